This design comes from an exercise in tuning for small area on the open sky130 flow, not from production work. The RTL was checked by simulation tests, not by an equivalence proof against the original design. Runs are listed by start time; runs that overlapped did not see each other's results, and the first one shown may already differ from the original design. Not every run is shown, and edits may drop behaviour that the tests do not exercise. Power figures rest on the tool's default switching activity, not on a simulated workload.

[run.sh]
#!/bin/bash
# synth_recipe.tcl (not shown) runs the flow's synth.tcl, then flattens the netlist and writes it again
# the make line also repeats each setting of config.mk as NAME=value (left out here)
make -C /OpenROAD-flow-scripts/flow DESIGN_CONFIG=/design/flow/config.mk WORK_HOME=/design/flow/orfs CLKGATE_MAP_FILE= SYNTH_SCRIPT=/design/flow/synth_recipe.tcl finish
[constraint.sdc]
create_clock -name core_clock -period 5.0 [get_ports {clk}]
set_input_delay 1.0000 -clock core_clock [delete_from_list [all_inputs] [get_ports {clk}]]
set_output_delay 1.0000 -clock core_clock [all_outputs]
set_load 0.01 [all_outputs]
[design.v]
package dmem_pkg;
  localparam logic [2:0] F3_B  = 3'b000;
  localparam logic [2:0] F3_H  = 3'b001;
  localparam logic [2:0] F3_W  = 3'b010;
  localparam logic [2:0] F3_BU = 3'b100;
  localparam logic [2:0] F3_HU = 3'b101;
  typedef enum logic {
    CLEAR,
    READY
  } dmem_state_t;
endpackage
module dmem_lane_align
(
  input  logic        we,
  input  logic [2:0]  funct3,
  input  logic [1:0]  addr_lo,
  input  logic [31:0] wdata,
  input  logic [31:0] rword,
  output logic [3:0]  be,
  output logic [31:0] wdata_lane,
  output logic [31:0] rdata_ext,
  output logic        misaligned,
  output logic        illegal
);
  logic [7:0]  rbyte;
  logic [15:0] rhalf;
  assign rbyte = rword[{addr_lo, 3'b000} +: 8];
  assign rhalf = rword[{addr_lo[1], 4'b0000} +: 16];
  always_comb begin
    be         = '0;
    wdata_lane = '0;
    rdata_ext  = '0;
    misaligned = 1'b0;
    illegal    = 1'b0;
    case (funct3)
      dmem_pkg::F3_B: begin
        be         = 4'b0001 << addr_lo;
        wdata_lane = {4{wdata[7:0]}};
        rdata_ext  = {{24{rbyte[7]}}, rbyte};
      end
      dmem_pkg::F3_H: begin
        misaligned = addr_lo[0];
        be         = addr_lo[1] ? 4'b1100 : 4'b0011;
        wdata_lane = {2{wdata[15:0]}};
        rdata_ext  = {{16{rhalf[15]}}, rhalf};
      end
      dmem_pkg::F3_W: begin
        misaligned = |addr_lo;
        be         = '1;
        wdata_lane = wdata;
        rdata_ext  = rword;
      end
      dmem_pkg::F3_BU: begin
        illegal   = we;
        rdata_ext = {24'h000000, rbyte};
      end
      dmem_pkg::F3_HU: begin
        illegal    = we;
        misaligned = addr_lo[0];
        rdata_ext  = {16'h0000, rhalf};
      end
      default: illegal = 1'b1;
    endcase
  end
endmodule
module byte_data_memory
#(
  parameter int unsigned DEPTH          = 64,
  parameter bit          CLEAR_ON_RESET = 1'b1
) (
  input  logic        clk,
  input  logic        reset,
  input  logic        req_valid,
  output logic        req_ready,
  input  logic        req_we,
  input  logic [2:0]  req_funct3,
  input  logic [31:0] req_addr,
  input  logic [31:0] req_wdata,
  output logic        rsp_valid,
  output logic [31:0] rsp_rdata,
  output logic        rsp_err,
  output logic        clear_busy
);
  localparam int unsigned AW = $clog2(DEPTH);
  logic [31:0]   mem [DEPTH];
  dmem_pkg::dmem_state_t   state, state_nxt;
  logic [AW-1:0] sweep_cnt;
  logic [AW-1:0] idx;
  logic          out_of_range;
  logic [31:0]   rword;
  logic [3:0]    be;
  logic [31:0]   wdata_lane;
  logic [31:0]   rdata_ext;
  logic          misaligned;
  logic          illegal;
  logic          accept;
  logic          err;
  assign idx          = req_addr[2 +: AW];
  assign out_of_range = |req_addr[31:2+AW];
  assign rword        = mem[idx];
  dmem_lane_align u_align (
    .we         (req_we),
    .funct3     (req_funct3),
    .addr_lo    (req_addr[1:0]),
    .wdata      (req_wdata),
    .rword      (rword),
    .be         (be),
    .wdata_lane (wdata_lane),
    .rdata_ext  (rdata_ext),
    .misaligned (misaligned),
    .illegal    (illegal)
  );
  assign req_ready  = (state == dmem_pkg::READY);
  assign clear_busy = (state == dmem_pkg::CLEAR);
  assign accept     = req_valid && req_ready;
  assign err        = out_of_range || misaligned || illegal;
  always_comb begin
    state_nxt = state;
    if (state == dmem_pkg::CLEAR && sweep_cnt == AW'(DEPTH - 1)) begin
      state_nxt = dmem_pkg::READY;
    end
  end
  always_ff @(posedge clk) begin
    if (reset) begin
      state     <= CLEAR_ON_RESET ? dmem_pkg::CLEAR : dmem_pkg::READY;
      sweep_cnt <= '0;
      rsp_valid <= 1'b0;
      rsp_err   <= 1'b0;
      rsp_rdata <= '0;
    end else begin
      state     <= state_nxt;
      if (state == dmem_pkg::CLEAR) begin
        sweep_cnt <= sweep_cnt + 1'b1;
      end
      rsp_valid <= accept;
      rsp_err   <= accept && err;
      rsp_rdata <= (accept && !req_we && !err) ? rdata_ext : '0;
    end
  end
  always_ff @(posedge clk) begin
    if (!reset) begin
      if (state == dmem_pkg::CLEAR) begin
        mem[sweep_cnt] <= '0;
      end else if (accept && req_we && !err) begin
        for (int unsigned i = 0; i < 4; i++) begin
          if (be[i]) begin
            mem[idx][8*i +: 8] <= wdata_lane[8*i +: 8];
          end
        end
      end
    end
  end
endmodule
[config.mk]
export PLATFORM = sky130hd
export DESIGN_NAME = byte_data_memory
export DESIGN_NICKNAME = byte_data_memory
export VERILOG_FILES = /design/flow/design.v
export SDC_FILE = /design/flow/constraint.sdc
export NUM_CORES = 4
export LEC_CHECK = 0
export CAP_MARGIN = 20
export CORE_MARGIN = 2
export CORE_UTILIZATION = 40
export SLEW_MARGIN = 20
==> summary.md, run 1 <==
| Metric | Value |
|---|---|
| Post-synth net total | `roughly 4200` |
| Pre-CTS WS | `-0.00267 ns` |
| Combinational share of power | `under 10%` |
| Hold Path Stages | `2` |
| Internal power | `roughly 28 mW` |
| Largest net degree at the start of global routing | `between 60 and 70` |
| #FFs+latches synth | `between 2000 and 2500` |
| Fin crit period | `4.28 ns` |
| GRT Total Usage | `about 23%` |
| Initial core utilization | `40.3%` |
| WS Path Type | `input pin to flip-flop` |
| DR vias/cell | `a little under 6` |
| Mapped Area | `0.0826 sq mm` |
| Syn avg cell area | `19.9 sq um` |
| CP Capture Type | `flip-flop` |
| Postcts setup bufs | `0` |
| Reg2Reg Launch Point | `state` |
| Post-synthesis sequential area ratio | `between 70 and 80%` |
| Final slew viol count | `0` |
| Placed cell count | `approximately 7200` |
| Share of cells above drive strength 1 | `27.2%` |
| CP max stage delay | `~0.90 ns` |
| Top cells by count, synth | `edfxtp_1, mux4_2, nor2_1, mux2i_1, a21oi_1` |
| Sw frac | `between 20% and 30%` |
| Worst Path Max Fanout | `24` |
| Area leader, netlist | `edfxtp_1` |
| Die H | `between 400 and 500 microns` |
| Fin. Hold Viols | `0` |
| Hold Path End | `rsp_valid` |
| Top Ports | `107` |
| Via count | `between 40000 and 50000` |
| Total power | `about 36 mW` |
| 1st-iter DRT viols | `a little under 6000` |
| PostCTS Resize Cnt | `0` |
| Hold Crit Start | `state` |
| CTS H-tree depth | `4` |
| Yosys cell types | `76` |
| Clock Skews | `0.0543 ns` |
| Nets@finish | `about 4800` |
| Synth area leaders | `edfxtp_1, mux4_2, mux2i_1, nor2_1, dfxtp_1` |
| Setup violations, final | `0` |
| Lkg Pwr | `28.0 nW` |
| DP Area | `0.0905 sq mm` |
| Clk slew on worst S/H paths | `0.06 ns` |
| FMAX | `0.234 GHz` |
| Row cnt | `approximately 170` |
| PD cells | `372 mW/mm^2` |
| Vias in the first global route | `44344` |
| Clock Latency Late Sink | `between 0.8 and 0.9 ns` |
| Reg-to-reg setup timing slack | `roughly 1.2 ns` |
| Area Overhead vs Synth | `17.8%` |
| Core Region | `between 0.2 and 0.25 sq mm` |
| Hold buffer count at CTS | `0` |
| Antenna violations before repair | `8` |
| Register-to-Register Path Depth | `6` |
| Clk sink count | `about 2100` |
| CP required | `roughly 5.5 ns` |
| Sw power | `approximately 7.9 mW` |
| Fin cells | `~7600` |
| First-pass GRT wire length | `about 340000 microns` |
| Maximum vdd ir drop | `~0.38 mV` |
| HPWL Detailed | `161000 microns` |
| WL final | `around 240000 microns` |
| Startpoint Class | `input pin` |
| Root Buffer | `clkbuf_16` |
| Number of routed nets with antenna violations | `0` |
| DRC | `0` |
| Critical Path Most Common Cell | `nor2_1` |
| Sequential share of power | `52.6%` |
| Max Cap Viol | `0` |
| Mapped Cells | `~4100` |
| TritonCTS clock tree | `built` |
| Die width | `approximately 460 microns` |
| Die Area | `0.210 sq mm` |
| Final Wtd Congestion | `about 0.97` |
| Clock power share | `42.6%` |
| Port Buf Inserts | `~110` |
| Worst Tran Pin Value | `1.28 ns` |
| Asr flop ratio synth | `0%` |
| Ys flop type | `edfxtp_1` |
| Final period util | `85.6%` |
| Final WS setup | `0.720 ns` |
| End of the worst register-to-register path | `mem[52][14]` |
| CP arrival | `4.76 ns` |
| EDFF count, synth | `2048` |
| Num CTS Buffers | `210` |
| Cells along the critical path | `clkdlybuf4s50_1 -> buf_12 -> nand2_1 -> nor2_1 -> a21oi_1 -> nor2_1` |
| Top cell type's share of synthesized area | `~74%` |
| Worst hold margin | `0.534 ns` |
| CP max-delay cell | `nor2_1` |
| Clock Path Buffers | `3` |
| RSZ-0062 raised after global routing | `false` |
| Worst Hold Class | `flip-flop to flip-flop` |
| Max-slew headroom | `around 15%` |
| Syn. warnings | `2` |
| Grt total ovfl | `0` |
| Count leader, synth | `edfxtp_1` |
| Post-route design area | `roughly 0.097 sq mm` |
| Status | `timing/DRC/antenna clean` |
| DRT Pass-1 Iters | `6` |
| Wire per inst | `~32 microns` |
-- sequential cells by signal, summed over array words and instances, names as in the netlist --
register / count
rsp_err: 1
mem: 2048
state: 1
rsp_rdata: 32
sweep_cnt: 6
rsp_valid: 1
-- power groups by stage --
stage	clock network (mW)	logic, mW	registers (mW)
detailed placement	0	1.70	19.4
global route	16.3	1.76	19.0
global placement	0	1.70	19.4
finish	15.4	1.74	19.0
CTS	15.6	1.70	19.0
floorplan	0	0.896	19.4
-- cell usage in the layout (no fill, tap or decap), drive strengths merged, types with 7 or more instances in the layout --
cell type / n
nor2b: 21
clkdlybuf4s50: 100
a31oi: 18
nand2b: 14
nor2: 369
bufinv: 14
nand3: 39
o221ai: 10
nor3: 27
mux4: 432
mux2: 20
mux2i: 300
a221oi: 15
clkinv: 110
o22ai: 61
inv: 14
a21oi: 143
and2: 22
edfxtp: 2048
nand4: 9
a211oi: 23
nand2: 82
diode: 7
o21ai: 27
a22oi: 94
buf: 525
dfxtp: 41
nor4: 16
clkbuf: 262
-- critical path: cells and delay by family --
kind | cells | cell delay [ns]
buffers and inverters | 2 | 1.14
AO/OA/AOI/OAI | 1 | 0.61
AND/OR/NAND/NOR | 3 | 1.96
-- worst max path at each step --
stage	cells after the start	slack, ns	endpoint	from
final	6	0.72	mem[52][14]	req_addr[7]
after global routing	11	0.67	mem[22][27]	req_addr[9]
after CTS	7	0.88	mem[34][2]	req_addr[7]
after detailed placement	7	-0.003	mem[36][0]	req_addr[7]
after global placement	5	-0.16	mem[26][3]	reset
after floorplan	8	0.31	mem[0][13]	req_addr[0]
-- stage by stage --
stage | util, % | setup TNS, ns
after floorplan | - | 0
final | 47.5 | 0
after global placement | 44.1 | -1.92
after detailed placement | 44.1 | -0.0243
after CTS | 47.5 | 0
after global routing | 47.5 | 0
-- layer usage --
metal / share of wire, % / track usage [%] / routed length, microns
met4: 5.7 / 11.6 / 13800
met2: 48 / 36.7 / 116000
met3: 8.0 / 4.65 / 19500
met1: 39 / 30.4 / 94600
met5: 0.016 / 0 / 40
-- final cells by class --
type | instances | area (sq um)
inverters | 9 | 41.3
fillers | 16744 | 108000
clock buffers | 261 | 5560
flip-flops and latches | 2089 | 62300
clock inverters | 134 | 1250
multi-input cells | 1809 | 19000
well taps | 2688 | 3360
repair buffers | 626 | 5740
diodes | 7 | 17.5
-- kinds of logic after synthesis --
logic type	count (synthesis)	share of synthesized area (%)
xor gates and xnor gates	4	0.0424
adders and majority gates	1	0.0151
AOI/OAI and AO/OA	427	3.42
buffers and inverters	251	1.93
DFF	2089	75.5
muxes	752	15.8
and+or+nand+nor	625	3.34
==> run 2, diff against run 1 <==
==> design.v (replaced) <==
package dmem_pkg;
  localparam logic [2:0] F3_B  = 3'b000;
  localparam logic [2:0] F3_H  = 3'b001;
  localparam logic [2:0] F3_W  = 3'b010;
  localparam logic [2:0] F3_BU = 3'b100;
  localparam logic [2:0] F3_HU = 3'b101;
  typedef enum logic {
    CLEAR,
    READY
  } dmem_state_t;
endpackage
module dmem_rd_pair
(
  input  logic q0,
  input  logic sel0_n,
  input  logic q1,
  input  logic sel1_n,
  output logic y
);
  assign y = ~((q0 | sel0_n) & (q1 | sel1_n));
endmodule
module dmem_rd_col
#(
  parameter int unsigned DEPTH = 64
) (
  input  logic [DEPTH-1:0] q,
  input  logic [DEPTH-1:0] sel_n,
  output logic             y_n
);
  logic [DEPTH/2-1:0] p;
  for (genvar k = 0; k < DEPTH/2; k++) begin : g_pair
    dmem_rd_pair u_pair (
      .q0     (q[2*k]),
      .sel0_n (sel_n[2*k]),
      .q1     (q[2*k+1]),
      .sel1_n (sel_n[2*k+1]),
      .y      (p[k])
    );
  end
  assign y_n = |p;
endmodule
module byte_data_memory
#(
  parameter int unsigned DEPTH          = 64,
  parameter bit          CLEAR_ON_RESET = 1'b1
) (
  input  logic        clk,
  input  logic        reset,
  input  logic        req_valid,
  output logic        req_ready,
  input  logic        req_we,
  input  logic [2:0]  req_funct3,
  input  logic [31:0] req_addr,
  input  logic [31:0] req_wdata,
  output logic        rsp_valid,
  output logic [31:0] rsp_rdata,
  output logic        rsp_err,
  output logic        clear_busy
);
  localparam int unsigned AW = $clog2(DEPTH);
  logic [32*DEPTH-1:0]   mem_q;
  dmem_pkg::dmem_state_t state;
  logic [AW-1:0] sweep_cnt;
  logic          phase;
  logic          clearing;
  logic [AW-1:0] idx;
  logic          out_of_range;
  logic          misaligned;
  logic          illegal;
  logic          err;
  logic          accept;
  logic [3:0]    be;
  logic [31:0]   wdata_lane;
  logic          rload_q;
  logic [AW-1:0] ridx_q;
  logic [2:0]    rf3_q;
  logic [1:0]    rlo_q;
  assign clearing   = (state == dmem_pkg::CLEAR);
  assign req_ready  = (state == dmem_pkg::READY);
  assign clear_busy = clearing;
  assign phase      = sweep_cnt[0];
  assign accept     = req_valid && req_ready;
  assign idx          = req_addr[2 +: AW];
  assign out_of_range = |req_addr[31:2+AW];
  always_comb begin
    be         = '0;
    wdata_lane = '0;
    misaligned = 1'b0;
    illegal    = 1'b0;
    case (req_funct3)
      dmem_pkg::F3_B: begin
        be         = 4'b0001 << req_addr[1:0];
        wdata_lane = {4{req_wdata[7:0]}};
      end
      dmem_pkg::F3_H: begin
        misaligned = req_addr[0];
        be         = req_addr[1] ? 4'b1100 : 4'b0011;
        wdata_lane = {2{req_wdata[15:0]}};
      end
      dmem_pkg::F3_W: begin
        misaligned = |req_addr[1:0];
        be         = '1;
        wdata_lane = req_wdata;
      end
      dmem_pkg::F3_BU: begin
        illegal = req_we;
      end
      dmem_pkg::F3_HU: begin
        illegal    = req_we;
        misaligned = req_addr[0];
      end
      default: illegal = 1'b1;
    endcase
  end
  assign err = out_of_range || misaligned || illegal;
  always_ff @(posedge clk) begin
    if (reset) begin
      state     <= CLEAR_ON_RESET ? dmem_pkg::CLEAR : dmem_pkg::READY;
      sweep_cnt <= '0;
      rsp_valid <= 1'b0;
      rsp_err   <= 1'b0;
      rload_q   <= 1'b0;
    end else begin
      if (clearing && sweep_cnt == AW'(DEPTH - 1)) begin
        state <= dmem_pkg::READY;
      end
      sweep_cnt <= sweep_cnt + 1'b1;
      rsp_valid <= accept;
      rsp_err   <= accept && err;
      rload_q   <= accept && !req_we && !err;
    end
  end
  always_ff @(posedge clk) begin
    ridx_q <= idx;
    rf3_q  <= req_funct3;
    rlo_q  <= req_addr[1:0];
  end
  logic          wen;
  logic [AW-1:0] widx;
  logic [3:0]    lane_on;
  logic [31:0]   col_n;
  logic [DEPTH-1:0] wrow;
  assign wen  = clearing || (accept && req_we && !err);
  assign widx = clearing ? sweep_cnt : idx;
  always_comb begin
    for (int l = 0; l < 4; l++) begin
      lane_on[l] = clearing || be[l];
      for (int b = 8*l; b < 8*l + 8; b++) begin
        col_n[b] = lane_on[l] ? ((!clearing && wdata_lane[b]) ^ phase) : 1'b1;
      end
    end
    for (int r = 0; r < DEPTH; r++) wrow[r] = wen && (widx == AW'(r));
  end
  always_ff @(posedge clk) begin
    for (int r = 0; r < DEPTH; r++) begin
      for (int l = 0; l < 4; l++) begin
        for (int b = 8*l; b < 8*l + 8; b++) begin
          mem_q[32*r + b] <= ~((mem_q[32*r + b] | (wrow[r] && lane_on[l])) &
                               (col_n[b] | !wrow[r]));
        end
      end
    end
  end
  logic [DEPTH-1:0] rsel_n;
  logic [31:0]      rcol_n;
  logic [31:0]      rword;
  logic [7:0]       rbyte;
  logic [15:0]      rhalf;
  logic             rsign;
  always_comb begin
    for (int r = 0; r < DEPTH; r++) rsel_n[r] = !(rload_q && ridx_q == AW'(r));
  end
  for (genvar b = 0; b < 32; b++) begin : g_col
    logic [DEPTH-1:0] q;
    for (genvar r = 0; r < DEPTH; r++) begin : g_q
      assign q[r] = mem_q[32*r + b];
    end
    dmem_rd_col #(.DEPTH(DEPTH)) u_col (
      .q     (q),
      .sel_n (rsel_n),
      .y_n   (rcol_n[b])
    );
  end
  assign rword = rcol_n ^ {32{rload_q && !phase}};
  assign rbyte = rword[{rlo_q, 3'b000} +: 8];
  assign rhalf = rword[{rlo_q[1], 4'b0000} +: 16];
  always_comb begin
    rsign = !rf3_q[2] && (rf3_q[0] ? rhalf[15] : rbyte[7]);
    if (rf3_q[1])      rsp_rdata = rword;
    else if (rf3_q[0]) rsp_rdata = {{16{rsign}}, rhalf};
    else               rsp_rdata = {{24{rsign}}, rbyte};
  end
endmodule
--- a/config.mk
+++ b/config.mk
@@ -10,2 +10,3 @@
 export CORE_UTILIZATION = 40
 export SLEW_MARGIN = 20
+export SYNTH_HIERARCHICAL = 1
==> run 2 against run 1 <==
The layout now fails its checks (negative setup slack). Count of clock-buffer cells in the layout up 24. Critical path depth up 9. Critical endpoint is now rsp_rdata[30]. Synthesized area down 13%.
==> summary.md, run 2 <==
| Metric | Value |
|---|---|
| Die width | `around 430 microns` |
| CP required | `4.00 ns` |
| Die Area | `between 0.15 and 0.2 sq mm` |
| Syn. warnings | `7` |
| Max-slew headroom | `about 20%` |
| Clock Skews | `around 0.06 ns` |
| Area leader, netlist | `dfxtp_1` |
| Lkg Pwr | `approximately 33 nW` |
| Setup violations, final | `32` |
| Syn avg cell area | `around 10 sq um` |
| Commonest cells after routing, fill and taps aside | `o22ai_1, dfxtp_1, buf_4` |
| Ys flop type | `dfxtp_1` |
| WL final | `about 320000 microns` |
| Fin cells | `about 10000` |
| First-pass GRT wire length | `460000 microns` |
| 1st-iter DRT viols | `8981` |
| CP Capture Type | `primary output` |
| Initial core utilization | `around 40%` |
| Die H | `between 400 and 500 microns` |
| Critical Path Most Common Cell | `buf_6` |
| CP max-delay cell | `mux4_2` |
| Max FFs per register | `roughly 2000` |
| Synth area leaders | `dfxtp_1, o22ai_1, o32ai_1, nor4_1, clkbuf_1` |
| Mapped Cells | `about 7000` |
| Asr flop ratio synth | `0%` |
| WP buf/inv | `4` |
| Worst hold margin | `roughly 0.43 ns` |
| Worst Path Max Fanout | `13` |
| Number of routed nets with antenna violations | `0` |
| WS Path Type | `flip-flop to primary output` |
| Final Wtd Congestion | `between 1 and 1.5` |
| CP arrival | `~4.8 ns` |
| EDFF count, synth | `0` |
| Count leader, synth | `o22ai_1` |
| Setup TNS | `-22.13 ns` |
| Nets@finish | `7609` |
| FMAX | `0.172 GHz` |
| DRC | `0` |
| Row cnt | `between 150 and 200` |
| Port Buf Inserts | `106` |
| Post-synth net total | `approximately 7000` |
| Top flop regs | `mem_q x2048, ridx_q x6, sweep_cnt x6` |
| Clk slew on worst S/H paths | `0.07 ns` |
| DRT Pass-1 Iters | `6` |
| Grt total ovfl | `0` |
| Share of cells above drive strength 1 | `about a fifth` |
| #FFs+latches synth | `around 2100` |
| Antenna violations before repair | `18` |
| Top cells by count, synth | `o22ai_1, dfxtp_1, o32ai_1, clkbuf_1, a21oi_1` |
| Top Ports | `between 100 and 150` |
| Yosys cell types | `55` |
| Final WS setup | `-0.806 ns` |
| Worst Tran Pin Value | `around 1.2 ns` |
| Vias in the first global route | `67430` |
| Root Buffer | `clkbuf_16` |
| CTS H-tree depth | `4` |
| Max Cap Viol | `0` |
| Fin crit period | `roughly 5.8 ns` |
| Fillers | `between 15000 and 20000` |
| PD cells | `roughly 400 mW/mm^2` |
| Maximum vdd ir drop | `around 0.33 mV` |
| Top cell family by delay on the critical path | `simple AND/OR/NAND/NOR gates` |
| Clock Latency Late Sink | `0.87 ns` |
| Grt met1 use | `between 40% and 50%` |
| Worst Hold Class | `flip-flop to flip-flop` |
| Clock Path Buffers | `3` |
| Largest net degree at the start of global routing | `76` |
| Most common cell after layout, fill and taps aside | `o22ai_1` |
| Startpoint Class | `flip-flop` |
| Final design utilization | `between 50% and 60%` |
| Via count | `~71000` |
| Busiest grt layer | `met2` |
| Mapped Area | `0.0722 sq mm` |
| Final period util | `116%` |
| Top cell type's share of synthesized area | `57.3%` |
| Met2 Use GR | `49.9%` |
| Violated checks | `negative setup slack` |
| Fin. Hold Viols | `0` |
| Clk sink count | `2069` |
| TritonCTS clock tree | `built` |
| DR vias/cell | `~7` |
| CP max stage delay | `~0.55 ns` |
| Num CTS Buffers | `204` |
| Wire per inst | `roughly 31 microns` |
| Pre-CTS WS | `-0.863 ns` |
| Met3 usage | `just over 7%` |
| Cells along the critical path | `and3_4 -> buf_4 -> nand2_1 -> buf_6 -> o22ai_1 -> nor4_2 -> nand4_1 -> or2_1 -> mux4_2 -> mux2i_1 -> xor2_1 -> or3_4 -> buf_6 -> o21ai_1 -> buf_2` |
| Core Region | `~0.18 sq mm` |
| Placed cell count | `~9700` |
| Final slew viol count | `0` |
| GRT Total Usage | `about a third` |
| Post-synthesis sequential area ratio | `a little under three fifths` |
| Area Overhead vs Synth | `24.6%` |
| Status | `complete, but fails checks` |
| HPWL Detailed | `roughly 210000 microns` |
| Most flop-heavy register | `mem_q` |
| RSZ-0062 raised after global routing | `true` |
[run 2: what timing repair did]
action,in CTS,in global routing
pin swaps,59,23
gates resized for setup,359,64
setup endpoints to repair,32,32
setup buffers,18,13
hold buffers,0,0
cloned,2,0
[run 2: logic make-up (layout without fill, tap and decap cells)]
kind of cell / count (synthesis) / after routing / synth area share, %
adder cells (fa/ha/maj): 1 / 1 / 0.0173
other: 0 / 25 / 0
flip-flops: 2069 / 2069 / 57.3
buffers and inverters: 563 / 1339 / 3.67
XOR/XNOR: 46 / 46 / 0.558
multiplexers: 26 / 26 / 0.381
AND/OR/NAND/NOR: 715 / 717 / 5.58
AO/OA/AOI/OAI: 3509 / 3509 / 32.5
[run 2: area by class of cell]
class	instances	area (sq um)	share of cell area, %
clock inverters	91	1170	1.30
well taps	2355	2950	3.27
repair buffers	949	8450	9.39
multi-input cells	4299	30000	33.3
clock buffers	285	5910	6.56
flip-flops and latches	2069	41400	46.0
diodes	25	62.6	0.0695
inverters	14	52.6	0.0584
[run 2: power by group]
group          total [mW]  internal [mW]  switching (mW)  leakage [nW]
clock                16.2           9.40            6.80          3.48
sequential           18.5           17.8           0.737          17.4
combinational        2.17          0.728            1.44          12.0
total                36.9           27.9            8.98          32.9
[run 2: worst paths after layout]
path | startpoint | to | slack [ns] | depth (start not counted)
worst max register to register | state | mem_q[92] | 1.22 | 8
worst min-delay path | mem_q[600] | mem_q[600] | 0.43 | 1
worst max-delay path | ridx_q[4] | rsp_rdata[30] | -0.81 | 15
worst min register to register | mem_q[600] | mem_q[600] | 0.43 | 1
[run 2: per-layer routing]
metal  wire length (microns)  up-vias
li1                        -    30059
met1                  121000    35024
met2                  138000     4603
met3                   31700     1090
met4                   27300        4
met5                      28        -
[run 2: through the flow]
step / power, mW / area (sq um)
floorplan: 19.9 / 72200
global placement: 20.8 / 81000
detailed placement: 20.9 / 81100
CTS: 36.8 / 89500
global route: 37.8 / 90000
finish: 36.9 / 90000
[run 2: Yosys stat by module, one instance, submodules excluded, excerpt]
module	area (sq um)	cells
byte_data_memory	63400	5553
dmem_rd_pair	6.26	1
==> run 3, diff against run 2 <==
--- a/design.v
+++ b/design.v
@@ -10,4 +10,14 @@
   } dmem_state_t;
 endpackage
+module dmem_bit_next
+(
+  input  logic q,
+  input  logic wr,
+  input  logic col_n,
+  input  logic hold,
+  output logic d
+);
+  assign d = ~((q | wr) & (col_n | hold));
+endmodule
 module dmem_rd_pair
 (
@@ -64,4 +74,5 @@
   logic          phase;
   logic          clearing;
+  logic          sweep_sel;
   logic [AW-1:0] idx;
   logic          out_of_range;
@@ -72,8 +83,6 @@
   logic [3:0]    be;
   logic [31:0]   wdata_lane;
-  logic          rload_q;
-  logic [AW-1:0] ridx_q;
-  logic [2:0]    rf3_q;
-  logic [1:0]    rlo_q;
+  logic [31:0]   rword;
+  logic [31:0]   rdata_ext;
   assign clearing   = (state == dmem_pkg::CLEAR);
   assign req_ready  = (state == dmem_pkg::READY);
@@ -84,6 +93,11 @@
   assign out_of_range = |req_addr[31:2+AW];
   always_comb begin
+    logic [7:0]  rbyte;
+    logic [15:0] rhalf;
+    rbyte      = rword[{req_addr[1:0], 3'b000} +: 8];
+    rhalf      = rword[{req_addr[1], 4'b0000} +: 16];
     be         = '0;
     wdata_lane = '0;
+    rdata_ext  = '0;
     misaligned = 1'b0;
     illegal    = 1'b0;
@@ -92,4 +106,5 @@
         be         = 4'b0001 << req_addr[1:0];
         wdata_lane = {4{req_wdata[7:0]}};
+        rdata_ext  = {{24{rbyte[7]}}, rbyte};
       end
       dmem_pkg::F3_H: begin
@@ -97,4 +112,5 @@
         be         = req_addr[1] ? 4'b1100 : 4'b0011;
         wdata_lane = {2{req_wdata[15:0]}};
+        rdata_ext  = {{16{rhalf[15]}}, rhalf};
       end
       dmem_pkg::F3_W: begin
@@ -102,11 +118,14 @@
         be         = '1;
         wdata_lane = req_wdata;
+        rdata_ext  = rword;
       end
       dmem_pkg::F3_BU: begin
-        illegal = req_we;
+        illegal   = req_we;
+        rdata_ext = {24'h000000, rbyte};
       end
       dmem_pkg::F3_HU: begin
         illegal    = req_we;
         misaligned = req_addr[0];
+        rdata_ext  = {16'h0000, rhalf};
       end
       default: illegal = 1'b1;
@@ -118,29 +137,29 @@
       state     <= CLEAR_ON_RESET ? dmem_pkg::CLEAR : dmem_pkg::READY;
       sweep_cnt <= '0;
+      sweep_sel <= CLEAR_ON_RESET;
       rsp_valid <= 1'b0;
       rsp_err   <= 1'b0;
-      rload_q   <= 1'b0;
+      rsp_rdata <= '0;
     end else begin
       if (clearing && sweep_cnt == AW'(DEPTH - 1)) begin
-        state <= dmem_pkg::READY;
+        state     <= dmem_pkg::READY;
+        sweep_sel <= 1'b0;
       end
       sweep_cnt <= sweep_cnt + 1'b1;
       rsp_valid <= accept;
       rsp_err   <= accept && err;
-      rload_q   <= accept && !req_we && !err;
-    end
-  end
-  always_ff @(posedge clk) begin
-    ridx_q <= idx;
-    rf3_q  <= req_funct3;
-    rlo_q  <= req_addr[1:0];
+      rsp_rdata <= (accept && !req_we && !err) ? rdata_ext : '0;
+    end
+  end
+  logic [AW-1:0]    widx;
+  logic [DEPTH-1:0] wsel;
+  assign widx = sweep_sel ? sweep_cnt : idx;
+  always_comb begin
+    for (int r = 0; r < DEPTH; r++) wsel[r] = (widx == AW'(r));
   end
   logic          wen;
-  logic [AW-1:0] widx;
   logic [3:0]    lane_on;
   logic [31:0]   col_n;
-  logic [DEPTH-1:0] wrow;
-  assign wen  = clearing || (accept && req_we && !err);
-  assign widx = clearing ? sweep_cnt : idx;
+  assign wen = clearing || (accept && req_we && !err);
   always_comb begin
     for (int l = 0; l < 4; l++) begin
@@ -150,25 +169,27 @@
       end
     end
-    for (int r = 0; r < DEPTH; r++) wrow[r] = wen && (widx == AW'(r));
+  end
+  logic [32*DEPTH-1:0] mem_d;
+  for (genvar r = 0; r < DEPTH; r++) begin : g_row
+    logic       hold;
+    logic [3:0] wr;
+    assign hold = !(wen && wsel[r]);
+    assign wr   = {4{wen && wsel[r]}} & lane_on;
+    for (genvar b = 0; b < 32; b++) begin : g_bit
+      dmem_bit_next u_next (
+        .q     (mem_q[32*r + b]),
+        .wr    (wr[b/8]),
+        .col_n (col_n[b]),
+        .hold  (hold),
+        .d     (mem_d[32*r + b])
+      );
+    end
   end
   always_ff @(posedge clk) begin
-    for (int r = 0; r < DEPTH; r++) begin
-      for (int l = 0; l < 4; l++) begin
-        for (int b = 8*l; b < 8*l + 8; b++) begin
-          mem_q[32*r + b] <= ~((mem_q[32*r + b] | (wrow[r] && lane_on[l])) &
-                               (col_n[b] | !wrow[r]));
-        end
-      end
-    end
+    mem_q <= mem_d;
   end
   logic [DEPTH-1:0] rsel_n;
   logic [31:0]      rcol_n;
-  logic [31:0]      rword;
-  logic [7:0]       rbyte;
-  logic [15:0]      rhalf;
-  logic             rsign;
-  always_comb begin
-    for (int r = 0; r < DEPTH; r++) rsel_n[r] = !(rload_q && ridx_q == AW'(r));
-  end
+  assign rsel_n = ~wsel;
   for (genvar b = 0; b < 32; b++) begin : g_col
     logic [DEPTH-1:0] q;
@@ -182,12 +203,4 @@
     );
   end
-  assign rword = rcol_n ^ {32{rload_q && !phase}};
-  assign rbyte = rword[{rlo_q, 3'b000} +: 8];
-  assign rhalf = rword[{rlo_q[1], 4'b0000} +: 16];
-  always_comb begin
-    rsign = !rf3_q[2] && (rf3_q[0] ? rhalf[15] : rbyte[7]);
-    if (rf3_q[1])      rsp_rdata = rword;
-    else if (rf3_q[0]) rsp_rdata = {{16{rsign}}, rhalf};
-    else               rsp_rdata = {{24{rsign}}, rbyte};
-  end
-endmodule
+  assign rword = ~rcol_n ^ {32{phase}};
+endmodule
==> run 3 against run 2 <==
Now clean on timing, DRC and antenna. Clock power barely moved. Combinational power up 74%. Power up 5.9%. Setup slack improved by 0.87 ns. First-iteration DRC count down 6.0%. Count of clock-buffer cells in the layout increased by 11. Routed wire length up 3.6%. Flip-flop and latch count increased by 21. Critical endpoint is now rsp_rdata[19]. Largest power group unchanged.
==> summary.md, run 3 <==
| Metric | Value |
|---|---|
| Top flop regs | `mem_q x2048, rsp_rdata x32, sweep_cnt x6` |
| Grt total ovfl | `0` |
| CP arrival | `between 5 and 6 ns` |
| Top cells by count, synth | `o22ai_1, dfxtp_1, nor4_1, nor3_1` |
| Lkg Pwr | `approximately 34 nW` |
| Maximum vdd ir drop | `roughly 0.32 mV` |
| Fillers | `approximately 15000` |
| Clock Path Buffers | `3` |
| DRT Pass-1 Iters | `6` |
| Most common cell after layout, fill and taps aside | `o22ai_1` |
| HPWL Detailed | `230000 microns` |
| Syn. warnings | `7` |
| RSZ-0062 raised after global routing | `false` |
| Syn avg cell area | `about 11 sq um` |
| Ys flop type | `dfxtp_1` |
| Clk slew on worst S/H paths | `0.06 ns` |
| Setup violations, final | `0` |
| CP max-delay cell | `nor4_2` |
| Num CTS Buffers | `210` |
| Largest net degree at the start of global routing | `about 90` |
| Final slew viol count | `0` |
| #FFs+latches synth | `around 2100` |
| Critical Path Most Common Cell | `buf_4` |
| FMAX | `approximately 0.20 GHz` |
| Root Buffer | `clkbuf_16` |
| Cells along the critical path | `clkdlybuf4s50_1 -> buf_4 -> a32o_1 -> buf_12 -> buf_4 -> nand2_1 -> buf_4 -> o22ai_1 -> nor4_2 -> buf_4 -> nand4_1 -> or2_1 -> mux4_2 -> buf_4 -> a211oi_4 -> buf_4 -> buf_6 -> a22oi_1 -> a211oi_2` |
| Antenna violations before repair | `20` |
| Mapped Cells | `6533` |
| Via count | `around 71000` |
| Initial core utilization | `40.3%` |
| Multi-input logic area | `between 0.02 and 0.03 sq mm` |
| Synth area leaders | `dfxtp_1, o22ai_1, nor4_1, nor3_1, clkbuf_1` |
| Die width | `about 420 microns` |
| Worst hold margin | `0.442 ns` |
| Share of cells above drive strength 1 | `19.0%` |
| PD cells | `438 mW/mm^2` |
| Setup TNS | `0 ns` |
| Hold buffer count at CTS | `0` |
| First-pass GRT wire length | `469000 microns` |
| Yosys cell types | `59` |
| Wire per inst | `32.3 microns` |
| Startpoint Class | `input pin` |
| Fin. Hold Viols | `0` |
| Nets@finish | `~7800` |
| Final Wtd Congestion | `about 1.0` |
| Fin crit period | `about 4.9 ns` |
| Number of routed nets with antenna violations | `0` |
| CTS H-tree depth | `4` |
| Area Overhead vs Synth | `28.8%` |
| Vias in the first global route | `around 66000` |
| Mapped Area | `between 0.06 and 0.07 sq mm` |
| CP Capture Type | `flip-flop` |
| DRC | `0` |
| CP required | `about 5.8 ns` |
| 1st-iter DRT viols | `roughly 8400` |
| Worst Path Max Fanout | `25` |
| Asr flop ratio synth | `0%` |
| Post-synth net total | `about 6600` |
| Commonest cells after routing, fill and taps aside | `o22ai_1, dfxtp_1, buf_4` |
| Top cell family by delay on the critical path | `buffers and inverters` |
| FF+latch area | `between 0.04 and 0.05 sq mm` |
| Clk sink count | `2090` |
| TritonCTS clock tree | `built` |
| WL final | `329000 microns` |
| Core Region | `about 0.17 sq mm` |
| DR vias/cell | `just under 7` |
| Port Buf Inserts | `approximately 110` |
| Count leader, synth | `o22ai_1` |
| Clock Latency Late Sink | `about 0.87 ns` |
| Max Cap Viol | `0` |
| GRT Total Usage | `between 30% and 40%` |
| Top Ports | `between 100 and 150` |
| Worst Tran Pin Value | `1.31 ns` |
| Worst Hold Class | `flip-flop to flip-flop` |
| Die H | `about 420 microns` |
| Top cell type's share of synthesized area | `roughly 60%` |
| EDFF count, synth | `0` |
| Area leader, netlist | `dfxtp_1` |
| Max FFs per register | `around 2000` |
| WP buf/inv | `9` |
| Status | `timing/DRC/antenna clean` |
| Clock Skews | `between 0.02 and 0.025 ns` |
| Row cnt | `about 150` |
| Most flop-heavy register | `mem_q` |
| Die Area | `0.176 sq mm` |
| CP max stage delay | `around 0.63 ns` |
| Max-slew headroom | `12.0%` |
| Post-synthesis sequential area ratio | `around 60%` |
| Total power | `39.1 mW` |
| WS Path Type | `input pin to flip-flop` |
| Final period util | `between 90% and 100%` |
-- run 3: report_power, final --
part	internal, mW	switching, mW	total, mW
logic	1.59	2.19	3.78
clock network	9.35	6.94	16.3
registers	18.2	0.829	19.0
-- run 3: cell families after synthesis --
kind of cell | synth area share [%]
xor+xnor | 0.279
fa+ha+maj | 0.0181
flops | 60.5
compound gates | 29.8
mux | 0.420
buf+inv | 1.01
simple gates | 7.95
-- run 3: final timing paths --
check / startpoint / end / slack [ns] / cells past startpoint
hold / removal: mem_q[24] / mem_q[24] / 0.44 / 1
hold reg to reg: mem_q[24] / mem_q[24] / 0.44 / 1
setup / recovery: req_addr[7] / rsp_rdata[19] / 0.06 / 19
setup reg to reg: sweep_sel / rsp_rdata[19] / 0.13 / 19
-- run 3: per-module statistics from Yosys (local to each module, per instance), a selection --
module | cells | area [sq um]
byte_data_memory | 3109 | 47600
dmem_rd_pair | 1 | 6.26
dmem_bit_next | 1 | 6.26
-- run 3: metrics by stage --
stage | cells | util (%) | setup WS [ns] | cell area (sq um)
4_1_cts | 10181 | 51.8 | 0.00259 | 89000
6_report | 10192 | 51.9 | 0.0618 | 89100
3_5_place_dp | 9800 | 47.6 | -1.36 | 81800
3_3_place_gp | 9799 | 47.6 | -1.37 | 81700
5_1_grt | 10184 | 51.9 | 0.0328 | 89100
2_1_floorplan | 6533 | - | 0.379 | 69200
-- run 3: metal layers --
metal  routed length [microns]  vias up  GRT usage [%]
met3                     32500     1081           8.53
met1                    126000    35082           44.9
met4                     29400       10           27.5
met2                    141000     4371           53.9
li1                          -    30098              -
met5                        63        -              0
-- run 3: final cells by class --
cell class / count / area share, %
clock inverters: 85 / 1.22
flip-flops and latches: 2090 / 46.9
clock buffers: 296 / 6.80
repair buffers: 1115 / 11.0
multi-input cells: 4263 / 30.7
inverters: 24 / 0.101
well taps: 2310 / 3.24
diodes: 9 / 0.0253
-- run 3: repair_timing --
action                                  in CTS  in global routing
gates cloned                                 0                  1
setup buffers                                0                  1
gates resized for setup                      6                 17
endpoints found under the hold margin        0                  0
pin swaps                                    0                  6
endpoints found under the setup margin      24                 24
==> run 4, diff against run 3 <==
==> flow/run.sh (new file) <==
#!/bin/bash
# Own layout flow: the standard ORFS flow (standard synthesis unchanged),
# with clock tree synthesis told not to add dummy balancing loads and to use
# larger sink clusters.
set -euo pipefail
cd "$(dirname "$0")/.."
bash standard.sh finish \
  "CTS_ARGS=-sink_clustering_enable -repair_clock_nets -dont_use_dummy_load -sink_clustering_size 30 -sink_clustering_max_diameter 80" \
  > standard_flow.log 2>&1
==> standard.sh (new file) <==
#!/bin/bash
# synth_recipe.tcl (not shown) runs the flow's synth.tcl, then flattens the netlist and writes it again
# the make line also repeats each setting of config.mk as NAME=value (left out here)
make -C /OpenROAD-flow-scripts/flow DESIGN_CONFIG=/design/flow/config.mk WORK_HOME=/design/flow/orfs CLKGATE_MAP_FILE= SYNTH_SCRIPT=/design/flow/synth_recipe.tcl "${@:-finish}"
--- a/config.mk
+++ b/config.mk
@@ -9,4 +9,5 @@
 export CORE_MARGIN = 2
 export CORE_UTILIZATION = 40
+export GPL_TIMING_DRIVEN = 0
 export SLEW_MARGIN = 20
 export SYNTH_HIERARCHICAL = 1
removed: run.sh
==> run 4 against run 3 <==
The layout now fails its checks (negative setup slack). Via count decreased by 3.1%. Highest routed layer unchanged. Global-route usage decreased by 0.57 points. Design area decreased by 4.3%. Combinational power decreased by 3%. Worst hold slack improved by 0.0014 ns. Die area unchanged.
==> summary.md, run 4 <==
| Metric | Value |
|---|---|
| Status | `complete, but fails checks` |
| Violated checks | `negative setup slack` |
| WS Path Type | `input pin to flip-flop` |
| CP arrival | `approximately 6 ns` |
| Root Buffer | `clkbuf_16` |
| #FFs+latches synth | `approximately 2100` |
| Multi-input logic area | `approximately 0.031 sq mm` |
| Yosys cell types | `between 50 and 60` |
| TritonCTS clock tree | `built` |
| HPWL Detailed | `about 220000 microns` |
| WL final | `approximately 330000 microns` |
| Clk slew on worst S/H paths | `roughly 0.09 ns` |
| Startpoint Class | `input pin` |
| PD cells | `about 370 mW/mm^2` |
| Largest net degree at the start of global routing | `49` |
| Most common cell after layout, fill and taps aside | `o22ai_1` |
| Clock Path Buffers | `3` |
| Mapped Cells | `6533` |
| Post-synthesis sequential area ratio | `60.5%` |
| Most flop-heavy register | `mem_q` |
| DRC | `0` |
| Worst hold margin | `around 0.44 ns` |
| Via count | `68419` |
| Placed cell count | `9212` |
| Clock power share | `between 20% and 30%` |
| Initial core utilization | `40.3%` |
| CP max stage delay | `0.98 ns` |
| Grt total ovfl | `0` |
| Max Cap Viol | `0` |
| Crit path capture | `mem_q[1945]` |
| Mapped Area | `roughly 0.069 sq mm` |
| Clock Latency Late Sink | `0.84 ns` |
| CP Launch Point | `req_funct3[0]` |
| Top cell family by delay on the critical path | `buffers and inverters` |
| CTS H-tree depth | `3` |
| Share of cells above drive strength 1 | `16.4%` |
| Die H | `around 420 microns` |
| Hold Crit Start | `mem_q[1185]` |
| DRT Pass-1 Iters | `8` |
| Cells along the critical path | `clkdlybuf4s50_1 -> or3b_2 -> clkbuf_1 -> o2111ai_1 -> o41a_1 -> buf_1 -> buf_1 -> nor3_1 -> o22ai_1` |
| End of the worst register-to-register path | `rsp_rdata[1]` |
| Top flop regs | `mem_q x2048, rsp_rdata x32, sweep_cnt x6` |
| Num CTS Buffers | `96` |
| CP Capture Type | `flip-flop` |
| Top Ports | `approximately 110` |
| FMAX | `approximately 0.19 GHz` |
| Maximum vdd ir drop | `between 0.3 and 0.4 mV` |
| Final WS setup | `-0.377 ns` |
| GRT Total Usage | `between 30% and 40%` |
| Commonest cells after routing, fill and taps aside | `o22ai_1, dfxtp_1, nor4_2` |
| First-pass GRT wire length | `459000 microns` |
| Antenna violations before repair | `21` |
| Syn. warnings | `7` |
| Core Region | `0.172 sq mm` |
| Top cells by count, synth | `o22ai_1, dfxtp_1, nor4_1, nor3_1` |
| Worst Hold Class | `flip-flop to flip-flop` |
| Setup TNS | `-51.18 ns` |
| Row cnt | `152` |
| Wire per inst | `34.9 microns` |
| Lkg Pwr | `between 30 and 40 nW` |
| Max-slew headroom | `under 10%` |
| Area Overhead vs Synth | `23.3%` |
| Fillers | `15305` |
| 1st-iter DRT viols | `8710` |
| Vias in the first global route | `around 64000` |
| Top cell type's share of synthesized area | `60.5%` |
| Combinational share of power | `a little under an eighth` |
| Ys flop type | `dfxtp_1` |
| Number of routed nets with antenna violations | `0` |
| Synth area leaders | `dfxtp_1, o22ai_1, nor4_1, nor3_1, clkbuf_1` |
| Sw frac | `a little over a quarter` |
| Die width | `approximately 420 microns` |
| Nets@finish | `slightly above 7000` |
| Clock Skews | `0.0885 ns` |
| RSZ-0062 raised after global routing | `true` |
| Final slew viol count | `0` |
| Reg2Reg Launch Point | `sweep_sel` |
| Reg-to-reg setup timing slack | `-0.14 ns` |
| Area leader, netlist | `dfxtp_1` |
| Worst Path Max Fanout | `10` |
| Max FFs per register | `a little over 2000` |
| EDFF count, synth | `0` |
| CP required | `~5.7 ns` |
| Syn avg cell area | `about 11 sq um` |
| Internal power | `23.0 mW` |
| Fin cells | `around 9400` |
| Fin crit period | `roughly 5.4 ns` |
| Sequential share of power | `about 60%` |
| FF+latch area | `0.0419 sq mm` |
| Clk sink count | `2090` |
| Final Wtd Congestion | `slightly above 1` |
| Register-to-Register Path Depth | `19` |
| Critical Path Most Common Cell | `buf_1` |
| Post-synth net total | `6605` |
| WP buf/inv | `4` |
| DR vias/cell | `about 7.3` |
| Final period util | `108%` |
| Cell depth of the worst setup path | `9` |
| Setup violations, final | `414` |
| Asr flop ratio synth | `0%` |
| Port Buf Inserts | `just over 100` |
| Fin. Hold Viols | `0` |
| Die Area | `approximately 0.18 sq mm` |
| Count leader, synth | `o22ai_1` |
| CP max-delay cell | `buf_1` |
| Sw power | `a little over 8 mW` |
| Worst Tran Pin Value | `1.37 ns` |
## run 4: cell counts after synthesis
No cell type changed its count.
## run 4: worst min path at each step
stage,end,depth (start not counted)
final,mem_q[1185],1
after global routing,mem_q[354],1
after CTS,mem_q[213],1
after detailed placement,mem_q[619],1
after global placement,mem_q[308],1
after floorplan,mem_q[1000],1
## run 4: worst register-to-register path, delay by kind of cell (launching register included)
family / cells / cell delay, ns
buffers and inverters: 8 / 1.24
AND/OR/NAND/NOR: 7 / 2.62
flip-flops: 1 / 0.39
multiplexers: 1 / 0.49
AO/OA/AOI/OAI: 3 / 0.23
## run 4: Yosys stat by module (local to each module, per instance), a selection
| module | copies in the design | flops+latches |
|---|---|---|
| byte_data_memory | 1 | 2090 |
| dmem_bit_next | 2048 | 0 |
| dmem_rd_pair | 1024 | 0 |
## run 4: layout make-up
cell class	count	share of cell area (%)
Sequential cell	2090	49.1
Multi-Input combinational cell	4279	36.7
Timing Repair Buffer	479	7.04
Tap cell	2310	3.39
Clock buffer	96	2.82
Buffer	147	0.857
Inverter	24	0.106
Antenna cell	8	0.0235
## run 4: kinds of logic after synthesis
| family | share of synthesized area [%] |
|---|---|
| xor gates and xnor gates | 0.279 |
| muxes | 0.420 |
| and+or+nand+nor | 7.95 |
| buffers and inverters | 1.01 |
| DFF | 60.5 |
| AOI/OAI and AO/OA | 29.8 |
| adders and majority gates | 0.0181 |
## run 4: power by group through the flow
stage               Clock [mW]  Combinational [mW]  Sequential (mW)
floorplan                    0                1.81             19.1
global placement             0                2.94             19.2
detailed placement           0                3.27             19.2
CTS                       8.67                3.42             18.9
global route              9.27                3.75             19.1
finish                    8.68                3.67             18.9
## run 4: repair_timing
action	4_1_cts	5_1_grt
hold buffers	0	0
endpoints found under the setup margin	56	518
cloned	10	11
pin swaps	48	52
resized for setup	277	91
setup buffers	60	46
## run 4: stage by stage
stage	total power [mW]	setup WS (ns)	util (%)	area, sq um
after floorplan	20.9	0.379	-	69200
final	31.2	-0.377	49.7	85300
after CTS	31.0	0.000441	49.0	84100
after global placement	22.1	-5.66	42.6	73100
after global routing	32.1	-0.179	49.6	85300
after detailed placement	22.5	-3.14	46.2	79400
## run 4: routing by layer
metal  track usage [%]  vias to the layer above  wire length, microns
li1                  -                    28761                     -
met1              41.9                    34052                118000
met2              52.4                     4404                140000
met3              11.6                     1190                 38400
met4              29.4                       12                 33400
met5            0.0834                        -                    88
==> run 5, diff against run 4 <==
==> run.sh (new file) <==
#!/bin/bash
# synth_recipe.tcl (not shown) runs the flow's synth.tcl, then flattens the netlist and writes it again
# the make line also repeats each setting of config.mk as NAME=value (left out here)
make -C /OpenROAD-flow-scripts/flow DESIGN_CONFIG=/design/flow/config.mk WORK_HOME=/design/flow/orfs CLKGATE_MAP_FILE= SYNTH_SCRIPT=/design/flow/synth_recipe.tcl finish
--- a/config.mk
+++ b/config.mk
@@ -9,4 +9,6 @@
 export CORE_MARGIN = 2
 export CORE_UTILIZATION = 40
+export CTS_CLUSTER_DIAMETER = 80
+export CTS_CLUSTER_SIZE = 30
 export GPL_TIMING_DRIVEN = 0
 export SLEW_MARGIN = 20
removed: flow/run.sh
removed: standard.sh
==> run 5 against run 4 <==
The layout still fails its checks (negative setup slack). Cell count up 0.35%. Maximum frequency up 4.3%. Sequential power about the same. Utilization up 0.22 points. Power up 4.0%. Flip-flop and latch count unchanged. Critical endpoint is now mem_q[455]. Sequential share of layout area down 0.23 points. Worst hold slack better by 0.0027 ns.
==> summary.md, run 5 <==
| Metric | Value |
|---|---|
| Status | `complete, but fails checks` |
| Violated checks | `negative setup slack` |
| Fin. Hold Viols | `0` |
| Num CTS Buffers | `96` |
| CTS H-tree depth | `3` |
| Via count | `just under 70000` |
| Mapped Cells | `about 6500` |
| WS Path Type | `input pin to flip-flop` |
| Final WS setup | `-0.155 ns` |
| CP Capture Type | `flip-flop` |
| #FFs+latches synth | `between 2000 and 2500` |
| Top Ports | `between 100 and 150` |
| Final Wtd Congestion | `a little over 1` |
| Core Region | `roughly 0.17 sq mm` |
| Grt met1 use | `42.0%` |
| CP arrival | `5.86 ns` |
| TritonCTS clock tree | `built` |
| Die H | `420 microns` |
| WL final | `approximately 330000 microns` |
| Largest net degree at the start of global routing | `between 40 and 50` |
| Commonest cells after routing, fill and taps aside | `o22ai_1, dfxtp_1, nor4_2` |
| Nets@finish | `slightly above 7000` |
| Antenna violations before repair | `20` |
| Vias in the first global route | `between 60000 and 70000` |
| DR vias/cell | `about 7.2` |
| Area Overhead vs Synth | `23.8%` |
| Clk slew on worst S/H paths | `~0.10 ns` |
| Die width | `between 400 and 500 microns` |
| Top flop regs | `mem_q x2048, rsp_rdata x32, sweep_cnt x6` |
| Number of routed nets with antenna violations | `0` |
| Die Area | `roughly 0.18 sq mm` |
| Mapped Area | `0.0692 sq mm` |
| 1st-iter DRT viols | `about 8600` |
| Setup violations, final | `between 200 and 250` |
| Yosys cell types | `between 50 and 60` |
| CP required | `approximately 5.7 ns` |
| Initial core utilization | `about 40%` |
| Fillers | `between 15000 and 20000` |
| Syn. warnings | `7` |
| First-pass GRT wire length | `roughly 460000 microns` |
| Max-slew headroom | `between 10 and 15%` |
| DRT Pass-1 Iters | `7` |
| Final slew viol count | `0` |
| Clk sink count | `between 2000 and 2500` |
| PD cells | `about 380 mW/mm^2` |
| Worst hold margin | `roughly 0.45 ns` |
| Ys flop type | `dfxtp_1` |
| Fin crit period | `approximately 5.2 ns` |
| Setup TNS | `-11.29 ns` |
| Startpoint Class | `input pin` |
| Max FFs per register | `2048` |
| Cells along the critical path | `clkdlybuf4s50_1 -> or3b_2 -> clkbuf_1 -> o2111ai_1 -> o41ai_4 -> buf_6 -> clkbuf_1 -> nand3_2 -> o22ai_1` |
| Post-synthesis sequential area ratio | `60.5%` |
| Grt total ovfl | `0` |
| Most flop-heavy register | `mem_q` |
| Asr flop ratio synth | `0%` |
| Busiest grt layer | `met2` |
| Clock Skews | `0.0509 ns` |
| Worst Tran Pin Value | `1.35 ns` |
| FMAX | `around 0.19 GHz` |
| Maximum vdd ir drop | `around 0.3 mV` |
| Post-synth net total | `6605` |
| RSZ-0062 raised after global routing | `true` |
| Wire per inst | `34.4 microns` |
| Lkg Pwr | `slightly above 30 nW` |
| Clock Path Buffers | `3` |
| EDFF count, synth | `0` |
| GRT Total Usage | `35.5%` |
| Area leader, netlist | `dfxtp_1` |
| Met3 usage | `between 10% and 20%` |
| Clock Latency Late Sink | `a little over 0.8 ns` |
| Worst Path Max Fanout | `32` |
| Count leader, synth | `o22ai_1` |
| CP max stage delay | `slightly above 0.9 ns` |
| Multi-input logic area | `approximately 0.031 sq mm` |
| Top cells by count, synth | `o22ai_1, dfxtp_1, nor4_1, nor3_1` |
| Most common cell after layout, fill and taps aside | `o22ai_1` |
| CP max-delay cell | `nand3_2` |
| Synth area leaders | `dfxtp_1, o22ai_1, nor4_1, nor3_1, clkbuf_1` |
| Met2 Use GR | `between 50% and 60%` |
| FF+latch area | `0.0418 sq mm` |
| Final period util | `103%` |
| Worst Hold Class | `flip-flop to flip-flop` |
| HPWL Detailed | `approximately 220000 microns` |
| Syn avg cell area | `around 11 sq um` |
| Row cnt | `~150` |
| Max Cap Viol | `0` |
| Top cell type's share of synthesized area | `60.5%` |
| Port Buf Inserts | `102` |
| Root Buffer | `clkbuf_16` |
| Critical Path Most Common Cell | `clkbuf_1` |
| Share of cells above drive strength 1 | `about 17%` |
| WP buf/inv | `4` |
| Top cell family by delay on the critical path | `buffers and inverters` |
| DRC | `0` |
[run 5: cell counts after synthesis]
No cell type changed its count.
[run 5: cell type report]
type / instances / area share [%]
flip-flops and latches: 2090 / 48.9
diodes: 8 / 0.0234
inverters: 24 / 0.105
multi-input cells: 4273 / 36.4
plain buffers: 149 / 0.844
well taps: 2310 / 3.37
repair buffers: 448 / 6.61
clock buffers: 109 / 2.97
clock inverters: 55 / 0.840
[run 5: modules after synthesis, one instance, submodules excluded, a selection]
module	flops+latches	cells	area [sq um]
dmem_rd_pair	0	1	6.26
byte_data_memory	2090	3109	47600
dmem_bit_next	0	1	6.26
[run 5: power by group]
group	switching, mW	internal [mW]
Sequential	0.759	18.1
Clock	5.91	4.02
Combinational	2.27	1.39
[run 5: worst paths after layout]
| path | to | slack (ns) | cells after the start | start |
|---|---|---|---|---|
| min | mem_q[288] | 0.45 | 1 | mem_q[288] |
| max reg2reg | rsp_rdata[11] | -0.10 | 17 | sweep_sel |
| max | mem_q[455] | -0.15 | 9 | req_funct3[0] |
| min reg2reg | mem_q[288] | 0.45 | 1 | mem_q[288] |
[run 5: logic make-up (layout without fill, tap and decap cells)]
kind of cell	Yosys count	after routing	share of synthesized area (%)
buffers and inverters	180	785	1.01
and+or+nand+nor	947	957	7.95
xor gates and xnor gates	22	22	0.279
DFF	2090	2090	60.5
other	0	8	0
muxes	19	19	0.420
adders and majority gates	1	1	0.0181
AOI/OAI and AO/OA	3274	3274	29.8
[run 5: repair_timing]
action                     in CTS  in global routing
hold buffers                    0                  0
pin swaps                      45                 36
resized for setup             269                 99
setup endpoints to repair      56                766
cloned                          9                  4
setup buffers                  61                 15
[run 5: routing by layer]
layer  wire (microns)  vias to the layer above  part of all wire, %
met3            36000                     1161                   11
met4            33600                       10                   10
li1                 -                    28760                    -
met1           118000                    33886                   36
met5               76                        -                0.023
met2           138000                     4381                   42
[run 5: stage by stage]
stage / instance area [sq um] / instances / setup WS [ns] / total power [mW] / utilization, %
2_1_floorplan: 69200 / 6533 / 0.379 / 20.9 / -
3_3_place_gp: 73100 / 8945 / -5.66 / 22.1 / 42.6
3_5_place_dp: 79400 / 9212 / -3.14 / 22.5 / 46.2
4_1_cts: 84900 / 9441 / 0.000675 / 32.2 / 49.4
5_1_grt: 85600 / 9460 / -0.0569 / 33.4 / 49.9
6_report: 85700 / 9466 / -0.155 / 32.5 / 49.9
==> run 6, diff against run 5 <==
--- a/design.v
+++ b/design.v
@@ -84,5 +84,8 @@
   logic [31:0]   wdata_lane;
   logic [31:0]   rword;
-  logic [31:0]   rdata_ext;
+  logic          rload_q;
+  logic [31:0]   rcol_q;
+  logic [2:0]    rf3_q;
+  logic [1:0]    rlo_q;
   assign clearing   = (state == dmem_pkg::CLEAR);
   assign req_ready  = (state == dmem_pkg::READY);
@@ -93,11 +96,6 @@
   assign out_of_range = |req_addr[31:2+AW];
   always_comb begin
-    logic [7:0]  rbyte;
-    logic [15:0] rhalf;
-    rbyte      = rword[{req_addr[1:0], 3'b000} +: 8];
-    rhalf      = rword[{req_addr[1], 4'b0000} +: 16];
     be         = '0;
     wdata_lane = '0;
-    rdata_ext  = '0;
     misaligned = 1'b0;
     illegal    = 1'b0;
@@ -106,5 +104,4 @@
         be         = 4'b0001 << req_addr[1:0];
         wdata_lane = {4{req_wdata[7:0]}};
-        rdata_ext  = {{24{rbyte[7]}}, rbyte};
       end
       dmem_pkg::F3_H: begin
@@ -112,5 +109,4 @@
         be         = req_addr[1] ? 4'b1100 : 4'b0011;
         wdata_lane = {2{req_wdata[15:0]}};
-        rdata_ext  = {{16{rhalf[15]}}, rhalf};
       end
       dmem_pkg::F3_W: begin
@@ -118,14 +114,11 @@
         be         = '1;
         wdata_lane = req_wdata;
-        rdata_ext  = rword;
       end
       dmem_pkg::F3_BU: begin
-        illegal   = req_we;
-        rdata_ext = {24'h000000, rbyte};
+        illegal = req_we;
       end
       dmem_pkg::F3_HU: begin
         illegal    = req_we;
         misaligned = req_addr[0];
-        rdata_ext  = {16'h0000, rhalf};
       end
       default: illegal = 1'b1;
@@ -140,5 +133,5 @@
       rsp_valid <= 1'b0;
       rsp_err   <= 1'b0;
-      rsp_rdata <= '0;
+      rload_q   <= 1'b0;
     end else begin
       if (clearing && sweep_cnt == AW'(DEPTH - 1)) begin
@@ -149,5 +142,5 @@
       rsp_valid <= accept;
       rsp_err   <= accept && err;
-      rsp_rdata <= (accept && !req_we && !err) ? rdata_ext : '0;
+      rload_q   <= accept && !req_we && !err;
     end
   end
@@ -203,4 +196,20 @@
     );
   end
-  assign rword = ~rcol_n ^ {32{phase}};
-endmodule
+  always_ff @(posedge clk) begin
+    rcol_q <= rcol_n;
+    rf3_q  <= req_funct3;
+    rlo_q  <= req_addr[1:0];
+  end
+  assign rword = (rcol_q ^ {32{phase}}) & {32{rload_q}};
+  always_comb begin
+    logic [7:0]  rbyte;
+    logic [15:0] rhalf;
+    logic        rsign;
+    rbyte = rword[{rlo_q, 3'b000} +: 8];
+    rhalf = rword[{rlo_q[1], 4'b0000} +: 16];
+    rsign = !rf3_q[2] && (rf3_q[0] ? rhalf[15] : rbyte[7]);
+    if (rf3_q[1])      rsp_rdata = rword;
+    else if (rf3_q[0]) rsp_rdata = {{16{rsign}}, rhalf};
+    else               rsp_rdata = {{24{rsign}}, rbyte};
+  end
+endmodule
--- a/config.mk
+++ b/config.mk
@@ -10,6 +10,5 @@
 export CORE_UTILIZATION = 40
 export CTS_CLUSTER_DIAMETER = 80
-export CTS_CLUSTER_SIZE = 30
-export GPL_TIMING_DRIVEN = 0
+export CTS_CLUSTER_SIZE = 24
 export SLEW_MARGIN = 20
 export SYNTH_HIERARCHICAL = 1
==> run 6 against run 5 <==
Still fails the layout checks on negative setup slack. Count of clock-buffer cells in the layout is 14 higher. Maximum frequency is 0.80% higher. Die area barely moved. Global-route usage decreased by 1.6 points. Highest routed layer unchanged.
==> summary.md, run 6 <==
| Metric | Value |
|---|---|
| Status | `complete, but fails checks` |
| Violated checks | `negative setup slack` |
| Total power | `~32 mW` |
| Register-to-Register Path Depth | `9` |
| Clock Latency Late Sink | `0.79 ns` |
| Top cells by count, synth | `o22ai_1, dfxtp_1, nor4_1, nor2_1, nand2_1` |
| WP buf/inv | `3` |
| Num CTS Buffers | `between 100 and 150` |
| WL final | `between 300000 and 400000 microns` |
| Fin cells | `roughly 9600` |
| Final slew viol count | `0` |
| Root Buffer | `clkbuf_16` |
| Simple-gate share of the synthesized area | `approximately 8%` |
| CTS H-tree depth | `3` |
| Mapped Area | `between 0.06 and 0.07 sq mm` |
| Top flop regs | `mem_q x2048, rcol_q x32, sweep_cnt x6` |
| Fin crit period | `around 5.1 ns` |
| CP required | `5.68 ns` |
| Final period util | `102%` |
| Commonest cells after routing, fill and taps aside | `o22ai_1, dfxtp_1, buf_4` |
| CP arrival | `5.79 ns` |
| Post-route design area | `slightly above 0.08 sq mm` |
| 1st-iter DRT viols | `8705` |
| CP Capture Type | `flip-flop` |
| RSZ-0062 raised after global routing | `false` |
| WS Path Type | `input pin to flip-flop` |
| Top cell family by delay on the critical path | `simple AND/OR/NAND/NOR gates` |
| Vias in the first global route | `61712` |
| Clock Path Buffers | `3` |
| Area leader, netlist | `dfxtp_1` |
| Setup TNS | `-0.156 ns` |
| Final Wtd Congestion | `roughly 1` |
| Core Region | `between 0.15 and 0.2 sq mm` |
| Final WS setup | `-0.114 ns` |
| DR vias/cell | `between 6 and 7` |
| FMAX | `between 0.15 and 0.2 GHz` |
| Maximum vdd ir drop | `around 0.25 mV` |
| Clock Skews | `roughly 0.042 ns` |
| Max FFs per register | `between 2000 and 2500` |
| Asr flop ratio synth | `0%` |
| TritonCTS clock tree | `built` |
| Die width | `about 420 microns` |
| Adder-cell share of the synthesized area | `less than 1%` |
| Die H | `about 420 microns` |
| Largest family of logic cells by synthesized area | `compound AO/OA/AOI/OAI gates` |
| Share of cells above drive strength 1 | `between 10% and 20%` |
| #FFs+latches synth | `roughly 2100` |
| HPWL Detailed | `between 200000 and 250000 microns` |
| DRT Pass-1 Iters | `8` |
| PD cells | `just under 400 mW/mm^2` |
| Lkg Pwr | `30.9 nW` |
| Cell depth of the worst setup path | `10` |
| Antenna violations before repair | `37` |
| First-pass GRT wire length | `442000 microns` |
| Number of routed nets with antenna violations | `0` |
| Mapped Cells | `between 6000 and 7000` |
| Wire per inst | `32.6 microns` |
| Most flop-heavy register | `mem_q` |
| Most common cell after layout, fill and taps aside | `o22ai_1` |
| GRT Total Usage | `about a third` |
| Initial core utilization | `between 40% and 50%` |
| Cells along the critical path | `clkdlybuf4s50_1 -> or3b_1 -> a22oi_2 -> buf_4 -> nand2_1 -> buf_4 -> o22ai_1 -> nor4_1 -> nand4_1 -> or2_1` |
| Post-synthesis compound-gate area fraction | `approximately 30%` |
| Area Overhead vs Synth | `18.2%` |
| Hold Path Stages | `1` |
| Startpoint Class | `input pin` |
| Nets@finish | `just over 7000` |
| Count leader, synth | `o22ai_1` |
| Max-slew headroom | `15.1%` |
| Yosys cell types | `60` |
| Post-synthesis sequential area ratio | `a little over 60%` |
| Worst hold margin | `about 0.45 ns` |
| Top cell type's share of synthesized area | `between 60 and 70%` |
| Worst Hold Class | `flip-flop to flip-flop` |
| Syn avg cell area | `10.7 sq um` |
| Clk slew on worst S/H paths | `about 0.09 ns` |
| Placed cell count | `between 9000 and 10000` |
| Hold buffer count at CTS | `0` |
| Synth area leaders | `dfxtp_1, o22ai_1, nor4_1, nand3_1, nor3_1` |
| DRC | `0` |
| Grt total ovfl | `0` |
| Die Area | `about 0.18 sq mm` |
| Final design utilization | `about 48%` |
| Mux share of post-synthesis cell area | `less than 1%` |
| Pre-CTS WS | `-0.883 ns` |
| Worst Path Max Fanout | `15` |
| CP max stage delay | `0.94 ns` |
| DP Area | `a little under 0.08 sq mm` |
| Fillers | `~16000` |
| Worst Tran Pin Value | `around 1.3 ns` |
| Via count | `66793` |
| Clk sink count | `~2100` |
| Fin. Hold Viols | `0` |
| Row cnt | `around 150` |
| Max Cap Viol | `0` |
| Setup violations, final | `2` |
| Post-synth net total | `around 6600` |
| Port Buf Inserts | `roughly 110` |
| EDFF count, synth | `0` |
| Largest net degree at the start of global routing | `65` |
| XOR/XNOR Fraction of Synth Area | `0.683%` |
| CP max-delay cell | `nor4_1` |
| Critical Path Most Common Cell | `buf_4` |
| Ys flop type | `dfxtp_1` |
| Top Ports | `107` |
| Syn. warnings | `7` |
[run 6: power by group]
part           total (mW)  internal, mW  switching [mW]
clock network        10.0          4.35            5.67
registers            18.8          17.9           0.828
logic                2.98          1.20            1.78
[run 6: per-module statistics from Yosys (local to each module, per instance), a selection]
module	times used	flops+latches	cell area, sq um
byte_data_memory	1	2096	47600
dmem_bit_next	2048	0	6.26
dmem_rd_pair	1024	0	6.26
[run 6: worst register-to-register path, cell delays in order (launching register included)]
cell	delay, ns
dfxtp_4	0.85
nand3b_1	0.41
a22oi_2	0.14
buf_4	0.21
nand2_1	0.64
buf_4	0.31
o22ai_1	0.12
nor4_1	0.94
nand4_1	0.80
or2_1	0.46
[run 6: final timing paths]
| kind | end | slack [ns] | start |
|---|---|---|---|
| max | rcol_q[10] | -0.11 | req_addr[5] |
| min reg2reg | mem_q[652] | 0.45 | mem_q[652] |
| min | mem_q[652] | 0.45 | mem_q[652] |
| max reg2reg | rcol_q[10] | 0.02 | sweep_cnt[0] |
[run 6: final cells by class]
cell class | count | area [sq um] | area share, %
Sequential cell | 2096 | 42000 | 51.3
Multi-Input combinational cell | 4252 | 27200 | 33.2
Timing Repair Buffer | 723 | 6470 | 7.90
Tap cell | 2310 | 2890 | 3.53
Clock buffer | 123 | 2820 | 3.44
Clock inverter | 31 | 425 | 0.520
Inverter | 11 | 41.3 | 0.0505
Antenna cell | 12 | 30.0 | 0.0367
[run 6: logic make-up after synthesis]
kind of cell             after synthesis
adder cells (fa/ha/maj)                1
flip-flops                          2096
XOR/XNOR                              54
buffers and inverters                136
AO/OA/AOI/OAI                       3244
AND/OR/NAND/NOR                      935
multiplexers                          17
[run 6: metal layers]
| layer | global-route usage [%] | share of wire, % | vias up | routed length, microns |
|---|---|---|---|---|
| met5 | 0 | 0.11 | - | 330 |
| met4 | 20.2 | 6.8 | 44 | 21100 |
| met3 | 10.3 | 12 | 794 | 36600 |
| met2 | 48.1 | 41 | 3950 | 129000 |
| met1 | 45.2 | 40 | 33394 | 124000 |
| li1 | - | - | 28611 | - |
[run 6: what timing repair did]
| item | 4_1_cts | 5_1_grt |
|---|---|---|
| resized for setup | 1 | 2 |
| hold endpoints to repair | 0 | 0 |
| pin swaps | 0 | 2 |
| setup buffers | 0 | 0 |
| cloned | 0 | 1 |
| setup endpoints to repair | 1 | 4 |
==> run 7, diff against run 6 <==
--- a/config.mk
+++ b/config.mk
@@ -11,4 +11,6 @@
 export CTS_CLUSTER_DIAMETER = 80
 export CTS_CLUSTER_SIZE = 24
+export GPL_TIMING_DRIVEN = 0
+export SETUP_SLACK_MARGIN = 0.3
 export SLEW_MARGIN = 20
 export SYNTH_HIERARCHICAL = 1
==> run 7 against run 6 <==
Fails layout checks on max-capacitance violations, max-slew violations. Worst hold slack better by 0.0012 ns. Flip-flop and latch count unchanged. Sequential share of layout area up 0.51 points. Setup slack better by 0.23 ns. Critical endpoint is now rcol_q[30].
==> summary.md, run 7 <==
| Metric | Value |
|---|---|
| Ys flop type | `dfxtp_1` |
| Fin cells | `approximately 9200` |
| Asr flop ratio synth | `0%` |
| Sw power | `8.03 mW` |
| CP max stage delay | `roughly 1 ns` |
| Post-synthesis sequential area ratio | `60.6%` |
| Reg2Reg Launch Point | `sweep_sel` |
| Clock Path Buffers | `3` |
| Worst Hold Class | `flip-flop to flip-flop` |
| Crit path capture | `rcol_q[30]` |
| Cell depth of the worst setup path | `10` |
| DR vias/cell | `roughly 7.2` |
| PD cells | `384 mW/mm^2` |
| Final period util | `between 90 and 100%` |
| HPWL Detailed | `around 220000 microns` |
| Count leader, synth | `o22ai_1` |
| Max Cap Viol | `1` |
| WS Path Type | `input pin to flip-flop` |
| Syn. warnings | `7` |
| Worst hold margin | `around 0.45 ns` |
| Grt total ovfl | `0` |
| #FFs+latches synth | `2096` |
| Row cnt | `between 150 and 200` |
| Final slew viol count | `3` |
| Top flop regs | `mem_q x2048, rcol_q x32, sweep_cnt x6` |
| Yosys cell types | `60` |
| Num CTS Buffers | `102` |
| Clock Skews | `roughly 0.033 ns` |
| Setup violations, final | `0` |
| WP buf/inv | `3` |
| Reg-to-reg setup timing slack | `approximately 0.30 ns` |
| Fin crit period | `a little under 5 ns` |
| Clk sink count | `2096` |
| Die width | `420 microns` |
| Via count | `roughly 66000` |
| Fin. Hold Viols | `0` |
| Violated checks | `max-capacitance violations, max-slew violations` |
| Die Area | `approximately 0.18 sq mm` |
| First-pass GRT wire length | `between 400000 and 500000 microns` |
| Area leader, netlist | `dfxtp_1` |
| End of the worst register-to-register path | `rcol_q[11]` |
| Root Buffer | `clkbuf_16` |
| Worst Path Max Fanout | `32` |
| Core Region | `roughly 0.17 sq mm` |
| Maximum vdd ir drop | `between 0.2 and 0.3 mV` |
| Commonest cells after routing, fill and taps aside | `o22ai_1, dfxtp_1, nor4_1` |
| Initial core utilization | `40.3%` |
| Post-synth net total | `about 6600` |
| Top Ports | `between 100 and 150` |
| Syn avg cell area | `roughly 11 sq um` |
| Clock power share | `between 30 and 40%` |
| Top cell family by delay on the critical path | `simple AND/OR/NAND/NOR gates` |
| Die H | `between 400 and 500 microns` |
| Clk slew on worst S/H paths | `approximately 0.090 ns` |
| Wire per inst | `~34 microns` |
| Combinational share of power | `9.3%` |
| Startpoint Class | `input pin` |
| RSZ-0062 raised after global routing | `true` |
| Worst Tran Pin Value | `approximately 1.9 ns` |
| Multi-input logic area | `about 0.029 sq mm` |
| Status | `complete, but fails checks` |
| Antenna violations before repair | `39` |
| Mapped Cells | `around 6500` |
| WL final | `~310000 microns` |
| Lkg Pwr | `29.8 nW` |
| CP Launch Point | `req_addr[3]` |
| CP arrival | `between 5 and 6 ns` |
| Register-to-Register Path Depth | `10` |
| EDFF count, synth | `0` |
| DRT Pass-1 Iters | `8` |
| Fillers | `between 15000 and 20000` |
| Clock Latency Late Sink | `~0.80 ns` |
| 1st-iter DRT viols | `9101` |
| Max FFs per register | `between 2000 and 2500` |
| Largest net degree at the start of global routing | `41` |
| CP required | `roughly 5.7 ns` |
| Final Wtd Congestion | `1.02` |
| Vias in the first global route | `approximately 60000` |
| Hold buffer count at CTS | `0` |
| FF+latch area | `between 0.04 and 0.05 sq mm` |
| Top cells by count, synth | `o22ai_1, dfxtp_1, nor4_1, nor2_1, nand2_1` |
| Setup TNS | `0 ns` |
| FMAX | `0.205 GHz` |
| Area Overhead vs Synth | `17.0%` |
| Cells along the critical path | `clkdlybuf4s50_1 -> or3b_1 -> buf_1 -> a22oi_2 -> buf_6 -> nand2_2 -> o22ai_1 -> nor4_1 -> nand4_1 -> or2_1` |
| GRT Total Usage | `between 30% and 40%` |
| CTS H-tree depth | `3` |
| TritonCTS clock tree | `built` |
| Placed cell count | `between 9000 and 10000` |
| Top cell type's share of synthesized area | `between 60 and 70%` |
| Sequential share of power | `roughly 60%` |
| DRC | `0` |
| Port Buf Inserts | `roughly 110` |
| Max-slew headroom | `-29.0%` |
| Synth area leaders | `dfxtp_1, o22ai_1, nor4_1, nand3_1, nor3_1` |
| Most flop-heavy register | `mem_q` |
| Number of routed nets with antenna violations | `0` |
| Internal power | `approximately 23 mW` |
| Share of cells above drive strength 1 | `approximately 11%` |
| Mapped Area | `~0.07 sq mm` |
| Sw frac | `25.8%` |
| CP Capture Type | `flip-flop` |
| CP max-delay cell | `nor4_1` |
| Most common cell after layout, fill and taps aside | `o22ai_1` |
| Nets@finish | `6926` |
## run 7: metal layers
layer / track usage, % / routed length [microns]
met5: 0 / 266
met1: 43.0 / 120000
met3: 12.0 / 38000
met4: 20.6 / 21700
met2: 48.6 / 131000
## run 7: cell type report
| cell class | count | share of cell area (%) |
|---|---|---|
| flip-flops and latches | 2096 | 51.8 |
| multi-input cells | 4252 | 35.2 |
| repair buffers | 266 | 4.85 |
| well taps | 2310 | 3.57 |
| clock buffers | 112 | 3.31 |
| plain buffers | 125 | 0.772 |
| clock inverters | 24 | 0.355 |
| diodes | 21 | 0.0649 |
| inverters | 11 | 0.0510 |
## run 7: what timing repair did
action / 4_1_cts / 5_1_grt
pin swaps: 8 / 4
setup endpoints to repair: 379 / 363
resized for setup: 37 / 20
cloned: 0 / 1
hold endpoints to repair: 0 / 0
setup buffers: 0 / 0
## run 7: metrics by stage
| step | util [%] | area, sq um | total power, mW | worst slack, ns |
|---|---|---|---|---|
| 5_1_grt | 47.1 | 81000 | 31.9 | 0.296 |
| 6_report | 47.2 | 81000 | 31.1 | 0.118 |
| 4_1_cts | 46.9 | 80600 | 31.0 | 0.307 |
| 2_1_floorplan | - | 69200 | 20.4 | 1.32 |
| 3_3_place_gp | 42.6 | 73200 | 21.5 | -2.46 |
| 3_5_place_dp | 45.1 | 77500 | 21.8 | -1.08 |
## run 7: worst register-to-register path: stages, from the launching register on
cell	delay [ns]
dfxtp_1	0.46
buf_2	0.26
nor3_1	0.13
or2_2	0.29
clkbuf_1	0.17
clkbuf_2	0.40
nand2_4	0.54
o22ai_1	0.22
nor4_2	0.90
nand4_1	0.69
or2_1	0.50
## run 7: cells by family (layout without fill, tap and decap cells)
logic type      after synthesis  count (layout)  synth area share, %
compound gates             3244            3244                 29.7
xor+xnor                     54              54                0.683
fa+ha+maj                     1               1               0.0181
buf+inv                     136             538                0.914
flops                      2096            2096                 60.6
mux                          17              17                0.246
other cells                   0              21                    0
simple gates                935             936                 7.83
## run 7: power by group through the flow
stage | Clock [mW] | Combinational [mW] | Sequential (mW)
global placement | 0 | 2.56 | 19.0
detailed placement | 0 | 2.76 | 19.0
global route | 10.1 | 2.95 | 18.8
CTS | 9.58 | 2.76 | 18.6
floorplan | 0 | 1.56 | 18.8
finish | 9.55 | 2.90 | 18.6
## run 7: how the worst min path moves through the flow
stage / startpoint / end / cells after the start
detailed placement: mem_q[113] / mem_q[113] / 1
finish: mem_q[198] / mem_q[198] / 1
CTS: mem_q[1634] / mem_q[1634] / 1
global route: mem_q[1325] / mem_q[1325] / 1
floorplan: mem_q[1000] / mem_q[1000] / 1
global placement: mem_q[670] / mem_q[670] / 1
## run 7: modules after synthesis, one instance, submodules excluded, a selection
module,times used,flops+latches,cell area [sq um]
dmem_rd_pair,1024,0,6.26
dmem_bit_next,2048,0,6.26
byte_data_memory,1,2096,47600
==> run 8, diff against run 7 <==
--- a/design.v
+++ b/design.v
@@ -146,16 +146,14 @@
   end
   logic [AW-1:0]    widx;
-  logic [DEPTH-1:0] wsel;
+  logic [DEPTH-1:0] row_n;
   assign widx = sweep_sel ? sweep_cnt : idx;
   always_comb begin
-    for (int r = 0; r < DEPTH; r++) wsel[r] = (widx == AW'(r));
-  end
-  logic          wen;
+    for (int r = 0; r < DEPTH; r++) row_n[r] = (widx != AW'(r));
+  end
   logic [3:0]    lane_on;
   logic [31:0]   col_n;
-  assign wen = clearing || (accept && req_we && !err);
   always_comb begin
     for (int l = 0; l < 4; l++) begin
-      lane_on[l] = clearing || be[l];
+      lane_on[l] = clearing || (accept && req_we && !err && be[l]);
       for (int b = 8*l; b < 8*l + 8; b++) begin
         col_n[b] = lane_on[l] ? ((!clearing && wdata_lane[b]) ^ phase) : 1'b1;
@@ -165,8 +163,6 @@
   logic [32*DEPTH-1:0] mem_d;
   for (genvar r = 0; r < DEPTH; r++) begin : g_row
-    logic       hold;
     logic [3:0] wr;
-    assign hold = !(wen && wsel[r]);
-    assign wr   = {4{wen && wsel[r]}} & lane_on;
+    assign wr = {4{!row_n[r]}} & lane_on;
     for (genvar b = 0; b < 32; b++) begin : g_bit
       dmem_bit_next u_next (
@@ -174,5 +170,5 @@
         .wr    (wr[b/8]),
         .col_n (col_n[b]),
-        .hold  (hold),
+        .hold  (row_n[r]),
         .d     (mem_d[32*r + b])
       );
@@ -182,7 +178,5 @@
     mem_q <= mem_d;
   end
-  logic [DEPTH-1:0] rsel_n;
   logic [31:0]      rcol_n;
-  assign rsel_n = ~wsel;
   for (genvar b = 0; b < 32; b++) begin : g_col
     logic [DEPTH-1:0] q;
@@ -192,5 +186,5 @@
     dmem_rd_col #(.DEPTH(DEPTH)) u_col (
       .q     (q),
-      .sel_n (rsel_n),
+      .sel_n (row_n),
       .y_n   (rcol_n[b])
     );
--- a/config.mk
+++ b/config.mk
@@ -12,5 +12,4 @@
 export CTS_CLUSTER_SIZE = 24
 export GPL_TIMING_DRIVEN = 0
-export SETUP_SLACK_MARGIN = 0.3
 export SLEW_MARGIN = 20
 export SYNTH_HIERARCHICAL = 1
==> run 8 against run 7 <==
The run now finishes clean. Sequential share of layout area increased by 1.7 points. Die area decreased by 1.7%. Global-route usage decreased by 8.6 points. Non-clock buffer count decreased by 45. Largest cell class unchanged. First-iteration DRC count decreased by 38%. Cell count decreased by 3.2%.
==> summary.md, run 8 <==
| Metric | Value |
|---|---|
| Syn avg cell area | `approximately 11 sq um` |
| Port Buf Inserts | `105` |
| Asr flop ratio synth | `0%` |
| EDFF count, synth | `0` |
| XOR/XNOR Fraction of Synth Area | `less than 1%` |
| Placed cell count | `8778` |
| Startpoint Class | `flip-flop` |
| Hold buffer count at CTS | `0` |
| Top Ports | `~110` |
| Largest net degree at the start of global routing | `59` |
| Pre-CTS WS | `-0.335 ns` |
| CP max stage delay | `between 0.6 and 0.7 ns` |
| Final slew viol count | `0` |
| FF+latch area | `roughly 0.042 sq mm` |
| Register-to-Register Path Depth | `10` |
| Row cnt | `151` |
| Ys flop type | `dfxtp_1` |
| Worst Hold Class | `flip-flop to flip-flop` |
| End of the worst register-to-register path | `rcol_q[3]` |
| Commonest cells after routing, fill and taps aside | `o22ai_1, dfxtp_1, nor4_1` |
| #FFs+latches synth | `between 2000 and 2500` |
| Top cells by count, synth | `o22ai_1, dfxtp_1, nor4_1, nor2_1, nand3_1` |
| Simple-gate share of the synthesized area | `about 6.4%` |
| DRT Pass-1 Iters | `6` |
| Largest family of logic cells by synthesized area | `compound AO/OA/AOI/OAI gates` |
| Cells along the critical path | `buf_4 -> buf_2 -> buf_4 -> clkbuf_1 -> xnor2_1 -> o22ai_1 -> clkdlybuf4s50_1` |
| Final WS setup | `slightly below 0.06 ns` |
| Max-slew headroom | `approximately an eighth` |
| Reg2Reg Launch Point | `sweep_sel` |
| Most common cell after layout, fill and taps aside | `o22ai_1` |
| Clock Latency Late Sink | `~0.76 ns` |
| Max Cap Viol | `0` |
| Postcts setup bufs | `0` |
| Mapped Area | `0.0680 sq mm` |
| Setup TNS | `0 ns` |
| Lkg Pwr | `between 20 and 30 nW` |
| Mapped Cells | `between 6000 and 7000` |
| RSZ-0062 raised after global routing | `false` |
| First-pass GRT wire length | `342000 microns` |
| Fin. Hold Viols | `0` |
| Maximum vdd ir drop | `0.290 mV` |
| Syn. warnings | `7` |
| Post-synthesis compound-gate area fraction | `a little under a third` |
| Nets@finish | `6738` |
| Yosys cell types | `48` |
| Hold Path Stages | `1` |
| Reg-to-reg setup timing slack | `~0.46 ns` |
| Most flop-heavy register | `mem_q` |
| Post-synth net total | `about 6400` |
| Hold Crit Start | `mem_q[641]` |
| Multi-input logic area | `about 0.027 sq mm` |
| FMAX | `0.202 GHz` |
| Share of cells above drive strength 1 | `7.13%` |
| Num CTS Buffers | `between 100 and 150` |
| Count leader, synth | `o22ai_1` |
| Core Region | `0.169 sq mm` |
| Fillers | `between 15000 and 20000` |
| WS Path Type | `flip-flop to primary output` |
| Area leader, netlist | `dfxtp_1` |
| Status | `timing/DRC/antenna clean` |
| Clock Path Buffers | `3` |
| Final design utilization | `between 40% and 50%` |
| CP arrival | `3.94 ns` |
| Hold Path End | `mem_q[641]` |
| Fin crit period | `approximately 4.9 ns` |
| Die width | `~420 microns` |
| Worst Path Max Fanout | `10` |
| GRT Total Usage | `about a quarter` |
| Synth area leaders | `dfxtp_1, o22ai_1, nor4_1, nor2_1, nor4_2` |
| CP required | `about 4 ns` |
| Adder-cell share of the synthesized area | `less than 1%` |
| Die Area | `between 0.15 and 0.2 sq mm` |
| DRC | `0` |
| Worst Tran Pin Value | `around 1.3 ns` |
| 1st-iter DRT viols | `around 5600` |
| Antenna violations before repair | `16` |
| Top flop regs | `mem_q x2048, rcol_q x32, sweep_cnt x6` |
| Vias in the first global route | `around 55000` |
| Clk sink count | `around 2100` |
| Top cell type's share of synthesized area | `around three fifths` |
| CTS H-tree depth | `3` |
| HPWL Detailed | `about 160000 microns` |
| CP max-delay cell | `clkbuf_1` |
| Via count | `58973` |
| Die H | `~420 microns` |
| Root Buffer | `clkbuf_16` |
| Wire per inst | `~25 microns` |
| Final Wtd Congestion | `about 0.95` |
| CP Launch Point | `sweep_cnt[0]` |
| Number of routed nets with antenna violations | `0` |
| DR vias/cell | `roughly 6.6` |
| Initial core utilization | `~40%` |
| Clock Skews | `0.0487 ns` |
| Area Overhead vs Synth | `15.3%` |
| Critical Path Most Common Cell | `buf_4` |
| Mux share of post-synthesis cell area | `less than 1%` |
| Post-synthesis sequential area ratio | `61.7%` |
| Fin cells | `8924` |
| Clk slew on worst S/H paths | `around 0.10 ns` |
| Max FFs per register | `2048` |
| TritonCTS clock tree | `built` |
| Setup violations, final | `0` |
| CP Capture Type | `primary output` |
| Grt total ovfl | `0` |
| WL final | `approximately 230000 microns` |
| Final period util | `a little over nine tenths` |
| PD cells | `roughly 400 mW/mm^2` |
| Total power | `31.5 mW` |
## run 8: cell types whose count changed after synthesis, moves of 30 or more
| cell | previous run | this run |
|---|---|---|
| nor3_2 | 30 | 0 |
| nand2_1 | 116 | 35 |
| a21oi_1 | 14 | 73 |
| nor2_1 | 130 | 205 |
| nor3_1 | 100 | 9 |
| clkbuf_1 | 75 | 45 |
## run 8: cells by family (layout without fill, tap and decap cells)
| kind of cell | after synthesis | count (layout) |
|---|---|---|
| other | 0 | 4 |
| AOI/OAI and AO/OA | 3258 | 3258 |
| adders and majority gates | 1 | 1 |
| muxes | 19 | 19 |
| and+or+nand+nor | 768 | 768 |
| DFF | 2096 | 2096 |
| xor gates and xnor gates | 55 | 55 |
| buffers and inverters | 107 | 505 |
## run 8: modules after synthesis, one instance, submodules excluded, excerpt
module	times used	cells
dmem_bit_next	2048	1
dmem_rd_pair	1024	1
byte_data_memory	1	2880
## run 8: where the power goes
group / leakage (nW) / total, mW / switching (mW) / internal (mW)
Sequential: 18.6 / 19.1 / 0.905 / 18.2
Combinational: 9.14 / 2.84 / 1.63 / 1.21
Clock: 1.50 / 9.57 / 5.45 / 4.12
Total: 29.2 / 31.5 / 7.99 / 23.5
## run 8: how the worst max path moves through the flow
stage                     to  cells past startpoint
2_1_floorplan    mem_q[1000]                      8
3_3_place_gp      mem_q[812]                      7
3_5_place_dp     mem_q[1323]                      7
4_1_cts        rsp_rdata[23]                      5
5_1_grt        rsp_rdata[26]                      7
6_report       rsp_rdata[26]                      7
## run 8: critical path, delay by kind of cell, from the launching register on
family | cells | cell delay (ns)
AO/OA/AOI/OAI | 1 | 0.51
buffers and inverters | 5 | 2.15
flip-flops | 1 | 0.35
XOR/XNOR | 1 | 0.16
## run 8: stage by stage
stage,hold slack (ns),cell area (sq um)
6_report,0.445,78500
5_1_grt,0.458,78400
4_1_cts,0.448,78400
3_5_place_dp,0.438,75300
3_3_place_gp,0.430,71900
2_1_floorplan,0.422,68000
## run 8: repair_timing
action / 4_1_cts / 5_1_grt
setup endpoints to repair: 0 / 17
gates resized for setup: 0 / 4
endpoints found under the hold margin: 0 / 0
## run 8: layout make-up
cell class              instances  area share, %
clock buffers                 113           3.45
inverters                      17         0.0813
plain buffers                  90          0.611
diodes                          4         0.0128
well taps                    2218           3.54
flip-flops and latches       2096           53.5
clock inverters                29          0.483
repair buffers                256           4.34
multi-input cells            4101           34.0
## run 8: per-layer routing
layer / routed length (microns) / vias to the layer above / GRT usage [%] / share of wire, %
li1: - / 27361 / - / -
met1: 97200 / 29108 / 33.5 / 43
met2: 105000 / 2100 / 40.3 / 46
met3: 13700 / 398 / 3.06 / 6.0
met4: 11900 / 6 / 12.5 / 5.2
met5: 34 / - / 0 / 0.015
==> run 9, diff against run 8 <==
==> flow/run.sh (new file) <==
#!/bin/bash
# Own layout flow: the standard ORFS flow, standard synthesis unchanged.
# Changes from the standard layout:
#  - ports are buffered with plain buf_1 cells (the default pick is a
#    clkdlybuf4s50 delay cell, which is slow and twice the area; the
#    resizer can still upsize a plain buffer where timing needs it);
#  - clock tree synthesis adds no dummy balancing loads.
# The full make output goes to standard_flow.log; each ORFS step keeps its
# own log under orfs/logs/.
set -euo pipefail
cd "$(dirname "$0")/.."
bash standard.sh finish \
  "BUFFER_PORTS_ARGS=-buffer_cell sky130_fd_sc_hd__buf_1" \
  "CTS_ARGS=-sink_clustering_enable -repair_clock_nets -dont_use_dummy_load -sink_clustering_size 24 -sink_clustering_max_diameter 80" \
  > standard_flow.log 2>&1
==> standard.sh (new file) <==
#!/bin/bash
# synth_recipe.tcl (not shown) runs the flow's synth.tcl, then flattens the netlist and writes it again
# the make line also repeats each setting of config.mk as NAME=value (left out here)
make -C /OpenROAD-flow-scripts/flow DESIGN_CONFIG=/design/flow/config.mk WORK_HOME=/design/flow/orfs CLKGATE_MAP_FILE= SYNTH_SCRIPT=/design/flow/synth_recipe.tcl "${@:-finish}"
removed: run.sh
==> run 9 against run 8 <==
Still clean on timing, DRC and antenna. Count of clock-buffer cells in the layout decreased by 7. Sequential power about the same. First-iteration DRC count increased by 4.8%. Global-route usage about the same. Synthesized cell count unchanged. Flip-flop and latch count unchanged. Critical path type unchanged.
==> summary.md, run 9 <==
| Metric | Value |
|---|---|
| Status | `timing/DRC/antenna clean` |
| Core Region | `~0.17 sq mm` |
| GRT Total Usage | `between 20% and 30%` |
| FMAX | `~0.21 GHz` |
| Antenna violations before repair | `17` |
| DR vias/cell | `6.64` |
| Grt total ovfl | `0` |
| Wire per inst | `between 20 and 30 microns` |
| Top cells by count, synth | `o22ai_1, dfxtp_1, nor4_1, nor2_1, nand3_1` |
| Syn. warnings | `7` |
| WS Path Type | `flip-flop to primary output` |
| Asr flop ratio synth | `0%` |
| CP arrival | `3.66 ns` |
| Most flop-heavy register | `mem_q` |
| Total power | `approximately 31 mW` |
| Postcts setup bufs | `0` |
| Lkg Pwr | `between 20 and 30 nW` |
| Internal power | `around 23 mW` |
| Setup violations, final | `0` |
| Sw power | `between 7 and 8 mW` |
| Initial core utilization | `around two fifths` |
| CP required | `4.00 ns` |
| Combinational share of power | `around 9.0%` |
| Mapped Area | `just under 0.07 sq mm` |
| Final WS setup | `between 0.3 and 0.4 ns` |
| Fin. Hold Viols | `0` |
| Nets@finish | `between 6000 and 7000` |
| Count leader, synth | `o22ai_1` |
| Sw frac | `about a quarter` |
| Worst Tran Pin Value | `~1.3 ns` |
| 1st-iter DRT viols | `5894` |
| Final Wtd Congestion | `slightly above 0.9` |
| First-pass GRT wire length | `~340000 microns` |
| Clock Latency Late Sink | `around 0.76 ns` |
| Final slew viol count | `0` |
| Top flop regs | `mem_q x2048, rcol_q x32, sweep_cnt x6` |
| Maximum vdd ir drop | `~0.25 mV` |
| Vias in the first global route | `54283` |
| Clock Skews | `around 0.11 ns` |
| Max-slew headroom | `about 15%` |
| Post-synthesis sequential area ratio | `slightly above 60%` |
| CP max stage delay | `~0.65 ns` |
| Pre-CTS WS | `about 0.11 ns` |
| Row cnt | `151` |
| Syn avg cell area | `roughly 11 sq um` |
| Clk sink count | `about 2100` |
| Root Buffer | `clkbuf_16` |
| Final design utilization | `45.8%` |
| Max FFs per register | `~2000` |
| HPWL Detailed | `159000 microns` |
| EDFF count, synth | `0` |
| PD cells | `~400 mW/mm^2` |
| Die width | `about 420 microns` |
| Startpoint Class | `flip-flop` |
| Via count | `between 50000 and 60000` |
| Cells along the critical path | `clkbuf_1 -> nand2_1 -> clkbuf_1 -> o22ai_1 -> buf_1` |
| Worst Hold Class | `flip-flop to flip-flop` |
| Clock Path Buffers | `3` |
| Most common cell after layout, fill and taps aside | `o22ai_1` |
| Clk slew on worst S/H paths | `0.09 ns` |
| Area leader, netlist | `dfxtp_1` |
| Top cell family by delay on the critical path | `buffers and inverters` |
| Clock power share | `between 20% and 30%` |
| CP max-delay cell | `dfxtp_1` |
| Worst Path Max Fanout | `10` |
| Top cell type's share of synthesized area | `61.7%` |
| Commonest cells after routing, fill and taps aside | `o22ai_1, dfxtp_1, nor4_1` |
| Critical Path Most Common Cell | `clkbuf_1` |
| Yosys cell types | `48` |
| Number of routed nets with antenna violations | `0` |
| Final period util | `93.2%` |
| Post-synth net total | `about 6400` |
| CTS H-tree depth | `3` |
| Die Area | `0.173 sq mm` |
| WL final | `between 200000 and 250000 microns` |
| TritonCTS clock tree | `built` |
| Fillers | `around 16000` |
| PostCTS Resize Cnt | `0` |
| Mapped Cells | `between 6000 and 7000` |
| Hold buffer count at CTS | `0` |
| DRC | `0` |
| Ys flop type | `dfxtp_1` |
| RSZ-0062 raised after global routing | `false` |
| Area Overhead vs Synth | `13.7%` |
| #FFs+latches synth | `approximately 2100` |
| Num CTS Buffers | `around 110` |
| WP buf/inv | `3` |
| Share of cells above drive strength 1 | `between 6 and 7%` |
| Sequential share of power | `62.1%` |
| Fin crit period | `around 4.7 ns` |
| Largest net degree at the start of global routing | `60` |
| Synth area leaders | `dfxtp_1, o22ai_1, nor4_1, nor2_1, nor4_2` |
| Max Cap Viol | `0` |
| Port Buf Inserts | `approximately 110` |
| Top Ports | `107` |
| CP Capture Type | `primary output` |
| Die H | `between 400 and 500 microns` |
| DRT Pass-1 Iters | `6` |
run 9: final timing paths:
| kind | start | end | slack (ns) | cells past startpoint |
|---|---|---|---|---|
| worst max-delay path | rload_q | rsp_rdata[23] | 0.34 | 5 |
| worst min-delay path | mem_q[934] | mem_q[934] | 0.44 | 1 |
| worst max register to register | sweep_sel | rcol_q[3] | 0.52 | 10 |
| worst min register to register | mem_q[934] | mem_q[934] | 0.44 | 1 |
run 9: per-stage QoR:
stage | hold WS [ns] | cell area [sq um] | std cells | setup TNS [ns]
2_1_floorplan | 0.422 | 68000 | 6304 | 0
3_3_place_gp | 0.430 | 71200 | 8627 | -3657.85
3_5_place_dp | 0.438 | 74700 | 8774 | 0
4_1_cts | 0.428 | 77300 | 8880 | 0
5_1_grt | 0.453 | 77400 | 8886 | 0
6_report | 0.443 | 77400 | 8891 | 0
run 9: power by group through the flow:
stage	clock network, mW	logic, mW	registers, mW
detailed placement	0	2.70	19.5
global placement	0	2.44	19.4
global route	9.68	2.93	19.3
floorplan	0	1.71	19.2
finish	8.91	2.78	19.1
CTS	9.08	2.70	19.1
run 9: worst register-to-register path: cells and delay by family (launching register included):
kind            cells  cell delay (ns)
buf+inv             3             1.18
simple gates        5             1.99
compound gates      2             0.70
flops               1             0.47
run 9: logic make-up after synthesis:
group                      count (synthesis)  synth area share, %
xor gates and xnor gates                  55                0.708
adders and majority gates                  1               0.0184
muxes                                     19                0.280
buffers and inverters                    107                0.794
and+or+nand+nor                          768                 6.41
DFF                                     2096                 61.7
AOI/OAI and AO/OA                       3258                 30.1
run 9: routing by layer:
| layer | GRT usage, % | part of all wire (%) | routed length, microns | vias up |
|---|---|---|---|---|
| met5 | 0 | 0.0057 | 13 | - |
| met4 | 12.4 | 5.3 | 12100 | 2 |
| met3 | 3.18 | 6.2 | 14100 | 395 |
| met2 | 39.9 | 46 | 104000 | 2072 |
| met1 | 33.7 | 43 | 97700 | 29204 |
| li1 | - | - | - | 27357 |
run 9: final cells by class:
class | instances | area, sq um | share of cell area [%]
Antenna cell | 10 | 25.0 | 0.0323
Multi-Input combinational cell | 4101 | 26700 | 34.5
Clock buffer | 106 | 2650 | 3.43
Tap cell | 2218 | 2780 | 3.59
Sequential cell | 2096 | 42000 | 54.2
Buffer | 90 | 480 | 0.621
Inverter | 17 | 63.8 | 0.0825
Timing Repair Buffer | 253 | 2750 | 3.55
run 9: Yosys stat by module (local to each module, per instance), excerpt:
module	cells	copies in the design
dmem_bit_next	1	2048
dmem_rd_pair	1	1024
byte_data_memory	2880	1
==> run 10, diff against run 9 <==
--- a/config.mk
+++ b/config.mk
@@ -8,5 +8,5 @@
 export CAP_MARGIN = 20
 export CORE_MARGIN = 2
-export CORE_UTILIZATION = 40
+export CORE_UTILIZATION = 55
 export CTS_CLUSTER_DIAMETER = 80
 export CTS_CLUSTER_SIZE = 24
==> run 10 against run 9 <==
Via count increased by 0.79%. Die area shrank 27%. Cell count is 6.6% lower. Utilization up 16 points. Synthesized area is the same. Clock skew shrank 0.051 ns. Critical path type is now flip-flop to flip-flop.
==> summary.md, run 10 <==
| Metric | Value |
|---|---|
| Status | `timing/DRC/antenna clean` |
| Initial core utilization | `between 50% and 60%` |
| Top flop regs | `mem_q x2048, rcol_q x32, sweep_cnt x6` |
| Sw frac | `24.6%` |
| Port Buf Inserts | `between 100 and 150` |
| CTS H-tree depth | `3` |
| HPWL Detailed | `around 160000 microns` |
| Vias in the first global route | `approximately 54000` |
| Worst Tran Pin Value | `approximately 1.3 ns` |
| RSZ-0062 raised after global routing | `false` |
| Final period util | `96.5%` |
| Mapped Cells | `roughly 6300` |
| Total power | `30.5 mW` |
| Clock Path Buffers | `3` |
| First-pass GRT wire length | `335000 microns` |
| Final Wtd Congestion | `about 0.96` |
| Final slew viol count | `0` |
| Die width | `roughly 360 microns` |
| Number of routed nets with antenna violations | `0` |
| Commonest cells after routing, fill and taps aside | `o22ai_1, dfxtp_1, nor4_1` |
| Ys flop type | `dfxtp_1` |
| Wire per inst | `approximately 27 microns` |
| FMAX | `between 0.2 and 0.25 GHz` |
| Internal power | `23.0 mW` |
| Area Overhead vs Synth | `12.5%` |
| Maximum vdd ir drop | `0.330 mV` |
| Startpoint Class | `flip-flop` |
| Max FFs per register | `~2000` |
| Highest metal used | `met5` |
| Share of cells above drive strength 1 | `6.64%` |
| Yosys cell types | `48` |
| Nets@finish | `between 6000 and 7000` |
| Die H | `between 300 and 400 microns` |
| Setup violations, final | `0` |
| Syn avg cell area | `roughly 11 sq um` |
| Root Buffer | `clkbuf_16` |
| Worst Path Max Fanout | `35` |
| Sequential share of power | `between 60% and 70%` |
| Core Region | `0.123 sq mm` |
| Count leader, synth | `o22ai_1` |
| Syn. warnings | `7` |
| Top Ports | `107` |
| Num CTS Buffers | `100` |
| Met3 WL post-DR | `between 15000 and 20000 microns` |
| Reg-to-reg setup timing slack | `0.18 ns` |
| Final design utilization | `about 62%` |
| TritonCTS clock tree | `built` |
| Grt total ovfl | `0` |
| Max-slew headroom | `between 10% and 20%` |
| Clock Skews | `~0.055 ns` |
| Via count | `between 50000 and 60000` |
| CP required | `5.57 ns` |
| 1st-iter DRT viols | `~6200` |
| Hold buffer count at CTS | `0` |
| Fin crit period | `about 4.8 ns` |
| Antenna violations before repair | `17` |
| Combinational share of power | `approximately 9.0%` |
| WS Path Type | `flip-flop to flip-flop` |
| Postcts setup bufs | `0` |
| PD cells | `a little under 400 mW/mm^2` |
| Post-synthesis sequential area ratio | `~62%` |
| Clk slew on worst S/H paths | `approximately 0.09 ns` |
| Top cell type's share of synthesized area | `about three fifths` |
| PostCTS Resize Cnt | `0` |
| Worst Hold Class | `flip-flop to flip-flop` |
| CP arrival | `~5.4 ns` |
| WL final | `about 230000 microns` |
| DRT Pass-1 Iters | `6` |
| Mapped Area | `slightly below 0.07 sq mm` |
| Metal2 WL | `between 90000 and 100000 microns` |
| Largest net degree at the start of global routing | `55` |
| Post-synth net total | `6376` |
| CP Capture Type | `flip-flop` |
| Clk sink count | `2096` |
| Max Cap Viol | `0` |
| Sw power | `7.49 mW` |
| DRC | `0` |
| Most flop-heavy register | `mem_q` |
| Clock Latency Late Sink | `~0.73 ns` |
| Asr flop ratio synth | `0%` |
| Most common cell after layout, fill and taps aside | `o22ai_1` |
| Clock power share | `between 20 and 30%` |
| Area leader, netlist | `dfxtp_1` |
| Antenna diodes | `0` |
| Synth area leaders | `dfxtp_1, o22ai_1, nor4_1, nor2_1, nor4_2` |
| Top cells by count, synth | `o22ai_1, dfxtp_1, nor4_1, nor2_1, nand3_1` |
| DR vias/cell | `between 7 and 8` |
| #FFs+latches synth | `between 2000 and 2500` |
| Lkg Pwr | `28.7 nW` |
| Fin. Hold Viols | `0` |
| Die Area | `between 0.1 and 0.15 sq mm` |
| WL met1 | `100000 microns` |
| GRT Total Usage | `around 34%` |
| Row cnt | `between 100 and 150` |
| EDFF count, synth | `0` |
-- run 10: per-module statistics from Yosys, one instance, submodules excluded, a selection --
module | copies in the design | flops+latches
dmem_rd_pair | 1024 | 0
dmem_bit_next | 2048 | 0
byte_data_memory | 1 | 2096
-- run 10: path summary, 6_finish.rpt --
kind	endpoint	cells past startpoint	from
min	mem_q[1548]	1	mem_q[1548]
max reg2reg	rcol_q[5]	10	sweep_sel
min reg2reg	mem_q[1548]	1	mem_q[1548]
max	rcol_q[5]	10	sweep_sel
-- run 10: worst max-delay path, stage by stage, from the launching register on --
cell and delay, ns:
dfxtp_1 0.51, buf_2 0.43, nor2_1 0.09, a32o_1 0.48
clkbuf_2 0.48, nand3_4 0.52, buf_12 0.28, o22ai_1 0.19
nor4_1 0.65, nand4_1 0.58, or2_1 0.44
-- run 10: area by class of cell --
class | count | area (sq um)
buffer | 90 | 479
clock buffer | 100 | 2500
fill | 10131 | 46600
inverter | 17 | 63.8
multi-input combinational | 4101 | 26700
sequential | 2096 | 42000
tap | 1637 | 2050
timing repair buffer | 263 | 2790
-- run 10: cell families after synthesis --
logic type	after synthesis	synth area share, %
muxes	19	0.280
AOI/OAI and AO/OA	3258	30.1
buffers and inverters	107	0.794
DFF	2096	61.7
adders and majority gates	1	0.0184
xor gates and xnor gates	55	0.708
and+or+nand+nor	768	6.41
-- run 10: power by group through the flow --
stage	Sequential [mW]	Combinational (mW)	Clock [mW]
after floorplan	19.2	1.71	0
after global placement	19.4	2.41	0
after detailed placement	19.4	2.68	0
after CTS	19.1	2.69	8.76
after global routing	19.2	2.91	9.35
final	19.1	2.75	8.63
-- run 10: stage by stage --
| step | std cells | area, sq um | TNS, ns | worst slack, ns | hold slack, ns |
|---|---|---|---|---|---|
| global route | 8304 | 76500 | 0 | 0.158 | 0.456 |
| finish | 8304 | 76500 | 0 | 0.176 | 0.444 |
| CTS | 8301 | 76500 | 0 | 0.255 | 0.415 |
| global placement | 8046 | 70500 | -2841.25 | -2.20 | 0.429 |
| floorplan | 6304 | 68000 | 0 | 0.469 | 0.422 |
| detailed placement | 8201 | 74000 | -7.47 | -0.231 | 0.438 |
-- run 10: layer usage --
metal,global-route usage [%],up-vias
met4,10.8,14
met5,0,-
met2,51.8,2437
met1,49.8,29339
li1,-,27316
met3,6.08,393
==> run 11, diff against run 10 <==
==> flow/run.sh (replaced) <==
#!/bin/bash
# Own layout flow: the standard ORFS flow, standard synthesis unchanged.
# Changes from the standard layout:
#  - the storage array (flip-flops, their next-state gates, read-pair gates)
#    is placed as a regular grid before global placement (array_place.tcl)
#    and released again after it (array_unfix.tcl);
#  - ports are buffered with plain buf_1 cells (the default pick is a
#    clkdlybuf4s50 delay cell, slow and twice the area; the resizer can
#    still upsize a plain buffer where timing needs it);
#  - clock tree synthesis adds no dummy balancing loads.
# The full make output goes to standard_flow.log; each ORFS step keeps its
# own log under orfs/logs/.
set -euo pipefail
cd "$(dirname "$0")/.."
here=$(pwd)
bash standard.sh finish \
  "BUFFER_PORTS_ARGS=-buffer_cell sky130_fd_sc_hd__buf_1" \
  "CTS_ARGS=-sink_clustering_enable -repair_clock_nets -dont_use_dummy_load -sink_clustering_size 24 -sink_clustering_max_diameter 80" \
  "PRE_GLOBAL_PLACE_SKIP_IO_TCL=$here/flow/array_place.tcl" \
  "POST_GLOBAL_PLACE_TCL=$here/flow/array_unfix.tcl" \
  > standard_flow.log 2>&1
==> flow/array_place.tcl (new file) <==
# Structured placement of the storage array, run as a hook before the first
# global placement. Each word's flip-flops, their next-state gates and the
# read-pair gates are put in a regular grid:
#   word 2k   bits  0..15 : row base + 4k + 0     word 2k   bits 16..31 : row base + 4k + 2
#   word 2k+1 bits  0..15 : row base + 4k + 1     word 2k+1 bits 16..31 : row base + 4k + 3
# bit b sits in slot b % 16 of its row: flip-flop, next-state gate, and (for
# the row of word 2k when b is even, of word 2k+1 when b is odd) the read-pair
# gate joining words 2k and 2k+1. The rest of each column's read tree and the
# per-word-lane write-enable gates are then put in the free sites nearest to
# the cells they connect. All these cells are FIRM during global placement
# (array_unfix.tcl makes them PLACED again afterwards), so the placer puts
# the remaining logic around them. Tap cells are stepped over.
set block [ord::get_db_block]
# first array row, sites left of the array, sites per bit slot
set base_row   16
set left_sites 90
set slot_sites 30

set rows [lsort -integer -index 0 [lmap r [$block getRows] {list [lindex [$r getOrigin] 1] $r}]]
set rows [lmap e $rows {lindex $e 1}]
set nrows [llength $rows]
set site_w [[[lindex $rows 0] getSite] getWidth]
set ox [lindex [[lindex $rows 0] getOrigin] 0]
set nsites [[lindex $rows 0] getSiteCount]

# ---------------------------------------------------------------- occupancy
for {set ri 0} {$ri < $nrows} {incr ri} { set occ($ri) [lrepeat $nsites 0] }
foreach inst [$block getInsts] {
  if {![$inst isFixed]} continue
  set bb [$inst getBBox]
  for {set ri 0} {$ri < $nrows} {incr ri} {
    if {[lindex [[lindex $rows $ri] getOrigin] 1] == [$bb yMin]} break
  }
  if {$ri >= $nrows} continue
  for {set s [expr {([$bb xMin]-$ox)/$site_w}]} {$s < ([$bb xMax]-$ox+$site_w-1)/$site_w} {incr s} {
    lset occ($ri) $s 1
  }
}
proc fits {ri x wid} {
  global occ nsites
  if {$x < 0 || $x + $wid > $nsites} { return 0 }
  for {set s $x} {$s < $x + $wid} {incr s} { if {[lindex $occ($ri) $s]} { return 0 } }
  return 1
}
proc put {inst ri x} {
  global occ rows ox site_w
  set row [lindex $rows $ri]
  set wid [expr {[[$inst getMaster] getWidth] / $site_w}]
  for {set s $x} {$s < $x + $wid} {incr s} { lset occ($ri) $s 1 }
  $inst setOrient [$row getOrient]
  $inst setLocation [expr {$ox + $x*$site_w}] [lindex [$row getOrigin] 1]
  $inst setPlacementStatus FIRM
}
# first free spot at or right of x in row ri (grid cells: step over taps)
proc put_right {inst ri x} {
  global site_w nsites
  set wid [expr {[[$inst getMaster] getWidth] / $site_w}]
  while {![fits $ri $x $wid]} {
    incr x
    if {$x + $wid > $nsites} { error "array_place: row $ri overflows" }
  }
  put $inst $ri $x
}
# nearest free spot to (ri, x), searching outwards over rows and sites
proc put_near {inst ri x} {
  global site_w nrows
  set wid [expr {[[$inst getMaster] getWidth] / $site_w}]
  for {set d 0} {$d < 700} {incr d} {
    foreach dr {0 1 -1 2 -2 3 -3 4 -4} {
      set r [expr {$ri + $dr}]
      if {$r < 0 || $r >= $nrows} continue
      foreach xx [list [expr {$x + $d}] [expr {$x - $d}]] {
        if {[fits $r $xx $wid]} { put $inst $r $xx; return }
      }
    }
  }
  error "array_place: no room near row $ri site $x for [$inst getName] [[$inst getMaster] getName] wid $wid"
}

# ---------------------------------------------------------------- netlist
foreach inst [$block getInsts] {
  if {[regexp {^mem_q\\?\[([0-9]+)\\?\]} [$inst getName] -> i]} { set ff($i) $inst }
}
if {[array size ff] != 2048} { error "array_place: found [array size ff] array flip-flops" }

proc driver_of {net} {
  if {$net eq "NULL" || $net eq ""} { return "" }
  foreach it [$net getITerms] { if {[$it isOutputSignal]} { return [$it getInst] } }
  return ""
}
proc out_net {inst} {
  foreach it [$inst getITerms] { if {[$it isOutputSignal]} { return [$it getNet] } }
  return ""
}
proc in_nets {inst} {
  set l {}
  foreach it [$inst getITerms] {
    if {[$it isInputSignal] && [$it getNet] ne "NULL"} { lappend l [$it getNet] }
  }
  return $l
}
foreach i [array names ff] {
  set gate($i) [driver_of [[$ff($i) findITerm D] getNet]]
  set loads($i) {}
  foreach it [[[$ff($i) findITerm Q] getNet] getITerms] {
    set in [$it getInst]
    if {$in ne $ff($i) && $in ne $gate($i) && [$it isInputSignal]} { lappend loads($i) [$in getName] }
  }
}

proc slot_x {b} {
  global left_sites slot_sites
  return [expr {$left_sites + ($b % 16)*$slot_sites}]
}
proc word_row {word b} {
  global base_row
  set k [expr {$word / 2}]
  return [expr {$base_row + 4*$k + 2*($b / 16) + ($word % 2)}]
}

# ---------------------------------------------------------------- grid
set placed 0
for {set word 0} {$word < 64} {incr word} {
  for {set b 0} {$b < 32} {incr b} {
    set i [expr {32*$word + $b}]
    set ri [word_row $word $b]
    set x [slot_x $b]
    put_right $ff($i) $ri $x
    incr placed
    if {$gate($i) ne ""} { put_right $gate($i) $ri [expr {$x + 16}]; incr placed }
    if {($b % 2) == ($word % 2)} {
      set k [expr {$word / 2}]
      set i0 [expr {32*(2*$k) + $b}]
      set i1 [expr {32*(2*$k+1) + $b}]
      foreach n $loads($i0) {
        if {[lsearch -exact $loads($i1) $n] >= 0} {
          set pinst [$block findInst $n]
          put_right $pinst $ri [expr {$x + 21}]
          set pairpos([$pinst getName]) [list $ri [expr {$x + 21}]]
          set paircol([$pinst getName]) $b
          incr placed
          break
        }
      }
    }
  }
}

# ---------------------------------------------------------------- read trees
# Walk each column's read tree upwards from its pairs; put every tree cell at
# the mean position of the pairs below it, nearest free sites.
set level [array names pairpos]
set npairs_done 0
for {set lv 0} {$lv < 6 && [llength $level] > 0} {incr lv} {
  array unset acc
  foreach pn $level {
    set net [out_net [$block findInst $pn]]
    if {$net eq "" || $net eq "NULL"} continue
    foreach it [$net getITerms] {
      if {![$it isInputSignal]} continue
      set up [$it getInst]
      set un [$up getName]
      if {[$up isFixed] || [info exists pairpos($un)]} continue
      if {[regexp {^rcol_q} $un]} continue
      if {[[$up getMaster] isSequential]} continue
      lappend acc($un) $pairpos($pn)
      set upcol($un) $paircol($pn)
    }
  }
  set next {}
  foreach un [array names acc] {
    set sr 0; set sx 0; set n 0
    foreach p $acc($un) { incr sr [lindex $p 0]; incr sx [lindex $p 1]; incr n }
    set r [expr {int(round(double($sr)/$n))}]
    set x [expr {int(round(double($sx)/$n))}]
    set inst [$block findInst $un]
    put_near $inst $r $x
    set bb [$inst getBBox]
    set pairpos($un) [list $r [expr {([$bb xMin]-$ox)/$site_w}]]
    set paircol($un) $upcol($un)
    lappend next $un
    incr placed
  }
  set level $next
}

# ---------------------------------------------------------------- write enables
# wr[word][lane] drives the next-state gates of 8 bits: the input net of a
# next-state gate with about 8 next-state-gate loads.
for {set word 0} {$word < 64} {incr word} {
  for {set l 0} {$l < 4} {incr l} {
    set i [expr {32*$word + 8*$l}]
    if {$gate($i) eq ""} continue
    foreach net [in_nets $gate($i)] {
      if {$net eq [[$ff($i) findITerm Q] getNet]} continue
      set n [llength [$net getITerms]]
      if {$n >= 8 && $n <= 12} {
        set d [driver_of $net]
        if {$d ne "" && ![$d isFixed]} {
          put_near $d [word_row $word [expr {8*$l}]] [expr {[slot_x [expr {8*$l + 4}]] + 21}]
          incr placed
        }
      }
    }
  }
}
puts "array_place: placed $placed cells"
==> flow/array_unfix.tcl (new file) <==
# Make the array cells placed by array_place.tcl movable again (PLACED), so
# resizing and detailed placement treat them like every other cell.
set n 0
foreach inst [[ord::get_db_block] getInsts] {
  if {[$inst getPlacementStatus] eq "FIRM" && ![string match "*TAP*" [$inst getName]] && ![string match "*tap*" [[$inst getMaster] getName]]} {
    $inst setPlacementStatus PLACED
    incr n
  }
}
puts "array_unfix: $n cells made movable"
--- a/config.mk
+++ b/config.mk
@@ -7,8 +7,8 @@
 export LEC_CHECK = 0
 export CAP_MARGIN = 20
-export CORE_MARGIN = 2
-export CORE_UTILIZATION = 55
+export CORE_AREA = 3.68 2.72 282.44 405.28
 export CTS_CLUSTER_DIAMETER = 80
 export CTS_CLUSTER_SIZE = 24
+export DIE_AREA = 0 0 286 408
 export GPL_TIMING_DRIVEN = 0
 export SLEW_MARGIN = 20
==> run 11 against run 10 <==
Synthesized cell count unchanged. The run now fails in global placement without I/O. Synthesized area unchanged.
==> summary.md, run 11 <==
| Metric | Value |
|---|---|
| Status | `stopped before the end` |
| Exit stage | `global placement without I/O` |
| Run Error | `Error: global_place_skip_io.tcl, 4 can't read "base_row": no such variable` |
| #FFs+latches synth | `approximately 2100` |
| Mapped Cells | `between 6000 and 7000` |
| Ys flop type | `dfxtp_1` |
| Row cnt | `about 150` |
| Top cells by count, synth | `o22ai_1, dfxtp_1, nor4_1, nor2_1, nand3_1` |
| Die width | `286 microns` |
| Syn avg cell area | `~11 sq um` |
| Initial core utilization | `around 60%` |
| Die H | `between 400 and 500 microns` |
| Yosys cell types | `48` |
| EDFF count, synth | `0` |
| Post-synth net total | `6376` |
| Asr flop ratio synth | `0%` |
| Synth area leaders | `dfxtp_1, o22ai_1, nor4_1, nor2_1, nor4_2` |
| Post-synthesis sequential area ratio | `61.7%` |
| Syn. warnings | `7` |
| Count leader, synth | `o22ai_1` |
| Top cell type's share of synthesized area | `approximately three fifths` |
| Area leader, netlist | `dfxtp_1` |
| Mapped Area | `around 0.068 sq mm` |
run 11: kinds of logic after synthesis:
logic type | count (synthesis) | synth area share, %
buffers and inverters | 107 | 0.794
xor gates and xnor gates | 55 | 0.708
muxes | 19 | 0.280
and+or+nand+nor | 768 | 6.41
DFF | 2096 | 61.7
AOI/OAI and AO/OA | 3258 | 30.1
adders and majority gates | 1 | 0.0184
run 11: per-module statistics from Yosys (local to each module, per instance), excerpt:
| module | cells inside | area [sq um] |
|---|---|---|
| byte_data_memory | 2880 | 46400 |
| dmem_bit_next | 1 | 6.26 |
| dmem_rd_pair | 1 | 6.26 |
==> run 12, diff against run 11 <==
==> flow/run.sh (replaced) <==
#!/bin/bash
# Own layout flow: the standard ORFS flow, standard synthesis unchanged.
# Changes from the standard layout:
#  - ports are buffered with plain buf_1 cells (the default pick is a
#    clkdlybuf4s50 delay cell, which is slow and twice the area; the
#    resizer can still upsize a plain buffer where timing needs it);
#  - clock tree synthesis adds no dummy balancing loads.
# The full make output goes to standard_flow.log; each ORFS step keeps its
# own log under orfs/logs/.
set -euo pipefail
cd "$(dirname "$0")/.."
bash standard.sh finish \
  "BUFFER_PORTS_ARGS=-buffer_cell sky130_fd_sc_hd__buf_1" \
  "CTS_ARGS=-sink_clustering_enable -repair_clock_nets -dont_use_dummy_load -sink_clustering_size 32 -sink_clustering_max_diameter 60" \
  > standard_flow.log 2>&1
--- a/config.mk
+++ b/config.mk
@@ -7,8 +7,8 @@
 export LEC_CHECK = 0
 export CAP_MARGIN = 20
-export CORE_AREA = 3.68 2.72 282.44 405.28
-export CTS_CLUSTER_DIAMETER = 80
-export CTS_CLUSTER_SIZE = 24
-export DIE_AREA = 0 0 286 408
+export CORE_MARGIN = 2
+export CORE_UTILIZATION = 40
+export CTS_CLUSTER_DIAMETER = 60
+export CTS_CLUSTER_SIZE = 32
 export GPL_TIMING_DRIVEN = 0
 export SLEW_MARGIN = 20
removed: flow/array_place.tcl
removed: flow/array_unfix.tcl
==> run 12 against run 11 <==
Synthesized cell count stayed put. The run now finishes clean. Synthesized area stayed put.
==> summary.md, run 12 <==
| Metric | Value |
|---|---|
| Status | `timing/DRC/antenna clean` |
| Syn avg cell area | `about 11 sq um` |
| DRC | `0` |
| Root Buffer | `clkbuf_16` |
| DRT Pass-1 Iters | `6` |
| Max-slew headroom | `between 10% and 20%` |
| Clock Path Buffers | `3` |
| Worst Path Max Fanout | `10` |
| Number of routed nets with antenna violations | `0` |
| Top cell type's share of synthesized area | `61.7%` |
| #FFs+latches synth | `between 2000 and 2500` |
| Row cnt | `151` |
| FMAX | `0.213 GHz` |
| Final Wtd Congestion | `around 0.9` |
| Met2 Use GR | `between 40% and 50%` |
| Final slew viol count | `0` |
| Top flop regs | `mem_q x2048, rcol_q x32, sweep_cnt x6` |
| Fin crit period | `~4.7 ns` |
| CP max stage delay | `~0.65 ns` |
| Top Ports | `107` |
| Commonest cells after routing, fill and taps aside | `o22ai_1, dfxtp_1, nor4_1` |
| Maximum vdd ir drop | `about 0.27 mV` |
| Busiest grt layer | `met2` |
| Asr flop ratio synth | `0%` |
| Worst Tran Pin Value | `approximately 1.2 ns` |
| Initial core utilization | `40.2%` |
| CP max-delay cell | `dfxtp_1` |
| Critical Path Most Common Cell | `clkbuf_1` |
| Clk slew on worst S/H paths | `approximately 0.050 ns` |
| EDFF count, synth | `0` |
| PostCTS Resize Cnt | `0` |
| Top cells by count, synth | `o22ai_1, dfxtp_1, nor4_1, nor2_1, nand3_1` |
| Fin. Hold Viols | `0` |
| Vias in the first global route | `about 55000` |
| Met3 usage | `3.59%` |
| Post-synth net total | `about 6400` |
| RSZ-0062 raised after global routing | `false` |
| CP Launch Point | `rload_q` |
| Ys flop type | `dfxtp_1` |
| Max FFs per register | `2048` |
| First-pass GRT wire length | `between 300000 and 400000 microns` |
| Final period util | `about 94%` |
| Mapped Area | `roughly 0.068 sq mm` |
| Synth area leaders | `dfxtp_1, o22ai_1, nor4_1, nor2_1, nor4_2` |
| Die width | `around 420 microns` |
| Multi-input logic area | `0.0267 sq mm` |
| WL final | `roughly 230000 microns` |
| Pre-CTS WS | `between 0.1 and 0.15 ns` |
| Fin cells | `roughly 8900` |
| Reg2Reg Launch Point | `sweep_sel` |
| Startpoint Class | `flip-flop` |
| Fillers | `15571` |
| Grt total ovfl | `0` |
| Max Cap Viol | `0` |
| Via count | `59431` |
| Port Buf Inserts | `105` |
| Core Region | `~0.17 sq mm` |
| Postcts setup bufs | `0` |
| Final WS setup | `about 0.30 ns` |
| Lkg Pwr | `29.1 nW` |
| Hold Crit Start | `mem_q[692]` |
| Area Overhead vs Synth | `14.8%` |
| Clk sink count | `approximately 2100` |
| Placed cell count | `between 8000 and 9000` |
| Grt met1 use | `approximately a third` |
| Yosys cell types | `48` |
| Clock Latency Late Sink | `just over 0.8 ns` |
| CTS H-tree depth | `4` |
| Most common cell after layout, fill and taps aside | `o22ai_1` |
| WS Path Type | `flip-flop to primary output` |
| Die Area | `about 0.17 sq mm` |
| Count leader, synth | `o22ai_1` |
| DR vias/cell | `around 6.7` |
| FF+latch area | `around 0.042 sq mm` |
| Cells along the critical path | `clkbuf_1 -> nand2_1 -> clkbuf_1 -> o22ai_1 -> buf_1` |
| Largest net degree at the start of global routing | `60` |
| 1st-iter DRT viols | `~5600` |
| Nets@finish | `6765` |
| Hold buffer count at CTS | `0` |
| Syn. warnings | `7` |
| TritonCTS clock tree | `built` |
| Worst Hold Class | `flip-flop to flip-flop` |
| Mapped Cells | `roughly 6300` |
| Clock Skews | `0.0602 ns` |
| Most flop-heavy register | `mem_q` |
| Post-synthesis sequential area ratio | `61.7%` |
| CP Capture Type | `primary output` |
| Share of cells above drive strength 1 | `7.04%` |
| Area leader, netlist | `dfxtp_1` |
| PD cells | `between 400 and 500 mW/mm^2` |
| Wire per inst | `25.7 microns` |
| Setup violations, final | `0` |
| Die H | `416 microns` |
| Antenna violations before repair | `17` |
| GRT Total Usage | `around a quarter` |
| Num CTS Buffers | `around 130` |
| CP required | `4.00 ns` |
| HPWL Detailed | `159000 microns` |
| CP arrival | `3.70 ns` |
## run 12: cell counts after synthesis
Identical to the previous run, type by type.
## run 12: cell type report
type | instances | area share (%)
Inverter | 17 | 0.0817
Timing Repair Buffer | 253 | 3.52
Multi-Input combinational cell | 4101 | 34.2
Buffer | 90 | 0.615
Sequential cell | 2096 | 53.7
Clock buffer | 134 | 4.29
Tap cell | 2218 | 3.55
Antenna cell | 6 | 0.0192
## run 12: path summary, 6_finish.rpt
| check | to | slack (ns) | cells after the start |
|---|---|---|---|
| hold / removal | mem_q[692] | 0.44 | 1 |
| setup / recovery | rsp_rdata[23] | 0.30 | 5 |
| setup reg to reg | rcol_q[2] | 0.44 | 10 |
| hold reg to reg | mem_q[692] | 0.44 | 1 |
## run 12: metrics by stage
| stage | total power [mW] | utilization (%) | hold WS (ns) | setup TNS [ns] | cell area [sq um] |
|---|---|---|---|---|---|
| after floorplan | 20.9 | - | 0.422 | 0 | 68000 |
| after global placement | 21.9 | 42.1 | 0.430 | -3657.85 | 71200 |
| after detailed placement | 22.2 | 44.2 | 0.438 | 0 | 74700 |
| after CTS | 32.1 | 46.2 | 0.405 | 0 | 78000 |
| after global routing | 33.1 | 46.2 | 0.434 | 0 | 78100 |
| final | 32.0 | 46.2 | 0.442 | 0 | 78100 |
## run 12: cell families after synthesis
group / count (synthesis) / share of synthesized area [%]
muxes: 19 / 0.280
AOI/OAI and AO/OA: 3258 / 30.1
and+or+nand+nor: 768 / 6.41
xor gates and xnor gates: 55 / 0.708
adders and majority gates: 1 / 0.0184
buffers and inverters: 107 / 0.794
DFF: 2096 / 61.7
## run 12: worst max-delay path, delay by kind of cell (launching register included)
kind / cells / cell delay (ns)
DFF: 1 / 0.65
buffers and inverters: 3 / 1.04
AOI/OAI and AO/OA: 1 / 0.64
and+or+nand+nor: 1 / 0.58
## run 12: metal layers
layer  vias up  share of wire, %
li1      27402                 -
met1     29317                42
met2      2292                46
met3       418               6.7
met4         2               4.7
met5         -            0.0057
## run 12: per-module statistics from Yosys, one instance, submodules excluded, excerpt
| module | area [sq um] | flops+latches | cells inside |
|---|---|---|---|
| dmem_rd_pair | 6.26 | 0 | 1 |
| byte_data_memory | 46400 | 2096 | 2880 |
| dmem_bit_next | 6.26 | 0 | 1 |
## run 12: power breakdown
| part | leakage [nW] | internal [mW] | total (mW) | switching (mW) |
|---|---|---|---|---|
| sequential | 18.6 | 18.2 | 19.1 | 0.910 |
| combinational | 8.88 | 1.17 | 2.78 | 1.62 |
| clock | 1.65 | 4.75 | 10.1 | 5.35 |
==> run 13, diff against run 12 <==
==> flow/run.sh (replaced) <==
#!/bin/bash
# Own layout flow: the standard ORFS flow, standard synthesis unchanged.
# Changes from the standard layout:
#  - the storage array (flip-flops, their next-state gates, read-pair gates)
#    is placed as a regular grid before global placement (array_place.tcl)
#    and released again after it (array_unfix.tcl);
#  - ports are buffered with plain buf_1 cells (the default pick is a
#    clkdlybuf4s50 delay cell, slow and twice the area; the resizer can
#    still upsize a plain buffer where timing needs it);
#  - clock tree synthesis adds no dummy balancing loads.
# The full make output goes to standard_flow.log; each ORFS step keeps its
# own log under orfs/logs/.
set -euo pipefail
cd "$(dirname "$0")/.."
here=$(pwd)
bash standard.sh finish \
  "BUFFER_PORTS_ARGS=-buffer_cell sky130_fd_sc_hd__buf_1" \
  "CTS_ARGS=-sink_clustering_enable -repair_clock_nets -dont_use_dummy_load -sink_clustering_size 24 -sink_clustering_max_diameter 80" \
  "PRE_GLOBAL_PLACE_SKIP_IO_TCL=$here/flow/array_place.tcl" \
  "POST_GLOBAL_PLACE_TCL=$here/flow/array_unfix.tcl" \
  > standard_flow.log 2>&1
==> flow/array_place.tcl (new file) <==
# Structured placement of the storage array, run as a hook before the first
# global placement. Each word's flip-flops, their next-state gates and the
# read-pair gates are put in a regular grid:
#   word 2k   bits  0..15 : row base + 4k + 0     word 2k   bits 16..31 : row base + 4k + 2
#   word 2k+1 bits  0..15 : row base + 4k + 1     word 2k+1 bits 16..31 : row base + 4k + 3
# bit b sits in slot b % 16 of its row: flip-flop, next-state gate, and (for
# the row of word 2k when b is even, of word 2k+1 when b is odd) the read-pair
# gate joining words 2k and 2k+1. The rest of each column's read tree and the
# per-word-lane write-enable gates are then put in the free sites nearest to
# the cells they connect. All these cells are FIRM during global placement
# (array_unfix.tcl makes them PLACED again afterwards), so the placer puts
# the remaining logic around them. Tap cells are stepped over.
global base_row left_sites slot_sites rows nrows site_w ox nsites occ
set block [ord::get_db_block]
# first array row, sites left of the array, sites per bit slot
set base_row   16
set left_sites 90
set slot_sites 30

set rows [lsort -integer -index 0 [lmap r [$block getRows] {list [lindex [$r getOrigin] 1] $r}]]
set rows [lmap e $rows {lindex $e 1}]
set nrows [llength $rows]
set site_w [[[lindex $rows 0] getSite] getWidth]
set ox [lindex [[lindex $rows 0] getOrigin] 0]
set nsites [[lindex $rows 0] getSiteCount]

# ---------------------------------------------------------------- occupancy
for {set ri 0} {$ri < $nrows} {incr ri} { set occ($ri) [lrepeat $nsites 0] }
foreach inst [$block getInsts] {
  if {![$inst isFixed]} continue
  set bb [$inst getBBox]
  for {set ri 0} {$ri < $nrows} {incr ri} {
    if {[lindex [[lindex $rows $ri] getOrigin] 1] == [$bb yMin]} break
  }
  if {$ri >= $nrows} continue
  for {set s [expr {([$bb xMin]-$ox)/$site_w}]} {$s < ([$bb xMax]-$ox+$site_w-1)/$site_w} {incr s} {
    lset occ($ri) $s 1
  }
}
proc fits {ri x wid} {
  global occ nsites
  if {$x < 0 || $x + $wid > $nsites} { return 0 }
  for {set s $x} {$s < $x + $wid} {incr s} { if {[lindex $occ($ri) $s]} { return 0 } }
  return 1
}
proc put {inst ri x} {
  global occ rows ox site_w
  set row [lindex $rows $ri]
  set wid [expr {[[$inst getMaster] getWidth] / $site_w}]
  for {set s $x} {$s < $x + $wid} {incr s} { lset occ($ri) $s 1 }
  $inst setOrient [$row getOrient]
  $inst setLocation [expr {$ox + $x*$site_w}] [lindex [$row getOrigin] 1]
  $inst setPlacementStatus FIRM
}
# first free spot at or right of x in row ri (grid cells: step over taps)
proc put_right {inst ri x} {
  global site_w nsites
  set wid [expr {[[$inst getMaster] getWidth] / $site_w}]
  while {![fits $ri $x $wid]} {
    incr x
    if {$x + $wid > $nsites} { error "array_place: row $ri overflows" }
  }
  put $inst $ri $x
}
# nearest free spot to (ri, x), searching outwards over rows and sites
proc put_near {inst ri x} {
  global site_w nrows
  set wid [expr {[[$inst getMaster] getWidth] / $site_w}]
  for {set d 0} {$d < 700} {incr d} {
    foreach dr {0 1 -1 2 -2 3 -3 4 -4} {
      set r [expr {$ri + $dr}]
      if {$r < 0 || $r >= $nrows} continue
      foreach xx [list [expr {$x + $d}] [expr {$x - $d}]] {
        if {[fits $r $xx $wid]} { put $inst $r $xx; return }
      }
    }
  }
  error "array_place: no room near row $ri site $x for [$inst getName] [[$inst getMaster] getName] wid $wid"
}

# ---------------------------------------------------------------- netlist
foreach inst [$block getInsts] {
  if {[regexp {^mem_q\\?\[([0-9]+)\\?\]} [$inst getName] -> i]} { set ff($i) $inst }
}
if {[array size ff] != 2048} { error "array_place: found [array size ff] array flip-flops" }

proc driver_of {net} {
  if {$net eq "NULL" || $net eq ""} { return "" }
  foreach it [$net getITerms] { if {[$it isOutputSignal]} { return [$it getInst] } }
  return ""
}
proc out_net {inst} {
  foreach it [$inst getITerms] { if {[$it isOutputSignal]} { return [$it getNet] } }
  return ""
}
proc in_nets {inst} {
  set l {}
  foreach it [$inst getITerms] {
    if {[$it isInputSignal] && [$it getNet] ne "NULL"} { lappend l [$it getNet] }
  }
  return $l
}
foreach i [array names ff] {
  set gate($i) [driver_of [[$ff($i) findITerm D] getNet]]
  set loads($i) {}
  foreach it [[[$ff($i) findITerm Q] getNet] getITerms] {
    set in [$it getInst]
    if {$in ne $ff($i) && $in ne $gate($i) && [$it isInputSignal]} { lappend loads($i) [$in getName] }
  }
}

proc slot_x {b} {
  global left_sites slot_sites
  return [expr {$left_sites + ($b % 16)*$slot_sites}]
}
proc word_row {word b} {
  global base_row
  set k [expr {$word / 2}]
  return [expr {$base_row + 4*$k + 2*($b / 16) + ($word % 2)}]
}

# ---------------------------------------------------------------- grid
set placed 0
for {set word 0} {$word < 64} {incr word} {
  for {set b 0} {$b < 32} {incr b} {
    set i [expr {32*$word + $b}]
    set ri [word_row $word $b]
    set x [slot_x $b]
    put_right $ff($i) $ri $x
    incr placed
    if {$gate($i) ne ""} { put_right $gate($i) $ri [expr {$x + 16}]; incr placed }
    if {($b % 2) == ($word % 2)} {
      set k [expr {$word / 2}]
      set i0 [expr {32*(2*$k) + $b}]
      set i1 [expr {32*(2*$k+1) + $b}]
      foreach n $loads($i0) {
        if {[lsearch -exact $loads($i1) $n] >= 0} {
          set pinst [$block findInst $n]
          put_right $pinst $ri [expr {$x + 21}]
          set pairpos([$pinst getName]) [list $ri [expr {$x + 21}]]
          set paircol([$pinst getName]) $b
          incr placed
          break
        }
      }
    }
  }
}

# ---------------------------------------------------------------- read trees
# Walk each column's read tree upwards from its pairs; put every tree cell at
# the mean position of the pairs below it, nearest free sites.
set level [array names pairpos]
set npairs_done 0
for {set lv 0} {$lv < 6 && [llength $level] > 0} {incr lv} {
  array unset acc
  foreach pn $level {
    set net [out_net [$block findInst $pn]]
    if {$net eq "" || $net eq "NULL"} continue
    foreach it [$net getITerms] {
      if {![$it isInputSignal]} continue
      set up [$it getInst]
      set un [$up getName]
      if {[$up isFixed] || [info exists pairpos($un)]} continue
      if {[regexp {^rcol_q} $un]} continue
      if {[[$up getMaster] isSequential]} continue
      lappend acc($un) $pairpos($pn)
      set upcol($un) $paircol($pn)
    }
  }
  set next {}
  foreach un [array names acc] {
    set sr 0; set sx 0; set n 0
    foreach p $acc($un) { incr sr [lindex $p 0]; incr sx [lindex $p 1]; incr n }
    set r [expr {int(round(double($sr)/$n))}]
    set x [expr {int(round(double($sx)/$n))}]
    set inst [$block findInst $un]
    put_near $inst $r $x
    set bb [$inst getBBox]
    set pairpos($un) [list $r [expr {([$bb xMin]-$ox)/$site_w}]]
    set paircol($un) $upcol($un)
    lappend next $un
    incr placed
  }
  set level $next
}

# ---------------------------------------------------------------- write enables
# wr[word][lane] drives the next-state gates of 8 bits: the input net of a
# next-state gate with about 8 next-state-gate loads.
for {set word 0} {$word < 64} {incr word} {
  for {set l 0} {$l < 4} {incr l} {
    set i [expr {32*$word + 8*$l}]
    if {$gate($i) eq ""} continue
    foreach net [in_nets $gate($i)] {
      if {$net eq [[$ff($i) findITerm Q] getNet]} continue
      set n [llength [$net getITerms]]
      if {$n >= 8 && $n <= 12} {
        set d [driver_of $net]
        if {$d ne "" && ![$d isFixed]} {
          put_near $d [word_row $word [expr {8*$l}]] [expr {[slot_x [expr {8*$l + 4}]] + 21}]
          incr placed
        }
      }
    }
  }
}
puts "array_place: placed $placed cells"
==> flow/array_unfix.tcl (new file) <==
# Make the array cells placed by array_place.tcl movable again (PLACED), so
# resizing and detailed placement treat them like every other cell.
set n 0
foreach inst [[ord::get_db_block] getInsts] {
  if {[$inst getPlacementStatus] eq "FIRM" && ![string match "*TAP*" [$inst getName]] && ![string match "*tap*" [[$inst getMaster] getName]]} {
    $inst setPlacementStatus PLACED
    incr n
  }
}
puts "array_unfix: $n cells made movable"
--- a/config.mk
+++ b/config.mk
@@ -7,8 +7,8 @@
 export LEC_CHECK = 0
 export CAP_MARGIN = 20
-export CORE_MARGIN = 2
-export CORE_UTILIZATION = 40
-export CTS_CLUSTER_DIAMETER = 60
-export CTS_CLUSTER_SIZE = 32
+export CORE_AREA = 3.68 2.72 282.44 405.28
+export CTS_CLUSTER_DIAMETER = 80
+export CTS_CLUSTER_SIZE = 24
+export DIE_AREA = 0 0 286 408
 export GPL_TIMING_DRIVEN = 0
 export SLEW_MARGIN = 20
==> run 13 against run 12 <==
The run now fails in global placement without I/O. Synthesized area stayed put. Synthesized cell count did not move.
==> summary.md, run 13 <==
| Metric | Value |
|---|---|
| #FFs+latches synth | `2096` |
| Count leader, synth | `o22ai_1` |
| Asr flop ratio synth | `0%` |
| EDFF count, synth | `0` |
| Die width | `286 microns` |
| Largest family of logic cells by synthesized area | `compound AO/OA/AOI/OAI gates` |
| Area leader, netlist | `dfxtp_1` |
| Mapped Cells | `~6300` |
| Simple-gate share of the synthesized area | `roughly 6.4%` |
| Run Error | `[ERROR GPL-0305] RePlAce diverged during gradient descent calculation, resulting in an invalid step length (Inf or NaN). This is often caused by numerical instability ...` |
| Post-synthesis sequential area ratio | `about three fifths` |
| Syn avg cell area | `roughly 11 sq um` |
| Mux share of post-synthesis cell area | `0.280%` |
| Status | `stopped before the end` |
| Post-synthesis compound-gate area fraction | `30.1%` |
| Top cell type's share of synthesized area | `61.7%` |
| Adder-cell share of the synthesized area | `0.0184%` |
| Synth area leaders | `dfxtp_1, o22ai_1, nor4_1, nor2_1, nor4_2` |
| Exit stage | `global placement without I/O` |
| Yosys cell types | `48` |
| Die H | `between 400 and 500 microns` |
| XOR/XNOR Fraction of Synth Area | `less than 1%` |
| Row cnt | `148` |
| Post-synth net total | `approximately 6400` |
| Initial core utilization | `60.6%` |
| Ys flop type | `dfxtp_1` |
| Top cells by count, synth | `o22ai_1, dfxtp_1, nor4_1, nor2_1, nand3_1` |
| Mapped Area | `slightly below 0.07 sq mm` |
| Syn. warnings | `7` |
==> run 13: cell families after synthesis <==
kind of cell               Yosys count
xor gates and xnor gates            55
adders and majority gates            1
AOI/OAI and AO/OA                 3258
buffers and inverters              107
and+or+nand+nor                    768
muxes                               19
DFF                               2096
==> run 13: per-module statistics from Yosys, one instance, submodules excluded, excerpt <==
module            cells inside  flip-flops and latches  area, sq um
dmem_bit_next                1                       0         6.26
byte_data_memory          2880                    2096        46400
dmem_rd_pair                 1                       0         6.26
==> run 14, diff against run 13 <==
--- a/flow/run.sh
+++ b/flow/run.sh
@@ -17,5 +17,5 @@
   "BUFFER_PORTS_ARGS=-buffer_cell sky130_fd_sc_hd__buf_1" \
   "CTS_ARGS=-sink_clustering_enable -repair_clock_nets -dont_use_dummy_load -sink_clustering_size 24 -sink_clustering_max_diameter 80" \
-  "PRE_GLOBAL_PLACE_SKIP_IO_TCL=$here/flow/array_place.tcl" \
+  "PRE_GLOBAL_PLACE_TCL=$here/flow/array_place.tcl" \
   "POST_GLOBAL_PLACE_TCL=$here/flow/array_unfix.tcl" \
   > standard_flow.log 2>&1
--- a/flow/array_place.tcl
+++ b/flow/array_place.tcl
@@ -1,4 +1,4 @@
 # Structured placement of the storage array, run as a hook before the first
-# global placement. Each word's flip-flops, their next-state gates and the
+# global placement (3_3). Each word's flip-flops, their next-state gates and the
 # read-pair gates are put in a regular grid:
 #   word 2k   bits  0..15 : row base + 4k + 0     word 2k   bits 16..31 : row base + 4k + 2
--- a/config.mk
+++ b/config.mk
@@ -12,4 +12,5 @@
 export DIE_AREA = 0 0 286 408
 export GPL_TIMING_DRIVEN = 0
+export PLACE_DENSITY = 0.8
 export SLEW_MARGIN = 20
 export SYNTH_HIERARCHICAL = 1
==> run 14 against run 13 <==
The flow stops in global routing. Synthesized cell count did not move. Synthesized area stayed put.
==> summary.md, run 14 <==
| Metric | Value |
|---|---|
| Top Ports | `about 110` |
| Run Error | `[ERROR GRT-0232] Routing congestion too high. Check the congestion heatmap in the GUI.` |
| Status | `stopped before the end` |
| Post-synth net total | `around 6400` |
| Grt total ovfl | `95` |
| EDFF count, synth | `0` |
| Top cell type's share of synthesized area | `between 60% and 70%` |
| Asr flop ratio synth | `0%` |
| Root Buffer | `clkbuf_16` |
| Exit stage | `global routing` |
| Ys flop type | `dfxtp_1` |
| Num CTS Buffers | `between 90 and 100` |
| Top cells by count, synth | `o22ai_1, dfxtp_1, nor4_1, nor2_1, nand3_1` |
| Mapped Area | `0.0680 sq mm` |
| PostCTS Resize Cnt | `0` |
| Yosys cell types | `48` |
| Initial core utilization | `about three fifths` |
| Mapped Cells | `6304` |
| Largest net degree at the start of global routing | `69` |
| Clock Path Buffers | `3` |
| Die H | `between 400 and 500 microns` |
| DP Area | `between 0.07 and 0.08 sq mm` |
| Port Buf Inserts | `about 110` |
| Hold buffer count at CTS | `0` |
| Die width | `286 microns` |
| Syn avg cell area | `between 10 and 15 sq um` |
| Postcts setup bufs | `0` |
| Area leader, netlist | `dfxtp_1` |
| HPWL Detailed | `approximately 180000 microns` |
| Row cnt | `about 150` |
| GRT Total Usage | `55.3%` |
| Syn. warnings | `7` |
| Count leader, synth | `o22ai_1` |
| Synth area leaders | `dfxtp_1, o22ai_1, nor4_1, nor2_1, nor4_2` |
| Pre-CTS WS | `-0.208 ns` |
| Placed cell count | `between 7000 and 8000` |
| Clk sink count | `between 2000 and 2500` |
| #FFs+latches synth | `approximately 2100` |
| CTS H-tree depth | `3` |
| Post-synthesis sequential area ratio | `roughly three fifths` |
## run 14: cell counts after synthesis
Identical to the previous run, type by type.
## run 14: cells by family after synthesis
group	count (synthesis)	synth area share, %
xor gates and xnor gates	55	0.708
AOI/OAI and AO/OA	3258	30.1
muxes	19	0.280
adders and majority gates	1	0.0184
buffers and inverters	107	0.794
and+or+nand+nor	768	6.41
DFF	2096	61.7
## run 14: Yosys stat by module (local to each module, per instance), a selection
module | flip-flops and latches | cell area [sq um] | cells | times used
dmem_bit_next | 0 | 6.26 | 1 | 2048
dmem_rd_pair | 0 | 6.26 | 1 | 1024
byte_data_memory | 2096 | 46400 | 2880 | 1
## run 14: worst max-delay path by stage
stage / start / to / slack [ns] / depth (start not counted)
CTS: sweep_cnt[0] / rcol_q[0] / 0.29 / 9
detailed placement: req_addr[3] / rcol_q[9] / -0.21 / 9
global placement: req_funct3[2] / mem_q[8] / -1.60 / 7
floorplan: req_funct3[0] / mem_q[1000] / 0.47 / 8
## run 14: per-stage QoR
step / hold WS (ns) / utilization (%)
2_1_floorplan: 0.422 / -
3_3_place_gp: 0.438 / 62.7
3_5_place_dp: 0.438 / 64.4
4_1_cts: 0.403 / 66.6
## run 14: layer usage
metal	overflow	global-route usage (%)
met5	1	25.5
met4	38	46.8
met3	1	43.8
met2	53	66.5
met1	2	59.3
## run 14: power by group through the flow
| stage | Sequential, mW | Combinational, mW | Clock, mW |
|---|---|---|---|
| 3_5_place_dp | 19.6 | 2.62 | 0 |
| 4_1_cts | 19.2 | 2.69 | 8.21 |
| 3_3_place_gp | 19.5 | 2.48 | 0 |
| 2_1_floorplan | 19.2 | 1.71 | 0 |
==> run 15, diff against run 14 <==
--- a/flow/array_place.tcl
+++ b/flow/array_place.tcl
@@ -16,5 +16,5 @@
 set base_row   16
 set left_sites 90
-set slot_sites 30
+set slot_sites 34
 
 set rows [lsort -integer -index 0 [lmap r [$block getRows] {list [lindex [$r getOrigin] 1] $r}]]
--- a/config.mk
+++ b/config.mk
@@ -7,10 +7,10 @@
 export LEC_CHECK = 0
 export CAP_MARGIN = 20
-export CORE_AREA = 3.68 2.72 282.44 405.28
+export CORE_AREA = 3.68 2.72 312.8 405.28
 export CTS_CLUSTER_DIAMETER = 80
 export CTS_CLUSTER_SIZE = 24
-export DIE_AREA = 0 0 286 408
+export DIE_AREA = 0 0 316.4 408
 export GPL_TIMING_DRIVEN = 0
-export PLACE_DENSITY = 0.8
+export PLACE_DENSITY = 0.7
 export SLEW_MARGIN = 20
 export SYNTH_HIERARCHICAL = 1
==> run 15 against run 14 <==
The layout now fails its checks (max-capacitance violations, max-slew violations, negative setup slack). Synthesized cell count stayed put. Synthesized area stayed put.
==> summary.md, run 15 <==
| Metric | Value |
|---|---|
| 1st-iter DRT viols | `10296` |
| Clock Latency Late Sink | `approximately 0.71 ns` |
| Final WS setup | `-0.601 ns` |
| Die Area | `0.129 sq mm` |
| Area Overhead vs Synth | `10.9%` |
| Syn. warnings | `7` |
| Most flop-heavy register | `mem_q` |
| Share of cells above drive strength 1 | `between 5 and 6%` |
| Violated checks | `max-capacitance violations, max-slew violations, negative setup slack` |
| Via count | `approximately 58000` |
| CP required | `between 5 and 6 ns` |
| TritonCTS clock tree | `built` |
| Syn avg cell area | `about 11 sq um` |
| Clk sink count | `approximately 2100` |
| Fin. Hold Viols | `0` |
| Lkg Pwr | `between 20 and 30 nW` |
| Post-synth net total | `roughly 6400` |
| Max-slew headroom | `-4.39%` |
| DR vias/cell | `~7` |
| Port Buf Inserts | `between 100 and 150` |
| Root Buffer | `clkbuf_16` |
| PD cells | `399 mW/mm^2` |
| Synth area leaders | `dfxtp_1, o22ai_1, nor4_1, nor2_1, nor4_2` |
| DRT Pass-1 Iters | `17` |
| Mapped Cells | `approximately 6300` |
| DP Area | `approximately 0.073 sq mm` |
| Worst Tran Pin Value | `~1.6 ns` |
| Max Cap Viol | `1` |
| Multi-input logic area | `~0.027 sq mm` |
| Top flop regs | `mem_q x2048, rcol_q x32, sweep_cnt x6` |
| Commonest cells after routing, fill and taps aside | `o22ai_1, dfxtp_1, nor4_1` |
| #FFs+latches synth | `approximately 2100` |
| Hold buffer count at CTS | `0` |
| Core Region | `around 0.12 sq mm` |
| Fillers | `roughly 8700` |
| Post-route design area | `around 0.075 sq mm` |
| Max FFs per register | `2048` |
| Nets@finish | `around 6700` |
| Most common cell after layout, fill and taps aside | `o22ai_1` |
| HPWL Detailed | `172000 microns` |
| Final design utilization | `60.6%` |
| Initial core utilization | `about 55%` |
| Top cells by count, synth | `o22ai_1, dfxtp_1, nor4_1, nor2_1, nand3_1` |
| Post-synthesis sequential area ratio | `between 60% and 70%` |
| Die width | `between 300 and 400 microns` |
| Fin crit period | `roughly 5.6 ns` |
| Number of routed nets with antenna violations | `0` |
| FF+latch area | `about 0.042 sq mm` |
| Clock Skews | `between 0.04 and 0.05 ns` |
| FMAX | `roughly 0.18 GHz` |
| Setup TNS | `-1.93 ns` |
| Ys flop type | `dfxtp_1` |
| CP arrival | `6.21 ns` |
| Die H | `~400 microns` |
| Asr flop ratio synth | `0%` |
| Final period util | `112%` |
| Top cell type's share of synthesized area | `between 60 and 70%` |
| Largest net degree at the start of global routing | `69` |
| Startpoint Class | `flip-flop` |
| Mapped Area | `around 0.07 sq mm` |
| Antenna violations before repair | `9` |
| Worst Path Max Fanout | `68` |
| Clk slew on worst S/H paths | `roughly 0.10 ns` |
| CTS H-tree depth | `3` |
| Status | `complete, but fails checks` |
| Worst Hold Class | `input pin to flip-flop` |
| Clock Path Buffers | `3` |
| Total power | `roughly 30 mW` |
| Maximum vdd ir drop | `~0.27 mV` |
| First-pass GRT wire length | `349000 microns` |
| Count leader, synth | `o22ai_1` |
| Top Ports | `107` |
| Yosys cell types | `48` |
| Final slew viol count | `2` |
| Row cnt | `roughly 150` |
| Area leader, netlist | `dfxtp_1` |
| GRT Total Usage | `between 30% and 40%` |
| Grt total ovfl | `0` |
| Wire per inst | `28.6 microns` |
| CP Capture Type | `flip-flop` |
| EDFF count, synth | `0` |
| Num CTS Buffers | `97` |
| DRC | `0` |
| Vias in the first global route | `~52000` |
| Setup violations, final | `10` |
| WS Path Type | `flip-flop to flip-flop` |
| WL final | `between 200000 and 250000 microns` |
[run 15: cell counts after synthesis]
Identical to the previous run, type by type.
[run 15: worst paths after layout]
path | slack (ns) | depth (start not counted) | from | endpoint
hold reg to reg | 0.44 | 1 | mem_q[32] | mem_q[32]
hold / removal | 0.41 | 1 | req_funct3[0] | rf3_q[0]
setup reg to reg | -0.60 | 8 | sweep_sel | rcol_q[8]
setup / recovery | -0.60 | 8 | sweep_sel | rcol_q[8]
[run 15: through the flow]
stage / hold slack [ns] / setup slack, ns / std cells
after floorplan: 0.422 / 0.469 / 6304
after detailed placement: 0.438 / -0.123 / 8146
after global routing: 0.411 / -0.567 / 8250
after CTS: 0.401 / 0.112 / 8243
after global placement: 0.438 / -1.74 / 8059
final: 0.413 / -0.601 / 8262
[run 15: final cells by class]
cell class	instances	share of cell area, %
repair buffers	197	2.28
plain buffers	89	0.640
flip-flops and latches	2096	55.6
diodes	15	0.0498
clock buffers	97	3.22
multi-input cells	4101	35.4
inverters	17	0.0846
well taps	1650	2.74
[run 15: worst max-delay path, stage by stage (launching register included)]
cell and delay (ns):
dfxtp_1 0.38, buf_2 0.26, o32ai_4 1.03, buf_2 0.68, nand3_4 0.75, o22ai_1 1.44, nor4_1 0.33, nand4_1 0.31
or2_1 0.23
[run 15: logic make-up after synthesis]
kind of cell	after synthesis	synth area share (%)
AOI/OAI and AO/OA	3258	30.1
buffers and inverters	107	0.794
adders and majority gates	1	0.0184
DFF	2096	61.7
and+or+nand+nor	768	6.41
muxes	19	0.280
xor gates and xnor gates	55	0.708
[run 15: timing repair]
item / 4_1_cts / 5_1_grt
hold endpoints to repair: 0 / 0
setup buffers: 0 / 0
setup endpoints to repair: 0 / 15
resized for setup: 0 / 9
[run 15: layer usage]
| metal | share of wire, % | track usage, % |
|---|---|---|
| met5 | 0.20 | 2.50 |
| met4 | 11 | 28.1 |
| met3 | 13 | 14.9 |
| met2 | 38 | 47.6 |
| met1 | 38 | 44.7 |
[run 15: Yosys stat by module (local to each module, per instance), a selection]
module	cell area, sq um	copies in the design
byte_data_memory	46400	1
dmem_bit_next	6.26	2048
dmem_rd_pair	6.26	1024
[run 15: report_power, final]
group	leakage [nW]	total, mW	internal [mW]	switching (mW)
Combinational	8.34	2.87	1.14	1.72
Sequential	18.6	19.1	18.2	0.878
Clock	1.20	8.16	3.45	4.70
==> run 16, diff against run 15 <==
--- a/flow/array_place.tcl
+++ b/flow/array_place.tcl
@@ -16,5 +16,5 @@
 set base_row   16
 set left_sites 90
-set slot_sites 34
+set slot_sites 38
 
 set rows [lsort -integer -index 0 [lmap r [$block getRows] {list [lindex [$r getOrigin] 1] $r}]]
--- a/config.mk
+++ b/config.mk
@@ -7,8 +7,8 @@
 export LEC_CHECK = 0
 export CAP_MARGIN = 20
-export CORE_AREA = 3.68 2.72 312.8 405.28
+export CORE_AREA = 3.68 2.72 342.24 405.28
 export CTS_CLUSTER_DIAMETER = 80
 export CTS_CLUSTER_SIZE = 24
-export DIE_AREA = 0 0 316.4 408
+export DIE_AREA = 0 0 345.8 408
 export GPL_TIMING_DRIVEN = 0
 export PLACE_DENSITY = 0.7
==> run 16 against run 15 <==
Count of clock-buffer cells in the layout is the same. Synthesized cell count is the same. Largest cell class unchanged. Critical path type is now flip-flop to primary output. Non-clock buffer count grew 45. Register-to-register slack gained 1.1 ns. Via count shrank 2.7%. Routed wire length shrank 1.8%. Critical path depth shrank 1. Critical endpoint is now rsp_rdata[24]. Utilization shrank 4.3 points. Synthesized area is the same. Now clean on timing, DRC and antenna. Sequential power is essentially flat. Combinational power shrank 3%. Die area grew 9.3%. Largest power group unchanged.
==> summary.md, run 16 <==
| Metric | Value |
|---|---|
| Die H | `around 410 microns` |
| Num CTS Buffers | `between 90 and 100` |
| Max-slew headroom | `around a fifth` |
| Grt met1 use | `41.9%` |
| Final period util | `95.7%` |
| Largest family of logic cells by synthesized area | `compound AO/OA/AOI/OAI gates` |
| Hold Path Stages | `1` |
| Asr flop ratio synth | `0%` |
| GRT Total Usage | `about 31%` |
| RSZ-0062 raised after global routing | `false` |
| Postcts setup bufs | `0` |
| Final slew viol count | `0` |
| Busiest grt layer | `met1` |
| Cells along the critical path | `buf_4 -> mux2i_1 -> xnor2_1 -> mux2i_1 -> buf_2 -> o22ai_1 -> buf_1` |
| Die Area | `0.141 sq mm` |
| PostCTS Resize Cnt | `0` |
| Total power | `about 30 mW` |
| Setup TNS | `0 ns` |
| #FFs+latches synth | `2096` |
| CTS H-tree depth | `3` |
| Simple-gate share of the synthesized area | `6.41%` |
| Worst Path Max Fanout | `10` |
| Worst Hold Class | `flip-flop to flip-flop` |
| Reg-to-reg setup timing slack | `0.48 ns` |
| WL final | `approximately 230000 microns` |
| Share of cells above drive strength 1 | `6.31%` |
| Lkg Pwr | `about 29 nW` |
| End of the worst register-to-register path | `rcol_q[16]` |
| Yosys cell types | `48` |
| Top cell type's share of synthesized area | `between 60% and 70%` |
| Clk sink count | `between 2000 and 2500` |
| EDFF count, synth | `0` |
| Met2 Use GR | `41.8%` |
| CP max-delay cell | `mux2i_1` |
| Final design utilization | `a little under three fifths` |
| Nets@finish | `~6700` |
| Setup violations, final | `0` |
| Ys flop type | `dfxtp_1` |
| Max Cap Viol | `0` |
| WS Path Type | `flip-flop to primary output` |
| CP Capture Type | `primary output` |
| CP required | `4.00 ns` |
| DRT Pass-1 Iters | `14` |
| Port Buf Inserts | `approximately 110` |
| Top cell family by delay on the critical path | `multiplexers` |
| Clk slew on worst S/H paths | `roughly 0.090 ns` |
| Register-to-Register Path Depth | `10` |
| Most flop-heavy register | `mem_q` |
| TritonCTS clock tree | `built` |
| Count leader, synth | `o22ai_1` |
| HPWL Detailed | `roughly 180000 microns` |
| WP buf/inv | `3` |
| XOR/XNOR Fraction of Synth Area | `0.708%` |
| Via count | `roughly 56000` |
| Vias in the first global route | `approximately 51000` |
| Critical Path Most Common Cell | `mux2i_1` |
| CP max stage delay | `around 0.9 ns` |
| PD cells | `about 390 mW/mm^2` |
| Grt total ovfl | `0` |
| FMAX | `between 0.2 and 0.25 GHz` |
| Row cnt | `about 150` |
| DRC | `0` |
| Maximum vdd ir drop | `around 0.28 mV` |
| Top flop regs | `mem_q x2048, rcol_q x32, sweep_cnt x6` |
| Worst Tran Pin Value | `1.22 ns` |
| Top Ports | `107` |
| 1st-iter DRT viols | `7939` |
| CP arrival | `3.79 ns` |
| Mux share of post-synthesis cell area | `less than 1%` |
| Mapped Area | `0.0680 sq mm` |
| Core Region | `about 0.14 sq mm` |
| Clock Path Buffers | `3` |
| Fin. Hold Viols | `0` |
| Post-synthesis compound-gate area fraction | `between 30 and 40%` |
| Status | `timing/DRC/antenna clean` |
| Syn avg cell area | `around 11 sq um` |
| Syn. warnings | `7` |
| Root Buffer | `clkbuf_16` |
| Hold Path End | `mem_q[1968]` |
| Worst hold margin | `around 0.45 ns` |
| Hold Crit Start | `mem_q[1968]` |
| Fin crit period | `4.79 ns` |
| Post-synthesis sequential area ratio | `about three fifths` |
| Mapped Cells | `about 6300` |
| DP Area | `between 0.07 and 0.08 sq mm` |
| Most common cell after layout, fill and taps aside | `o22ai_1` |
| Adder-cell share of the synthesized area | `less than 1%` |
| Reg2Reg Launch Point | `sweep_sel` |
| Clock Skews | `~0.056 ns` |
| Clock Latency Late Sink | `approximately 0.72 ns` |
| Wire per inst | `27.4 microns` |
| Number of routed nets with antenna violations | `0` |
| Commonest cells after routing, fill and taps aside | `o22ai_1, dfxtp_1, nor4_1` |
| First-pass GRT wire length | `339000 microns` |
| Initial core utilization | `around 50%` |
| DR vias/cell | `around 6.7` |
| Antenna violations before repair | `5` |
| Met3 usage | `a little under a tenth` |
| Die width | `roughly 350 microns` |
| Area Overhead vs Synth | `12.9%` |
| Post-route design area | `roughly 0.077 sq mm` |
| Top cells by count, synth | `o22ai_1, dfxtp_1, nor4_1, nor2_1, nand3_1` |
| Startpoint Class | `flip-flop` |
| Area leader, netlist | `dfxtp_1` |
| Synth area leaders | `dfxtp_1, o22ai_1, nor4_1, nor2_1, nor4_2` |
| Post-synth net total | `6376` |
| Hold buffer count at CTS | `0` |
| Largest net degree at the start of global routing | `between 60 and 70` |
| Max FFs per register | `2048` |
## run 16: how the worst max path moves through the flow
stage,start,cells after the start,to,slack [ns]
5_1_grt,rlo_q[1],7,rsp_rdata[24],0.30
2_1_floorplan,req_funct3[0],8,mem_q[1000],0.47
3_5_place_dp,req_addr[7],6,mem_q[1417],0.06
4_1_cts,rlo_q[1],7,rsp_rdata[24],0.56
6_report,rlo_q[1],7,rsp_rdata[24],0.21
3_3_place_gp,req_funct3[0],9,mem_q[1998],-1.72
## run 16: Yosys stat by module (local to each module, per instance), a selection
module	area (sq um)	flops+latches
byte_data_memory	46400	2096
dmem_bit_next	6.26	0
dmem_rd_pair	6.26	0
## run 16: logic make-up (layout without fill, tap and decap cells)
logic type / after synthesis / after routing
simple gates: 768 / 768
other cells: 0 / 9
xor+xnor: 55 / 55
mux: 19 / 19
buf+inv: 107 / 445
fa+ha+maj: 1 / 1
flops: 2096 / 2096
compound gates: 3258 / 3258
## run 16: layout make-up
| cell class | instances | area [sq um] |
|---|---|---|
| Buffer | 90 | 480 |
| Multi-Input combinational cell | 4101 | 26600 |
| Antenna cell | 9 | 22.5 |
| Fill cell | 10094 | 59500 |
| Sequential cell | 2096 | 42000 |
| Timing Repair Buffer | 241 | 2980 |
| Clock buffer | 97 | 2430 |
| Tap cell | 1800 | 2250 |
| Inverter | 17 | 63.8 |
## run 16: power by group
part / switching [mW] / internal [mW] / leakage, nW
logic: 1.63 / 1.16 / 8.96
clock network: 4.76 / 3.45 / 1.20
registers: 0.880 / 18.2 / 18.6
## run 16: routing by layer
layer	up-vias	routed length, microns
met5	-	297
li1	27270	-
met2	4025	88200
met1	24331	95000
met3	785	25900
met4	6	22400
## run 16: through the flow
stage	setup slack, ns	instances
CTS	0.556	8442
global route	0.296	8446
floorplan	0.469	6304
detailed placement	0.0648	8345
global placement	-1.72	8209
finish	0.214	8451
==> run 17, diff against run 16 <==
==> flow/run.sh (replaced) <==
#!/bin/bash
# Own layout flow: the standard ORFS flow, standard synthesis unchanged.
# Changes from the standard layout:
#  - ports are buffered with plain buf_1 cells (the default pick is a
#    clkdlybuf4s50 delay cell, which is slow and twice the area; the
#    resizer can still upsize a plain buffer where timing needs it);
#  - clock tree synthesis adds no dummy balancing loads.
# The full make output goes to standard_flow.log; each ORFS step keeps its
# own log under orfs/logs/.
set -euo pipefail
cd "$(dirname "$0")/.."
bash standard.sh finish \
  "BUFFER_PORTS_ARGS=-buffer_cell sky130_fd_sc_hd__buf_1" \
  "CTS_ARGS=-sink_clustering_enable -repair_clock_nets -dont_use_dummy_load -sink_clustering_size 24 -sink_clustering_max_diameter 80" \
  > standard_flow.log 2>&1
==> config.mk (replaced) <==
export PLATFORM = sky130hd
export DESIGN_NAME = byte_data_memory
export DESIGN_NICKNAME = byte_data_memory
export VERILOG_FILES = /design/flow/design.v
export SDC_FILE = /design/flow/constraint.sdc
export NUM_CORES = 4
export LEC_CHECK = 0
export CAP_MARGIN = 10
export CORE_MARGIN = 2
export CORE_UTILIZATION = 40
export CTS_CLUSTER_DIAMETER = 80
export CTS_CLUSTER_SIZE = 24
export GPL_TIMING_DRIVEN = 0
export SLEW_MARGIN = 10
export SYNTH_HIERARCHICAL = 1
removed: flow/array_place.tcl
removed: flow/array_unfix.tcl
==> run 17 against run 16 <==
Still clean. Count of clock-buffer cells in the layout up 8. Maximum frequency shrank 0.46%. Synthesized area stayed put. Flip-flop and latch count unchanged. Cell count up 4.9%. Sequential power barely moved. Non-clock buffer count fell by 11. Register-to-register slack lost 0.29 ns. Utilization is 11 points lower. Critical path type is now flip-flop to flip-flop. Critical endpoint is now rcol_q[18].
==> summary.md, run 17 <==
| Metric | Value |
|---|---|
| Core Region | `around 0.17 sq mm` |
| Syn avg cell area | `10.8 sq um` |
| WP buf/inv | `2` |
| FMAX | `about 0.21 GHz` |
| Max FFs per register | `about 2000` |
| Mapped Cells | `between 6000 and 7000` |
| Worst Path Max Fanout | `68` |
| Clock Skews | `around 0.086 ns` |
| CTS H-tree depth | `3` |
| Hold buffer count at CTS | `0` |
| Number of routed nets with antenna violations | `0` |
| CP Capture Type | `flip-flop` |
| Worst Hold Class | `flip-flop to flip-flop` |
| RSZ-0062 raised after global routing | `false` |
| Mapped Area | `0.0680 sq mm` |
| First-pass GRT wire length | `~340000 microns` |
| Die width | `between 400 and 500 microns` |
| Nets@finish | `around 6700` |
| Setup TNS | `0 ns` |
| Clock Path Buffers | `3` |
| Cells along the critical path | `buf_2 -> nor2_1 -> a32o_1 -> buf_2 -> nand3_4 -> o22ai_1 -> nor4_1 -> nand4_1 -> or2_1` |
| Clk slew on worst S/H paths | `around 0.090 ns` |
| Top cell family by delay on the critical path | `simple AND/OR/NAND/NOR gates` |
| CP max-delay cell | `nor4_1` |
| Die H | `416 microns` |
| Top cells by count, synth | `o22ai_1, dfxtp_1, nor4_1, nor2_1, nand3_1` |
| Asr flop ratio synth | `0%` |
| Count leader, synth | `o22ai_1` |
| Syn. warnings | `7` |
| CP required | `~5.6 ns` |
| Final Wtd Congestion | `between 0.9 and 1` |
| Fillers | `about 16000` |
| Most common cell after layout, fill and taps aside | `o22ai_1` |
| CP arrival | `roughly 5.4 ns` |
| Final period util | `between 90% and 100%` |
| Grt total ovfl | `0` |
| Total power | `between 30 and 40 mW` |
| CP max stage delay | `0.97 ns` |
| Ys flop type | `dfxtp_1` |
| Worst Tran Pin Value | `1.29 ns` |
| WS Path Type | `flip-flop to flip-flop` |
| Setup violations, final | `0` |
| Post-synthesis sequential area ratio | `61.7%` |
| Area leader, netlist | `dfxtp_1` |
| WL final | `roughly 230000 microns` |
| Largest net degree at the start of global routing | `between 60 and 70` |
| Multi-input logic area | `0.0266 sq mm` |
| Post-synth net total | `between 6000 and 7000` |
| Antenna violations before repair | `17` |
| Vias in the first global route | `about 54000` |
| Num CTS Buffers | `105` |
| Initial core utilization | `40.2%` |
| Commonest cells after routing, fill and taps aside | `o22ai_1, dfxtp_1, nor4_1` |
| Port Buf Inserts | `approximately 110` |
| Yosys cell types | `48` |
| Critical Path Most Common Cell | `buf_2` |
| Root Buffer | `clkbuf_16` |
| Row cnt | `between 150 and 200` |
| PostCTS Resize Cnt | `0` |
| Final design utilization | `45.5%` |
| EDFF count, synth | `0` |
| Max-slew headroom | `13.6%` |
| Fin crit period | `around 4.8 ns` |
| 1st-iter DRT viols | `roughly 5500` |
| Most flop-heavy register | `mem_q` |
| Final slew viol count | `0` |
| Synth area leaders | `dfxtp_1, o22ai_1, nor4_1, nor2_1, nor4_2` |
| Maximum vdd ir drop | `~0.28 mV` |
| DRC | `0` |
| Top cell type's share of synthesized area | `between 60% and 70%` |
| #FFs+latches synth | `roughly 2100` |
| Clock Latency Late Sink | `0.76 ns` |
| DRT Pass-1 Iters | `6` |
| Wire per inst | `between 20 and 30 microns` |
| Startpoint Class | `flip-flop` |
| TritonCTS clock tree | `built` |
| Clk sink count | `about 2100` |
| Status | `timing/DRC/antenna clean` |
| Share of cells above drive strength 1 | `~6.2%` |
| Fin. Hold Viols | `0` |
| Lkg Pwr | `28.6 nW` |
| FF+latch area | `around 0.042 sq mm` |
| Max Cap Viol | `0` |
| Area Overhead vs Synth | `13.2%` |
| Pre-CTS WS | `-0.324 ns` |
| Postcts setup bufs | `0` |
| Die Area | `roughly 0.17 sq mm` |
| PD cells | `about 400 mW/mm^2` |
| HPWL Detailed | `158000 microns` |
| DR vias/cell | `between 6 and 7` |
| Via count | `roughly 59000` |
| Final WS setup | `roughly 0.19 ns` |
| Worst hold margin | `between 0.4 and 0.5 ns` |
| Top flop regs | `mem_q x2048, rcol_q x32, sweep_cnt x6` |
| Top Ports | `about 110` |
| GRT Total Usage | `roughly 25%` |
## run 17: cell counts after synthesis
No cell type changed its count.
## run 17: cell type report
class	instances	area share, %
flip-flops and latches	2096	54.5
multi-input cells	4101	34.6
well taps	2218	3.60
clock buffers	105	3.41
repair buffers	230	3.18
plain buffers	90	0.621
inverters	17	0.0829
diodes	7	0.0227
## run 17: per-stage QoR
step | area [sq um] | instances
6_report | 77000 | 8864
3_5_place_dp | 74300 | 8751
2_1_floorplan | 68000 | 6304
4_1_cts | 76900 | 8856
3_3_place_gp | 71200 | 8627
5_1_grt | 77000 | 8861
## run 17: cell families after synthesis
family          synth area share [%]
mux                            0.280
buf+inv                        0.794
simple gates                    6.41
flops                           61.7
xor+xnor                       0.708
fa+ha+maj                     0.0184
compound gates                  30.1
## run 17: modules after synthesis (local to each module, per instance), excerpt
| module | cell area (sq um) | cells inside | copies in the design | flip-flops and latches |
|---|---|---|---|---|
| byte_data_memory | 46400 | 2880 | 1 | 2096 |
| dmem_bit_next | 6.26 | 1 | 2048 | 0 |
| dmem_rd_pair | 6.26 | 1 | 1024 | 0 |
## run 17: worst paths after layout
path / start / to / slack [ns] / depth (start not counted)
worst max register to register: sweep_sel / rcol_q[18] / 0.19 / 9
worst max-delay path: sweep_sel / rcol_q[18] / 0.19 / 9
worst min-delay path: mem_q[934] / mem_q[934] / 0.44 / 1
worst min register to register: mem_q[934] / mem_q[934] / 0.44 / 1
## run 17: per-layer routing
layer / vias up / wire, microns / share of wire (%) / global-route usage [%]
met1: 29136 / 97100 / 43 / 33.5
met3: 351 / 13800 / 6.1 / 2.77
met2: 2092 / 105000 / 46 / 40.3
met4: 0 / 11200 / 4.9 / 11.8
met5: - / 0 / 0 / 0
li1: 27239 / - / - / -
## run 17: where the power goes
group,total (mW),switching [mW],internal [mW]
clock network,8.87,5.13,3.73
registers,19.1,0.913,18.2
logic,2.74,1.60,1.14
==> run 18, diff against run 17 <==
--- a/flow/run.sh
+++ b/flow/run.sh
@@ -12,4 +12,4 @@
 bash standard.sh finish \
   "BUFFER_PORTS_ARGS=-buffer_cell sky130_fd_sc_hd__buf_1" \
-  "CTS_ARGS=-sink_clustering_enable -repair_clock_nets -dont_use_dummy_load -sink_clustering_size 24 -sink_clustering_max_diameter 80" \
+  "CTS_ARGS=-sink_clustering_enable -repair_clock_nets -dont_use_dummy_load -sink_clustering_size 16 -sink_clustering_max_diameter 60 -buf_list sky130_fd_sc_hd__clkbuf_8" \
   > standard_flow.log 2>&1
--- a/config.mk
+++ b/config.mk
@@ -9,6 +9,6 @@
 export CORE_MARGIN = 2
 export CORE_UTILIZATION = 40
-export CTS_CLUSTER_DIAMETER = 80
-export CTS_CLUSTER_SIZE = 24
+export CTS_CLUSTER_DIAMETER = 60
+export CTS_CLUSTER_SIZE = 16
 export GPL_TIMING_DRIVEN = 0
 export SLEW_MARGIN = 10
==> run 18 against run 17 <==
Still clean. Die area unchanged. Global-route usage grew 0.22 points. Register-to-register slack better by 0.098 ns. Critical path type is now flip-flop to primary output. Largest power group unchanged.
==> summary.md, run 18 <==
| Metric | Value |
|---|---|
| First-pass GRT wire length | `around 340000 microns` |
| CP max-delay cell | `dfxtp_1` |
| Row cnt | `roughly 150` |
| Post-synthesis sequential area ratio | `61.7%` |
| Mapped Area | `0.0680 sq mm` |
| Port Buf Inserts | `between 100 and 150` |
| Top Ports | `107` |
| CP arrival | `3.82 ns` |
| Pre-CTS WS | `-0.324 ns` |
| XOR/XNOR Fraction of Synth Area | `less than 1%` |
| Num CTS Buffers | `157` |
| Asr flop ratio synth | `0%` |
| Largest family of logic cells by synthesized area | `compound AO/OA/AOI/OAI gates` |
| Adder-cell share of the synthesized area | `less than 1%` |
| CP max stage delay | `about 0.64 ns` |
| Lkg Pwr | `approximately 28 nW` |
| Clock Latency Late Sink | `between 0.9 and 1 ns` |
| Post-synthesis compound-gate area fraction | `about 30%` |
| CP Capture Type | `primary output` |
| Root Buffer | `clkbuf_8` |
| #FFs+latches synth | `2096` |
| 1st-iter DRT viols | `between 5000 and 6000` |
| Mapped Cells | `6304` |
| TritonCTS clock tree | `built` |
| DRC | `0` |
| PostCTS Resize Cnt | `0` |
| Status | `timing/DRC/antenna clean` |
| Area Overhead vs Synth | `12.5%` |
| Initial core utilization | `40.2%` |
| Wire per inst | `approximately 26 microns` |
| DP Area | `~0.074 sq mm` |
| Simple-gate share of the synthesized area | `6.41%` |
| Clk slew on worst S/H paths | `around 0.090 ns` |
| WS Path Type | `flip-flop to primary output` |
| Commonest cells after routing, fill and taps aside | `o22ai_1, dfxtp_1, nor4_1` |
| Syn avg cell area | `roughly 11 sq um` |
| Final period util | `a little over nine tenths` |
| Fin crit period | `around 4.8 ns` |
| RSZ-0062 raised after global routing | `false` |
| Hold Crit Start | `req_funct3[0]` |
| Number of routed nets with antenna violations | `0` |
| Final Wtd Congestion | `just over 0.9` |
| Final WS setup | `around 0.18 ns` |
| Synth area leaders | `dfxtp_1, o22ai_1, nor4_1, nor2_1, nor4_2` |
| Worst Path Max Fanout | `10` |
| DR vias/cell | `~6.6` |
| Worst Hold Class | `input pin to flip-flop` |
| Max-slew headroom | `~6.8%` |
| Largest net degree at the start of global routing | `~70` |
| Die width | `about 420 microns` |
| Final slew viol count | `0` |
| Top flop regs | `mem_q x2048, rcol_q x32, sweep_cnt x6` |
| Antenna violations before repair | `18` |
| Setup violations, final | `0` |
| Core Region | `approximately 0.17 sq mm` |
| DRT Pass-1 Iters | `6` |
| Yosys cell types | `48` |
| Worst hold margin | `around 0.30 ns` |
| Final design utilization | `a little under half` |
| Reg2Reg Launch Point | `sweep_sel` |
| Die H | `roughly 420 microns` |
| Startpoint Class | `flip-flop` |
| Critical Path Most Common Cell | `clkbuf_1` |
| FMAX | `0.208 GHz` |
| WL final | `approximately 230000 microns` |
| Cells along the critical path | `clkbuf_1 -> nand2_1 -> clkbuf_1 -> o22ai_1 -> buf_1` |
| Via count | `~59000` |
| Post-route design area | `roughly 0.077 sq mm` |
| EDFF count, synth | `0` |
| Max Cap Viol | `0` |
| Area leader, netlist | `dfxtp_1` |
| CTS H-tree depth | `4` |
| CP Launch Point | `rload_q` |
| Post-synth net total | `6376` |
| Grt total ovfl | `0` |
| Hold buffer count at CTS | `0` |
| Most common cell after layout, fill and taps aside | `o22ai_1` |
| Worst Tran Pin Value | `around 1.4 ns` |
| Most flop-heavy register | `mem_q` |
| Mux share of post-synthesis cell area | `less than 1%` |
| Clk sink count | `2096` |
| Vias in the first global route | `about 54000` |
| Setup TNS | `0 ns` |
| Syn. warnings | `7` |
| Clock Skews | `0.0838 ns` |
| Fin. Hold Viols | `0` |
| Postcts setup bufs | `0` |
| Count leader, synth | `o22ai_1` |
| PD cells | `390 mW/mm^2` |
| Top cell type's share of synthesized area | `around three fifths` |
| Max FFs per register | `roughly 2000` |
| HPWL Detailed | `roughly 160000 microns` |
| Share of cells above drive strength 1 | `under 10%` |
| Nets@finish | `6765` |
| Maximum vdd ir drop | `~0.21 mV` |
| GRT Total Usage | `25.2%` |
| Die Area | `0.173 sq mm` |
| CP required | `4.00 ns` |
| Top cells by count, synth | `o22ai_1, dfxtp_1, nor4_1, nor2_1, nand3_1` |
| Clock Path Buffers | `3` |
| Ys flop type | `dfxtp_1` |
run 18: cell counts after synthesis:
No cell type changed its count.
run 18: logic make-up (layout without fill, tap and decap cells):
group | Yosys count | after routing
flops | 2096 | 2096
fa+ha+maj | 1 | 1
buf+inv | 107 | 494
compound gates | 3258 | 3258
simple gates | 768 | 768
mux | 19 | 19
other cells | 0 | 11
xor+xnor | 55 | 55
run 18: per-layer routing:
layer	global-route usage, %	wire length [microns]
met1	33.6	97900
met2	40.6	105000
met3	3.34	13900
met4	11.5	11100
met5	0	18
run 18: layout make-up:
class	count	area, sq um
multi-input cells	4101	26600
well taps	2218	2780
plain buffers	90	477
fillers	15728	92500
flip-flops and latches	2096	42000
clock buffers	157	2160
inverters	17	63.8
repair buffers	230	2450
diodes	11	27.5
run 18: worst paths after layout:
check | depth (start not counted) | to | slack [ns]
min | 1 | rf3_q[0] | 0.30
max | 5 | rsp_rdata[29] | 0.18
min reg2reg | 1 | mem_q[1575] | 0.44
max reg2reg | 9 | rcol_q[18] | 0.29
run 18: worst max-delay path: cells and delay by family, from the launching register on:
kind	cells	cell delay, ns
AO/OA/AOI/OAI	1	0.62
AND/OR/NAND/NOR	1	0.54
flip-flops	1	0.64
buffers and inverters	3	1.06
run 18: through the flow:
step / instances / power (mW)
floorplan: 6304 / 20.9
global placement: 8627 / 21.9
detailed placement: 8751 / 22.2
CTS: 8908 / 29.9
global route: 8914 / 30.9
finish: 8920 / 29.8
run 18: per-module statistics from Yosys, one instance, submodules excluded, a selection:
module,flops+latches,cells
byte_data_memory,2096,2880
dmem_bit_next,0,1
dmem_rd_pair,0,1
run 18: power breakdown:
part | switching, mW | internal [mW] | leakage [nW]
sequential | 0.917 | 18.2 | 18.6
clock | 5.16 | 2.82 | 1.13
combinational | 1.59 | 1.14 | 8.69
total | 7.67 | 22.2 | 28.4
==> run 19, diff against run 18 <==
--- a/flow/run.sh
+++ b/flow/run.sh
@@ -5,11 +5,16 @@
 #    clkdlybuf4s50 delay cell, which is slow and twice the area; the
 #    resizer can still upsize a plain buffer where timing needs it);
-#  - clock tree synthesis adds no dummy balancing loads.
+#  - clock tree synthesis adds no dummy balancing loads, and builds the
+#    tree from clkbuf_8 cells in clusters of at most 16 sinks;
+#  - the design repair after placement may not use buf_8/buf_12/buf_16
+#    (small_bufs.tcl).
 # The full make output goes to standard_flow.log; each ORFS step keeps its
 # own log under orfs/logs/.
 set -euo pipefail
 cd "$(dirname "$0")/.."
+here=$(pwd)
 bash standard.sh finish \
   "BUFFER_PORTS_ARGS=-buffer_cell sky130_fd_sc_hd__buf_1" \
   "CTS_ARGS=-sink_clustering_enable -repair_clock_nets -dont_use_dummy_load -sink_clustering_size 16 -sink_clustering_max_diameter 60 -buf_list sky130_fd_sc_hd__clkbuf_8" \
+  "PRE_RESIZE_TCL=$here/flow/small_bufs.tcl" \
   > standard_flow.log 2>&1
==> flow/small_bufs.tcl (new file) <==
# Keep design repair from using the largest buffers (buf_8, buf_12, buf_16); it
# then buffers long, high-fanout nets with smaller buffers instead.
set_dont_use {sky130_fd_sc_hd__buf_8 sky130_fd_sc_hd__buf_12 sky130_fd_sc_hd__buf_16}
==> run 19 against run 18 <==
Still clean on timing, DRC and antenna. Sequential share of layout area is 0.12 points lower. Register-to-register slack better by 0.05 ns. Count of clock-buffer cells in the layout up 1. Critical endpoint is now rsp_rdata[26].
==> summary.md, run 19 <==
| Metric | Value |
|---|---|
| Status | `timing/DRC/antenna clean` |
| CP Capture Type | `primary output` |
| Area Overhead vs Synth | `12.8%` |
| Via count | `59327` |
| Fin crit period | `4.87 ns` |
| Postcts setup bufs | `0` |
| Fin. Hold Viols | `0` |
| Final period util | `97.5%` |
| 1st-iter DRT viols | `5502` |
| Fillers | `approximately 16000` |
| CP arrival | `~3.9 ns` |
| Die Area | `0.173 sq mm` |
| Wire per inst | `25.7 microns` |
| Worst Tran Pin Value | `around 1.3 ns` |
| RSZ-0062 raised after global routing | `false` |
| Top flop regs | `mem_q x2048, rcol_q x32, sweep_cnt x6` |
| Area leader, netlist | `dfxtp_1` |
| Clock Latency Late Sink | `between 0.9 and 1 ns` |
| Maximum vdd ir drop | `roughly 0.21 mV` |
| Mapped Area | `between 0.06 and 0.07 sq mm` |
| Share of cells above drive strength 1 | `6.99%` |
| Top cell type's share of synthesized area | `61.7%` |
| HPWL Detailed | `roughly 160000 microns` |
| Die width | `approximately 420 microns` |
| Core Region | `between 0.15 and 0.2 sq mm` |
| Fin cells | `~8900` |
| EDFF count, synth | `0` |
| PD cells | `approximately 400 mW/mm^2` |
| Placed cell count | `between 8000 and 9000` |
| Root Buffer | `clkbuf_8` |
| Initial core utilization | `40.2%` |
| Most flop-heavy register | `mem_q` |
| FF+latch area | `approximately 0.042 sq mm` |
| Register-to-Register Path Depth | `9` |
| FMAX | `~0.21 GHz` |
| DRT Pass-1 Iters | `8` |
| Syn avg cell area | `roughly 11 sq um` |
| Clock Skews | `0.0945 ns` |
| Max FFs per register | `2048` |
| Startpoint Class | `flip-flop` |
| Port Buf Inserts | `about 110` |
| Top Ports | `107` |
| PostCTS Resize Cnt | `0` |
| Clk slew on worst S/H paths | `around 0.090 ns` |
| Nets@finish | `between 6000 and 7000` |
| Syn. warnings | `7` |
| Hold Path Stages | `3` |
| TritonCTS clock tree | `built` |
| CP required | `~4.0 ns` |
| Final design utilization | `a little under half` |
| Post-synthesis sequential area ratio | `approximately three fifths` |
| Lkg Pwr | `~29 nW` |
| Hold buffer count at CTS | `0` |
| Multi-input logic area | `about 0.027 sq mm` |
| CTS H-tree depth | `4` |
| Vias in the first global route | `between 50000 and 60000` |
| Commonest cells after routing, fill and taps aside | `o22ai_1, dfxtp_1, nor4_1` |
| WS Path Type | `flip-flop to primary output` |
| Setup violations, final | `0` |
| Clk sink count | `about 2100` |
| Row cnt | `151` |
| Worst Path Max Fanout | `10` |
| Max Cap Viol | `0` |
| DRC | `0` |
| Post-synth net total | `between 6000 and 7000` |
| First-pass GRT wire length | `about 340000 microns` |
| Largest net degree at the start of global routing | `69` |
| Top cells by count, synth | `o22ai_1, dfxtp_1, nor4_1, nor2_1, nand3_1` |
| Antenna violations before repair | `15` |
| Ys flop type | `dfxtp_1` |
| Synth area leaders | `dfxtp_1, o22ai_1, nor4_1, nor2_1, nor4_2` |
| Setup TNS | `0 ns` |
| Asr flop ratio synth | `0%` |
| Yosys cell types | `48` |
| Mapped Cells | `around 6300` |
| WL final | `roughly 230000 microns` |
| Clock Path Buffers | `3` |
| #FFs+latches synth | `~2100` |
| Number of routed nets with antenna violations | `0` |
| DR vias/cell | `~6.6` |
| Count leader, synth | `o22ai_1` |
| Worst Hold Class | `input pin to flip-flop` |
| Die H | `about 420 microns` |
| Grt total ovfl | `0` |
| Final Wtd Congestion | `0.922` |
| Most common cell after layout, fill and taps aside | `o22ai_1` |
| Num CTS Buffers | `158` |
| Final slew viol count | `0` |
| GRT Total Usage | `about a quarter` |
| Max-slew headroom | `slightly above 10%` |
## run 19: cell counts after synthesis
No cell type changed its count.
## run 19: power by group
group,switching (mW),total [mW],internal (mW)
logic,1.60,2.72,1.13
registers,0.910,19.1,18.2
clock network,5.15,7.98,2.83
## run 19: path summary, 6_finish.rpt
| kind | from | to | slack, ns |
|---|---|---|---|
| worst max-delay path | rload_q | rsp_rdata[26] | 0.13 |
| worst min-delay path | req_valid | rsp_valid | 0.30 |
| worst min register to register | mem_q[1278] | mem_q[1278] | 0.44 |
| worst max register to register | sweep_sel | rcol_q[18] | 0.34 |
## run 19: critical path: stages (launching register included)
cell and delay [ns]:
dfxtp_1 0.64, clkbuf_1 0.40, nand2_1 0.55, clkbuf_1 0.45
o22ai_1 0.64, buf_1 0.24
## run 19: final cells by class
class	instances	area share [%]
well taps	2218	3.62
inverters	17	0.0832
plain buffers	90	0.621
flip-flops and latches	2096	54.7
diodes	12	0.0391
multi-input cells	4101	34.7
repair buffers	231	3.36
clock buffers	158	2.83
## run 19: through the flow
stage	area (sq um)	setup WS [ns]	power (mW)	hold slack, ns
2_1_floorplan	68000	0.469	20.9	0.422
3_3_place_gp	71200	-2.58	21.9	0.430
3_5_place_dp	74400	-0.314	22.1	0.438
4_1_cts	76600	0.222	29.9	0.228
5_1_grt	76700	0.179	30.9	0.270
6_report	76700	0.127	29.8	0.298
## run 19: metal layers
metal	global-route usage, %	share of wire [%]	up-vias
li1	-	-	27328
met1	33.6	43	29404
met2	40.6	46	2178
met3	3.56	6.5	417
met4	11.6	5.0	0
met5	0	0	-
## run 19: cells by family after synthesis
logic type,Yosys count,synth area share [%]
mux,19,0.280
flops,2096,61.7
xor+xnor,55,0.708
compound gates,3258,30.1
buf+inv,107,0.794
fa+ha+maj,1,0.0184
simple gates,768,6.41
## run 19: Yosys stat by module (local to each module, per instance), a selection
module / cells inside / copies in the design / cell area (sq um)
dmem_rd_pair: 1 / 1024 / 6.26
dmem_bit_next: 1 / 2048 / 6.26
byte_data_memory: 2880 / 1 / 46400
==> run 20, diff against run 19 <==
--- a/flow/run.sh
+++ b/flow/run.sh
@@ -7,5 +7,5 @@
 #  - clock tree synthesis adds no dummy balancing loads, and builds the
 #    tree from clkbuf_8 cells in clusters of at most 16 sinks;
-#  - the design repair after placement may not use buf_8/buf_12/buf_16
+#  - the design repair after placement may not use buf_12/buf_16
 #    (small_bufs.tcl).
 # The full make output goes to standard_flow.log; each ORFS step keeps its
==> flow/small_bufs.tcl (replaced) <==
# Keep design repair from using the largest buffers (buf_12, buf_16); it
# then buffers long, high-fanout nets with smaller buffers instead.
set_dont_use {sky130_fd_sc_hd__buf_12 sky130_fd_sc_hd__buf_16}
==> run 20 against run 19 <==
Synthesized cell count stayed put. Critical path depth did not move. First-iteration DRC count decreased by 0.75%. Still clean.
==> summary.md, run 20 <==
| Metric | Value |
|---|---|
| DRC | `0` |
| EDFF count, synth | `0` |
| Post-synth net total | `~6400` |
| Startpoint Class | `flip-flop` |
| Lkg Pwr | `28.2 nW` |
| Setup violations, final | `0` |
| CTS H-tree depth | `4` |
| Port Buf Inserts | `roughly 110` |
| Mapped Area | `0.0680 sq mm` |
| Top flop regs | `mem_q x2048, rcol_q x32, sweep_cnt x6` |
| CP required | `4.00 ns` |
| Count leader, synth | `o22ai_1` |
| DR vias/cell | `roughly 6.6` |
| Hold buffer count at CTS | `0` |
| Post-synthesis sequential area ratio | `between 60 and 70%` |
| Vias in the first global route | `between 50000 and 60000` |
| Grt total ovfl | `0` |
| Die H | `~420 microns` |
| Worst Hold Class | `input pin to flip-flop` |
| Num CTS Buffers | `between 150 and 200` |
| Post-route design area | `approximately 0.076 sq mm` |
| Top cell type's share of synthesized area | `roughly three fifths` |
| WL final | `approximately 230000 microns` |
| Worst Path Max Fanout | `10` |
| Commonest cells after routing, fill and taps aside | `o22ai_1, dfxtp_1, nor4_1` |
| Final Wtd Congestion | `0.922` |
| Clk slew on worst S/H paths | `about 0.07 ns` |
| PD cells | `between 300 and 400 mW/mm^2` |
| Nets@finish | `between 6000 and 7000` |
| Final slew viol count | `0` |
| Maximum vdd ir drop | `about 0.27 mV` |
| WS Path Type | `flip-flop to primary output` |
| Core Region | `between 0.15 and 0.2 sq mm` |
| Synth area leaders | `dfxtp_1, o22ai_1, nor4_1, nor2_1, nor4_2` |
| HPWL Detailed | `approximately 160000 microns` |
| Die width | `416 microns` |
| Top Ports | `107` |
| PostCTS Resize Cnt | `0` |
| Asr flop ratio synth | `0%` |
| Syn. warnings | `7` |
| GRT Total Usage | `between 20% and 30%` |
| Most common cell after layout, fill and taps aside | `o22ai_1` |
| Postcts setup bufs | `0` |
| Clock Path Buffers | `3` |
| Largest net degree at the start of global routing | `69` |
| Number of routed nets with antenna violations | `0` |
| DP Area | `0.0738 sq mm` |
| RSZ-0062 raised after global routing | `false` |
| TritonCTS clock tree | `built` |
| #FFs+latches synth | `roughly 2100` |
| Final design utilization | `between 40% and 50%` |
| Fin crit period | `about 4.8 ns` |
| Critical Path Most Common Cell | `clkbuf_1` |
| Row cnt | `~150` |
| Yosys cell types | `48` |
| Area Overhead vs Synth | `11.8%` |
| Antenna violations before repair | `19` |
| Worst Tran Pin Value | `between 1 and 1.5 ns` |
| Die Area | `about 0.17 sq mm` |
| Status | `timing/DRC/antenna clean` |
| FMAX | `0.207 GHz` |
| Final period util | `around 96%` |
| Area leader, netlist | `dfxtp_1` |
| Share of cells above drive strength 1 | `6.98%` |
| CP Capture Type | `primary output` |
| 1st-iter DRT viols | `roughly 5500` |
| Syn avg cell area | `10.8 sq um` |
| DRT Pass-1 Iters | `6` |
| Max Cap Viol | `0` |
| CP max-delay cell | `o22ai_1` |
| Most flop-heavy register | `mem_q` |
| Root Buffer | `clkbuf_8` |
| Ys flop type | `dfxtp_1` |
| Top cells by count, synth | `o22ai_1, dfxtp_1, nor4_1, nor2_1, nand3_1` |
| Mapped Cells | `6304` |
| Clock Skews | `between 0.06 and 0.07 ns` |
| Via count | `59042` |
| CP arrival | `roughly 3.8 ns` |
| CP max stage delay | `0.67 ns` |
| Cells along the critical path | `clkbuf_1 -> nand2_1 -> clkbuf_1 -> o22ai_1 -> buf_1` |
| First-pass GRT wire length | `between 300000 and 400000 microns` |
| Clk sink count | `2096` |
| Max-slew headroom | `between 15 and 20%` |
| Wire per inst | `~25 microns` |
| Clock Latency Late Sink | `slightly above 0.9 ns` |
| Fin. Hold Viols | `0` |
| Initial core utilization | `between 40 and 50%` |
| Max FFs per register | `approximately 2000` |
==> run 20: cells by family (layout without fill, tap and decap cells) <==
| kind of cell | Yosys count | count (layout) | synth area share [%] |
|---|---|---|---|
| adder cells (fa/ha/maj) | 1 | 1 | 0.0184 |
| flip-flops | 2096 | 2096 | 61.7 |
| other | 0 | 5 | 0 |
| AND/OR/NAND/NOR | 768 | 768 | 6.41 |
| AO/OA/AOI/OAI | 3258 | 3258 | 30.1 |
| buffers and inverters | 107 | 496 | 0.794 |
| multiplexers | 19 | 19 | 0.280 |
| XOR/XNOR | 55 | 55 | 0.708 |
==> run 20: power breakdown <==
part	internal [mW]	switching, mW	leakage [nW]
Combinational	1.13	1.60	8.46
Sequential	18.2	0.906	18.6
Clock	2.82	5.14	1.13
Total	22.2	7.64	28.2
==> run 20: Yosys stat by module, one instance, submodules excluded, a selection <==
module            copies in the design  cells inside  area (sq um)
dmem_rd_pair                      1024             1          6.26
byte_data_memory                     1          2880         46400
dmem_bit_next                     2048             1          6.26
==> run 20: routing by layer <==
| metal | track usage, % | share of wire, % |
|---|---|---|
| met5 | 0 | 0 |
| met4 | 12.3 | 5.1 |
| met3 | 3.05 | 6.0 |
| met2 | 40.0 | 46 |
| met1 | 33.8 | 43 |
==> run 20: cell type report <==
cell class / instances / area, sq um
fill: 15842 / 93000
buffer: 90 / 477
inverter: 17 / 63.8
antenna: 5 / 12.5
tap: 2218 / 2780
multi-input combinational: 4101 / 26700
sequential: 2096 / 42000
clock buffer: 157 / 2160
timing repair buffer: 232 / 1970
==> run 20: worst paths after layout <==
kind / startpoint / to / slack (ns) / cells past startpoint
setup reg to reg: sweep_sel / rcol_q[28] / 0.33 / 9
hold / removal: req_funct3[0] / rf3_q[0] / 0.28 / 1
hold reg to reg: mem_q[1696] / mem_q[1696] / 0.44 / 1
setup / recovery: rload_q / rsp_rdata[23] / 0.18 / 5
==> run 20: critical path: cells and delay by family (launching register included) <==
family / cells / cell delay [ns]
AND/OR/NAND/NOR: 1 / 0.52
flip-flops: 1 / 0.66
AO/OA/AOI/OAI: 1 / 0.67
buffers and inverters: 3 / 1.03
==> run 20: metrics by stage <==
step	power, mW	instances	hold WS (ns)	setup WS (ns)	setup TNS, ns
after detailed placement	22.1	8751	0.438	-0.274	-9.82
after global placement	21.9	8627	0.430	-2.58	-3657.85
after floorplan	20.9	6304	0.422	0.469	0
after global routing	30.9	8913	0.241	0.175	0
final	29.8	8916	0.279	0.180	0
after CTS	29.9	8908	0.222	0.246	0
==> run 21, diff against run 20 <==
--- a/config.mk
+++ b/config.mk
@@ -12,4 +12,5 @@
 export CTS_CLUSTER_SIZE = 16
 export GPL_TIMING_DRIVEN = 0
+export PLACE_DENSITY = 0.85
 export SLEW_MARGIN = 10
 export SYNTH_HIERARCHICAL = 1
==> run 21 against run 20 <==
The layout now fails its checks (negative setup slack). Sequential power is essentially flat. Critical path depth grew 2. Maximum frequency shrank 6.7%. Count of clock-buffer cells in the layout shrank 5. Global-route usage shrank 0.56 points. Synthesized area is the same. Utilization shrank 0.59 points. Design area shrank 1.3%. Cell count shrank 0.50%. Worst hold slack lost 0.081 ns. Largest power group unchanged.
==> summary.md, run 21 <==
| Metric | Value |
|---|---|
| Status | `complete, but fails checks` |
| Violated checks | `negative setup slack` |
| CTS H-tree depth | `4` |
| Max Cap Viol | `0` |
| Met3 usage | `7.01%` |
| Busiest grt layer | `met2` |
| Post-synth net total | `~6400` |
| Nets@finish | `roughly 6700` |
| CP Launch Point | `sweep_cnt[0]` |
| Grt met1 use | `30.0%` |
| Setup violations, final | `2` |
| Fin. Hold Viols | `0` |
| #FFs+latches synth | `roughly 2100` |
| DRC | `0` |
| Hold buffer count at CTS | `0` |
| Met2 Use GR | `approximately 37%` |
| Yosys cell types | `48` |
| DR vias/cell | `7.01` |
| Simple-gate share of the synthesized area | `roughly 6.4%` |
| Reg2Reg Launch Point | `sweep_sel` |
| Port Buf Inserts | `105` |
| Largest net degree at the start of global routing | `69` |
| Vias in the first global route | `around 57000` |
| CP required | `about 4 ns` |
| Post-synthesis compound-gate area fraction | `about 30%` |
| Worst Tran Pin Value | `around 1.4 ns` |
| Hold Crit Start | `req_funct3[0]` |
| Startpoint Class | `flip-flop` |
| Grt total ovfl | `0` |
| Ys flop type | `dfxtp_1` |
| WS Path Type | `flip-flop to primary output` |
| Clock Path Buffers | `3` |
| Clock Latency Late Sink | `around 0.95 ns` |
| Sw power | `about 7.6 mW` |
| XOR/XNOR Fraction of Synth Area | `less than 1%` |
| Die width | `~420 microns` |
| Wire per inst | `25.6 microns` |
| Adder-cell share of the synthesized area | `less than 1%` |
| 1st-iter DRT viols | `between 8000 and 9000` |
| Worst hold margin | `0.198 ns` |
| Via count | `between 60000 and 70000` |
| WL final | `227000 microns` |
| Top cells by count, synth | `o22ai_1, dfxtp_1, nor4_1, nor2_1, nand3_1` |
| Asr flop ratio synth | `0%` |
| First-pass GRT wire length | `335000 microns` |
| Syn avg cell area | `~11 sq um` |
| Clock power share | `a little over a quarter` |
| Lkg Pwr | `~28 nW` |
| DP Area | `~0.073 sq mm` |
| HPWL Detailed | `between 100000 and 150000 microns` |
| Die Area | `0.173 sq mm` |
| Mux share of post-synthesis cell area | `0.280%` |
| Final period util | `103%` |
| CP Capture Type | `primary output` |
| Synth area leaders | `dfxtp_1, o22ai_1, nor4_1, nor2_1, nor4_2` |
| Sequential share of power | `between 60% and 70%` |
| Final Wtd Congestion | `1.02` |
| Postcts setup bufs | `0` |
| Most flop-heavy register | `mem_q` |
| Initial core utilization | `around two fifths` |
| Worst Path Max Fanout | `10` |
| GRT Total Usage | `between 20% and 30%` |
| RSZ-0062 raised after global routing | `false` |
| Top Ports | `107` |
| Area leader, netlist | `dfxtp_1` |
| Number of routed nets with antenna violations | `0` |
| Combinational share of power | `under 10%` |
| Commonest cells after routing, fill and taps aside | `o22ai_1, dfxtp_1, nor4_1` |
| Clock Skews | `0.0913 ns` |
| Row cnt | `around 150` |
| DRT Pass-1 Iters | `6` |
| Final slew viol count | `0` |
| Worst Hold Class | `input pin to flip-flop` |
| Top cell type's share of synthesized area | `between 60 and 70%` |
| Die H | `416 microns` |
| PostCTS Resize Cnt | `0` |
| Num CTS Buffers | `152` |
| PD cells | `around 400 mW/mm^2` |
| Max-slew headroom | `under 10%` |
| Final WS setup | `-0.163 ns` |
| Largest family of logic cells by synthesized area | `compound AO/OA/AOI/OAI gates` |
| Fillers | `between 10000 and 15000` |
| FMAX | `between 0.15 and 0.2 GHz` |
| Post-synthesis sequential area ratio | `between 60 and 70%` |
| Fin crit period | `just over 5 ns` |
| Syn. warnings | `7` |
| Most common cell after layout, fill and taps aside | `o22ai_1` |
| Antenna violations before repair | `23` |
| Root Buffer | `clkbuf_8` |
| Sw frac | `around a quarter` |
| Maximum vdd ir drop | `0.242 mV` |
| Clk sink count | `around 2100` |
| Count leader, synth | `o22ai_1` |
| Mapped Area | `just under 0.07 sq mm` |
| Clk slew on worst S/H paths | `approximately 0.090 ns` |
| Setup TNS | `-0.250 ns` |
| Internal power | `about 22 mW` |
| EDFF count, synth | `0` |
| Core Region | `around 0.17 sq mm` |
| Max FFs per register | `~2000` |
| Share of cells above drive strength 1 | `just over 6%` |
| Top flop regs | `mem_q x2048, rcol_q x32, sweep_cnt x6` |
| TritonCTS clock tree | `built` |
| Post-route design area | `0.0751 sq mm` |
| Total power | `29.7 mW` |
| CP arrival | `roughly 4.2 ns` |
| Mapped Cells | `~6300` |
| Pre-CTS WS | `-0.236 ns` |
| Area Overhead vs Synth | `10.3%` |
run 21: cell types whose count changed in the layout (fill, tap and decap cells not counted), sizes merged:
cell and change:
diode +17, clkbuf -5, bufbuf -2, buf -55
run 21: cell type report:
class | instances | area, sq um | share of cell area, %
clock buffers | 152 | 2090 | 2.79
flip-flops and latches | 2096 | 42000 | 55.9
repair buffers | 175 | 1060 | 1.41
well taps | 2218 | 2780 | 3.70
multi-input cells | 4101 | 26600 | 35.4
inverters | 17 | 63.8 | 0.0850
diodes | 22 | 55.1 | 0.0733
plain buffers | 90 | 477 | 0.635
run 21: power by group through the flow:
stage          registers (mW)  clock network (mW)  logic [mW]
3_5_place_dp             19.5                   0        2.57
4_1_cts                  19.1                7.75        2.57
2_1_floorplan            19.2                   0        1.71
3_3_place_gp             19.4                   0        2.33
6_report                 19.2                7.79        2.72
5_1_grt                  19.3                8.36        2.82
run 21: cells by family after synthesis:
family | after synthesis
buffers and inverters | 107
flip-flops | 2096
AND/OR/NAND/NOR | 768
XOR/XNOR | 55
AO/OA/AOI/OAI | 3258
multiplexers | 19
adder cells (fa/ha/maj) | 1
run 21: stage by stage:
stage,std cells,util [%]
floorplan,6304,-
global placement,8627,42.1
detailed placement,8694,43.1
CTS,8846,44.3
global route,8856,44.4
finish,8871,44.4
run 21: path summary, 6_finish.rpt:
check	to	slack (ns)	cells past startpoint
worst min register to register	mem_q[210]	0.44	1
worst max-delay path	rsp_rdata[6]	-0.16	7
worst max register to register	mem_q[1321]	0.18	7
worst min-delay path	rf3_q[0]	0.20	1
run 21: critical path, cell delays in order, from the launching register on:
cell,delay (ns)
dfxtp_1,0.35
buf_4,0.17
buf_2,0.30
buf_4,0.29
buf_1,0.69
a311oi_1,0.10
o22ai_1,1.09
buf_1,0.23
run 21: metal layers:
metal	vias to the layer above	routed length [microns]
met5	-	144
met4	20	19100
met3	998	27200
met2	4281	97600
met1	29668	83100
li1	27246	-
run 21: modules after synthesis, one instance, submodules excluded, excerpt:
module,flops+latches,copies in the design
byte_data_memory,2096,1
dmem_bit_next,0,2048
dmem_rd_pair,0,1024
==> run 22, diff against run 21 <==
--- a/config.mk
+++ b/config.mk
@@ -12,5 +12,5 @@
 export CTS_CLUSTER_SIZE = 16
 export GPL_TIMING_DRIVEN = 0
-export PLACE_DENSITY = 0.85
+export PLACE_DENSITY = 0.75
 export SLEW_MARGIN = 10
 export SYNTH_HIERARCHICAL = 1
==> run 22 against run 21 <==
Die area unchanged. The run now finishes clean. Combinational power about the same. Sequential power about the same. Highest routed layer unchanged. Clock power up 0.6%. Register-to-register slack better by 0.05 ns. Power down 0.16%. Flip-flop and latch count unchanged. Setup slack better by 0.39 ns. Synthesized area unchanged. Count of clock-buffer cells in the layout up 1. Worst hold slack better by 0.037 ns. Critical path type is now flip-flop to flip-flop.
==> summary.md, run 22 <==
| Metric | Value |
|---|---|
| Status | `timing/DRC/antenna clean` |
| Clock Skews | `about 0.061 ns` |
| Mapped Area | `roughly 0.068 sq mm` |
| Top cell type's share of synthesized area | `between 60% and 70%` |
| Post-route design area | `between 0.07 and 0.08 sq mm` |
| Nets@finish | `around 6700` |
| Max Cap Viol | `0` |
| Most flop-heavy register | `mem_q` |
| Area Overhead vs Synth | `11.1%` |
| Syn avg cell area | `about 11 sq um` |
| Clock Path Buffers | `3` |
| Most common cell after layout, fill and taps aside | `o22ai_1` |
| Row cnt | `roughly 150` |
| Fin crit period | `between 4 and 5 ns` |
| Num CTS Buffers | `153` |
| Count leader, synth | `o22ai_1` |
| Yosys cell types | `48` |
| Die width | `around 420 microns` |
| Worst hold margin | `about 0.24 ns` |
| Mapped Cells | `around 6300` |
| Commonest cells after routing, fill and taps aside | `o22ai_1, dfxtp_1, nor4_1` |
| CP arrival | `5.53 ns` |
| HPWL Detailed | `roughly 150000 microns` |
| Die H | `around 420 microns` |
| Asr flop ratio synth | `0%` |
| Final WS setup | `0.226 ns` |
| Area leader, netlist | `dfxtp_1` |
| Startpoint Class | `flip-flop` |
| Final slew viol count | `0` |
| Max FFs per register | `between 2000 and 2500` |
| Largest net degree at the start of global routing | `69` |
| FMAX | `about 0.21 GHz` |
| Maximum vdd ir drop | `~0.27 mV` |
| Clk sink count | `about 2100` |
| Top Ports | `about 110` |
| Fin. Hold Viols | `0` |
| PostCTS Resize Cnt | `0` |
| Root Buffer | `clkbuf_8` |
| DRC | `0` |
| Worst Hold Class | `input pin to flip-flop` |
| CP required | `approximately 5.8 ns` |
| Syn. warnings | `7` |
| CTS H-tree depth | `4` |
| Lkg Pwr | `27.9 nW` |
| Clock Latency Late Sink | `between 0.9 and 1 ns` |
| First-pass GRT wire length | `336000 microns` |
| Post-synthesis sequential area ratio | `between 60% and 70%` |
| Pre-CTS WS | `-0.384 ns` |
| DR vias/cell | `around 6.8` |
| Total power | `29.6 mW` |
| Synth area leaders | `dfxtp_1, o22ai_1, nor4_1, nor2_1, nor4_2` |
| Worst Path Max Fanout | `about 70` |
| Top flop regs | `mem_q x2048, rcol_q x32, sweep_cnt x6` |
| DRT Pass-1 Iters | `8` |
| WS Path Type | `flip-flop to flip-flop` |
| Initial core utilization | `between 40% and 50%` |
| TritonCTS clock tree | `built` |
| Number of routed nets with antenna violations | `0` |
| CP Capture Type | `flip-flop` |
| #FFs+latches synth | `2096` |
| Wire per inst | `around 25 microns` |
| Final period util | `between 90% and 100%` |
| 1st-iter DRT viols | `just over 7000` |
| Post-synth net total | `6376` |
| Clk slew on worst S/H paths | `around 0.10 ns` |
| Hold buffer count at CTS | `0` |
| Antenna violations before repair | `17` |
| Max-slew headroom | `slightly above 9%` |
| GRT Total Usage | `24.7%` |
| Via count | `just over 60000` |
| Port Buf Inserts | `roughly 110` |
| Share of cells above drive strength 1 | `about 6.6%` |
| Core Region | `0.169 sq mm` |
| PD cells | `between 300 and 400 mW/mm^2` |
| Postcts setup bufs | `0` |
| Worst Tran Pin Value | `between 1 and 1.5 ns` |
| DP Area | `around 0.073 sq mm` |
| Final design utilization | `44.7%` |
| RSZ-0062 raised after global routing | `false` |
| EDFF count, synth | `0` |
| Vias in the first global route | `about 56000` |
| Top cells by count, synth | `o22ai_1, dfxtp_1, nor4_1, nor2_1, nand3_1` |
| Die Area | `approximately 0.17 sq mm` |
| Final Wtd Congestion | `0.943` |
| WL final | `226000 microns` |
| Setup violations, final | `0` |
| Ys flop type | `dfxtp_1` |
| Grt total ovfl | `0` |
run 22: area by class of cell:
type                       count  area, sq um
fill                       15433        93500
timing repair buffer         211         1570
inverter                      17         63.8
antenna                       11         27.5
multi-input combinational   4101        26600
buffer                        90          477
tap                         2218         2780
clock buffer                 153         2110
sequential                  2096        42000
run 22: worst max-delay path: stages (launching register included):
cell and delay (ns):
dfxtp_1 0.38, o32ai_2 1.05, clkbuf_1 1.02, nand3_4 0.89, a21oi_1 1.07, o22ai_1 0.22
run 22: power by group:
part	switching [mW]	total [mW]	internal [mW]	leakage (nW)
Clock	5.09	7.84	2.75	1.10
Sequential	0.857	19.1	18.2	18.6
Combinational	1.61	2.72	1.11	8.26
Total	7.55	29.6	22.1	27.9
run 22: cell families after synthesis:
family / Yosys count / share of synthesized area [%]
compound gates: 3258 / 30.1
xor+xnor: 55 / 0.708
fa+ha+maj: 1 / 0.0184
buf+inv: 107 / 0.794
flops: 2096 / 61.7
mux: 19 / 0.280
simple gates: 768 / 6.41
run 22: routing by layer:
layer	wire, microns	global-route usage [%]
met1	89600	31.8
met2	99300	37.5
met3	21800	5.42
met4	14900	15.5
met5	105	0.139
run 22: modules after synthesis, one instance, submodules excluded, a selection:
module,cells,area [sq um],times used
byte_data_memory,2880,46400,1
dmem_bit_next,1,6.26,2048
dmem_rd_pair,1,6.26,1024
run 22: stage by stage:
stage               cells   TNS, ns
floorplan            6304         0
global placement     8627  -3211.19
detailed placement   8732    -59.41
CTS                  8885         0
global route         8893         0
finish               8897         0
run 22: final timing paths:
kind	from	endpoint	slack [ns]	depth (start not counted)
setup / recovery	sweep_sel	mem_q[1576]	0.23	5
hold / removal	req_funct3[0]	rf3_q[0]	0.24	1
setup reg to reg	sweep_sel	mem_q[1576]	0.23	5
hold reg to reg	mem_q[35]	mem_q[35]	0.44	1
==> run 23, diff against run 22 <==
--- a/config.mk
+++ b/config.mk
@@ -12,5 +12,5 @@
 export CTS_CLUSTER_SIZE = 16
 export GPL_TIMING_DRIVEN = 0
-export PLACE_DENSITY = 0.75
+export PLACE_DENSITY = 0.92
 export SLEW_MARGIN = 10
 export SYNTH_HIERARCHICAL = 1
==> run 23 against run 22 <==
Sequential power barely moved. Clock skew rose by 0.043 ns. Routed wire length fell by 1.3%. Critical path depth rose by 2. Utilization fell by 0.18 points. Largest cell class unchanged.
==> summary.md, run 23 <==
| Metric | Value |
|---|---|
| Worst Path Max Fanout | `10` |
| Maximum vdd ir drop | `approximately 0.33 mV` |
| Die width | `between 400 and 500 microns` |
| Clock Latency Late Sink | `0.91 ns` |
| First-pass GRT wire length | `about 340000 microns` |
| Final WS setup | `slightly below 0.09 ns` |
| DR vias/cell | `slightly above 7` |
| Clock Skews | `between 0.1 and 0.15 ns` |
| CP arrival | `about 4 ns` |
| Syn. warnings | `7` |
| Die H | `approximately 420 microns` |
| CP max stage delay | `around 0.98 ns` |
| Row cnt | `approximately 150` |
| Top cells by count, synth | `o22ai_1, dfxtp_1, nor4_1, nor2_1, nand3_1` |
| Nets@finish | `about 6700` |
| Startpoint Class | `flip-flop` |
| Worst hold margin | `between 0.2 and 0.25 ns` |
| Final slew viol count | `0` |
| Top flop regs | `mem_q x2048, rcol_q x32, sweep_cnt x6` |
| Status | `timing/DRC/antenna clean` |
| Grt total ovfl | `0` |
| Initial core utilization | `40.2%` |
| Ys flop type | `dfxtp_1` |
| Commonest cells after routing, fill and taps aside | `o22ai_1, dfxtp_1, nor4_1` |
| Max Cap Viol | `0` |
| Count leader, synth | `o22ai_1` |
| Die Area | `between 0.15 and 0.2 sq mm` |
| Critical Path Most Common Cell | `buf_4` |
| EDFF count, synth | `0` |
| Core Region | `around 0.17 sq mm` |
| Pre-CTS WS | `-0.397 ns` |
| WS Path Type | `flip-flop to primary output` |
| Num CTS Buffers | `151` |
| Total power | `just under 30 mW` |
| PD cells | `~390 mW/mm^2` |
| Fillers | `about 15000` |
| Fin cells | `roughly 9000` |
| Multi-input logic area | `0.0266 sq mm` |
| Postcts setup bufs | `0` |
| Port Buf Inserts | `between 100 and 150` |
| Share of cells above drive strength 1 | `about 6.4%` |
| GRT Total Usage | `about a quarter` |
| RSZ-0062 raised after global routing | `false` |
| FF+latch area | `approximately 0.042 sq mm` |
| Fin crit period | `4.91 ns` |
| Final period util | `roughly 98%` |
| Top Ports | `107` |
| Area leader, netlist | `dfxtp_1` |
| HPWL Detailed | `roughly 140000 microns` |
| 1st-iter DRT viols | `between 9000 and 10000` |
| CP Capture Type | `primary output` |
| DRC | `0` |
| Setup TNS | `0 ns` |
| Setup violations, final | `0` |
| Synth area leaders | `dfxtp_1, o22ai_1, nor4_1, nor2_1, nor4_2` |
| Via count | `approximately 63000` |
| Post-synth net total | `6376` |
| Most common cell after layout, fill and taps aside | `o22ai_1` |
| Clock Path Buffers | `3` |
| Area Overhead vs Synth | `10.6%` |
| Cells along the critical path | `buf_4 -> buf_2 -> buf_4 -> clkbuf_1 -> a311oi_1 -> o22ai_1 -> buf_1` |
| DRT Pass-1 Iters | `12` |
| Top cell type's share of synthesized area | `about 60%` |
| Root Buffer | `clkbuf_8` |
| Final design utilization | `44.5%` |
| Number of routed nets with antenna violations | `0` |
| Asr flop ratio synth | `0%` |
| Max-slew headroom | `13.0%` |
| Post-route design area | `~0.075 sq mm` |
| Post-synthesis sequential area ratio | `between 60% and 70%` |
| Worst Hold Class | `input pin to flip-flop` |
| TritonCTS clock tree | `built` |
| Vias in the first global route | `between 50000 and 60000` |
| Syn avg cell area | `~11 sq um` |
| Clk slew on worst S/H paths | `around 0.090 ns` |
| Most flop-heavy register | `mem_q` |
| Antenna violations before repair | `11` |
| Largest net degree at the start of global routing | `69` |
| Fin. Hold Viols | `0` |
| Final Wtd Congestion | `roughly 1.0` |
| Mapped Area | `0.0680 sq mm` |
| CP max-delay cell | `o22ai_1` |
| DP Area | `between 0.07 and 0.08 sq mm` |
| Clk sink count | `approximately 2100` |
| Max FFs per register | `between 2000 and 2500` |
| Placed cell count | `between 8000 and 9000` |
| CTS H-tree depth | `4` |
| Lkg Pwr | `~28 nW` |
| Wire per inst | `25.1 microns` |
| Yosys cell types | `48` |
| WL final | `~220000 microns` |
| Worst Tran Pin Value | `~1.3 ns` |
| Mapped Cells | `roughly 6300` |
| #FFs+latches synth | `approximately 2100` |
| FMAX | `around 0.2 GHz` |
| CP required | `~4.0 ns` |
run 23: cell counts after synthesis:
No cell type changed its count.
run 23: where the power goes:
group	switching, mW	internal [mW]
combinational	1.57	1.12
sequential	0.968	18.2
clock	5.00	2.71
total	7.54	22.1
run 23: per-layer routing:
layer	GRT usage [%]	vias up	share of wire, %
li1	-	27237	-
met1	29.6	30056	36
met2	36.8	4815	44
met3	6.54	1039	13
met4	16.6	6	7.7
met5	0	-	0.020
run 23: path summary, 6_finish.rpt:
path / start / to / slack, ns / cells past startpoint
setup / recovery: sweep_cnt[0] / rsp_rdata[0] / 0.09 / 7
hold / removal: req_funct3[0] / rf3_q[0] / 0.24 / 1
setup reg to reg: sweep_sel / rcol_q[31] / 0.16 / 9
hold reg to reg: mem_q[775] / mem_q[775] / 0.44 / 1
run 23: cell type report:
class | count | area share (%)
Multi-Input combinational cell | 4101 | 35.3
Clock buffer | 151 | 2.76
Sequential cell | 2096 | 55.7
Timing Repair Buffer | 193 | 1.76
Inverter | 17 | 0.0848
Buffer | 90 | 0.635
Antenna cell | 7 | 0.0233
Tap cell | 2218 | 3.69
run 23: logic make-up (layout without fill, tap and decap cells):
group	count (synthesis)	in the layout	synth area share, %
simple gates	768	768	6.41
mux	19	19	0.280
other cells	0	7	0
compound gates	3258	3258	30.1
xor+xnor	55	55	0.708
buf+inv	107	451	0.794
flops	2096	2096	61.7
fa+ha+maj	1	1	0.0184
run 23: timing repair:
action | CTS | global route
setup endpoints to repair | 0 | 1
hold buffers | 0 | 0
resized for setup | 0 | 1
run 23: per-module statistics from Yosys, one instance, submodules excluded, excerpt:
module | cells inside | area, sq um
byte_data_memory | 2880 | 46400
dmem_rd_pair | 1 | 6.26
dmem_bit_next | 1 | 6.26
run 23: worst max-delay path, delay by kind of cell (launching register included):
family	cells	cell delay, ns
buf+inv	5	1.60
compound gates	2	1.07
flops	1	0.36
==> run 24, diff against run 23 <==
--- a/config.mk
+++ b/config.mk
@@ -12,5 +12,6 @@
 export CTS_CLUSTER_SIZE = 16
 export GPL_TIMING_DRIVEN = 0
-export PLACE_DENSITY = 0.92
+export PLACE_DENSITY = 0.85
+export SETUP_SLACK_MARGIN = 0.1
 export SLEW_MARGIN = 10
 export SYNTH_HIERARCHICAL = 1
==> run 24 against run 23 <==
Still clean. Die area stayed put. Clock skew down 0.015 ns. Design area is 0.23% lower. Flip-flop and latch count unchanged. Count of clock-buffer cells in the layout up 1. Power grew 0.26%. Critical path type unchanged. Largest cell class unchanged.
==> summary.md, run 24 <==
| Metric | Value |
|---|---|
| Commonest cells after routing, fill and taps aside | `o22ai_1, dfxtp_1, nor4_1` |
| Simple-gate share of the synthesized area | `about 6.4%` |
| Vias in the first global route | `about 57000` |
| Metal2 WL | `97900 microns` |
| Row cnt | `about 150` |
| Mux share of post-synthesis cell area | `less than 1%` |
| First-pass GRT wire length | `about 330000 microns` |
| FMAX | `roughly 0.21 GHz` |
| Pre-CTS WS | `-0.236 ns` |
| Cells along the critical path | `buf_4 -> buf_2 -> buf_4 -> clkbuf_1 -> a311oi_1 -> o22ai_1 -> buf_1` |
| Max FFs per register | `2048` |
| Top cells by count, synth | `o22ai_1, dfxtp_1, nor4_1, nor2_1, nand3_1` |
| Lkg Pwr | `between 20 and 30 nW` |
| Final Wtd Congestion | `around 1.0` |
| CP arrival | `3.83 ns` |
| #FFs+latches synth | `2096` |
| WL final | `226000 microns` |
| Hold buffer count at CTS | `0` |
| Root Buffer | `clkbuf_8` |
| Syn. warnings | `7` |
| CP Capture Type | `primary output` |
| XOR/XNOR Fraction of Synth Area | `less than 1%` |
| Ys flop type | `dfxtp_1` |
| DP Area | `about 0.073 sq mm` |
| Num CTS Buffers | `152` |
| Top flop regs | `mem_q x2048, rcol_q x32, sweep_cnt x6` |
| Die Area | `approximately 0.17 sq mm` |
| Critical Path Most Common Cell | `buf_4` |
| DRT Pass-1 Iters | `8` |
| CP max stage delay | `slightly above 0.9 ns` |
| Fin crit period | `4.83 ns` |
| Largest net degree at the start of global routing | `69` |
| Worst Hold Class | `input pin to flip-flop` |
| Post-synth net total | `roughly 6400` |
| Number of routed nets with antenna violations | `0` |
| Status | `timing/DRC/antenna clean` |
| Post-synthesis sequential area ratio | `between 60% and 70%` |
| Setup violations, final | `0` |
| Worst Path Max Fanout | `10` |
| CP max-delay cell | `o22ai_1` |
| Clk slew on worst S/H paths | `roughly 0.09 ns` |
| Post-route design area | `~0.075 sq mm` |
| TritonCTS clock tree | `built` |
| Grt total ovfl | `0` |
| HPWL Detailed | `between 100000 and 150000 microns` |
| Fin. Hold Viols | `0` |
| CTS H-tree depth | `4` |
| Top Ports | `~110` |
| Final period util | `between 90 and 100%` |
| 1st-iter DRT viols | `between 9000 and 10000` |
| Mapped Cells | `6304` |
| Largest family of logic cells by synthesized area | `compound AO/OA/AOI/OAI gates` |
| Asr flop ratio synth | `0%` |
| Met3 WL post-DR | `about 27000 microns` |
| Highest metal used | `met5` |
| Die H | `about 420 microns` |
| GRT Total Usage | `24.6%` |
| Yosys cell types | `48` |
| Final slew viol count | `0` |
| Wire per inst | `roughly 26 microns` |
| RSZ-0062 raised after global routing | `false` |
| CP required | `around 4.0 ns` |
| Count leader, synth | `o22ai_1` |
| Most flop-heavy register | `mem_q` |
| Worst Tran Pin Value | `between 1 and 1.5 ns` |
| Initial core utilization | `40.2%` |
| Port Buf Inserts | `~110` |
| Adder-cell share of the synthesized area | `less than 1%` |
| Synth area leaders | `dfxtp_1, o22ai_1, nor4_1, nor2_1, nor4_2` |
| Mapped Area | `0.0680 sq mm` |
| DRC | `0` |
| Clock Path Buffers | `3` |
| Post-synthesis compound-gate area fraction | `a little under a third` |
| DR vias/cell | `between 7 and 8` |
| Syn avg cell area | `10.8 sq um` |
| Share of cells above drive strength 1 | `a little over 6%` |
| EDFF count, synth | `0` |
| Die width | `~420 microns` |
| WL met1 | `just over 80000 microns` |
| WS Path Type | `flip-flop to primary output` |
| Nets@finish | `~6700` |
| Clk sink count | `roughly 2100` |
| Max Cap Viol | `0` |
| Clock Latency Late Sink | `between 0.9 and 1 ns` |
| Maximum vdd ir drop | `roughly 0.24 mV` |
| Antenna violations before repair | `23` |
| Clock Skews | `around 0.09 ns` |
| Most common cell after layout, fill and taps aside | `o22ai_1` |
| Core Region | `0.169 sq mm` |
| Postcts setup bufs | `0` |
| Area Overhead vs Synth | `10.4%` |
| Area leader, netlist | `dfxtp_1` |
| Final WS setup | `around 0.17 ns` |
| PD cells | `395 mW/mm^2` |
| Top cell type's share of synthesized area | `61.7%` |
| Startpoint Class | `flip-flop` |
| Max-slew headroom | `about 8.3%` |
| Via count | `just over 60000` |
==> run 24: cell counts after synthesis <==
No cell type changed its count.
==> run 24: final timing paths <==
path	to	slack (ns)	cells past startpoint	startpoint
worst max-delay path	rsp_rdata[0]	0.17	7	sweep_cnt[0]
worst min-delay path	rf3_q[0]	0.21	1	req_funct3[0]
worst max register to register	mem_q[1454]	0.22	7	sweep_sel
worst min register to register	mem_q[210]	0.44	1	mem_q[210]
==> run 24: what timing repair did <==
action | in CTS | in global routing
endpoints found under the setup margin | 0 | 12
gates resized for setup | 0 | 6
hold endpoints to repair | 0 | 0
==> run 24: critical path: cells and delay by family (launching register included) <==
kind | cells | cell delay, ns
buffers and inverters | 5 | 1.52
DFF | 1 | 0.35
AOI/OAI and AO/OA | 2 | 1.01
==> run 24: per-layer routing <==
| metal | vias to the layer above | GRT usage, % |
|---|---|---|
| met3 | 1039 | 7.01 |
| met2 | 4325 | 36.9 |
| met1 | 29551 | 30.0 |
| met5 | - | 0.389 |
| li1 | 27251 | - |
| met4 | 20 | 18.1 |
==> run 24: per-module statistics from Yosys (local to each module, per instance), a selection <==
module            flops+latches  cells  times used
byte_data_memory           2096   2880           1
dmem_rd_pair                  0      1        1024
dmem_bit_next                 0      1        2048
==> run 24: cell families (layout without fill, tap and decap cells) <==
family          count (synthesis)  count (layout)
compound gates               3258            3258
flops                        2096            2096
simple gates                  768             768
buf+inv                       107             434
xor+xnor                       55              55
mux                            19              19
fa+ha+maj                       1               1
other cells                     0              17
==> run 24: report_power, final <==
group | leakage [nW] | switching (mW) | total [mW] | internal, mW
combinational | 8.00 | 1.62 | 2.72 | 1.10
sequential | 18.6 | 0.946 | 19.2 | 18.2
clock | 1.09 | 5.04 | 7.77 | 2.73
==> run 24: per-stage QoR <==
stage / util [%] / TNS, ns / std cells / hold WS, ns / power, mW
2_1_floorplan: - / 0 / 6304 / 0.422 / 20.9
3_3_place_gp: 42.1 / -2344.33 / 8627 / 0.430 / 21.7
3_5_place_dp: 43.1 / -30.45 / 8694 / 0.438 / 22.1
4_1_cts: 44.3 / 0 / 8846 / 0.185 / 29.4
5_1_grt: 44.4 / 0 / 8856 / 0.224 / 30.5
6_report: 44.4 / 0 / 8866 / 0.211 / 29.7
==> run 24: final cells by class <==
cell class | count | area (sq um)
Buffer | 90 | 477
Tap cell | 2218 | 2780
Multi-Input combinational cell | 4101 | 26600
Sequential cell | 2096 | 42000
Timing Repair Buffer | 175 | 1060
Antenna cell | 17 | 42.5
Inverter | 17 | 63.8
Fill cell | 14988 | 94000
Clock buffer | 152 | 2090
==> run 25, diff against run 24 <==
--- a/config.mk
+++ b/config.mk
@@ -6,5 +6,5 @@
 export NUM_CORES = 4
 export LEC_CHECK = 0
-export CAP_MARGIN = 10
+export CAP_MARGIN = 5
 export CORE_MARGIN = 2
 export CORE_UTILIZATION = 40
@@ -14,4 +14,4 @@
 export PLACE_DENSITY = 0.85
 export SETUP_SLACK_MARGIN = 0.1
-export SLEW_MARGIN = 10
+export SLEW_MARGIN = 5
 export SYNTH_HIERARCHICAL = 1
==> run 25 against run 24 <==
Sequential share of layout area up 0.053 points. Critical path depth did not move. Synthesized area unchanged. Critical endpoint is now rsp_rdata[3]. Register-to-register slack better by 0.02 ns.
==> summary.md, run 25 <==
| Metric | Value |
|---|---|
| Max Cap Viol | `0` |
| DR vias/cell | `approximately 7` |
| Hold Path End | `rf3_q[0]` |
| DRT Pass-1 Iters | `8` |
| Top cell type's share of synthesized area | `61.7%` |
| Lkg Pwr | `27.6 nW` |
| Mapped Area | `a little under 0.07 sq mm` |
| Root Buffer | `clkbuf_8` |
| Die H | `416 microns` |
| Hold buffer count at CTS | `0` |
| Area leader, netlist | `dfxtp_1` |
| Startpoint Class | `flip-flop` |
| Clock Latency Late Sink | `~0.94 ns` |
| Port Buf Inserts | `~110` |
| FMAX | `0.208 GHz` |
| Post-synthesis sequential area ratio | `between 60 and 70%` |
| Worst hold margin | `0.201 ns` |
| Die width | `around 420 microns` |
| Hold Path Stages | `1` |
| Max-slew headroom | `roughly 5%` |
| CP arrival | `around 3.8 ns` |
| Asr flop ratio synth | `0%` |
| Vias in the first global route | `~57000` |
| Core Region | `approximately 0.17 sq mm` |
| DRC | `0` |
| Share of cells above drive strength 1 | `6.10%` |
| Pre-CTS WS | `-0.204 ns` |
| Fin. Hold Viols | `0` |
| Most common cell after layout, fill and taps aside | `o22ai_1` |
| CP Capture Type | `primary output` |
| Register-to-Register Path Depth | `7` |
| Num CTS Buffers | `about 150` |
| PD cells | `around 400 mW/mm^2` |
| Syn avg cell area | `about 11 sq um` |
| Count leader, synth | `o22ai_1` |
| CTS H-tree depth | `4` |
| Hold Crit Start | `req_funct3[0]` |
| Post-synth net total | `about 6400` |
| Most flop-heavy register | `mem_q` |
| Largest net degree at the start of global routing | `just under 70` |
| Clock Skews | `~0.083 ns` |
| TritonCTS clock tree | `built` |
| End of the worst register-to-register path | `mem_q[1291]` |
| Status | `timing/DRC/antenna clean` |
| Mapped Cells | `about 6300` |
| Multi-input logic area | `approximately 0.027 sq mm` |
| Grt total ovfl | `0` |
| Ys flop type | `dfxtp_1` |
| RSZ-0062 raised after global routing | `false` |
| 1st-iter DRT viols | `slightly below 9000` |
| Setup TNS | `0 ns` |
| Clock Path Buffers | `3` |
| CP required | `4.00 ns` |
| Maximum vdd ir drop | `~0.23 mV` |
| Worst Tran Pin Value | `roughly 1.4 ns` |
| Top flop regs | `mem_q x2048, rcol_q x32, sweep_cnt x6` |
| FF+latch area | `roughly 0.042 sq mm` |
| Wire per inst | `between 20 and 30 microns` |
| Final Wtd Congestion | `just over 1` |
| Syn. warnings | `7` |
| Final slew viol count | `0` |
| Clk sink count | `roughly 2100` |
| First-pass GRT wire length | `around 330000 microns` |
| Row cnt | `about 150` |
| Worst Hold Class | `input pin to flip-flop` |
| Top cells by count, synth | `o22ai_1, dfxtp_1, nor4_1, nor2_1, nand3_1` |
| Die Area | `approximately 0.17 sq mm` |
| Reg-to-reg setup timing slack | `between 0.2 and 0.25 ns` |
| HPWL Detailed | `~140000 microns` |
| GRT Total Usage | `approximately a quarter` |
| Initial core utilization | `40.2%` |
| WS Path Type | `flip-flop to primary output` |
| Reg2Reg Launch Point | `sweep_sel` |
| Clk slew on worst S/H paths | `0.10 ns` |
| Via count | `between 60000 and 70000` |
| Worst Path Max Fanout | `10` |
| Number of routed nets with antenna violations | `0` |
| Final design utilization | `roughly 44%` |
| Fin crit period | `around 4.8 ns` |
| EDFF count, synth | `0` |
| Antenna violations before repair | `24` |
| Synth area leaders | `dfxtp_1, o22ai_1, nor4_1, nor2_1, nor4_2` |
| Fillers | `about 15000` |
| Top Ports | `107` |
| Area Overhead vs Synth | `10.3%` |
| Total power | `slightly below 30 mW` |
| Max FFs per register | `between 2000 and 2500` |
| Postcts setup bufs | `0` |
| Final period util | `between 90 and 100%` |
| Nets@finish | `6695` |
| #FFs+latches synth | `~2100` |
| Final WS setup | `just under 0.2 ns` |
| Setup violations, final | `0` |
| Commonest cells after routing, fill and taps aside | `o22ai_1, dfxtp_1, nor4_1` |
| Yosys cell types | `48` |
| WL final | `roughly 220000 microns` |
run 25: power by group:
group	switching [mW]	leakage, nW	internal (mW)
Sequential	0.935	18.6	18.2
Clock	5.05	1.10	2.75
Combinational	1.60	7.95	1.11
Total	7.59	27.6	22.1
run 25: logic make-up after synthesis:
| family | after synthesis | synth area share [%] |
|---|---|---|
| adder cells (fa/ha/maj) | 1 | 0.0184 |
| buffers and inverters | 107 | 0.794 |
| multiplexers | 19 | 0.280 |
| flip-flops | 2096 | 61.7 |
| AO/OA/AOI/OAI | 3258 | 30.1 |
| AND/OR/NAND/NOR | 768 | 6.41 |
| XOR/XNOR | 55 | 0.708 |
run 25: cell type report:
cell class                      instances  share of cell area, %
Timing Repair Buffer                  164                   1.30
Tap cell                             2218                   3.70
Sequential cell                      2096                   55.9
Buffer                                 90                  0.635
Clock buffer                          153                   2.81
Multi-Input combinational cell       4101                   35.5
Inverter                               17                 0.0851
Antenna cell                           12                 0.0400
run 25: critical path: stages, from the launching register on:
cell	delay [ns]
dfxtp_1	0.36
buf_4	0.18
buf_2	0.29
buf_4	0.29
buf_1	0.69
a311oi_1	0.09
o22ai_1	0.75
buf_1	0.23
run 25: Yosys stat by module (local to each module, per instance), excerpt:
module	flip-flops and latches	cells inside	area, sq um	times used
dmem_rd_pair	0	1	6.26	1024
dmem_bit_next	0	1	6.26	2048
byte_data_memory	2096	2880	46400	1
run 25: worst max path at each step:
stage	slack, ns	end	cells past startpoint	from
2_1_floorplan	0.47	mem_q[1000]	8	req_funct3[0]
5_1_grt	0.09	mem_q[1482]	7	sweep_sel
6_report	0.20	rsp_rdata[3]	7	sweep_cnt[0]
3_3_place_gp	-1.81	mem_q[425]	7	req_funct3[2]
3_5_place_dp	-0.20	mem_q[232]	7	req_addr[3]
4_1_cts	0.29	rsp_rdata[5]	7	sweep_cnt[0]
run 25: what timing repair did:
action,in CTS,in global routing
endpoints found under the setup margin,0,21
endpoints found under the hold margin,0,0
resized for setup,0,11
run 25: routing by layer:
metal / track usage [%] / share of wire (%) / vias up / wire length (microns)
met5: 0.0834 / 0.040 / - / 90
met4: 18.4 / 8.8 / 14 / 19700
met3: 6.58 / 12 / 994 / 26300
met2: 36.4 / 43 / 4198 / 96500
met1: 30.1 / 37 / 29420 / 82000
li1: - / - / 27186 / -
run 25: per-stage QoR:
| step | instances | cell area (sq um) |
|---|---|---|
| final | 8851 | 75000 |
| after global routing | 8848 | 75000 |
| after CTS | 8838 | 74900 |
| after detailed placement | 8685 | 72800 |
| after global placement | 8627 | 71200 |
| after floorplan | 6304 | 68000 |
==> run 26, diff against run 25 <==
--- a/config.mk
+++ b/config.mk
@@ -12,5 +12,5 @@
 export CTS_CLUSTER_SIZE = 16
 export GPL_TIMING_DRIVEN = 0
-export PLACE_DENSITY = 0.85
+export PLACE_DENSITY = 0.9
 export SETUP_SLACK_MARGIN = 0.1
 export SLEW_MARGIN = 5
==> run 26 against run 25 <==
Still clean. Worst hold slack improved by 0.056 ns. First-iteration DRC count up 9.2%. Via count is 1.4% higher. Count of clock-buffer cells in the layout shrank 2.
==> summary.md, run 26 <==
| Metric | Value |
|---|---|
| Placed cell count | `8707` |
| Grt total ovfl | `0` |
| PostCTS Resize Cnt | `0` |
| Num CTS Buffers | `151` |
| CP Capture Type | `flip-flop` |
| Post-synthesis compound-gate area fraction | `30.1%` |
| Commonest cells after routing, fill and taps aside | `o22ai_1, dfxtp_1, nor4_1` |
| PD cells | `about 400 mW/mm^2` |
| Startpoint Class | `flip-flop` |
| TritonCTS clock tree | `built` |
| Mux share of post-synthesis cell area | `less than 1%` |
| Largest family of logic cells by synthesized area | `compound AO/OA/AOI/OAI gates` |
| Ys flop type | `dfxtp_1` |
| Sequential share of power | `between 60% and 70%` |
| Mapped Area | `~0.07 sq mm` |
| Die Area | `about 0.17 sq mm` |
| Syn. warnings | `7` |
| Core Region | `between 0.15 and 0.2 sq mm` |
| Cells along the critical path | `buf_2 -> a32o_1 -> clkbuf_1 -> nand3_4 -> a21oi_1 -> o22ai_1` |
| Worst Path Max Fanout | `68` |
| Area leader, netlist | `dfxtp_1` |
| DRC | `0` |
| Setup violations, final | `0` |
| Top Ports | `107` |
| Root Buffer | `clkbuf_8` |
| Mapped Cells | `roughly 6300` |
| Final WS setup | `roughly 0.13 ns` |
| CP arrival | `roughly 5.6 ns` |
| Maximum vdd ir drop | `0.236 mV` |
| Port Buf Inserts | `about 110` |
| RSZ-0062 raised after global routing | `false` |
| Clock Path Buffers | `3` |
| Postcts setup bufs | `0` |
| Share of cells above drive strength 1 | `6.22%` |
| Setup TNS | `0 ns` |
| Final design utilization | `between 40% and 50%` |
| GRT Total Usage | `between 20% and 30%` |
| Final period util | `around 97%` |
| Post-synthesis sequential area ratio | `61.7%` |
| FMAX | `around 0.21 GHz` |
| Simple-gate share of the synthesized area | `under 10%` |
| Post-synth net total | `6376` |
| DR vias/cell | `roughly 7` |
| Max-slew headroom | `10.5%` |
| Most flop-heavy register | `mem_q` |
| Antenna violations before repair | `18` |
| Synth area leaders | `dfxtp_1, o22ai_1, nor4_1, nor2_1, nor4_2` |
| HPWL Detailed | `between 100000 and 150000 microns` |
| Wire per inst | `around 25 microns` |
| Initial core utilization | `40.2%` |
| Max Cap Viol | `0` |
| Total power | `29.7 mW` |
| Clk slew on worst S/H paths | `~0.1 ns` |
| #FFs+latches synth | `~2100` |
| XOR/XNOR Fraction of Synth Area | `less than 1%` |
| Die H | `about 420 microns` |
| 1st-iter DRT viols | `9752` |
| Count leader, synth | `o22ai_1` |
| Clock Skews | `0.0768 ns` |
| Via count | `~63000` |
| Adder-cell share of the synthesized area | `less than 1%` |
| Largest net degree at the start of global routing | `between 60 and 70` |
| Highest metal used | `met5` |
| Combinational share of power | `under 10%` |
| Die width | `approximately 420 microns` |
| Metal2 WL | `about 95000 microns` |
| Fin. Hold Viols | `0` |
| CP max-delay cell | `a21oi_1` |
| Clock Latency Late Sink | `between 0.8 and 0.9 ns` |
| Most common cell after layout, fill and taps aside | `o22ai_1` |
| CTS H-tree depth | `4` |
| Clock power share | `between 20% and 30%` |
| Top flop regs | `mem_q x2048, rcol_q x32, sweep_cnt x6` |
| WP buf/inv | `2` |
| WL final | `around 220000 microns` |
| Area Overhead vs Synth | `10.5%` |
| Fin cells | `between 8000 and 9000` |
| Asr flop ratio synth | `0%` |
| Final slew viol count | `0` |
| Yosys cell types | `48` |
| Sw frac | `25.7%` |
| First-pass GRT wire length | `roughly 330000 microns` |
| Status | `timing/DRC/antenna clean` |
| CP required | `5.70 ns` |
| Syn avg cell area | `about 11 sq um` |
| Internal power | `22.1 mW` |
| Top cells by count, synth | `o22ai_1, dfxtp_1, nor4_1, nor2_1, nand3_1` |
| Nets@finish | `6714` |
| Top cell type's share of synthesized area | `roughly three fifths` |
| Lkg Pwr | `between 20 and 30 nW` |
| CP max stage delay | `roughly 1.2 ns` |
| EDFF count, synth | `0` |
| Met3 WL post-DR | `about 29000 microns` |
| WL met1 | `80000 microns` |
| Worst Hold Class | `input pin to flip-flop` |
| Clk sink count | `roughly 2100` |
| Top cell family by delay on the critical path | `compound AO/OA/AOI/OAI gates` |
| Max FFs per register | `2048` |
| Row cnt | `around 150` |
| Vias in the first global route | `58203` |
| Sw power | `around 7.6 mW` |
| Hold buffer count at CTS | `0` |
| Pre-CTS WS | `-0.235 ns` |
| WS Path Type | `flip-flop to flip-flop` |
| Number of routed nets with antenna violations | `0` |
| Fin crit period | `around 5 ns` |
| Worst Tran Pin Value | `about 1.3 ns` |
| DRT Pass-1 Iters | `10` |
| Final Wtd Congestion | `about 1.0` |
## run 26: stage by stage
| stage | area, sq um | hold WS (ns) |
|---|---|---|
| 2_1_floorplan | 68000 | 0.422 |
| 3_3_place_gp | 71200 | 0.430 |
| 3_5_place_dp | 73000 | 0.438 |
| 4_1_cts | 75100 | 0.229 |
| 5_1_grt | 75200 | 0.239 |
| 6_report | 75200 | 0.257 |
## run 26: power by group through the flow
stage                     clock network, mW  registers (mW)  logic [mW]
final                                  7.72            19.2        2.74
after global routing                   8.26            19.4        2.83
after CTS                              7.65            19.1        2.57
after detailed placement                  0            19.5        2.57
after global placement                    0            19.4        2.31
after floorplan                           0            19.2        1.71
## run 26: Yosys stat by module, one instance, submodules excluded, a selection
module	copies in the design	cells
dmem_bit_next	2048	1
byte_data_memory	1	2880
dmem_rd_pair	1024	1
## run 26: cell type report
cell class / count / area [sq um]
fill: 14609 / 93900
sequential: 2096 / 42000
multi-input combinational: 4101 / 26400
tap: 2218 / 2780
clock buffer: 151 / 2080
timing repair buffer: 185 / 1360
buffer: 90 / 477
inverter: 17 / 63.8
antenna: 12 / 30.0
## run 26: worst paths after layout
kind | start | end | slack [ns] | cells past startpoint
max | sweep_sel | mem_q[1262] | 0.13 | 6
min | req_funct3[0] | rf3_q[0] | 0.26 | 1
max reg2reg | sweep_sel | mem_q[1262] | 0.13 | 6
min reg2reg | mem_q[894] | mem_q[894] | 0.44 | 1
## run 26: logic make-up (layout without fill, tap and decap cells)
kind of cell / after synthesis / after routing
other: 0 / 12
adders and majority gates: 1 / 1
xor gates and xnor gates: 55 / 55
DFF: 2096 / 2096
AOI/OAI and AO/OA: 3258 / 3258
muxes: 19 / 19
buffers and inverters: 107 / 443
and+or+nand+nor: 768 / 768
## run 26: per-layer routing
metal	GRT usage, %	vias to the layer above
met3	7.22	917
met5	0	-
li1	-	27195
met4	15.3	8
met1	29.3	29835
met2	35.9	4703
==> run 27, diff against run 26 <==
--- a/flow/run.sh
+++ b/flow/run.sh
@@ -6,5 +6,5 @@
 #    resizer can still upsize a plain buffer where timing needs it);
 #  - clock tree synthesis adds no dummy balancing loads, and builds the
-#    tree from clkbuf_8 cells in clusters of at most 16 sinks;
+#    tree from clkbuf_8 cells in clusters of at most 19 sinks;
 #  - the design repair after placement may not use buf_12/buf_16
 #    (small_bufs.tcl).
@@ -16,5 +16,5 @@
 bash standard.sh finish \
   "BUFFER_PORTS_ARGS=-buffer_cell sky130_fd_sc_hd__buf_1" \
-  "CTS_ARGS=-sink_clustering_enable -repair_clock_nets -dont_use_dummy_load -sink_clustering_size 16 -sink_clustering_max_diameter 60 -buf_list sky130_fd_sc_hd__clkbuf_8" \
+  "CTS_ARGS=-sink_clustering_enable -repair_clock_nets -dont_use_dummy_load -sink_clustering_size 19 -sink_clustering_max_diameter 60 -buf_list sky130_fd_sc_hd__clkbuf_8" \
   "PRE_RESIZE_TCL=$here/flow/small_bufs.tcl" \
   > standard_flow.log 2>&1
--- a/config.mk
+++ b/config.mk
@@ -10,7 +10,7 @@
 export CORE_UTILIZATION = 40
 export CTS_CLUSTER_DIAMETER = 60
-export CTS_CLUSTER_SIZE = 16
+export CTS_CLUSTER_SIZE = 19
 export GPL_TIMING_DRIVEN = 0
-export PLACE_DENSITY = 0.9
+export PLACE_DENSITY = 0.85
 export SETUP_SLACK_MARGIN = 0.1
 export SLEW_MARGIN = 5
==> run 27 against run 26 <==
Still clean. Synthesized area stayed put. Sequential power hardly changed. Count of clock-buffer cells in the layout is 15 lower. Utilization is 0.25 points lower. Clock power is 3.9% lower. Global-route usage is 0.62 points higher. Clock skew is 0.015 ns higher. Non-clock buffer count is 21 lower. Register-to-register slack better by 0.12 ns. Design area is 0.55% lower. Synthesized cell count stayed put. Largest power group unchanged. Highest routed layer unchanged.
==> summary.md, run 27 <==
| Metric | Value |
|---|---|
| Status | `timing/DRC/antenna clean` |
| Final period util | `a little over nine tenths` |
| Largest net degree at the start of global routing | `69` |
| Root Buffer | `clkbuf_8` |
| Mapped Area | `0.0680 sq mm` |
| Die Area | `between 0.15 and 0.2 sq mm` |
| Clock Skews | `0.0916 ns` |
| Setup violations, final | `0` |
| Grt total ovfl | `0` |
| Reg2Reg Launch Point | `sweep_sel` |
| Met3 WL post-DR | `~27000 microns` |
| Num CTS Buffers | `between 100 and 150` |
| Worst Path Max Fanout | `10` |
| Initial core utilization | `40.2%` |
| Area Overhead vs Synth | `9.87%` |
| First-pass GRT wire length | `approximately 330000 microns` |
| FF+latch area | `0.0420 sq mm` |
| Final design utilization | `44.2%` |
| Nets@finish | `around 6700` |
| Asr flop ratio synth | `0%` |
| Reg-to-reg setup timing slack | `0.25 ns` |
| Highest metal used | `met5` |
| Max Cap Viol | `0` |
| Hold Path Stages | `1` |
| Via count | `around 62000` |
| WL met1 | `roughly 82000 microns` |
| Metal2 WL | `around 97000 microns` |
| Top cell type's share of synthesized area | `around 60%` |
| Share of cells above drive strength 1 | `5.75%` |
| Vias in the first global route | `56840` |
| Fin. Hold Viols | `0` |
| 1st-iter DRT viols | `around 9400` |
| Post-synthesis sequential area ratio | `between 60% and 70%` |
| FMAX | `0.207 GHz` |
| Syn avg cell area | `about 11 sq um` |
| Clk slew on worst S/H paths | `roughly 0.07 ns` |
| TritonCTS clock tree | `built` |
| Top Ports | `about 110` |
| Fillers | `roughly 15000` |
| Top flop regs | `mem_q x2048, rcol_q x32, sweep_cnt x6` |
| End of the worst register-to-register path | `mem_q[1321]` |
| WS Path Type | `flip-flop to primary output` |
| Count leader, synth | `o22ai_1` |
| CTS H-tree depth | `4` |
| Worst Tran Pin Value | `approximately 1.4 ns` |
| Fin crit period | `around 4.8 ns` |
| GRT Total Usage | `between 20% and 30%` |
| Area leader, netlist | `dfxtp_1` |
| Clk sink count | `2096` |
| Commonest cells after routing, fill and taps aside | `o22ai_1, dfxtp_1, nor4_1` |
| PD cells | `392 mW/mm^2` |
| WL final | `225000 microns` |
| Max FFs per register | `between 2000 and 2500` |
| Synth area leaders | `dfxtp_1, o22ai_1, nor4_1, nor2_1, nor4_2` |
| Row cnt | `about 150` |
| Register-to-Register Path Depth | `7` |
| EDFF count, synth | `0` |
| Hold Crit Start | `req_funct3[0]` |
| Mapped Cells | `6304` |
| Clock Path Buffers | `3` |
| Die width | `approximately 420 microns` |
| RSZ-0062 raised after global routing | `true` |
| Final slew viol count | `0` |
| HPWL Detailed | `~140000 microns` |
| Postcts setup bufs | `0` |
| Most common cell after layout, fill and taps aside | `o22ai_1` |
| Final Wtd Congestion | `1.02` |
| CP required | `around 4 ns` |
| Multi-input logic area | `0.0266 sq mm` |
| Ys flop type | `dfxtp_1` |
| Most flop-heavy register | `mem_q` |
| #FFs+latches synth | `roughly 2100` |
| Pre-CTS WS | `-0.204 ns` |
| Maximum vdd ir drop | `about 0.21 mV` |
| Port Buf Inserts | `~110` |
| Die H | `416 microns` |
| DRT Pass-1 Iters | `8` |
| Post-synth net total | `approximately 6400` |
| Max-slew headroom | `~7.7%` |
| Clock Latency Late Sink | `~0.90 ns` |
| Lkg Pwr | `about 27 nW` |
| Setup TNS | `0 ns` |
| Core Region | `0.169 sq mm` |
| Syn. warnings | `7` |
| PostCTS Resize Cnt | `0` |
| Top cells by count, synth | `o22ai_1, dfxtp_1, nor4_1, nor2_1, nand3_1` |
| Hold Path End | `rf3_q[0]` |
| Hold buffer count at CTS | `0` |
| Antenna violations before repair | `26` |
| CP arrival | `between 3 and 4 ns` |
| Number of routed nets with antenna violations | `0` |
| DRC | `0` |
| Worst Hold Class | `input pin to flip-flop` |
| Startpoint Class | `flip-flop` |
| CP Capture Type | `primary output` |
| Yosys cell types | `48` |
| Wire per inst | `~25 microns` |
| DR vias/cell | `approximately 7.0` |
| Final WS setup | `between 0.15 and 0.2 ns` |
| CP Launch Point | `rload_q` |
## run 27: cell counts after synthesis
Identical to the previous run, type by type.
## run 27: kinds of logic (layout without fill, tap and decap cells)
kind of cell | count (synthesis) | count (layout) | share of synthesized area [%]
buf+inv | 107 | 407 | 0.794
compound gates | 3258 | 3258 | 30.1
fa+ha+maj | 1 | 1 | 0.0184
xor+xnor | 55 | 55 | 0.708
simple gates | 768 | 768 | 6.41
mux | 19 | 19 | 0.280
other cells | 0 | 14 | 0
flops | 2096 | 2096 | 61.7
## run 27: cell type report
cell class	count	share of cell area [%]
well taps	2218	3.71
inverters	17	0.0854
plain buffers	90	0.638
repair buffers	164	1.31
diodes	14	0.0469
clock buffers	136	2.50
multi-input cells	4101	35.6
flip-flops and latches	2096	56.1
## run 27: stage by stage
stage / power, mW / instance area [sq um] / hold WS, ns / instances
global route: 30.1 / 74700 / 0.252 / 8828
finish: 29.3 / 74800 / 0.240 / 8836
global placement: 21.7 / 71200 / 0.430 / 8627
floorplan: 20.9 / 68000 / 0.422 / 6304
CTS: 29.1 / 74700 / 0.195 / 8821
detailed placement: 22.0 / 72800 / 0.438 / 8685
## run 27: worst max-delay path by stage
stage	end	depth (start not counted)
after floorplan	mem_q[1000]	8
after CTS	rsp_rdata[5]	7
after global routing	rsp_rdata[11]	6
after global placement	mem_q[425]	7
after detailed placement	mem_q[232]	7
final	rsp_rdata[11]	6
## run 27: power by group
part / switching (mW) / internal [mW]
sequential: 0.937 / 18.2
clock: 4.97 / 2.46
combinational: 1.60 / 1.11
## run 27: worst max-delay path, stage by stage, from the launching register on
cell	delay (ns)
dfxtp_1	0.31
clkbuf_1	0.48
nand2_1	0.35
or2_2	0.36
clkbuf_1	0.19
o221ai_1	1.04
buf_1	0.24
## run 27: routing by layer
| layer | vias up | GRT usage [%] |
|---|---|---|
| li1 | 27173 | - |
| met1 | 29645 | 30.2 |
| met2 | 4347 | 36.1 |
| met3 | 987 | 6.12 |
| met4 | 18 | 18.9 |
| met5 | - | 0.0556 |
## run 27: Yosys stat by module (local to each module, per instance), excerpt
module,flip-flops and latches,cells
byte_data_memory,2096,2880
dmem_bit_next,0,1
dmem_rd_pair,0,1
==> run 28, diff against run 27 <==
--- a/flow/run.sh
+++ b/flow/run.sh
@@ -6,5 +6,5 @@
 #    resizer can still upsize a plain buffer where timing needs it);
 #  - clock tree synthesis adds no dummy balancing loads, and builds the
-#    tree from clkbuf_8 cells in clusters of at most 19 sinks;
+#    tree from clkbuf_8 cells in clusters of at most 18 sinks;
 #  - the design repair after placement may not use buf_12/buf_16
 #    (small_bufs.tcl).
@@ -16,5 +16,5 @@
 bash standard.sh finish \
   "BUFFER_PORTS_ARGS=-buffer_cell sky130_fd_sc_hd__buf_1" \
-  "CTS_ARGS=-sink_clustering_enable -repair_clock_nets -dont_use_dummy_load -sink_clustering_size 19 -sink_clustering_max_diameter 60 -buf_list sky130_fd_sc_hd__clkbuf_8" \
+  "CTS_ARGS=-sink_clustering_enable -repair_clock_nets -dont_use_dummy_load -sink_clustering_size 18 -sink_clustering_max_diameter 60 -buf_list sky130_fd_sc_hd__clkbuf_8" \
   "PRE_RESIZE_TCL=$here/flow/small_bufs.tcl" \
   > standard_flow.log 2>&1
--- a/config.mk
+++ b/config.mk
@@ -10,5 +10,5 @@
 export CORE_UTILIZATION = 40
 export CTS_CLUSTER_DIAMETER = 60
-export CTS_CLUSTER_SIZE = 19
+export CTS_CLUSTER_SIZE = 18
 export GPL_TIMING_DRIVEN = 0
 export PLACE_DENSITY = 0.85
==> run 28 against run 27 <==
Cell count about the same. Highest routed layer unchanged. Die area unchanged. Still clean on timing, DRC and antenna. Critical path type unchanged. Synthesized area did not move.
==> summary.md, run 28 <==
| Metric | Value |
|---|---|
| Status | `timing/DRC/antenna clean` |
| Number of routed nets with antenna violations | `0` |
| #FFs+latches synth | `roughly 2100` |
| WL final | `around 230000 microns` |
| Asr flop ratio synth | `0%` |
| Top cells by count, synth | `o22ai_1, dfxtp_1, nor4_1, nor2_1, nand3_1` |
| Wire per inst | `approximately 25 microns` |
| Syn. warnings | `7` |
| EDFF count, synth | `0` |
| Die Area | `~0.17 sq mm` |
| Max FFs per register | `about 2000` |
| Share of cells above drive strength 1 | `a little under 6%` |
| Root Buffer | `clkbuf_8` |
| Fillers | `about 15000` |
| Final design utilization | `44.3%` |
| Mapped Area | `a little under 0.07 sq mm` |
| PD cells | `around 390 mW/mm^2` |
| Top flop regs | `mem_q x2048, rcol_q x32, sweep_cnt x6` |
| Nets@finish | `~6700` |
| CP arrival | `3.87 ns` |
| CP required | `4.00 ns` |
| Clock Path Buffers | `3` |
| Die H | `approximately 420 microns` |
| Area leader, netlist | `dfxtp_1` |
| CP Capture Type | `primary output` |
| Antenna violations before repair | `28` |
| Via count | `slightly above 60000` |
| Port Buf Inserts | `around 110` |
| Yosys cell types | `48` |
| RSZ-0062 raised after global routing | `false` |
| DRC | `0` |
| HPWL Detailed | `between 100000 and 150000 microns` |
| Commonest cells after routing, fill and taps aside | `o22ai_1, dfxtp_1, nor4_1` |
| Grt total ovfl | `0` |
| Final Wtd Congestion | `1.02` |
| Area Overhead vs Synth | `9.99%` |
| Max-slew headroom | `approximately 5.7%` |
| Clock Latency Late Sink | `0.95 ns` |
| Setup violations, final | `0` |
| Num CTS Buffers | `140` |
| Top Ports | `approximately 110` |
| Ys flop type | `dfxtp_1` |
| Most common cell after layout, fill and taps aside | `o22ai_1` |
| Top cell family by delay on the critical path | `buffers and inverters` |
| Fin crit period | `~5 ns` |
| DR vias/cell | `~7.0` |
| Startpoint Class | `flip-flop` |
| Setup TNS | `0 ns` |
| Mapped Cells | `between 6000 and 7000` |
| DRT Pass-1 Iters | `8` |
| Synth area leaders | `dfxtp_1, o22ai_1, nor4_1, nor2_1, nor4_2` |
| Final slew viol count | `0` |
| GRT Total Usage | `between 20% and 30%` |
| Max Cap Viol | `0` |
| Most flop-heavy register | `mem_q` |
| Count leader, synth | `o22ai_1` |
| First-pass GRT wire length | `about 330000 microns` |
| Final period util | `a little under 100%` |
| Post-synthesis sequential area ratio | `between 60% and 70%` |
| Cells along the critical path | `buf_4 -> buf_2 -> buf_4 -> buf_1 -> a311oi_1 -> o22ai_1 -> buf_1` |
| Worst Hold Class | `input pin to flip-flop` |
| Post-synth net total | `between 6000 and 7000` |
| Worst Tran Pin Value | `roughly 1.4 ns` |
| Clock Skews | `between 0.06 and 0.07 ns` |
| Clk sink count | `between 2000 and 2500` |
| Maximum vdd ir drop | `0.221 mV` |
| CP max stage delay | `a little under 0.8 ns` |
| Syn avg cell area | `about 11 sq um` |
| WS Path Type | `flip-flop to primary output` |
| WP buf/inv | `5` |
| Die width | `about 420 microns` |
| FMAX | `around 0.21 GHz` |
| Top cell type's share of synthesized area | `roughly three fifths` |
| CTS H-tree depth | `4` |
| Initial core utilization | `~40%` |
| 1st-iter DRT viols | `around 8800` |
| Lkg Pwr | `between 20 and 30 nW` |
| Core Region | `approximately 0.17 sq mm` |
| CP max-delay cell | `o22ai_1` |
| Vias in the first global route | `57102` |
| Fin. Hold Viols | `0` |
| TritonCTS clock tree | `built` |
| Clk slew on worst S/H paths | `0.11 ns` |
| Row cnt | `between 150 and 200` |
| Worst Path Max Fanout | `10` |
| Largest net degree at the start of global routing | `between 60 and 70` |
-- run 28: cell counts after synthesis --
Identical to the previous run, type by type.
-- run 28: logic make-up after synthesis --
group / count (synthesis) / synth area share, %
buffers and inverters: 107 / 0.794
DFF: 2096 / 61.7
adders and majority gates: 1 / 0.0184
and+or+nand+nor: 768 / 6.41
xor gates and xnor gates: 55 / 0.708
muxes: 19 / 0.280
AOI/OAI and AO/OA: 3258 / 30.1
-- run 28: metrics by stage --
| stage | hold slack (ns) | instance area, sq um | worst slack [ns] | instances | power, mW |
|---|---|---|---|---|---|
| global placement | 0.430 | 71200 | -1.81 | 8627 | 21.7 |
| global route | 0.223 | 74800 | 0.0958 | 8832 | 30.2 |
| detailed placement | 0.438 | 72800 | -0.204 | 8685 | 22.0 |
| floorplan | 0.422 | 68000 | 0.469 | 6304 | 20.9 |
| finish | 0.217 | 74800 | 0.131 | 8839 | 29.4 |
| CTS | 0.181 | 74700 | 0.303 | 8825 | 29.2 |
-- run 28: power by group --
part	total (mW)	internal, mW	switching, mW
sequential	19.2	18.2	0.938
combinational	2.71	1.11	1.61
clock	7.51	2.53	4.98
-- run 28: worst register-to-register path, cell delays in order, from the launching register on --
cell	delay, ns
dfxtp_1	0.36
buf_2	0.24
nor2_1	0.18
a32o_1	0.65
clkbuf_1	0.98
nand3_4	0.84
a21oi_1	1.12
o22ai_1	0.21
-- run 28: routing by layer --
| metal | global-route usage, % | vias up | routed length (microns) |
|---|---|---|---|
| li1 | - | 27143 | - |
| met1 | 29.8 | 29572 | 82100 |
| met2 | 36.3 | 4154 | 97100 |
| met3 | 6.93 | 965 | 26500 |
| met4 | 18.8 | 18 | 19300 |
| met5 | 0.278 | - | 107 |
-- run 28: what timing repair did --
item	4_1_cts	5_1_grt
setup endpoints to repair	0	22
hold buffers	0	0
gates resized for setup	0	9
setup buffers	0	0
-- run 28: layout make-up --
type                    instances  area, sq um  share of cell area (%)
flip-flops and latches       2096        42000                    56.1
multi-input cells            4101        26600                    35.6
well taps                    2218         2780                    3.71
clock buffers                 140         1930                    2.57
repair buffers                164          978                    1.31
plain buffers                  90          477                   0.637
inverters                      17         63.8                  0.0853
diodes                         13         32.5                  0.0435
-- run 28: final timing paths --
check                 from      endpoint  slack (ns)  depth (start not counted)
max reg2reg      sweep_sel   mem_q[1291]        0.27                          7
min reg2reg     mem_q[259]    mem_q[259]        0.44                          1
max           sweep_cnt[0]  rsp_rdata[4]        0.13                          7
min          req_funct3[0]      rf3_q[0]        0.22                          1
-- run 28: per-module statistics from Yosys, one instance, submodules excluded, excerpt --
module,flip-flops and latches,cell area (sq um),cells,copies in the design
dmem_bit_next,0,6.26,1,2048
byte_data_memory,2096,46400,2880,1
dmem_rd_pair,0,6.26,1,1024

==> afterwards: timing with drivers on the ports <==
How much do the figures lean on ideal ports? The routed layouts below were timed once more, with nothing changed but the port constraints.
Step 1 assumes that a clkbuf_16 drives the clock port and a buf_2 every other input.
Step 2 moves the port delays by t, midway between the first and last clock arrival at a register: inputs arrive t later, outputs are due t later. That takes back most of the time a late clock gives input paths.
Three values: ideal, step 1, step 2; two values: the first two.
run	shift t [ns]	setup WS [ns]	worst setup path at the end	pins driven straight from the clock port
run 1	0.936	0.720 / 0.789 / -0.147	input to register	1
run 2	0.924	-0.806 / -0.890 / 0.034	register to output	1
run 3	0.948	0.062 / 0.110 / -0.837	input to register	1
run 4	0.878	-0.377 / -0.316 / -1.194	input to register	1
run 5	0.886	-0.155 / -0.100 / -0.980	input to register	1
run 6	0.861	-0.114 / -0.046 / -0.908	input to register	1
run 7	0.865	0.118 / 0.173 / -0.692	input to register	1
run 8	0.835	0.059 / -0.035 / -0.526	input to register	1
run 9	0.789	0.341 / 0.264 / -0.041	input to register	1
run 10	0.780	0.176 / 0.176 / -0.219	input to register	1
run 12	0.847	0.303 / 0.222 / -0.031	input to register	1
run 15	0.766	-0.601 / -0.601 / -1.088	input to register	1
run 16	0.768	0.214 / 0.137 / -0.004	input to register	1
run 17	0.803	0.192 / 0.192 / -0.283	input to register	1
run 18	0.966	0.182 / 0.109 / -0.324	input to register	1
run 19	0.979	0.127 / 0.042 / -0.323	input to register	1
run 20	0.980	0.180 / 0.111 / -0.175	input to register	1
run 21	0.980	-0.163 / -0.233 / -0.611	input to register	1
run 22	0.973	0.226 / 0.196 / -0.656	input to register	1
run 23	0.924	0.087 / 0.021 / -0.486	input to register	1
run 24	0.966	0.165 / 0.096 / -0.598	input to register	1
run 25	0.976	0.197 / 0.122 / -0.514	input to register	1
run 26	0.929	0.133 / 0.077 / -0.754	input to register	1
run 27	0.940	0.165 / 0.098 / -0.472	input to register	1
run 28	0.976	0.131 / 0.064 / -0.513	input to register	1
For run 3, which loses most, drivers alone change the setup slack by +0.048 ns; drivers and shift together by -0.899 ns.
